Background: an optimization exercise with open tools, aiming at small area. Do not read the settings as production practice. RTL that was checked went through simulation tests only; none was proved equivalent to the original. The runs stand in the order in which they began. Some may have run side by side, so a run need not build on the results above it, and the first need not be the original design. The series may have gaps, and a smaller design here may also do less where the tests do not look. For runs 1 to 3 and 6, only the layout was checked, not whether the RTL still works. Power figures rest on the tool's default switching activity, not on a simulated workload.

--- config.mk ---
export PLATFORM = sky130hd
export DESIGN_NAME = spec_top
export DESIGN_NICKNAME = spec_top
export VERILOG_FILES = /design/flow/design.v
export SDC_FILE = /design/flow/constraint.sdc
export NUM_CORES = 4
export LEC_CHECK = 0
export CAP_MARGIN = 20
export CORE_MARGIN = 2
export CORE_UTILIZATION = 40
export SLEW_MARGIN = 20
--- constraint.sdc ---
create_clock -name core_clock -period 10.0 [get_ports {sys_clk}]
set_input_delay 2.0000 -clock core_clock [delete_from_list [all_inputs] [get_ports {sys_clk}]]
set_output_delay 2.0000 -clock core_clock [all_outputs]
set_load 0.01 [all_outputs]
--- design.v ---
package fft_stream_pkg;
	typedef struct packed {
		logic                      valid;
		logic                      sop;    
		logic                      eop;    
		logic [10-1:0] addr;   
	} sink_frame_t;
	typedef struct packed {
		logic                             valid;
		logic                             sop;   
		logic                             eop;
		logic signed [10-1:0] re;
		logic signed [10-1:0] im;
	} spec_bin_t;
endpackage
package spectrum_pkg;
	typedef struct packed {
		logic                      valid;
		logic [10-1:0] bin;
		logic [20-1:0]  power;
		logic                      last;   
	} power_sample_t;
	typedef struct packed {
		logic [10-1:0] bin;
		logic [20-1:0]  power;
	} peak_t;
	typedef struct packed {
		peak_t a;
		peak_t b;
	} tone_pair_t;
	typedef struct packed {
		logic [10-1:0] bin;
		logic [20-1:0]  power;
		logic [10-1:0]    amp;
	} tone_t;
	typedef struct packed {
		tone_t a;
		tone_t b;
	} tone_report_t;
endpackage
module frame_sequencer (
	input  logic                        sys_clk,
	input  logic                        sys_rst,
	input  logic                        adc_flag,
	output fft_stream_pkg::sink_frame_t frame
);
	localparam int ADDR_W = 10;
	localparam logic [ADDR_W-1:0] LAST_ADDR = ADDR_W'(1024 - 1);
	localparam logic [ADDR_W-1:0] PRE_LAST_ADDR = ADDR_W'(1024 - 2);
	typedef enum logic {
		S_IDLE,
		S_RUN
	} state_t;
	state_t state;
	always_ff @(posedge sys_clk or negedge sys_rst)
	begin
		if (!sys_rst)
		begin
			state <= S_IDLE;
			frame <= '0;
		end
		else
		begin
			case (state)
				S_IDLE:
				begin
					if (adc_flag)  
					begin
						state       <= S_RUN;
						frame.valid <= 1'b1;
						frame.sop   <= 1'b1;
						frame.eop   <= 1'b0;
						frame.addr  <= '0;
					end
				end
				S_RUN:
				begin
					frame.sop <= 1'b0;
					if (frame.addr == LAST_ADDR)
					begin
						state       <= S_IDLE;  
						frame.valid <= 1'b0;
						frame.eop   <= 1'b0;
						frame.addr  <= '0;
					end
					else
					begin
						frame.addr <= frame.addr + 1'b1;
						frame.eop  <= (frame.addr == PRE_LAST_ADDR);  
					end
				end
				default:
				begin
					state <= S_IDLE;
					frame <= '0;
				end
			endcase
		end
	end
endmodule
module bin_power (
	input  logic                          sys_clk,
	input  logic                          sys_rst,
	input  fft_stream_pkg::spec_bin_t     spec,
	output spectrum_pkg::power_sample_t   sample
);
	localparam int BIN_W = 10;
	localparam int POW_W = 20;
	localparam logic [BIN_W-1:0] LAST_BIN = BIN_W'(511);
	logic [BIN_W-1:0]        bin_cnt;    
	logic [BIN_W-1:0]        bin_cur;
	logic signed [2*BIN_W-1:0] re_sq;
	logic signed [2*BIN_W-1:0] im_sq;
	logic [POW_W-1:0]        power_cur;
	logic                    valid_q;
	logic [BIN_W-1:0]        bin_q;
	logic [POW_W-1:0]        power_q;
	logic                    last_q;
	assign bin_cur = spec.sop ? '0 : bin_cnt;  
	assign re_sq     = spec.re * spec.re;
	assign im_sq     = spec.im * spec.im;
	assign power_cur = POW_W'($unsigned(re_sq)) + POW_W'($unsigned(im_sq));
	always_ff @(posedge sys_clk or negedge sys_rst)
	begin
		if (!sys_rst)
		begin
			bin_cnt <= '0;
			valid_q <= 1'b0;
		end
		else
		begin
			valid_q <= spec.valid;
			if (spec.valid)
				bin_cnt <= bin_cur + 1'b1;
		end
	end
	always_ff @(posedge sys_clk)
	begin
		if (spec.valid)
		begin
			bin_q   <= bin_cur;
			power_q <= power_cur;
			last_q  <= (bin_cur == LAST_BIN);
		end
	end
	assign sample = {valid_q, bin_q, power_q, last_q};
endmodule
module peak_pair_tracker (
	input  logic                        sys_clk,
	input  logic                        sys_rst,
	input  spectrum_pkg::power_sample_t sample,
	output spectrum_pkg::tone_pair_t    pair,
	output logic                        pair_valid
);
	localparam int BIN_W = 10;
	localparam logic [BIN_W-1:0] FIRST_BIN = BIN_W'(1);
	localparam logic [BIN_W-1:0] LAST_BIN = BIN_W'(511);
	spectrum_pkg::peak_t best;
	spectrum_pkg::peak_t second;
	spectrum_pkg::peak_t best_nxt;
	spectrum_pkg::peak_t second_nxt;
	spectrum_pkg::peak_t cand;
	logic                in_range;
	logic                range_end;
	assign in_range  = sample.valid && (sample.bin >= FIRST_BIN) && (sample.bin <= LAST_BIN);
	assign range_end = in_range && sample.last;
	assign cand      = {sample.bin, sample.power};
	always_comb
	begin
		best_nxt   = best;
		second_nxt = second;
		if (sample.bin == FIRST_BIN)
		begin
			best_nxt   = cand;  
			second_nxt = '0;
		end
		else if (cand.power > best.power)
		begin
			second_nxt = best;
			best_nxt   = cand;
		end
		else if (cand.power > second.power)
		begin
			second_nxt = cand;
		end
	end
	always_ff @(posedge sys_clk)
	begin
		if (in_range)
		begin
			best   <= best_nxt;
			second <= second_nxt;
		end
		if (range_end)
		begin
			if (best_nxt.bin < second_nxt.bin)  
				pair <= {best_nxt, second_nxt};
			else
				pair <= {second_nxt, best_nxt};
		end
	end
	always_ff @(posedge sys_clk or negedge sys_rst)
	begin
		if (!sys_rst)
			pair_valid <= 1'b0;
		else
			pair_valid <= range_end;  
	end
endmodule
module isqrt (
	input  logic                     sys_clk,
	input  logic                     sys_rst,
	input  logic                     start,
	input  logic [20-1:0] radicand,
	output logic [10-1:0]   root,
	output logic                     done
);
	localparam int STEPS = 10;
	localparam int STEP_W = $clog2(STEPS);
	localparam logic [STEP_W-1:0] LAST_STEP = STEP_W'(STEPS - 1);
	logic [20-1:0] rad_q;      
	logic [10+1:0]   rem_q;      
	logic [10+3:0]   rem_shift;
	logic [10+3:0]   trial;
	logic [10+3:0]   rem_diff;
	logic [STEP_W-1:0]        step_q;
	logic                     busy_q;
	assign rem_shift = {rem_q, rad_q[20-1 -: 2]};
	assign trial     = {2'b00, root, 2'b01};  
	assign rem_diff  = rem_shift - trial;
	always_ff @(posedge sys_clk or negedge sys_rst)
	begin
		if (!sys_rst)
		begin
			busy_q <= 1'b0;
			step_q <= '0;
			done   <= 1'b0;
		end
		else
		begin
			done <= busy_q && (step_q == LAST_STEP);
			if (start)
			begin
				busy_q <= 1'b1;
				step_q <= '0;
			end
			else if (busy_q)
			begin
				step_q <= step_q + 1'b1;
				if (step_q == LAST_STEP)
					busy_q <= 1'b0;
			end
		end
	end
	always_ff @(posedge sys_clk)
	begin
		if (start)
		begin
			rad_q <= radicand;
			rem_q <= '0;
			root  <= '0;
		end
		else if (busy_q)
		begin
			rad_q <= rad_q << 2;
			if (rem_shift >= trial)  
			begin
				rem_q <= rem_diff[10+1:0];
				root  <= {root[10-2:0], 1'b1};
			end
			else
			begin
				rem_q <= rem_shift[10+1:0];
				root  <= {root[10-2:0], 1'b0};
			end
		end
	end
endmodule
module peak_reporter (
	input  logic                       sys_clk,
	input  logic                       sys_rst,
	input  spectrum_pkg::tone_pair_t   pair,
	input  logic                       pair_valid,
	output spectrum_pkg::tone_report_t report,
	output logic                       update_flag
);
	spectrum_pkg::tone_pair_t pair_q;  
	logic [10-1:0]   root_a;
	logic [10-1:0]   root_b;
	logic                     done_a;
	logic                     done_b;
	logic                     roots_done;
	isqrt i_isqrt_a (
		.sys_clk  (sys_clk),
		.sys_rst  (sys_rst),
		.start    (pair_valid),
		.radicand (pair.a.power),
		.root     (root_a),
		.done     (done_a)
	);
	isqrt i_isqrt_b (
		.sys_clk  (sys_clk),
		.sys_rst  (sys_rst),
		.start    (pair_valid),
		.radicand (pair.b.power),
		.root     (root_b),
		.done     (done_b)
	);
	assign roots_done = done_a && done_b;  
	always_ff @(posedge sys_clk)
	begin
		if (pair_valid)
			pair_q <= pair;
	end
	always_ff @(posedge sys_clk or negedge sys_rst)
	begin
		if (!sys_rst)
		begin
			report      <= '0;
			update_flag <= 1'b0;
		end
		else
		begin
			update_flag <= roots_done;
			if (roots_done)
			begin
				report.a <= {pair_q.a.bin, pair_q.a.power, root_a};
				report.b <= {pair_q.b.bin, pair_q.b.power, root_b};
			end
		end
	end
endmodule
module spec_top (
	input  logic                             sys_clk,
	input  logic                             sys_rst,
	input  logic                             adc_flag,
	input  logic                             spec_valid,
	input  logic                             spec_sop,
	input  logic                             spec_eop,
	input  logic signed [10-1:0] spec_re,
	input  logic signed [10-1:0] spec_im,
	output logic [10-1:0]        sample_addr,
	output logic                             sink_valid,
	output logic                             sink_sop,
	output logic                             sink_eop,
	output logic                             power_valid,
	output logic [10-1:0]        power_bin,
	output logic [20-1:0]         power,
	output logic                             update_flag,
	output logic [10-1:0]        bin_a,
	output logic [10-1:0]        bin_b,
	output logic [20-1:0]         power_a,
	output logic [20-1:0]         power_b,
	output logic [10-1:0]           amp_a,
	output logic [10-1:0]           amp_b
);
	fft_stream_pkg::sink_frame_t  frame;
	fft_stream_pkg::spec_bin_t    spec;
	spectrum_pkg::power_sample_t  sample;
	spectrum_pkg::tone_pair_t     pair;
	logic                         pair_valid;
	spectrum_pkg::tone_report_t   report;
	assign spec = {spec_valid, spec_sop, spec_eop, spec_re, spec_im};
	frame_sequencer i_frame_sequencer (
		.sys_clk  (sys_clk),
		.sys_rst  (sys_rst),
		.adc_flag (adc_flag),
		.frame    (frame)
	);
	bin_power i_bin_power (
		.sys_clk (sys_clk),
		.sys_rst (sys_rst),
		.spec    (spec),
		.sample  (sample)
	);
	peak_pair_tracker i_peak_pair_tracker (
		.sys_clk    (sys_clk),
		.sys_rst    (sys_rst),
		.sample     (sample),
		.pair       (pair),
		.pair_valid (pair_valid)
	);
	peak_reporter i_peak_reporter (
		.sys_clk     (sys_clk),
		.sys_rst     (sys_rst),
		.pair        (pair),
		.pair_valid  (pair_valid),
		.report      (report),
		.update_flag (update_flag)
	);
	assign sample_addr = frame.addr;
	assign sink_valid  = frame.valid;
	assign sink_sop    = frame.sop;
	assign sink_eop    = frame.eop;
	assign power_valid = sample.valid;  
	assign power_bin   = sample.bin;
	assign power       = sample.power;
	assign bin_a   = report.a.bin;
	assign bin_b   = report.b.bin;
	assign power_a = report.a.power;
	assign power_b = report.b.power;
	assign amp_a   = report.a.amp;
	assign amp_b   = report.b.amp;
endmodule
--- run.sh ---
#!/bin/bash
# synth_recipe.tcl (not shown) runs the flow's synth.tcl, then flattens the netlist and writes it again
# the make line also repeats each setting of config.mk as NAME=value (left out here)
make -C /OpenROAD-flow-scripts/flow DESIGN_CONFIG=/design/flow/config.mk WORK_HOME=/design/flow/orfs CLKGATE_MAP_FILE= SYNTH_SCRIPT=/design/flow/synth_recipe.tcl finish
==> results of run 1 <==
==> stage by stage <==
step | area [sq um] | instances | utilization, % | hold slack (ns) | setup slack [ns]
2_1_floorplan | 25770 | 2236 | - | 0.4003 | 2.007
3_3_place_gp | 28170 | 3178 | 43.94 | 0.4044 | 0.9565
3_5_place_dp | 28170 | 3178 | 43.94 | 0.4072 | 0.9126
4_1_cts | 29560 | 3256 | 46.10 | 0.4243 | 1.478
5_1_grt | 29560 | 3256 | 46.10 | 0.4302 | 1.107
6_report | 29560 | 3256 | 46.10 | 0.4222 | 1.459
==> path summary, 6_finish.rpt <==
check / to / depth (start not counted)
worst max-delay path: i_bin_power.power_q[17]$_DFFE_PP_ / 22
worst min-delay path: i_peak_reporter.pair_q[21]$_DFFE_PP_ / 0
worst max register to register: i_peak_pair_tracker.pair[29]$_DFFE_PP_ / 15
worst min register to register: i_peak_reporter.pair_q[21]$_DFFE_PP_ / 0
max in group asynchronous: i_peak_pair_tracker.pair_valid$_DFF_PN0_ / 2
min in group asynchronous: i_peak_reporter.report[34]$_DFFE_PN0P_ / 1
==> cells by family (layout without fill, tap and decap cells) <==
kind of cell	count (synthesis)	count (layout)	share of synthesized area (%)
compound gates	256	256	6.579
flops	414	414	44.22
mux	224	224	9.205
simple gates	457	457	8.511
xor+xnor	59	59	2.005
fa+ha+maj	343	343	22.36
buf+inv	483	648	7.118
==> synthesized netlist by cell type, types with 11 or more instances <==
| cell | n |
|---|---|
| a211oi_1 | 30 |
| a21o_1 | 11 |
| a21oi_1 | 36 |
| a31o_2 | 12 |
| and2_1 | 49 |
| and3_1 | 32 |
| buf_1 | 13 |
| buf_2 | 11 |
| clkbuf_1 | 56 |
| dfrtp_1 | 119 |
| dfxtp_1 | 44 |
| edfxtp_1 | 251 |
| fa_1 | 196 |
| ha_1 | 147 |
| inv_1 | 401 |
| mux2_2 | 100 |
| mux2i_1 | 120 |
| nand2_1 | 138 |
| nand3_1 | 25 |
| nand4_1 | 18 |
| nor2_1 | 114 |
| nor2b_1 | 25 |
| nor3_1 | 22 |
| o21a_1 | 13 |
| o21ai_0 | 85 |
| o221ai_1 | 21 |
| xnor2_1 | 48 |
| xor2_1 | 11 |
==> area by class of cell <==
cell class | count | area [sq um] | area share (%)
multi-input cells | 1339 | 12570 | 42.52
flip-flops and latches | 414 | 11400 | 38.57
repair buffers | 168 | 1627 | 5.503
inverters | 402 | 1509 | 5.105
clock buffers | 56 | 1167 | 3.950
well taps | 855 | 1070 | 3.620
clock inverters | 22 | 217.7 | 0.7366
==> registers in the layout (all words and copies together) (netlist names), 20 cells and up <==
name	cells
i_bin_power.power_q	20
i_peak_pair_tracker.best	30
i_peak_pair_tracker.pair	60
i_peak_pair_tracker.second	30
i_peak_reporter.i_isqrt_a.rad_q	20
i_peak_reporter.i_isqrt_b.rad_q	20
i_peak_reporter.pair_q	60
i_peak_reporter.report	80
==> routing by layer <==
| metal | vias up | wire (um) |
|---|---|---|
| li1 | 7772 | - |
| met1 | 7912 | 23820 |
| met2 | 325 | 25470 |
| met3 | 73 | 2714 |
| met4 | 0 | 1275 |
| met5 | - | 0 |
==> impl_metrics.ini, run 1 <==
[routing]
routed_wire_length_per_instance_um = 16.37
drc_errors = 0
postRouteAntennaNets = 0
drt-initial-drc-count = 836
route.detailed.vias_per_inst = 4.939
totalWireLength_um = 53290
drt_pass1_iterations = 5
vias = 16080

[synthesis]
syn-mean-instance-area_sq_um = 11.53
seq_area_frac_synth_pct = 44.22
synth-edff-count = 251
synth_area_leaders = edfxtp_1 29%, fa_1 15%, dfrtp_1 12%, ha_1 7.1%, inv_1 5.8%
async_flop_share_pct = 28.74
top_flip_flop_cell_by_instance_count_after_synthesis = edfxtp_1
yosysWarningCount = 5
postSynthCellCount = 2236
count_of_different_cell_masters_after_synthesis = 65
synth_seq_cells = 414
synth.largest_area_cell = edfxtp_1
area_of_the_mapped_netlist_sq_um = 25770
netlist.area_leader.share_pct = 29.25

[timing]
final.setup.tns_ns = 0
report.final.hold_viol_count = 0
skew_ns = 0.01999
period_minus_slack_ns = 8.541
clock.fmax_mhz = 117.1
slew_violations = 0
worst_slew_pin_slew_ns = 0.9792
slew_headroom_pct = 34.72
final.period_utilization_pct = 85.41
setup_viol = 0
grt_setup_unrepaired = no

[critical_path]
setup.reg_to_reg.worst_slack_ns = 4.46
worst-setup-path-type = in2reg
top_family_by_delay_on_critical_path = adder cells
critPathRequiredTime_ns = 10.28
setup.worst_path.end_class = flip-flop
worst_setup_path_start_kind = input port
worst_path_largest_cell_delay_ns = 0.55
worstReg2RegStart = i_bin_power.power_q[7]$_DFFE_PP_
worst-endpoint-arrival_ns = 8.82
worst_path_max_delay_cell = fa_1
worst_setup_path_startpoint = spec_im[0]
worstPathCellList = clkdlybuf4s50_1 > buf_4 > and2_1 > inv_1 > fa_1 > fa_1 > inv_1 > fa_1 > fa_1 > fa_1 > fa_1 > inv_1 > fa_1 > inv_1 > ha_1 > o21ai_0 > o31ai_1 > nor4_1 > nor3_1 > a41oi_1 > nor2b_1 > xnor2_1
cp_max_fo = 14
worst-path-buf-inv = 6
critPathMostFrequentCell = fa_1

[cells_and_area]
nets = 2736
fill_count = 5816
drive_above_1_share_pct = 8.330
syn_to_final_growth_pct = 14.69
final_common_cell = inv_1
antenna-diode-count = 0
mostFrequentLayoutCells = 401 x inv_1, 251 x edfxtp_1, 196 x fa_1

[floorplan]
die-width_um = 257.8
initial_core_util_pct = 40.19
io-pin-count = 151
die_area_sq_um = 66470
die_h_um = 257.8
num_rows = 93
placeableCoreArea_sq_um = 64120

[grt]
antenna_found_initial = 0
wire_length_of_the_first_global_routing_pass_um = 88310
globalRoute.totalOverflow = 0
globalRouteMet3Util_pct = 2.935
grt_max_degree = 79
first_global_vias = 16850
grt_util_all_layers_pct = 16.29
globalRouteMet1Util_pct = 21.25
grt-busiest-layer = met2
globalRouteMet2Util_pct = 27.83

[flow_run]
maxCapViolations = 0

[clock_tree]
insertion_delay_ns = 0.54
cts.hold.buffers_added = 0
clock_tree.root_cell = clkbuf_16
cts_clk_pin_slew_worst_paths_ns = 0.06
clk_path_buf_depth = 3
cts_tree = built
tritoncts_buffers = 42
cts_num_sinks = 414
cts_setup_buffers = 0
cts_htree_levels = 2
cts_resized = 0

[run_status]
outcome = timing/DRC/antenna clean

[worst_hold_path]
hold_path.startpoint = i_peak_pair_tracker.pair[21]$_DFFE_PP_
holdCritPathClass = reg2reg

[placement]
count_of_buffers_from_port_buffering = 149
gp_congestion = 0.8517
placed_wire_length_estimate_after_detailed_placement_um = 39940
Power of run 1 is not shown: the default activity estimate is doubtful for this run.
==> run 2: changes to the inputs <==
==> design.v (replaced) <==
package fft_stream_pkg;
	typedef struct packed {
		logic                      valid;
		logic                      sop;    
		logic                      eop;    
		logic [10-1:0] addr;   
	} sink_frame_t;
	typedef struct packed {
		logic                             valid;
		logic                             sop;   
		logic                             eop;
		logic signed [10-1:0] re;
		logic signed [10-1:0] im;
	} spec_bin_t;
endpackage
package spectrum_pkg;
	typedef struct packed {
		logic                      valid;
		logic [10-1:0] bin;
		logic [20-1:0]  power;
		logic                      last;   
	} power_sample_t;
	typedef struct packed {
		logic [10-1:0] bin;
		logic [20-1:0]  power;
	} peak_t;
	typedef struct packed {
		peak_t a;
		peak_t b;
	} tone_pair_t;
	typedef struct packed {
		logic [10-1:0] bin;
		logic [20-1:0]  power;
		logic [10-1:0]    amp;
	} tone_t;
	typedef struct packed {
		tone_t a;
		tone_t b;
	} tone_report_t;
endpackage
module frame_sequencer (
	input  logic                        sys_clk,
	input  logic                        sys_rst,
	input  logic                        adc_flag,
	output fft_stream_pkg::sink_frame_t frame
);
	localparam int ADDR_W = 10;
	logic              run;    
	logic [ADDR_W-1:0] addr;   
	always_ff @(posedge sys_clk or negedge sys_rst)
	begin
		if (!sys_rst)
		begin
			run  <= 1'b0;
			addr <= '0;
		end
		else
		begin
			addr <= addr + ADDR_W'(run);
			if (run)
				run <= ~&addr;  
			else
				run <= adc_flag;  
		end
	end
	assign frame = {run, run & ~|addr, run & &addr, addr};
endmodule
module bin_power (
	input  logic                          sys_clk,
	input  logic                          sys_rst,
	input  fft_stream_pkg::spec_bin_t     spec,
	output spectrum_pkg::power_sample_t   sample
);
	localparam int BIN_W = 10;
	localparam int POW_W = 20;
	localparam logic [BIN_W-1:0] LAST_BIN = BIN_W'(511);
	logic                      first_q;   
	logic [BIN_W-1:0]          bin_cur;
	logic [POW_W-1:0]          power_cur;
	logic                      valid_q;
	logic [BIN_W-1:0]          bin_q;
	logic [POW_W-1:0]          power_q;
	assign bin_cur = (spec.sop | first_q) ? '0 : bin_q + 1'b1;
	power_sq i_power_sq (
		.re (spec.re),
		.im (spec.im),
		.p  (power_cur)
	);
	always_ff @(posedge sys_clk or negedge sys_rst)
	begin
		if (!sys_rst)
		begin
			first_q <= 1'b1;
			valid_q <= 1'b0;
		end
		else
		begin
			valid_q <= spec.valid;
			if (spec.valid)
				first_q <= 1'b0;
		end
	end
	always_ff @(posedge sys_clk)
	begin
		if (spec.valid)
			bin_q <= bin_cur;
		power_q <= power_cur;  
	end
	assign sample = {valid_q, bin_q, power_q, valid_q && bin_q == LAST_BIN};
endmodule
module power_sq (
	input  logic [9:0]  re,
	input  logic [9:0]  im,
	output logic [19:0] p
);
	logic c109, c111, c113, c115, c117, c119, c121, c123, c125, c127, c129, c131, c133, c135, c137, c139, c141, c143, c145, c147, c149, c151, c153, c155, c157, c159, c161, c163, c165, c167, c169, c171, c173, c175, c177, c179, c181, c183, c185, c187, c189, c191, c193, c195, c197, c199, c201, c203, c205, c207, c209, c211, c213, c215, c217, c219, c221, c223, c225, c227, c229, c231, c233, c235, c237, c239, c241, c243, c245, c247, c249, c251, c253, c255, c257, c259, c261, c263, c265, c267, c269, c271, c273, c275, c277, c279, c281, c283, c285, c287, c289, c291, c293, c295, c297, c299, c301, c303, c305, c307, c309, c311, s108, s110, s112, s114, s116, s118, s120, s122, s124, s126, s128, s130, s132, s134, s136, s138, s140, s142, s144, s146, s148, s150, s152, s154, s156, s158, s160, s162, s164, s166, s168, s170, s172, s174, s176, s178, s180, s182, s184, s186, s188, s190, s192, s194, s196, s198, s200, s202, s204, s206, s208, s210, s212, s214, s216, s218, s220, s222, s224, s226, s228, s230, s232, s234, s236, s238, s240, s242, s244, s246, s248, s250, s252, s254, s256, s258, s260, s262, s264, s266, s268, s270, s272, s274, s276, s278, s280, s282, s284, s286, s288, s290, s292, s294, s296, s298, s300, s302, s304, s306, s308, s310, t1, t2, t3, t4, t5, t6, t7, t8, t9, t10, t11, t12, t13, t14, t15, t16, t17, t18, t19, t20, t21, t22, t23, t24, t25, t26, t27, t28, t29, t30, t31, t32, t33, t34, t35, t36, t37, t38, t39, t40, t41, t42, t43, t44, t45, t46, t47, t48, t49, t50, t51, t52, t53, t54, t55, t56, t57, t58, t59, t60, t61, t62, t63, t64, t65, t66, t67, t68, t69, t70, t71, t72, t73, t74, t75, t76, t77, t78, t79, t80, t81, t82, t83, t84, t85, t86, t87, t88, t89, t90, t91, t92, t93, t94, t95, t96, t97, t98, t99, t100, t101, t102, t103, t104, t105, t106, t107;
	assign t1 = re[1] & ~re[0];
	assign t2 = re[1] & re[0];
	assign t3 = re[2] & ~re[1];
	assign t4 = re[2] & re[1];
	assign t5 = re[3] & ~re[2];
	assign t6 = re[3] & re[2];
	assign t7 = re[4] & ~re[3];
	assign t8 = re[4] & re[3];
	assign t9 = re[5] & ~re[4];
	assign t10 = re[5] & re[4];
	assign t11 = re[6] & ~re[5];
	assign t12 = re[6] & re[5];
	assign t13 = re[7] & ~re[6];
	assign t14 = re[7] & re[6];
	assign t15 = re[8] & ~re[7];
	assign t16 = re[8] & re[7];
	assign t17 = re[0] & re[2];
	assign t18 = re[0] & re[3];
	assign t19 = re[0] & re[4];
	assign t20 = re[0] & re[5];
	assign t21 = re[0] & re[6];
	assign t22 = re[0] & re[7];
	assign t23 = re[0] & re[8];
	assign t24 = re[1] & re[3];
	assign t25 = re[1] & re[4];
	assign t26 = re[1] & re[5];
	assign t27 = re[1] & re[6];
	assign t28 = re[1] & re[7];
	assign t29 = re[1] & re[8];
	assign t30 = re[2] & re[4];
	assign t31 = re[2] & re[5];
	assign t32 = re[2] & re[6];
	assign t33 = re[2] & re[7];
	assign t34 = re[2] & re[8];
	assign t35 = re[3] & re[5];
	assign t36 = re[3] & re[6];
	assign t37 = re[3] & re[7];
	assign t38 = re[3] & re[8];
	assign t39 = re[4] & re[6];
	assign t40 = re[4] & re[7];
	assign t41 = re[4] & re[8];
	assign t42 = re[5] & re[7];
	assign t43 = re[5] & re[8];
	assign t44 = re[6] & re[8];
	assign t45 = ~(re[0] & re[9]);
	assign t46 = ~(re[1] & re[9]);
	assign t47 = ~(re[2] & re[9]);
	assign t48 = ~(re[3] & re[9]);
	assign t49 = ~(re[4] & re[9]);
	assign t50 = ~(re[5] & re[9]);
	assign t51 = ~(re[6] & re[9]);
	assign t52 = ~(re[7] & re[9]);
	assign t53 = ~(re[8] & re[9]);
	assign t54 = im[1] & ~im[0];
	assign t55 = im[1] & im[0];
	assign t56 = im[2] & ~im[1];
	assign t57 = im[2] & im[1];
	assign t58 = im[3] & ~im[2];
	assign t59 = im[3] & im[2];
	assign t60 = im[4] & ~im[3];
	assign t61 = im[4] & im[3];
	assign t62 = im[5] & ~im[4];
	assign t63 = im[5] & im[4];
	assign t64 = im[6] & ~im[5];
	assign t65 = im[6] & im[5];
	assign t66 = im[7] & ~im[6];
	assign t67 = im[7] & im[6];
	assign t68 = im[8] & ~im[7];
	assign t69 = im[8] & im[7];
	assign t70 = im[0] & im[2];
	assign t71 = im[0] & im[3];
	assign t72 = im[0] & im[4];
	assign t73 = im[0] & im[5];
	assign t74 = im[0] & im[6];
	assign t75 = im[0] & im[7];
	assign t76 = im[0] & im[8];
	assign t77 = im[1] & im[3];
	assign t78 = im[1] & im[4];
	assign t79 = im[1] & im[5];
	assign t80 = im[1] & im[6];
	assign t81 = im[1] & im[7];
	assign t82 = im[1] & im[8];
	assign t83 = im[2] & im[4];
	assign t84 = im[2] & im[5];
	assign t85 = im[2] & im[6];
	assign t86 = im[2] & im[7];
	assign t87 = im[2] & im[8];
	assign t88 = im[3] & im[5];
	assign t89 = im[3] & im[6];
	assign t90 = im[3] & im[7];
	assign t91 = im[3] & im[8];
	assign t92 = im[4] & im[6];
	assign t93 = im[4] & im[7];
	assign t94 = im[4] & im[8];
	assign t95 = im[5] & im[7];
	assign t96 = im[5] & im[8];
	assign t97 = im[6] & im[8];
	assign t98 = ~(im[0] & im[9]);
	assign t99 = ~(im[1] & im[9]);
	assign t100 = ~(im[2] & im[9]);
	assign t101 = ~(im[3] & im[9]);
	assign t102 = ~(im[4] & im[9]);
	assign t103 = ~(im[5] & im[9]);
	assign t104 = ~(im[6] & im[9]);
	assign t105 = ~(im[7] & im[9]);
	assign t106 = ~(im[8] & im[9]);
	assign t107 = ~t10;
	assign s108 = t8 ^ t23;
	assign c109 = t8 & t23;
	assign s110 = t9 ^ t29 ^ t33;
	assign c111 = (t9 & t29) | (t9 & t33) | (t29 & t33);
	assign s112 = t34 ^ t37 ^ t39;
	assign c113 = (t34 & t37) | (t34 & t39) | (t37 & t39);
	assign s114 = t11 ^ t38;
	assign c115 = t11 & t38;
	assign s116 = t6 ^ t21 ^ t26;
	assign c117 = (t6 & t21) | (t6 & t26) | (t21 & t26);
	assign s118 = t7 ^ t22 ^ t27;
	assign c119 = (t7 & t22) | (t7 & t27) | (t22 & t27);
	assign s120 = t31 ^ t60;
	assign c121 = t31 & t60;
	assign s122 = t28 ^ t32 ^ t35;
	assign c123 = (t28 & t32) | (t28 & t35) | (t32 & t35);
	assign s124 = t61 ^ t76 ^ t81;
	assign c125 = (t61 & t76) | (t61 & t81) | (t76 & t81);
	assign s126 = t85 ^ t88;
	assign c127 = t85 & t88;
	assign s128 = t36 ^ t45 ^ t62;
	assign c129 = (t36 & t45) | (t36 & t62) | (t45 & t62);
	assign s130 = t82 ^ t86 ^ t89;
	assign c131 = (t82 & t86) | (t82 & t89) | (t86 & t89);
	assign s132 = t98 ^ c109 ^ s110;
	assign c133 = (t98 & c109) | (t98 & s110) | (c109 & s110);
	assign s134 = t46 ^ t63 ^ t87;
	assign c135 = (t46 & t63) | (t46 & t87) | (t63 & t87);
	assign s136 = t90 ^ t92 ^ t99;
	assign c137 = (t90 & t92) | (t90 & t99) | (t92 & t99);
	assign s138 = t107 ^ c111 ^ s112;
	assign c139 = (t107 & c111) | (t107 & s112) | (c111 & s112);
	assign s140 = t40 ^ t47 ^ t64;
	assign c141 = (t40 & t47) | (t40 & t64) | (t47 & t64);
	assign s142 = t91 ^ t93 ^ t100;
	assign c143 = (t91 & t93) | (t91 & t100) | (t93 & t100);
	assign s144 = t10 ^ c113 ^ s114;
	assign c145 = (t10 & c113) | (t10 & s114) | (c113 & s114);
	assign s146 = t12 ^ t41 ^ t42;
	assign c147 = (t12 & t41) | (t12 & t42) | (t41 & t42);
	assign s148 = t48 ^ t65 ^ t94;
	assign c149 = (t48 & t65) | (t48 & t94) | (t65 & t94);
	assign s150 = t95 ^ t101 ^ c115;
	assign c151 = (t95 & t101) | (t95 & c115) | (t101 & c115);
	assign s152 = t13 ^ t43 ^ t49;
	assign c153 = (t13 & t43) | (t13 & t49) | (t43 & t49);
	assign s154 = t66 ^ t96;
	assign c155 = t66 & t96;
	assign s156 = t14 ^ t44 ^ t50;
	assign c157 = (t14 & t44) | (t14 & t50) | (t44 & t50);
	assign s158 = t4 ^ t19 ^ t24;
	assign c159 = (t4 & t19) | (t4 & t24) | (t19 & t24);
	assign s160 = t5 ^ t20 ^ t25;
	assign c161 = (t5 & t20) | (t5 & t25) | (t20 & t25);
	assign s162 = t58 ^ t73;
	assign c163 = t58 & t73;
	assign s164 = t30 ^ t59 ^ t74;
	assign c165 = (t30 & t59) | (t30 & t74) | (t59 & t74);
	assign s166 = t79 ^ t83 ^ s116;
	assign c167 = (t79 & t83) | (t79 & s116) | (t83 & s116);
	assign s168 = t75 ^ t80 ^ t84;
	assign c169 = (t75 & t80) | (t75 & t84) | (t80 & t84);
	assign s170 = c117 ^ s118 ^ s120;
	assign c171 = (c117 & s118) | (c117 & s120) | (s118 & s120);
	assign s172 = s108 ^ c119 ^ c121;
	assign c173 = (s108 & c119) | (s108 & c121) | (c119 & c121);
	assign s174 = s122 ^ s124 ^ s126;
	assign c175 = (s122 & s124) | (s122 & s126) | (s124 & s126);
	assign s176 = c123 ^ c125 ^ c127;
	assign c177 = (c123 & c125) | (c123 & c127) | (c125 & c127);
	assign s178 = s128 ^ s130 ^ s132;
	assign c179 = (s128 & s130) | (s128 & s132) | (s130 & s132);
	assign s180 = c129 ^ c131 ^ c133;
	assign c181 = (c129 & c131) | (c129 & c133) | (c131 & c133);
	assign s182 = s134 ^ s136 ^ s138;
	assign c183 = (s134 & s136) | (s134 & s138) | (s136 & s138);
	assign s184 = c135 ^ c137 ^ c139;
	assign c185 = (c135 & c137) | (c135 & c139) | (c137 & c139);
	assign s186 = s140 ^ s142 ^ s144;
	assign c187 = (s140 & s142) | (s140 & s144) | (s142 & s144);
	assign s188 = c141 ^ c143 ^ c145;
	assign c189 = (c141 & c143) | (c141 & c145) | (c143 & c145);
	assign s190 = s146 ^ s148 ^ s150;
	assign c191 = (s146 & s148) | (s146 & s150) | (s148 & s150);
	assign s192 = t102 ^ c147 ^ c149;
	assign c193 = (t102 & c147) | (t102 & c149) | (c147 & c149);
	assign s194 = c151 ^ s152 ^ s154;
	assign c195 = (c151 & s152) | (c151 & s154) | (s152 & s154);
	assign s196 = t67 ^ t97 ^ t103;
	assign c197 = (t67 & t97) | (t67 & t103) | (t97 & t103);
	assign s198 = c153 ^ c155 ^ s156;
	assign c199 = (c153 & c155) | (c153 & s156) | (c155 & s156);
	assign s200 = t15 ^ t51 ^ t68;
	assign c201 = (t15 & t51) | (t15 & t68) | (t51 & t68);
	assign s202 = t104 ^ c157;
	assign c203 = t104 & c157;
	assign s204 = t16 ^ t52 ^ t69;
	assign c205 = (t16 & t52) | (t16 & t69) | (t52 & t69);
	assign s206 = re[9] ^ t53;
	assign c207 = re[9] & t53;
	assign s208 = t2 ^ t17;
	assign c209 = t2 & t17;
	assign s210 = t3 ^ t18 ^ t56;
	assign c211 = (t3 & t18) | (t3 & t56) | (t18 & t56);
	assign s212 = t57 ^ t72 ^ t77;
	assign c213 = (t57 & t72) | (t57 & t77) | (t72 & t77);
	assign s214 = t78 ^ c159 ^ s160;
	assign c215 = (t78 & c159) | (t78 & s160) | (c159 & s160);
	assign s216 = c161 ^ c163 ^ s164;
	assign c217 = (c161 & c163) | (c161 & s164) | (c163 & s164);
	assign s218 = c165 ^ c167 ^ s168;
	assign c219 = (c165 & c167) | (c165 & s168) | (c167 & s168);
	assign s220 = c169 ^ c171 ^ s172;
	assign c221 = (c169 & c171) | (c169 & s172) | (c171 & s172);
	assign s222 = c173 ^ c175 ^ s176;
	assign c223 = (c173 & c175) | (c173 & s176) | (c175 & s176);
	assign s224 = c177 ^ c179 ^ s180;
	assign c225 = (c177 & c179) | (c177 & s180) | (c179 & s180);
	assign s226 = c181 ^ c183 ^ s184;
	assign c227 = (c181 & c183) | (c181 & s184) | (c183 & s184);
	assign s228 = c185 ^ c187 ^ s188;
	assign c229 = (c185 & c187) | (c185 & s188) | (c187 & s188);
	assign s230 = c189 ^ c191 ^ s192;
	assign c231 = (c189 & c191) | (c189 & s192) | (c191 & s192);
	assign s232 = c193 ^ c195 ^ s196;
	assign c233 = (c193 & c195) | (c193 & s196) | (c195 & s196);
	assign s234 = c197 ^ c199 ^ s200;
	assign c235 = (c197 & c199) | (c197 & s200) | (c199 & s200);
	assign s236 = t105 ^ c201 ^ c203;
	assign c237 = (t105 & c201) | (t105 & c203) | (c201 & c203);
	assign s238 = im[9] ^ t106 ^ c205;
	assign c239 = (im[9] & t106) | (im[9] & c205) | (t106 & c205);
	assign s240 = t55 ^ t70;
	assign c241 = t55 & t70;
	assign s242 = t71 ^ c209 ^ s210;
	assign c243 = (t71 & c209) | (t71 & s210) | (c209 & s210);
	assign s244 = s158 ^ c211 ^ s212;
	assign c245 = (s158 & c211) | (s158 & s212) | (c211 & s212);
	assign s246 = s162 ^ c213 ^ s214;
	assign c247 = (s162 & c213) | (s162 & s214) | (c213 & s214);
	assign s248 = s166 ^ c215 ^ s216;
	assign c249 = (s166 & c215) | (s166 & s216) | (c215 & s216);
	assign s250 = s170 ^ c217 ^ s218;
	assign c251 = (s170 & c217) | (s170 & s218) | (c217 & s218);
	assign s252 = s174 ^ c219 ^ s220;
	assign c253 = (s174 & c219) | (s174 & s220) | (c219 & s220);
	assign s254 = s178 ^ c221 ^ s222;
	assign c255 = (s178 & c221) | (s178 & s222) | (c221 & s222);
	assign s256 = s182 ^ c223 ^ s224;
	assign c257 = (s182 & c223) | (s182 & s224) | (c223 & s224);
	assign s258 = s186 ^ c225 ^ s226;
	assign c259 = (s186 & c225) | (s186 & s226) | (c225 & s226);
	assign s260 = s190 ^ c227 ^ s228;
	assign c261 = (s190 & c227) | (s190 & s228) | (c227 & s228);
	assign s262 = s194 ^ c229 ^ s230;
	assign c263 = (s194 & c229) | (s194 & s230) | (c229 & s230);
	assign s264 = s198 ^ c231 ^ s232;
	assign c265 = (s198 & c231) | (s198 & s232) | (c231 & s232);
	assign s266 = s202 ^ c233 ^ s234;
	assign c267 = (s202 & c233) | (s202 & s234) | (c233 & s234);
	assign s268 = s204 ^ c235 ^ s236;
	assign c269 = (s204 & c235) | (s204 & s236) | (c235 & s236);
	assign s270 = s206 ^ c237 ^ s238;
	assign c271 = (s206 & c237) | (s206 & s238) | (c237 & s238);
	assign s272 = c207 ^ c239;
	assign c273 = c207 & c239;
	assign s274 = re[0] ^ im[0];
	assign c275 = re[0] & im[0];
	assign s276 = t1 ^ t54;
	assign c277 = t1 & t54;
	assign s278 = s208 ^ s240 ^ c277;
	assign c279 = (s208 & s240) | (s208 & c277) | (s240 & c277);
	assign s280 = c241 ^ s242 ^ c279;
	assign c281 = (c241 & s242) | (c241 & c279) | (s242 & c279);
	assign s282 = c243 ^ s244 ^ c281;
	assign c283 = (c243 & s244) | (c243 & c281) | (s244 & c281);
	assign s284 = c245 ^ s246 ^ c283;
	assign c285 = (c245 & s246) | (c245 & c283) | (s246 & c283);
	assign s286 = c247 ^ s248 ^ c285;
	assign c287 = (c247 & s248) | (c247 & c285) | (s248 & c285);
	assign s288 = c249 ^ s250 ^ c287;
	assign c289 = (c249 & s250) | (c249 & c287) | (s250 & c287);
	assign s290 = c251 ^ s252 ^ c289;
	assign c291 = (c251 & s252) | (c251 & c289) | (s252 & c289);
	assign s292 = c253 ^ s254 ^ c291;
	assign c293 = (c253 & s254) | (c253 & c291) | (s254 & c291);
	assign s294 = c255 ^ s256 ^ c293;
	assign c295 = (c255 & s256) | (c255 & c293) | (s256 & c293);
	assign s296 = c257 ^ s258 ^ c295;
	assign c297 = (c257 & s258) | (c257 & c295) | (s258 & c295);
	assign s298 = c259 ^ s260 ^ c297;
	assign c299 = (c259 & s260) | (c259 & c297) | (s260 & c297);
	assign s300 = c261 ^ s262 ^ c299;
	assign c301 = (c261 & s262) | (c261 & c299) | (s262 & c299);
	assign s302 = c263 ^ s264 ^ c301;
	assign c303 = (c263 & s264) | (c263 & c301) | (s264 & c301);
	assign s304 = c265 ^ s266 ^ c303;
	assign c305 = (c265 & s266) | (c265 & c303) | (s266 & c303);
	assign s306 = c267 ^ s268 ^ c305;
	assign c307 = (c267 & s268) | (c267 & c305) | (s268 & c305);
	assign s308 = c269 ^ s270 ^ c307;
	assign c309 = (c269 & s270) | (c269 & c307) | (s270 & c307);
	assign s310 = c271 ^ s272 ^ c309;
	assign c311 = (c271 & s272) | (c271 & c309) | (s272 & c309);
	assign p[0] = s274;
	assign p[1] = c275;
	assign p[2] = s276;
	assign p[3] = s278;
	assign p[4] = s280;
	assign p[5] = s282;
	assign p[6] = s284;
	assign p[7] = s286;
	assign p[8] = s288;
	assign p[9] = s290;
	assign p[10] = s292;
	assign p[11] = s294;
	assign p[12] = s296;
	assign p[13] = s298;
	assign p[14] = s300;
	assign p[15] = s302;
	assign p[16] = s304;
	assign p[17] = s306;
	assign p[18] = s308;
	assign p[19] = s310;
endmodule
module peak_pair_tracker (
	input  logic                        sys_clk,
	input  logic                        sys_rst,
	input  spectrum_pkg::power_sample_t sample,
	output spectrum_pkg::tone_pair_t    pair,
	output logic                        pair_valid
);
	localparam int BIN_W = 10;
	localparam logic [BIN_W-1:0] FIRST_BIN = BIN_W'(1);
	spectrum_pkg::peak_t lo;
	spectrum_pkg::peak_t hi;
	logic                best_hi;
	logic                in_range;
	logic                start;
	logic                gt_lo;
	logic                gt_hi;
	logic                gt_best;
	assign in_range = sample.valid && !sample.bin[BIN_W-1] && (sample.bin != '0);
	assign start    = sample.bin == FIRST_BIN;
	assign gt_lo    = sample.power > lo.power;
	assign gt_hi    = sample.power > hi.power;
	assign gt_best  = best_hi ? gt_hi : gt_lo;
	always_ff @(posedge sys_clk)
	begin
		if (in_range && (start || gt_lo || gt_hi))
		begin
			hi      <= {sample.bin, sample.power};
			best_hi <= start || gt_best;
			if (start)
				lo <= '0;
			else if (best_hi)
				lo <= hi;
		end
	end
	assign pair = {lo, hi};
	always_ff @(posedge sys_clk or negedge sys_rst)
	begin
		if (!sys_rst)
			pair_valid <= 1'b0;
		else
			pair_valid <= sample.last;  
	end
endmodule
module isqrt (
	input  logic [10:0]   rem,     
	input  logic [1:0]             bits,    
	input  logic [10-1:0] root,    
	output logic [10:0]   rem_nxt,
	output logic                   root_bit
);
	logic [10+2:0] rem_shift;
	logic [10+3:0] diff;
	assign rem_shift = {rem, bits};
	assign diff      = {1'b0, rem_shift} - {2'b00, root, 2'b01};  
	assign root_bit  = !diff[10+3];
	assign rem_nxt   = root_bit ? diff[10:0] : rem_shift[10:0];
endmodule
module peak_reporter (
	input  logic                       sys_clk,
	input  logic                       sys_rst,
	input  spectrum_pkg::tone_pair_t   pair,
	input  logic                       pair_valid,
	output spectrum_pkg::tone_report_t report,
	output logic                       update_flag
);
	localparam int POW_W = 20;
	localparam int AMP_W = 10;
	localparam int BIN_W = 10;
	logic [2*POW_W-1:0] pow_q;    
	logic [2*BIN_W-1:0] bin_q;
	logic [AMP_W:0]     rem_q;
	logic [2*AMP_W-1:0] root_q;   
	logic [4:0]         step_q;
	logic               busy_q;
	logic [AMP_W:0]     rem_nxt;
	logic               root_bit;
	logic [AMP_W-1:0]   root_mask;
	logic               fin;
	always_comb
		for (int i = 0; i < AMP_W; i++)
			root_mask[i] = (step_q < 5'(AMP_W)) || (step_q > 5'(AMP_W + i));
	isqrt i_isqrt (
		.rem      (rem_q),
		.bits     (pow_q[2*POW_W-1 -: 2]),
		.root     (root_q[AMP_W-1:0] & root_mask),
		.rem_nxt  (rem_nxt),
		.root_bit (root_bit)
	);
	assign fin = busy_q && (step_q == 5'(2 * AMP_W));
	always_ff @(posedge sys_clk)
	begin
		if (pair_valid)
		begin
			pow_q  <= {pair.a.power, pair.b.power};
			rem_q  <= '0;
			root_q <= '0;
			step_q <= '0;
		end
		else
		begin
			pow_q  <= {pow_q[2*POW_W-3:0], pow_q[2*POW_W-1 -: 2]};
			rem_q  <= (step_q == 5'(AMP_W - 1)) ? '0 : rem_nxt;
			root_q <= {root_q[2*AMP_W-2:0], root_bit};
			step_q <= step_q + 1'b1;
		end
		if (pair_valid)
			bin_q <= {pair.a.bin, pair.b.bin};
	end
	always_ff @(posedge sys_clk or negedge sys_rst)
	begin
		if (!sys_rst)
		begin
			busy_q      <= 1'b0;
			report      <= '0;
			update_flag <= 1'b0;
		end
		else
		begin
			update_flag <= fin;
			if (pair_valid)
				busy_q <= 1'b1;
			else if (fin)
				busy_q <= 1'b0;
			if (fin)
			begin
				report.a <= {bin_q[2*BIN_W-1 -: BIN_W], pow_q[2*POW_W-1 -: POW_W], root_q[2*AMP_W-1 -: AMP_W]};
				report.b <= {bin_q[BIN_W-1:0], pow_q[POW_W-1:0], root_q[AMP_W-1:0]};
			end
		end
	end
endmodule
module spec_top (
	input  logic                             sys_clk,
	input  logic                             sys_rst,
	input  logic                             adc_flag,
	input  logic                             spec_valid,
	input  logic                             spec_sop,
	input  logic                             spec_eop,
	input  logic signed [10-1:0] spec_re,
	input  logic signed [10-1:0] spec_im,
	output logic [10-1:0]        sample_addr,
	output logic                             sink_valid,
	output logic                             sink_sop,
	output logic                             sink_eop,
	output logic                             power_valid,
	output logic [10-1:0]        power_bin,
	output logic [20-1:0]         power,
	output logic                             update_flag,
	output logic [10-1:0]        bin_a,
	output logic [10-1:0]        bin_b,
	output logic [20-1:0]         power_a,
	output logic [20-1:0]         power_b,
	output logic [10-1:0]           amp_a,
	output logic [10-1:0]           amp_b
);
	fft_stream_pkg::sink_frame_t  frame;
	fft_stream_pkg::spec_bin_t    spec;
	spectrum_pkg::power_sample_t  sample;
	spectrum_pkg::tone_pair_t     pair;
	logic                         pair_valid;
	spectrum_pkg::tone_report_t   report;
	assign spec = {spec_valid, spec_sop, spec_eop, spec_re, spec_im};
	frame_sequencer i_frame_sequencer (
		.sys_clk  (sys_clk),
		.sys_rst  (sys_rst),
		.adc_flag (adc_flag),
		.frame    (frame)
	);
	bin_power i_bin_power (
		.sys_clk (sys_clk),
		.sys_rst (sys_rst),
		.spec    (spec),
		.sample  (sample)
	);
	peak_pair_tracker i_peak_pair_tracker (
		.sys_clk    (sys_clk),
		.sys_rst    (sys_rst),
		.sample     (sample),
		.pair       (pair),
		.pair_valid (pair_valid)
	);
	peak_reporter i_peak_reporter (
		.sys_clk     (sys_clk),
		.sys_rst     (sys_rst),
		.pair        (pair),
		.pair_valid  (pair_valid),
		.report      (report),
		.update_flag (update_flag)
	);
	assign sample_addr = frame.addr;
	assign sink_valid  = frame.valid;
	assign sink_sop    = frame.sop;
	assign sink_eop    = frame.eop;
	assign power_valid = sample.valid;  
	assign power_bin   = sample.bin;
	assign power       = sample.power;
	assign bin_a   = report.a.bin;
	assign bin_b   = report.b.bin;
	assign power_a = report.a.power;
	assign power_b = report.b.power;
	assign amp_a   = report.a.amp;
	assign amp_b   = report.b.amp;
endmodule
==> run 2 against run 1 <==
Effect of this change:
- cell area down 42%
- via count decreased by 42%
- die area down 44%
- clock-buffer cell count fell by 8
- critical path type unchanged
- largest cell class is now sequential cells
==> impl_metrics.ini, run 2 <==
[cells_and_area]
fill_count = 3289
drive_above_1_share_pct = 8.075
mostFrequentLayoutCells = 304 x nand2_1, 148 x clkdlybuf4s50_1, 126 x inv_1
final_common_cell = nand2_1
register_with_the_most_flip_flops = i_peak_reporter.report
flip_flop_count_of_the_largest_register_all_copies_and_words_added = 80
nets = 1646
multi_input_area_sq_um = 6431
antenna-diode-count = 0
final-seq-area_sq_um = 7062
syn_to_final_growth_pct = 19.57
reg_top3 = i_peak_reporter.report (80), i_peak_reporter.pow_q (40)

[routing]
vias = 9377
route.detailed.vias_per_inst = 4.816
routed_wire_length_per_instance_um = 16.11
totalWireLength_um = 31360
postRouteAntennaNets = 0
drc_errors = 0
drt_pass1_iterations = 5
drt-initial-drc-count = 424

[grt]
grt_max_degree = 84
wire_length_of_the_first_global_routing_pass_um = 51660
antenna_found_initial = 1
globalRoute.totalOverflow = 0
first_global_vias = 9657
grt_util_all_layers_pct = 17.08

[clock_tree]
tritoncts_buffers = 30
insertion_delay_ns = 0.57
cts_tree = built
cts.hold.buffers_added = 0
clock_tree.root_cell = clkbuf_16
clk_path_buf_depth = 3
cts_resized = 0
cts_clk_pin_slew_worst_paths_ns = 0.06
cts_htree_levels = 1
cts_num_sinks = 283
cts_setup_buffers = 0

[power_and_ir_drop]
power_density_nw_per_um2 = 240.3
p_leak_uw = 0.007646
power.ir.vdd_worst_uv = 206.9
totalPowerFinal_uw = 4127

[placement]
placed_wire_length_estimate_after_detailed_placement_um = 22720
gp_congestion = 0.8131
count_of_buffers_from_port_buffering = 149

[critical_path]
setup.reg_to_reg.worst_slack_ns = 5.95
cp_max_fo = 4
worst_setup_path_start_kind = input port
critPathRequiredTime_ns = 10.43
worst-endpoint-arrival_ns = 9.63
setup.worst_path.end_class = flip-flop
worst-setup-path-type = in2reg

[timing]
worst_slew_pin_slew_ns = 0.8982
skew_ns = 0.03317
final.setup.tns_ns = 0
report.final.hold_viol_count = 0
period_minus_slack_ns = 9.201
slew_violations = 0
clock.fmax_mhz = 108.7
slew_headroom_pct = 40.12
final.period_utilization_pct = 92.01
grt_setup_unrepaired = no
setup_viol = 0

[floorplan]
num_rows = 69
initial_core_util_pct = 40.47
io-pin-count = 151
die_area_sq_um = 37430
die-width_um = 193.5
placeableCoreArea_sq_um = 35480
die_h_um = 193.5

[synthesis]
syn-mean-instance-area_sq_um = 10.70
synth.largest_area_cell = edfxtp_1
post-synth-top-count-cell = nand2_1
postSynthCellCount = 1342
async_flop_share_pct = 33.92
yosysWarningCount = 4
synth_top_cells_by_count = 304 x nand2_1, 126 x inv_1, 96 x dfxtp_1, 95 x dfrtp_1, 91 x edfxtp_1
area_of_the_mapped_netlist_sq_um = 14360
seq_area_frac_synth_pct = 49.15
synth-edff-count = 91
netlist.area_leader.share_pct = 19.03
top_flip_flop_cell_by_instance_count_after_synthesis = dfxtp_1
synth_seq_cells = 283
count_of_different_cell_masters_after_synthesis = 59
synth_area_leaders = edfxtp_1 19%, dfrtp_1 17%, dfxtp_1 13%, fa_1 12%, nand2_1 7.9%

[worst_hold_path]
holdCritPathClass = reg2reg

[flow_run]
maxCapViolations = 0

[run_status]
outcome = timing/DRC/antenna clean
==> run 2: changes by cell type in the layout (fill, tap and decap cells not counted), sizes merged, moves of 72 or more <==
cell | previous run | this run
fa | 196 | 87
mux2i | 120 | 6
edfxtp | 251 | 91
inv | 402 | 129
nor2 | 114 | 42
nand2 | 138 | 304
ha | 147 | 71
==> run 2: area by class of cell <==
class	count	share of cell area (%)
inverter	127	2.776
multi-input combinational	851	37.46
sequential	283	41.13
clock inverter	8	0.4955
clock buffer	48	5.123
timing repair buffer	169	9.663
tap	461	3.359
==> run 2: metal layers <==
metal / global-route usage (%) / part of all wire (%) / wire length, um / vias to the layer above
met4: 4.156 / 2.3 / 709 / 2
met1: 22.87 / 45 / 14080 / 4617
met5: 0 / 0.041 / 13 / -
met2: 29.43 / 50 / 15620 / 157
met3: 2.249 / 3.0 / 932 / 42
li1: - / - / - / 4559
==> run 2: worst max-delay path, cell delays in order <==
cell	delay [ns]
clkdlybuf4s50_1	0.54
nand2_1	0.11
fa_1	0.49
fa_1	0.49
inv_1	0.05
fa_1	0.37
inv_1	0.07
fa_1	0.18
fa_1	0.16
inv_1	0.05
fa_1	0.37
fa_1	0.39
fa_1	0.42
fa_1	0.40
fa_1	0.39
fa_1	0.38
fa_1	0.38
fa_1	0.38
fa_1	0.39
fa_1	0.39
fa_1	0.38
fa_1	0.39
xnor2_1	0.21
xnor2_1	0.16
xnor2_1	0.09
==> run 2: logic make-up (layout without fill, tap and decap cells) <==
kind of cell	Yosys count	in the layout	share of synthesized area, %
AO/OA/AOI/OAI	105	105	4.714
XOR/XNOR	27	27	1.647
adder cells (fa/ha/maj)	158	158	18.31
buffers and inverters	208	352	6.352
flip-flops	283	283	49.15
multiplexers	44	44	3.398
AND/OR/NAND/NOR	517	517	16.42
==> run 2: power breakdown <==
group	internal (uW)	switching [uW]	total (uW)
sequential	1430	167	1600
combinational	672	774	1450
clock	629	449	1080
==> run 2: path summary, 6_finish.rpt <==
check | depth (start not counted) | endpoint | from
min in group asynchronous | 1 | i_peak_reporter.report[10]$_DFFE_PN0P_ | sys_rst
worst max-delay path | 25 | i_bin_power.power_q[19]$_DFF_P_ | spec_re[0]
max in group asynchronous | 2 | i_peak_pair_tracker.pair_valid$_DFF_PN0_ | sys_rst
worst min register to register | 0 | i_peak_reporter.bin_q[10]$_DFFE_PP_ | i_peak_pair_tracker.lo[20]$_SDFFCE_PP0P_
worst min-delay path | 0 | i_peak_reporter.bin_q[10]$_DFFE_PP_ | i_peak_pair_tracker.lo[20]$_SDFFCE_PP0P_
worst max register to register | 7 | i_peak_pair_tracker.lo[9]$_SDFFCE_PP0P_ | i_bin_power.bin_q[1]$_SDFFCE_PP0P_
==> run 2: through the flow <==
step,hold WS [ns],instance area (sq um),instances,utilization [%],setup WS [ns]
floorplan,0.3982,14360,1342,-,0.8174
global placement,0.4014,16180,1890,45.59,0.2765
detailed placement,0.4045,16180,1890,45.59,0.2124
CTS,0.4021,17140,1946,48.31,0.7537
global route,0.4275,17170,1947,48.39,0.4460
finish,0.3992,17170,1947,48.39,0.7992
==> run 3: changes to the inputs <==
--- a/design.v
+++ b/design.v
@@ -465,8 +465,16 @@
 	logic                gt_best;
 	assign in_range = sample.valid && !sample.bin[BIN_W-1] && (sample.bin != '0);
 	assign start    = sample.bin == FIRST_BIN;
-	assign gt_lo    = sample.power > lo.power;
-	assign gt_hi    = sample.power > hi.power;
+	always_comb
+	begin
+		gt_lo = 1'b0;
+		gt_hi = 1'b0;
+		for (int i = 0; i < 20; i++)
+		begin
+			gt_lo = (sample.power[i] & ~lo.power[i]) | ((sample.power[i] | ~lo.power[i]) & gt_lo);
+			gt_hi = (sample.power[i] & ~hi.power[i]) | ((sample.power[i] | ~hi.power[i]) & gt_hi);
+		end
+	end
 	assign gt_best  = best_hi ? gt_hi : gt_lo;
 	always_ff @(posedge sys_clk)
 	begin
--- a/config.mk
+++ b/config.mk
@@ -7,5 +7,6 @@
 export LEC_CHECK = 0
 export CAP_MARGIN = 20
 export CORE_MARGIN = 2
-export CORE_UTILIZATION = 40
+export CORE_UTILIZATION = 65
+export CTS_BUF_LIST = sky130_fd_sc_hd__clkbuf_4 sky130_fd_sc_hd__clkbuf_8
 export SLEW_MARGIN = 20
==> run 3 against run 2 <==
Effect of this change:
- sequential power is 2% higher
- sequential share of layout area is 1.6 points higher
- sequential cell count is the same
- largest cell class unchanged
- total power fell by 2.2%
- die area shrank 39%
- combinational power decreased by 6%
- cell count is 11% lower
- critical path depth shrank 1
- utilization is 30 points higher
- highest routed layer is now met4
==> impl_metrics.ini, run 3 <==
[run_status]
outcome = timing/DRC/antenna clean

[cells_and_area]
register_with_the_most_flip_flops = i_peak_reporter.report
final-seq-area_sq_um = 7062
fill_count = 1426
syn_to_final_growth_pct = 18.40
nets = 1572
reg_top3 = i_peak_reporter.report (80), i_peak_reporter.pow_q (40)
antenna-diode-count = 0
postLayoutCoreUtil_pct = 78.58
flip_flop_count_of_the_largest_register_all_copies_and_words_added = 80
mostFrequentLayoutCells = 293 x nand2_1, 148 x clkdlybuf4s50_1, 103 x inv_1
final_common_cell = nand2_1
design_area_sq_um = 16520
multi_input_area_sq_um = 6100
drive_above_1_share_pct = 10.51

[synthesis]
synth-edff-count = 91
postSynthCellCount = 1289
synth_seq_cells = 283
synth.largest_area_cell = edfxtp_1
area_of_the_mapped_netlist_sq_um = 13950
syn-mean-instance-area_sq_um = 10.82
netlist.area_leader.share_pct = 19.59
synth_top_cells_by_count = 294 x nand2_1, 103 x inv_1, 96 x dfxtp_1, 95 x dfrtp_1, 91 x edfxtp_1
top_flip_flop_cell_by_instance_count_after_synthesis = dfxtp_1
count_of_different_cell_masters_after_synthesis = 66
async_flop_share_pct = 33.92
post-synth-top-count-cell = nand2_1
synth_area_leaders = edfxtp_1 20%, dfrtp_1 17%, dfxtp_1 14%, fa_1 12%, nand2_1 7.9%
yosysWarningCount = 4
seq_area_frac_synth_pct = 50.59

[grt]
globalRoute.totalOverflow = 0
wire_length_of_the_first_global_routing_pass_um = 46140
grt_util_all_layers_pct = 25.82
globalRouteMet1Util_pct = 35.90
globalRouteMet2Util_pct = 42.20
grt_max_degree = 84
grt-busiest-layer = met2
antenna_found_initial = 0
globalRouteMet3Util_pct = 4.848
first_global_vias = 9152

[floorplan]
initial_core_util_pct = 66.37
die_h_um = 150.5
die_area_sq_um = 22650
io-pin-count = 151
placeableCoreArea_sq_um = 21020
die-width_um = 150.5
num_rows = 53

[timing]
worst_hold_margin_ns = 0.4170
slew_violations = 0
slew_headroom_pct = 30.62
period_minus_slack_ns = 9.305
final.setup.tns_ns = 0
report.final.hold_viol_count = 0
worst_slew_pin_slew_ns = 1.041
grt_setup_unrepaired = no
final.period_utilization_pct = 93.05
skew_ns = 0.03345
clock.fmax_mhz = 107.5
setup_viol = 0

[routing]
vias = 9180
postRouteAntennaNets = 0
routed_wire_length_per_instance_um = 16.19
drc_errors = 0
route.detailed.vias_per_inst = 5.276
totalWireLength_um = 28180
drt-initial-drc-count = 499
drt_pass1_iterations = 5

[critical_path]
critPathRequiredTime_ns = 10.42
cp_max_fo = 6
worst_path_max_delay_cell = clkdlybuf4s50_1
worstReg2RegStart = i_peak_reporter.step_q[2]$_SDFF_PP0_
setup.reg_to_reg.worst_slack_ns = 6.96
worst-endpoint-arrival_ns = 9.72
worst-setup-path-type = in2reg
setup.worst_path.end_class = flip-flop
worst_setup_path_start_kind = input port
critPathMostFrequentCell = fa_1
worst_r2r_endpoint = i_peak_reporter.rem_q[5]$_SDFF_PP0_
worst_path_largest_cell_delay_ns = 0.52
worstPathCellList = clkdlybuf4s50_1 > buf_4 > and2_1 > fa_1 > fa_1 > fa_1 > inv_1 > fa_1 > inv_1 > fa_1 > fa_1 > fa_1 > fa_1 > fa_1 > fa_1 > fa_1 > fa_1 > fa_1 > fa_1 > fa_1 > fa_1 > xnor2_1 > xnor2_1 > xnor2_1
timing.reg2reg.worst_path_depth = 9

[clock_tree]
cts_clk_pin_slew_worst_paths_ns = 0.06
cts_num_sinks = 283
clock_tree.root_cell = clkbuf_8
clk_path_buf_depth = 3
cts_setup_buffers = 0
cts_tree = built
cts.hold.buffers_added = 0
cts_resized = 0
tritoncts_buffers = 45
insertion_delay_ns = 0.56
cts_htree_levels = 2

[placement]
gp_congestion = 0.8991
placed_wire_length_estimate_after_detailed_placement_um = 20360
place_area_sq_um = 15550
count_of_buffers_from_port_buffering = 149

[power_and_ir_drop]
power_density_nw_per_um2 = 244.4
p_leak_uw = 0.007329
power.ir.vdd_worst_uv = 169.2
totalPowerFinal_uw = 4037

[worst_hold_path]
hold-path-endpoint = i_peak_reporter.bin_q[16]$_DFFE_PP_
holdCritPathClass = reg2reg
hold_path.startpoint = i_peak_pair_tracker.lo[26]$_SDFFCE_PP0P_
min_path_cells = 0

[flow_run]
maxCapViolations = 0
==> run 3: worst max-delay path: cells and delay by family <==
family                   cells  cell delay [ns]
adder cells (fa/ha/maj)     16             6.28
buffers and inverters        4             0.82
XOR/XNOR                     3             0.44
AND/OR/NAND/NOR              1             0.15
==> run 3: worst max-delay path by stage <==
stage,slack (ns),endpoint,cells after the start,startpoint
after floorplan,0.82,i_bin_power.power_q[19]$_DFF_P_,25,spec_re[3]
after global placement,0.25,i_bin_power.power_q[19]$_DFF_P_,25,spec_re[3]
after detailed placement,0.17,i_bin_power.power_q[19]$_DFF_P_,24,spec_re[0]
after CTS,0.72,i_bin_power.power_q[19]$_DFF_P_,24,spec_re[0]
after global routing,0.35,i_bin_power.power_q[19]$_DFF_P_,25,spec_re[0]
final,0.69,i_bin_power.power_q[19]$_DFF_P_,24,spec_re[0]
==> run 3: cells by family after synthesis <==
kind of cell,Yosys count,share of synthesized area (%)
fa+ha+maj,130,16.14
xor+xnor,28,1.758
flops,283,50.59
buf+inv,185,5.820
mux,46,3.641
simple gates,536,17.79
compound gates,81,4.260
==> run 3: final cells by class <==
class / count / area share (%)
clock buffer: 68 / 5.022
clock inverter: 16 / 0.8483
inverter: 108 / 2.454
multi-input combinational: 821 / 36.92
sequential: 283 / 42.75
tap: 275 / 2.083
timing repair buffer: 169 / 9.922
==> run 3: per-layer routing <==
layer  routed length, um  up-vias
li1                    -     4416
met1               12380     4459
met2               13500      260
met3                1762       45
met4                 542        0
met5                   0        -
==> run 3: stage by stage <==
stage               worst slack, ns  cells
finish                       0.6946   1740
global route                 0.3540   1740
CTS                          0.7159   1740
detailed placement           0.1675   1656
global placement             0.2504   1656
floorplan                    0.8174   1289
==> run 3: report_power, final <==
| group | total, uW | internal [uW] | switching [uW] |
|---|---|---|---|
| clock | 1030 | 586 | 446 |
| sequential | 1640 | 1460 | 187 |
| combinational | 1360 | 651 | 709 |
| total | 4040 | 2700 | 1340 |
==> run 4: changes to the inputs <==
--- a/design.v
+++ b/design.v
@@ -504,12 +504,24 @@
 	output logic [10:0]   rem_nxt,
 	output logic                   root_bit
 );
-	logic [10+2:0] rem_shift;
-	logic [10+3:0] diff;
+	localparam int W = 10 + 3;
+	logic [W-1:0] rem_shift;
+	logic [W-1:0] trial;
+	logic [W-1:0] diff;
+	logic         borrow;
 	assign rem_shift = {rem, bits};
-	assign diff      = {1'b0, rem_shift} - {2'b00, root, 2'b01};  
-	assign root_bit  = !diff[10+3];
-	assign rem_nxt   = root_bit ? diff[10:0] : rem_shift[10:0];
+	assign trial     = {1'b0, root, 2'b01};  
+	always_comb
+	begin
+		borrow = 1'b0;
+		for (int i = 0; i < W; i++)
+		begin
+			diff[i] = rem_shift[i] ^ trial[i] ^ borrow;
+			borrow  = (~rem_shift[i] & trial[i]) | (~(rem_shift[i] ^ trial[i]) & borrow);
+		end
+	end
+	assign root_bit = !borrow;
+	assign rem_nxt  = root_bit ? diff[10:0] : rem_shift[10:0];
 endmodule
 module peak_reporter (
 	input  logic                       sys_clk,
--- a/config.mk
+++ b/config.mk
@@ -7,6 +7,8 @@
 export LEC_CHECK = 0
 export CAP_MARGIN = 20
 export CORE_MARGIN = 2
-export CORE_UTILIZATION = 65
-export CTS_BUF_LIST = sky130_fd_sc_hd__clkbuf_4 sky130_fd_sc_hd__clkbuf_8
+export CORE_UTILIZATION = 75
+export CTS_BUF_LIST = sky130_fd_sc_hd__clkbuf_2 sky130_fd_sc_hd__clkbuf_4
+export CTS_CLUSTER_SIZE = 20
+export PLACE_DENSITY = 0.8
 export SLEW_MARGIN = 20
==> run 4 against run 3 <==
Effect of this change:
- combinational power down 15%
- sequential share of layout area up 0.78 points
- utilization up 12 points
- die area down 14%
- setup slack worse by 0.095 ns
- cell count down 2.2%
- register-to-register slack worse by 2.7 ns
- critical path type unchanged
- critical path depth up 1
- worst hold slack worse by 0.020 ns
- synthesized cell count down 3.2%
==> impl_metrics.ini, run 4 <==
[run_status]
outcome = timing/DRC/antenna clean

[timing]
grt_setup_unrepaired = no
setup_viol = 0
slew_violations = 0
final.setup.tns_ns = 0
worst_slew_pin_slew_ns = 1.065
slew_headroom_pct = 28.36
skew_ns = 0.06488
period_minus_slack_ns = 9.401
clock.fmax_mhz = 106.4
final.period_utilization_pct = 94.01
report.final.hold_viol_count = 0

[floorplan]
die_h_um = 139.2
die_area_sq_um = 19390
io-pin-count = 151
placeableCoreArea_sq_um = 17960
num_rows = 49
die-width_um = 139.2
initial_core_util_pct = 76.35

[clock_tree]
clk_path_buf_depth = 3
tritoncts_buffers = 72
clock_tree.root_cell = clkbuf_4
insertion_delay_ns = 0.70
cts_tree = built
cts.hold.buffers_added = 0
cts_num_sinks = 283
cts_htree_levels = 3
cts_clk_pin_slew_worst_paths_ns = 0.06
cts_resized = 0
cts_setup_buffers = 0

[routing]
route.detailed.vias_per_inst = 5.771
totalWireLength_um = 32590
drt_pass1_iterations = 8
postRouteAntennaNets = 0
vias = 9817
drt-initial-drc-count = 882
drc_errors = 0
routed_wire_length_per_instance_um = 19.16

[cells_and_area]
multi_input_area_sq_um = 5824
reg_top3 = i_peak_reporter.report (80), i_peak_reporter.pow_q (40)
nets = 1555
register_with_the_most_flip_flops = i_peak_reporter.report
fill_count = 786
final_common_cell = nand2_1
flip_flop_count_of_the_largest_register_all_copies_and_words_added = 80
final-seq-area_sq_um = 7059
syn_to_final_growth_pct = 18.24
drive_above_1_share_pct = 14.00
mostFrequentLayoutCells = 287 x nand2_1, 148 x clkdlybuf4s50_1, 125 x clkbuf_4

[synthesis]
post-synth-top-count-cell = nand2_1
area_of_the_mapped_netlist_sq_um = 13720
syn-mean-instance-area_sq_um = 10.99
top_flip_flop_cell_by_instance_count_after_synthesis = dfxtp_1
synth_area_leaders = edfxtp_1 20%, dfrtp_1 17%, dfxtp_1 14%, fa_1 14%, nand2_1 7.9%
synth-edff-count = 91
yosysWarningCount = 5
count_of_different_cell_masters_after_synthesis = 57
seq_area_frac_synth_pct = 51.46
synth.largest_area_cell = edfxtp_1
synth_top_cells_by_count = 287 x nand2_1, 115 x inv_1, 96 x dfxtp_1, 96 x fa_1, 95 x dfrtp_1
postSynthCellCount = 1248
async_flop_share_pct = 33.92
netlist.area_leader.share_pct = 19.92
synth_seq_cells = 283

[placement]
placed_wire_length_estimate_after_detailed_placement_um = 20650
count_of_buffers_from_port_buffering = 149
gp_congestion = 0.8939

[grt]
wire_length_of_the_first_global_routing_pass_um = 52640
globalRoute.totalOverflow = 0
first_global_vias = 10220
antenna_found_initial = 1
grt_util_all_layers_pct = 34.66
grt_max_degree = 84

[critical_path]
worst-setup-path-type = in2reg
critPathRequiredTime_ns = 10.53
setup.reg_to_reg.worst_slack_ns = 4.24
cp_max_fo = 3
worst_r2r_endpoint = i_peak_reporter.rem_q[3]$_SDFF_PP0_
timing.reg2reg.worst_path_depth = 17
worst_setup_path_start_kind = input port
setup.worst_path.end_class = flip-flop
worstReg2RegStart = i_peak_reporter.step_q[3]$_SDFF_PP0_
worst-endpoint-arrival_ns = 9.93

[power_and_ir_drop]
power_density_nw_per_um2 = 235.0
switching_power_uw = 1290
combinationalPowerShare_pct = 30.5
totalPowerFinal_uw = 3811
power.ir.vdd_worst_uv = 227.9
clock_power_share_pct = 27.3
power_report.internal_total_uw = 2521
p_leak_uw = 0.007332
power.sequential.fraction_pct = 42.2
switching_share_pct = 33.85

[worst_hold_path]
hold_path.startpoint = i_peak_reporter.pow_q[14]$_DFF_P_
holdCritPathClass = reg2reg
hold-path-endpoint = i_peak_reporter.report[24]$_DFFE_PN0P_
min_path_cells = 2

[flow_run]
maxCapViolations = 0
-- run 4: changes by cell type after synthesis, sizes merged, moves of 8 or more --
| cell | delta |
|---|---|
| a211oi | +11 |
| mux2i | -8 |
| o21ai | -8 |
| a21oi | +11 |
| fa | +9 |
| ha | -9 |
-- run 4: layout make-up --
| type | count | area share (%) |
|---|---|---|
| Sequential cell | 283 | 43.53 |
| Multi-Input combinational cell | 771 | 35.92 |
| Timing Repair Buffer | 167 | 10.01 |
| Clock buffer | 125 | 5.787 |
| Inverter | 116 | 2.685 |
| Tap cell | 229 | 1.767 |
| Clock inverter | 9 | 0.2855 |
| Antenna cell | 1 | 0.01543 |
-- run 4: layer usage --
layer	GRT usage (%)	vias to the layer above	part of all wire, %
met5	0	-	0
met4	14.35	0	3.4
met3	6.676	117	7.6
met2	59.21	549	51
met1	44.11	4819	38
li1	-	4332	-
-- run 4: how the worst max path moves through the flow --
stage | to | start | cells after the start
4_1_cts | i_bin_power.power_q[19]$_DFF_P_ | spec_re[3] | 25
3_3_place_gp | i_bin_power.power_q[19]$_DFF_P_ | spec_re[0] | 25
6_report | i_bin_power.power_q[19]$_DFF_P_ | spec_re[0] | 25
2_1_floorplan | i_bin_power.power_q[19]$_DFF_P_ | spec_re[3] | 25
5_1_grt | i_bin_power.power_q[19]$_DFF_P_ | spec_re[1] | 25
3_5_place_dp | i_bin_power.power_q[19]$_DFF_P_ | spec_re[0] | 25
-- run 4: logic make-up (layout without fill, tap and decap cells) --
logic type	after synthesis	after routing	synth area share, %
compound gates	84	84	4.288
buf+inv	194	417	6.158
xor+xnor	23	23	1.469
flops	283	283	51.46
fa+ha+maj	125	125	16.53
mux	38	38	3.120
simple gates	501	501	16.98
other cells	0	1	0
-- run 4: power by group through the flow --
stage          Sequential (uW)  Combinational [uW]  Clock [uW]
6_report                  1610                1160        1040
5_1_grt                   1630                1300        1110
4_1_cts                   1600                1160        1050
3_5_place_dp              1610                1110           0
3_3_place_gp              1600                1040           0
2_1_floorplan             1550                 816           0
-- run 4: worst max-delay path, cell delays in order --
cell and delay (ns):
clkdlybuf4s50_1 0.53, nand2_1 0.10, fa_1 0.52, fa_1 0.53
inv_1 0.06, fa_1 0.39, inv_1 0.09, fa_1 0.20
fa_1 0.17, inv_1 0.05, fa_1 0.39, fa_1 0.40
fa_1 0.41, fa_1 0.40, fa_1 0.42, fa_1 0.41
fa_1 0.40, fa_1 0.40, fa_1 0.40, fa_1 0.39
fa_1 0.39, fa_1 0.39, xnor2_1 0.22, xnor2_1 0.17
xnor2_1 0.10
-- run 4: through the flow --
step / std cells / instance area, sq um / utilization (%) / setup slack [ns] / hold slack [ns]
2_1_floorplan: 1248 / 13720 / - / 0.8157 / 0.3982
3_3_place_gp: 1566 / 15230 / 84.78 / 0.2647 / 0.4031
3_5_place_dp: 1566 / 15230 / 84.78 / 0.09467 / 0.4054
4_1_cts: 1700 / 16210 / 90.26 / 0.6368 / 0.3901
5_1_grt: 1701 / 16220 / 90.28 / 0.3222 / 0.3929
6_report: 1701 / 16220 / 90.28 / 0.5993 / 0.3968
==> run 5: changes to the inputs <==
==> flow/run.sh (new file) <==
#!/bin/bash
# The standard layout, with the port buffers made of the smallest buffer cell.
set -euo pipefail
bash standard.sh BUFFER_PORTS_ARGS="-buffer_cell sky130_fd_sc_hd__buf_1" finish > standard.log 2>&1
==> standard.sh (new file) <==
#!/bin/bash
# synth_recipe.tcl (not shown) runs the flow's synth.tcl, then flattens the netlist and writes it again
# the make line also repeats each setting of config.mk as NAME=value (left out here)
make -C /OpenROAD-flow-scripts/flow DESIGN_CONFIG=/design/flow/config.mk WORK_HOME=/design/flow/orfs CLKGATE_MAP_FILE= SYNTH_SCRIPT=/design/flow/synth_recipe.tcl "${@:-finish}"
--- a/config.mk
+++ b/config.mk
@@ -7,8 +7,9 @@
 export LEC_CHECK = 0
 export CAP_MARGIN = 20
 export CORE_MARGIN = 2
-export CORE_UTILIZATION = 75
-export CTS_BUF_LIST = sky130_fd_sc_hd__clkbuf_2 sky130_fd_sc_hd__clkbuf_4
-export CTS_CLUSTER_SIZE = 20
+export CORE_UTILIZATION = 70
+export CTS_BUF_LIST = sky130_fd_sc_hd__clkbuf_8
+export CTS_CLUSTER_DIAMETER = 60
+export CTS_CLUSTER_SIZE = 18
 export PLACE_DENSITY = 0.8
 export SLEW_MARGIN = 20
removed: run.sh
==> run 5 against run 4 <==
Effect of this change:
- sequential cell count stayed put
- sequential power hardly changed
- fmax is 2.4% higher
- clock skew is 0.027 ns lower
- total power is 15% lower
- still clean on timing, DRC and antenna
- clock power is 39% lower
- combinational power is 12% lower
- cell count is 4.0% lower
- largest power group unchanged
==> impl_metrics.ini, run 5 <==
[run_status]
outcome = timing/DRC/antenna clean

[critical_path]
cp_max_fo = 11
worst-setup-path-type = in2reg
worstReg2RegStart = i_peak_reporter.step_q[3]$_SDFF_PP0_
setup.reg_to_reg.worst_slack_ns = 4.24
top_family_by_delay_on_critical_path = adder cells
worst_path_max_delay_cell = fa_1
worst_path_largest_cell_delay_ns = 0.51
setup.worst_path.end_class = flip-flop
worst-endpoint-arrival_ns = 9.65
critPathMostFrequentCell = fa_1
worst_setup_path_start_kind = input port
timing.reg2reg.worst_path_depth = 17
worst-path-buf-inv = 4
worst_r2r_endpoint = i_peak_reporter.rem_q[6]$_SDFF_PP0_
critPathRequiredTime_ns = 10.47

[grt]
globalRoute.totalOverflow = 0
antenna_found_initial = 0
grt_max_degree = 84
grt_util_all_layers_pct = 25.98
first_global_vias = 8506
wire_length_of_the_first_global_routing_pass_um = 42590

[routing]
drt_pass1_iterations = 4
drt-initial-drc-count = 501
route.detailed.vias_per_inst = 5.311
totalWireLength_um = 26170
route.met2.wl_um = 12830
wl_met1_um = 11510
postRouteAntennaNets = 0
vias = 8673
met3_wire_len_um = 1469
drc_errors = 0
topRoutingLayerUsed = met4
routed_wire_length_per_instance_um = 16.03

[cells_and_area]
postLayoutCoreUtil_pct = 76.22
reg_top3 = i_peak_reporter.report (80), i_peak_reporter.pow_q (40)
fill_count = 1345
drive_above_1_share_pct = 7.383
register_with_the_most_flip_flops = i_peak_reporter.report
antenna-diode-count = 0
final-seq-area_sq_um = 7059
flip_flop_count_of_the_largest_register_all_copies_and_words_added = 80
design_area_sq_um = 14740
final_common_cell = nand2_1
nets = 1496
mostFrequentLayoutCells = 287 x nand2_1, 148 x buf_1, 121 x inv_1
stdcell_count = 1633
syn_to_final_growth_pct = 7.444
multi_input_area_sq_um = 5824

[synthesis]
yosysWarningCount = 5
postSynthCellCount = 1248
count_of_different_cell_masters_after_synthesis = 57
synth_top_cells_by_count = 287 x nand2_1, 115 x inv_1, 96 x dfxtp_1, 96 x fa_1, 95 x dfrtp_1
post-synth-top-count-cell = nand2_1
syn-mean-instance-area_sq_um = 10.99
synth_area_leaders = edfxtp_1 20%, dfrtp_1 17%, dfxtp_1 14%, fa_1 14%, nand2_1 7.9%
seq_area_frac_synth_pct = 51.46
async_flop_share_pct = 33.92
synth-edff-count = 91
synth_seq_cells = 283
synth.largest_area_cell = edfxtp_1
netlist.area_leader.share_pct = 19.92
top_flip_flop_cell_by_instance_count_after_synthesis = dfxtp_1
area_of_the_mapped_netlist_sq_um = 13720

[worst_hold_path]
hold-path-endpoint = i_peak_reporter.bin_q[10]$_DFFE_PP_
holdCritPathClass = reg2reg
hold_path.startpoint = i_peak_pair_tracker.lo[20]$_SDFFCE_PP0P_
min_path_cells = 0

[timing]
skew_ns = 0.03748
slew_headroom_pct = 42.32
final.period_utilization_pct = 91.77
report.final.hold_viol_count = 0
clock.fmax_mhz = 109.0
slew_violations = 0
final.setup.tns_ns = 0
setup_viol = 0
worst_slew_pin_slew_ns = 0.8652
grt_setup_unrepaired = no
period_minus_slack_ns = 9.177

[power_and_ir_drop]
power.ir.vdd_worst_uv = 122.5
p_leak_uw = 0.006600
totalPowerFinal_uw = 3241
power_density_nw_per_um2 = 219.9

[placement]
placed_cells_incl_taps = 1593
count_of_buffers_from_port_buffering = 149
place_area_sq_um = 14280
gp_congestion = 0.8500
placed_wire_length_estimate_after_detailed_placement_um = 19450

[clock_tree]
cts_clk_pin_slew_worst_paths_ns = 0.11
cts_num_sinks = 283
cts.hold.buffers_added = 0
clock_tree.root_cell = clkbuf_8
cts_tree = built
cts_htree_levels = 1
cts_resized = 0
cts_setup_buffers = 0
tritoncts_buffers = 22
clk_path_buf_depth = 3
insertion_delay_ns = 0.55

[floorplan]
io-pin-count = 151
initial_core_util_pct = 70.94
num_rows = 51
placeableCoreArea_sq_um = 19330
die_h_um = 144.0
die_area_sq_um = 20730
die-width_um = 144.0

[flow_run]
maxCapViolations = 0
-- run 5: cell count changes in the layout (fill, tap and decap cells not counted), moves of 2 or more --
cell	previous run	this run
inv_1	115	121
buf_1	0	148
inv_6	0	3
buf_4	19	9
clkbuf_8	0	24
clkinvlp_4	3	0
clkdlybuf4s50_1	148	0
clkinv_2	1	3
clkinv_1	4	0
clkbuf_4	125	1
-- run 5: per-layer routing --
metal | GRT usage [%] | up-vias
li1 | - | 4158
met1 | 36.94 | 4269
met2 | 43.83 | 216
met4 | 5.212 | 0
met5 | 0 | -
met3 | 3.477 | 30
-- run 5: cells by family after synthesis --
| group | Yosys count | synth area share [%] |
|---|---|---|
| flops | 283 | 51.46 |
| fa+ha+maj | 125 | 16.53 |
| simple gates | 501 | 16.98 |
| compound gates | 84 | 4.288 |
| xor+xnor | 23 | 1.469 |
| buf+inv | 194 | 6.158 |
| mux | 38 | 3.120 |
-- run 5: worst register-to-register path: stages (launching register included) --
cell      delay, ns
dfxtp_1        0.43
nor2b_1        0.32
nand2_1        0.11
o21ai_0        0.26
fa_1           0.22
inv_1          0.05
fa_1           0.41
fa_1           0.43
fa_1           0.43
fa_1           0.44
fa_1           0.43
fa_1           0.44
fa_1           0.44
fa_1           0.41
a21oi_1        0.16
or2_2          0.35
nor2_1         0.08
a211oi_1       0.24
-- run 5: cell type report --
type                    count  share of cell area [%]
flip-flops and latches    283                   47.90
multi-input cells         771                   39.52
clock inverters            16                  0.8490
inverters                 116                   2.955
well taps                 265                   2.250
repair buffers            158                   4.279
clock buffers              24                   2.241
-- run 5: worst max path at each step --
stage                    start                               to  slack (ns)  cells past startpoint
floorplan           spec_re[3]  i_bin_power.power_q[19]$_DFF_P_        0.82                     25
global placement    spec_re[2]  i_bin_power.power_q[19]$_DFF_P_        0.34                     25
detailed placement  spec_re[2]  i_bin_power.power_q[19]$_DFF_P_        0.23                     25
CTS                 spec_re[2]  i_bin_power.power_q[19]$_DFF_P_        0.80                     25
global route        spec_re[2]  i_bin_power.power_q[19]$_DFF_P_        0.55                     25
finish              spec_re[2]  i_bin_power.power_q[19]$_DFF_P_        0.82                     25
-- run 5: metrics by stage --
step | worst slack (ns) | hold slack (ns)
6_report | 0.8228 | 0.4239
5_1_grt | 0.5469 | 0.4417
4_1_cts | 0.8006 | 0.4213
3_5_place_dp | 0.2256 | 0.4045
3_3_place_gp | 0.3431 | 0.4037
2_1_floorplan | 0.8157 | 0.3982
-- run 5: where the power goes --
part	switching [uW]	leakage [uW]	total (uW)	internal [uW]
Combinational	576	0.00338	1020	443
Clock	371	0.000260	632	261
Sequential	164	0.00296	1590	1430
==> run 6: changes to the inputs <==
--- a/design.v
+++ b/design.v
@@ -480,7 +480,7 @@
 	begin
 		if (in_range && (start || gt_lo || gt_hi))
 		begin
-			hi      <= {sample.bin, sample.power};
+			hi      <= {1'b0, sample.bin[BIN_W-2:0], sample.power};  
 			best_hi <= start || gt_best;
 			if (start)
 				lo <= '0;
@@ -535,7 +535,8 @@
 	localparam int AMP_W = 10;
 	localparam int BIN_W = 10;
 	logic [2*POW_W-1:0] pow_q;    
-	logic [2*BIN_W-1:0] bin_q;
+	logic [BIN_W-2:0]   bin_a_q;   
+	logic [BIN_W-2:0]   bin_b_q;
 	logic [AMP_W:0]     rem_q;
 	logic [2*AMP_W-1:0] root_q;   
 	logic [4:0]         step_q;
@@ -572,7 +573,10 @@
 			step_q <= step_q + 1'b1;
 		end
 		if (pair_valid)
-			bin_q <= {pair.a.bin, pair.b.bin};
+		begin
+			bin_a_q <= pair.a.bin[BIN_W-2:0];
+			bin_b_q <= pair.b.bin[BIN_W-2:0];
+		end
 	end
 	always_ff @(posedge sys_clk or negedge sys_rst)
 	begin
@@ -591,8 +595,8 @@
 				busy_q <= 1'b0;
 			if (fin)
 			begin
-				report.a <= {bin_q[2*BIN_W-1 -: BIN_W], pow_q[2*POW_W-1 -: POW_W], root_q[2*AMP_W-1 -: AMP_W]};
-				report.b <= {bin_q[BIN_W-1:0], pow_q[POW_W-1:0], root_q[AMP_W-1:0]};
+				report.a <= {1'b0, bin_a_q, pow_q[2*POW_W-1 -: POW_W], root_q[2*AMP_W-1 -: AMP_W]};
+				report.b <= {1'b0, bin_b_q, pow_q[POW_W-1:0], root_q[AMP_W-1:0]};
 			end
 		end
 	end
==> run 6 against run 5 <==
Effect of this change:
- clock skew shrank 0.018 ns
- setup slack gained 0.012 ns
- cell count shrank 0.98%
- non-clock buffer count shrank 2
- highest routed layer unchanged
- via count grew 0.30%
- clock-buffer cell count shrank 3
- fmax grew 0.13%
- global-route usage grew 0.36 points
- cell area shrank 1.9%
- critical path depth is the same
- critical endpoint unchanged
- sequential share of layout area shrank 0.24 points
- area after synthesis shrank 1.2%
==> impl_metrics.ini, run 6 <==
[run_status]
outcome = timing/DRC/antenna clean

[clock_tree]
clock_tree.root_cell = clkbuf_8
insertion_delay_ns = 0.53
cts_htree_levels = 1
cts.hold.buffers_added = 0
cts_tree = built
cts_clk_pin_slew_worst_paths_ns = 0.11
tritoncts_buffers = 19
clk_path_buf_depth = 3
cts_num_sinks = 277
cts_setup_buffers = 0
cts_resized = 0

[placement]
count_of_buffers_from_port_buffering = 147
gp_congestion = 0.8556
place_area_sq_um = 14110
placed_wire_length_estimate_after_detailed_placement_um = 19320
placed_cells_incl_taps = 1584

[flow_run]
maxCapViolations = 0

[timing]
clock.fmax_mhz = 109.1
worst_slew_pin_slew_ns = 1.047
skew_ns = 0.01964
slew_headroom_pct = 30.17
slew_violations = 0
final.period_utilization_pct = 91.65
period_minus_slack_ns = 9.165
report.final.hold_viol_count = 0
grt_setup_unrepaired = no
worst_hold_margin_ns = 0.4259
final.setup.tns_ns = 0
setup_viol = 0

[cells_and_area]
mostFrequentLayoutCells = 282 x nand2_1, 146 x buf_1, 127 x inv_1
nets = 1489
drive_above_1_share_pct = 6.485
stdcell_count = 1617
antenna-diode-count = 0
register_with_the_most_flip_flops = i_peak_reporter.report
fill_count = 1314
reg_top3 = i_peak_reporter.report (78), i_peak_reporter.pow_q (40)
syn_to_final_growth_pct = 6.657
design_area_sq_um = 14450
final_common_cell = nand2_1
flip_flop_count_of_the_largest_register_all_copies_and_words_added = 78

[routing]
routed_wire_length_per_instance_um = 16.10
vias = 8699
postRouteAntennaNets = 0
route.detailed.vias_per_inst = 5.380
drt_pass1_iterations = 5
totalWireLength_um = 26030
drt-initial-drc-count = 542
drc_errors = 0

[critical_path]
cp_max_fo = 11
worst_setup_path_start_kind = input port
worst-setup-path-type = in2reg
setup.worst_path.end_class = flip-flop
worst-endpoint-arrival_ns = 9.62
critPathRequiredTime_ns = 10.46

[synthesis]
synth.largest_area_cell = edfxtp_1
count_of_different_cell_masters_after_synthesis = 61
netlist.area_leader.share_pct = 19.28
synth_area_leaders = edfxtp_1 19%, dfrtp_1 17%, dfxtp_1 14%, fa_1 14%, nand2_1 7.8%
yosysWarningCount = 5
top_flip_flop_cell_by_instance_count_after_synthesis = dfxtp_1
synth_seq_cells = 277
area_of_the_mapped_netlist_sq_um = 13550
postSynthCellCount = 1245
post-synth-top-count-cell = nand2_1
async_flop_share_pct = 33.94
synth_top_cells_by_count = 282 x nand2_1, 119 x inv_1, 96 x dfxtp_1, 96 x fa_1, 93 x dfrtp_1
syn-mean-instance-area_sq_um = 10.88
seq_area_frac_synth_pct = 50.83
synth-edff-count = 87

[floorplan]
num_rows = 50
die_h_um = 143.1
io-pin-count = 151
die_area_sq_um = 20490
placeableCoreArea_sq_um = 18830
initial_core_util_pct = 71.96
die-width_um = 143.1

[grt]
grt_util_all_layers_pct = 26.33
globalRoute.totalOverflow = 0
first_global_vias = 8763
grt_max_degree = 88
wire_length_of_the_first_global_routing_pass_um = 42810
antenna_found_initial = 0

[power_and_ir_drop]
totalPowerFinal_uw = 3103
p_leak_uw = 0.006441
power_density_nw_per_um2 = 214.7
power.ir.vdd_worst_uv = 99.79

[worst_hold_path]
holdCritPathClass = reg2reg
## run 6: cell types whose count changed after synthesis, sizes merged, moves of 4 or more
cell,change
buf,+8
clkbuf,-8
and2,-6
nand2,-6
nor2,+5
edfxtp,-4
inv,+4
nand2b,+4
or3,+4
xor2,-4
## run 6: logic make-up (layout without fill, tap and decap cells)
family	count (synthesis)	count (layout)	share of synthesized area (%)
AND/OR/NAND/NOR	506	506	17.32
flip-flops	277	277	50.83
buffers and inverters	197	308	6.371
adder cells (fa/ha/maj)	124	124	16.67
AO/OA/AOI/OAI	83	83	4.395
multiplexers	38	38	3.158
XOR/XNOR	19	19	1.228
other	1	2	0.02767
## run 6: layout make-up
class,instances,area (sq um),area share (%)
Clock inverter,12,51.30,0.3549
Tap cell,260,325.3,2.251
Inverter,119,446.7,3.091
Sequential cell,277,6889,47.67
Timing Repair Buffer,156,626.9,4.337
Clock buffer,21,289.0,2.000
Multi-Input combinational cell,772,5824,40.30
## run 6: final timing paths
path,from,to,slack (ns),cells after the start
worst max-delay path,spec_re[3],i_bin_power.power_q[19]$_DFF_P_,0.84,25
worst min-delay path,i_peak_reporter.root_q[11]$_SDFF_PP0_,i_peak_reporter.report[41]$_DFFE_PN0P_,0.43,2
worst max register to register,i_peak_reporter.step_q[3]$_SDFF_PP0_,i_peak_reporter.rem_q[1]$_SDFF_PP0_,4.22,17
worst min register to register,i_peak_reporter.root_q[11]$_SDFF_PP0_,i_peak_reporter.report[41]$_DFFE_PN0P_,0.43,2
max in group asynchronous,sys_rst,i_peak_pair_tracker.pair_valid$_DFF_PN0_,7.61,2
min in group asynchronous,sys_rst,i_peak_reporter.report[75]$_DFFE_PN0P_,1.35,1
## run 6: metrics by stage
step / setup WS, ns / util, %
detailed placement: 0.2430 / 74.92
CTS: 0.8197 / 76.73
floorplan: 0.8157 / -
global placement: 0.3580 / 74.92
global route: 0.4394 / 76.75
finish: 0.8351 / 76.75
## run 6: critical path, cell delays in order
cell and delay [ns]:
buf_1 0.36, nand2_1 0.16, fa_1 0.50, fa_1 0.49
inv_1 0.05, fa_1 0.37, inv_1 0.08, fa_1 0.18
fa_1 0.17, inv_1 0.05, fa_1 0.38, fa_1 0.40
fa_1 0.40, fa_1 0.40, fa_1 0.39, fa_1 0.40
fa_1 0.39, fa_1 0.40, fa_1 0.39, fa_1 0.39
fa_1 0.39, fa_1 0.38, xnor2_1 0.20, xnor2_1 0.16
xnor2_1 0.13
## run 6: power by group
part	total (uW)	switching (uW)	leakage, uW	internal [uW]
sequential	1560	169	0.00289	1390
combinational	1010	570	0.00334	438
clock	532	335	0.000205	197
## run 6: per-layer routing
| metal | up-vias | wire [um] | global-route usage (%) |
|---|---|---|---|
| met5 | - | 0 | 0 |
| met3 | 36 | 1492 | 4.393 |
| met1 | 4299 | 11130 | 34.81 |
| li1 | 4129 | - | - |
| met2 | 235 | 12930 | 45.81 |
| met4 | 0 | 484 | 6.670 |
==> run 7: changes to the inputs <==
--- a/design.v
+++ b/design.v
@@ -534,20 +534,25 @@
 	localparam int POW_W = 20;
 	localparam int AMP_W = 10;
 	localparam int BIN_W = 10;
-	logic [2*POW_W-1:0] pow_q;    
+	localparam logic [3:0] LAST_STEP = 4'(AMP_W - 1);
+	logic [2*POW_W-1:0] pow_q;     
+	logic [2*POW_W-1:0] pow_nxt;
 	logic [BIN_W-2:0]   bin_a_q;   
 	logic [BIN_W-2:0]   bin_b_q;
 	logic [AMP_W:0]     rem_q;
-	logic [2*AMP_W-1:0] root_q;   
-	logic [4:0]         step_q;
+	logic [2*AMP_W-1:0] root_q;    
+	logic [2*AMP_W-1:0] root_nxt;
+	logic [3:0]         step_q;    
+	logic               tone_b_q;
 	logic               busy_q;
 	logic [AMP_W:0]     rem_nxt;
 	logic               root_bit;
 	logic [AMP_W-1:0]   root_mask;
+	logic               tone_end;
 	logic               fin;
 	always_comb
 		for (int i = 0; i < AMP_W; i++)
-			root_mask[i] = (step_q < 5'(AMP_W)) || (step_q > 5'(AMP_W + i));
+			root_mask[i] = step_q > 4'(i);
 	isqrt i_isqrt (
 		.rem      (rem_q),
 		.bits     (pow_q[2*POW_W-1 -: 2]),
@@ -555,22 +560,25 @@
 		.rem_nxt  (rem_nxt),
 		.root_bit (root_bit)
 	);
-	assign fin = busy_q && (step_q == 5'(2 * AMP_W));
+	assign pow_nxt  = {pow_q[2*POW_W-3:0], pow_q[2*POW_W-1 -: 2]};
+	assign root_nxt = {root_q[2*AMP_W-2:0], root_bit};
+	assign tone_end = step_q == LAST_STEP;
+	assign fin      = busy_q && tone_b_q && tone_end;
 	always_ff @(posedge sys_clk)
 	begin
+		pow_q  <= pair_valid ? {pair.a.power, pair.b.power} : pow_nxt;
+		rem_q  <= (pair_valid || tone_end) ? '0 : rem_nxt;
+		root_q <= root_nxt;
 		if (pair_valid)
 		begin
-			pow_q  <= {pair.a.power, pair.b.power};
-			rem_q  <= '0;
-			root_q <= '0;
-			step_q <= '0;
+			step_q   <= '0;
+			tone_b_q <= 1'b0;
 		end
 		else
 		begin
-			pow_q  <= {pow_q[2*POW_W-3:0], pow_q[2*POW_W-1 -: 2]};
-			rem_q  <= (step_q == 5'(AMP_W - 1)) ? '0 : rem_nxt;
-			root_q <= {root_q[2*AMP_W-2:0], root_bit};
-			step_q <= step_q + 1'b1;
+			step_q <= tone_end ? '0 : step_q + 1'b1;
+			if (tone_end)
+				tone_b_q <= !tone_b_q;
 		end
 		if (pair_valid)
 		begin
@@ -595,8 +603,8 @@
 				busy_q <= 1'b0;
 			if (fin)
 			begin
-				report.a <= {1'b0, bin_a_q, pow_q[2*POW_W-1 -: POW_W], root_q[2*AMP_W-1 -: AMP_W]};
-				report.b <= {1'b0, bin_b_q, pow_q[POW_W-1:0], root_q[AMP_W-1:0]};
+				report.a <= {1'b0, bin_a_q, pow_nxt[2*POW_W-1 -: POW_W], root_nxt[2*AMP_W-1 -: AMP_W]};
+				report.b <= {1'b0, bin_b_q, pow_nxt[POW_W-1:0], root_nxt[AMP_W-1:0]};
 			end
 		end
 	end
--- a/config.mk
+++ b/config.mk
@@ -7,9 +7,9 @@
 export LEC_CHECK = 0
 export CAP_MARGIN = 20
 export CORE_MARGIN = 2
-export CORE_UTILIZATION = 70
+export CORE_UTILIZATION = 80
 export CTS_BUF_LIST = sky130_fd_sc_hd__clkbuf_8
-export CTS_CLUSTER_DIAMETER = 60
-export CTS_CLUSTER_SIZE = 18
-export PLACE_DENSITY = 0.8
+export CTS_CLUSTER_DIAMETER = 50
+export CTS_CLUSTER_SIZE = 16
+export PLACE_DENSITY = 0.88
 export SLEW_MARGIN = 20
==> run 7 against run 6 <==
Effect of this change:
- still clean
- first-iteration DRC count grew 40%
- cell count shrank 2.9%
- register-to-register slack gained 0.14 ns
- wire length grew 7.6%
- critical path depth is the same
- clock power grew 23%
- sequential share of layout area shrank 0.15 points
- area after synthesis shrank 0.62%
- clock skew grew 0.018 ns
- global-route usage grew 6.4 points
- clock-buffer cell count grew 5
- critical endpoint unchanged
- largest cell class unchanged
==> impl_metrics.ini, run 7 <==
[synthesis]
synth_seq_cells = 276
netlist.area_leader.share_pct = 19.40
top_flip_flop_cell_by_instance_count_after_synthesis = dfxtp_1
postSynthCellCount = 1224
area_of_the_mapped_netlist_sq_um = 13470
yosysWarningCount = 5
count_of_different_cell_masters_after_synthesis = 67
syn-mean-instance-area_sq_um = 11.00
synth.largest_area_cell = edfxtp_1
share_of_the_synthesized_netlist_area_taken_by_xor_and_xnor_gates_pct = 1.301
seq_area_frac_synth_pct = 51.00
post-synth-top-count-cell = nand2_1
largest_family_of_logic_cells_by_synthesized_area = simple AND/OR/NAND/NOR gates
synth_top_cells_by_count = 285 x nand2_1, 118 x inv_1, 96 x fa_1, 95 x dfxtp_1, 93 x dfrtp_1
synth_area_leaders = edfxtp_1 19%, dfrtp_1 17%, fa_1 14%, dfxtp_1 14%, nand2_1 7.9%
synth-edff-count = 87
adder_and_majority_gate_portion_of_the_synthesized_area_pct = 16.63
synth_compound_gate_area_share_pct = 3.949
synth_simple_gate_area_share_pct = 17.37
async_flop_share_pct = 34.06
synth_mux_area_share_pct = 3.178

[power_and_ir_drop]
totalPowerFinal_uw = 3255
combinationalPowerShare_pct = 31.9
clock_power_share_pct = 20.2
p_leak_uw = 0.006494
power_report.internal_total_uw = 2104
switching_power_uw = 1152
power_density_nw_per_um2 = 225.2
power.sequential.fraction_pct = 47.9
switching_share_pct = 35.38
power.ir.vdd_worst_uv = 171.4

[clock_tree]
cts_resized = 0
cts_setup_buffers = 0
cts_num_sinks = 276
insertion_delay_ns = 0.57
clk_path_buf_depth = 3
clock_tree.root_cell = clkbuf_8
cts_tree = built
cts_htree_levels = 1
tritoncts_buffers = 24
cts.hold.buffers_added = 0
cts_clk_pin_slew_worst_paths_ns = 0.10

[worst_hold_path]
hold-path-endpoint = i_peak_reporter.root_q[17]$_DFF_P_
holdCritPathClass = reg2reg
hold_path.startpoint = i_peak_reporter.root_q[16]$_DFF_P_
min_path_cells = 0

[placement]
placed_wire_length_estimate_after_detailed_placement_um = 20200
count_of_buffers_from_port_buffering = 147
placed_cells_incl_taps = 1526
gp_congestion = 0.8686

[grt]
antenna_found_initial = 0
wire_length_of_the_first_global_routing_pass_um = 46100
globalRoute.totalOverflow = 0
grt_util_all_layers_pct = 32.72
grt_max_degree = 82
first_global_vias = 9270

[critical_path]
setup.worst_path.end_class = flip-flop
timing.reg2reg.worst_path_depth = 19
cp_max_fo = 11
setup.reg_to_reg.worst_slack_ns = 4.36
worst-setup-path-type = in2reg
critPathRequiredTime_ns = 10.48
worst-endpoint-arrival_ns = 9.67
worstReg2RegStart = i_peak_reporter.step_q[1]$_SDFF_PP0_
worst_setup_path_start_kind = input port
worst_r2r_endpoint = i_peak_reporter.rem_q[5]$_SDFF_PP0_

[cells_and_area]
multi_input_area_sq_um = 5736
register_with_the_most_flip_flops = i_peak_reporter.report
fill_count = 811
nets = 1476
antenna-diode-count = 0
syn_to_final_growth_pct = 7.350
stdcell_count = 1570
mostFrequentLayoutCells = 285 x nand2_1, 146 x buf_1, 126 x inv_1
flip_flop_count_of_the_largest_register_all_copies_and_words_added = 78
drive_above_1_share_pct = 7.630
final_common_cell = nand2_1
final-seq-area_sq_um = 6869
reg_top3 = i_peak_reporter.report (78), i_peak_reporter.pow_q (40)

[timing]
skew_ns = 0.03746
final.setup.tns_ns = 0
clock.fmax_mhz = 108.8
setup_viol = 0
slew_headroom_pct = 39.51
period_minus_slack_ns = 9.191
worst_slew_pin_slew_ns = 0.9074
slew_violations = 0
grt_setup_unrepaired = no
report.final.hold_viol_count = 0
final.period_utilization_pct = 91.91

[routing]
routed_wire_length_per_instance_um = 17.83
drt-initial-drc-count = 757
drt_pass1_iterations = 5
route.detailed.vias_per_inst = 5.699
postRouteAntennaNets = 0
vias = 8948
totalWireLength_um = 28000
drc_errors = 0

[flow_run]
maxCapViolations = 0

[floorplan]
io-pin-count = 151
die_h_um = 133.7
placeableCoreArea_sq_um = 16520
initial_core_util_pct = 81.49
die_area_sq_um = 17890
num_rows = 47
die-width_um = 133.7

[run_status]
outcome = timing/DRC/antenna clean
==> run 7: changes by cell type in the layout (fill, tap and decap cells not counted), moves of 3 or more <==
cell        previous run  this run
nor2b_1               44        31
maj3_1                 5         2
nand2_1              282       285
clkbuf_8              21        26
nor2_1                47        40
nand4_1                6         3
and2_1                73        79
nand3_1               12         9
buf_4                  8        11
a21oi_1               17        11
clkinvlp_4             1         4
nand2b_1              22        19
==> run 7: logic make-up (layout without fill, tap and decap cells) <==
family / count (synthesis) / in the layout
fa+ha+maj: 122 / 122
flops: 276 / 276
xor+xnor: 20 / 20
other cells: 1 / 2
compound gates: 73 / 73
mux: 38 / 38
simple gates: 498 / 498
buf+inv: 196 / 321
==> run 7: per-layer routing <==
| metal | share of wire, % | global-route usage, % | vias to the layer above |
|---|---|---|---|
| met2 | 50 | 54.59 | 379 |
| met5 | 0 | 0 | - |
| li1 | - | - | 4079 |
| met4 | 3.1 | 11.11 | 0 |
| met3 | 7.7 | 5.708 | 78 |
| met1 | 39 | 44.34 | 4412 |
==> run 7: layout make-up <==
class	instances	area share, %
repair buffers	158	4.414
multi-input cells	753	39.67
flip-flops and latches	276	47.52
well taps	220	1.904
inverters	119	3.090
clock inverters	18	0.9261
clock buffers	26	2.475
==> run 7: worst max path at each step <==
| stage | from | endpoint | slack (ns) | cells after the start |
|---|---|---|---|---|
| floorplan | spec_re[3] | i_bin_power.power_q[19]$_DFF_P_ | 0.82 | 25 |
| CTS | spec_re[2] | i_bin_power.power_q[19]$_DFF_P_ | 0.83 | 25 |
| global placement | spec_re[2] | i_bin_power.power_q[19]$_DFF_P_ | 0.38 | 25 |
| finish | spec_re[2] | i_bin_power.power_q[19]$_DFF_P_ | 0.81 | 25 |
| global route | spec_re[2] | i_bin_power.power_q[19]$_DFF_P_ | 0.50 | 25 |
| detailed placement | spec_re[2] | i_bin_power.power_q[19]$_DFF_P_ | 0.27 | 25 |
==> run 7: critical path, stage by stage <==
cell      delay (ns)
buf_1           0.31
nand2b_1        0.14
fa_1            0.51
fa_1            0.49
inv_1           0.05
fa_1            0.38
inv_1           0.08
fa_1            0.17
fa_1            0.17
inv_1           0.06
fa_1            0.42
fa_1            0.42
fa_1            0.39
fa_1            0.39
fa_1            0.39
fa_1            0.39
fa_1            0.40
fa_1            0.42
fa_1            0.39
fa_1            0.39
fa_1            0.39
fa_1            0.39
xnor2_1         0.19
xnor2_1         0.17
xnor2_1         0.15
==> run 7: power groups by stage <==
stage	Combinational, uW	Clock, uW	Sequential [uW]
final	1040	657	1560
after global routing	1200	702	1580
after CTS	1050	661	1550
after detailed placement	1040	0	1570
after global placement	944	0	1560
after floorplan	816	0	1510
==> run 7: stage by stage <==
step / hold slack, ns / worst slack [ns] / utilization (%) / instance area, sq um
finish: 0.3335 / 0.8086 / 87.48 / 14460
global route: 0.3637 / 0.5032 / 87.48 / 14460
CTS: 0.3463 / 0.8301 / 87.48 / 14460
detailed placement: 0.3397 / 0.2711 / 84.51 / 13960
global placement: 0.3394 / 0.3829 / 84.51 / 13960
floorplan: 0.3306 / 0.8168 / - / 13470
==> run 8: changes to the inputs <==
--- a/config.mk
+++ b/config.mk
@@ -7,9 +7,9 @@
 export LEC_CHECK = 0
 export CAP_MARGIN = 20
 export CORE_MARGIN = 2
-export CORE_UTILIZATION = 80
+export CORE_UTILIZATION = 70
 export CTS_BUF_LIST = sky130_fd_sc_hd__clkbuf_8
-export CTS_CLUSTER_DIAMETER = 50
-export CTS_CLUSTER_SIZE = 16
-export PLACE_DENSITY = 0.88
+export CTS_CLUSTER_DIAMETER = 60
+export CTS_CLUSTER_SIZE = 18
+export PLACE_DENSITY = 0.8
 export SLEW_MARGIN = 20
==> run 8 against run 7 <==
Effect of this change:
- area after synthesis is the same
- sequential cell count is the same
- still clean
- global-route usage fell by 6.6 points
- die area rose by 14%
- highest routed layer unchanged
- via count down 4.6%
- setup slack better by 0.0066 ns
- sequential share of layout area rose by 0.27 points
- combinational power is 4% lower
- clock-buffer cell count decreased by 5
- sequential power is essentially flat
- worst hold slack better by 0.024 ns
==> impl_metrics.ini, run 8 <==
[grt]
wire_length_of_the_first_global_routing_pass_um = 42130
grt_max_degree = 82
first_global_vias = 8554
globalRoute.totalOverflow = 0
grt_util_all_layers_pct = 26.09
antenna_found_initial = 0

[synthesis]
synth.largest_area_cell = edfxtp_1
synth-edff-count = 87
synth_seq_cells = 276
area_of_the_mapped_netlist_sq_um = 13470
synth_area_leaders = edfxtp_1 19%, dfrtp_1 17%, fa_1 14%, dfxtp_1 14%, nand2_1 7.9%
synth_top_cells_by_count = 285 x nand2_1, 118 x inv_1, 96 x fa_1, 95 x dfxtp_1, 93 x dfrtp_1
top_flip_flop_cell_by_instance_count_after_synthesis = dfxtp_1
async_flop_share_pct = 34.06
netlist.area_leader.share_pct = 19.40
seq_area_frac_synth_pct = 51.00
postSynthCellCount = 1224
post-synth-top-count-cell = nand2_1
syn-mean-instance-area_sq_um = 11.00
yosysWarningCount = 5
count_of_different_cell_masters_after_synthesis = 67

[clock_tree]
cts_num_sinks = 276
cts_resized = 0
clock_tree.root_cell = clkbuf_8
clk_path_buf_depth = 3
cts_clk_pin_slew_worst_paths_ns = 0.11
cts_tree = built
insertion_delay_ns = 0.54
tritoncts_buffers = 21
cts.hold.buffers_added = 0
cts_setup_buffers = 0
cts_htree_levels = 1

[timing]
final.setup.tns_ns = 0
period_minus_slack_ns = 9.185
report.final.hold_viol_count = 0
clock.fmax_mhz = 108.9
slew_violations = 0
skew_ns = 0.03389
timing.final.ws_setup_ns = 0.8152
slew_headroom_pct = 36.24
setup_viol = 0
worst_slew_pin_slew_ns = 0.9565
final.period_utilization_pct = 91.85
worst_hold_margin_ns = 0.3576
grt_setup_unrepaired = no

[cells_and_area]
drive_above_1_share_pct = 7.068
multi_input_area_sq_um = 5736
final-seq-area_sq_um = 6869
antenna-diode-count = 0
fill_count = 1286
register_with_the_most_flip_flops = i_peak_reporter.report
reg_top3 = i_peak_reporter.report (78), i_peak_reporter.pow_q (40)
flip_flop_count_of_the_largest_register_all_copies_and_words_added = 78
mostFrequentLayoutCells = 285 x nand2_1, 146 x buf_1, 128 x inv_1
design_area_sq_um = 14380
syn_to_final_growth_pct = 6.745
nets = 1473
final_common_cell = nand2_1

[critical_path]
worst_setup_path_start_kind = input port
cp_max_fo = 11
worst-endpoint-arrival_ns = 9.65
worst_path_largest_cell_delay_ns = 0.52
critPathMostFrequentCell = fa_1
setup.worst_path.end_class = flip-flop
worst_path_max_delay_cell = fa_1
worst-setup-path-type = in2reg
critPathRequiredTime_ns = 10.47

[power_and_ir_drop]
combinationalPowerShare_pct = 32.0
power.ir.vdd_worst_uv = 97.79
p_leak_uw = 0.006463
switching_power_uw = 1085
power_report.internal_total_uw = 2029
power_density_nw_per_um2 = 216.7
clock_power_share_pct = 18.2
switching_share_pct = 34.85
power.sequential.fraction_pct = 49.8

[placement]
count_of_buffers_from_port_buffering = 147
place_area_sq_um = 13980
gp_congestion = 0.8669
pre_cts_slack_ns = 0.2328
placed_wire_length_estimate_after_detailed_placement_um = 19160

[floorplan]
placeableCoreArea_sq_um = 18770
initial_core_util_pct = 71.75
die-width_um = 142.7
io-pin-count = 151
num_rows = 50
die_h_um = 142.7
die_area_sq_um = 20360

[routing]
drt-initial-drc-count = 525
drt_pass1_iterations = 4
postRouteAntennaNets = 0
route.detailed.vias_per_inst = 5.410
totalWireLength_um = 25660
vias = 8537
routed_wire_length_per_instance_um = 16.26
drc_errors = 0

[run_status]
outcome = timing/DRC/antenna clean

[worst_hold_path]
holdCritPathClass = reg2reg

[flow_run]
maxCapViolations = 0
[run 8: cell types whose count changed in the layout (fill, tap and decap cells not counted), sizes merged]
cell	delta
clkinvlp	-3
clkbuf	-5
bufinv	-1
inv	+3
[run 8: layer usage]
layer / part of all wire [%] / wire [um] / global-route usage (%)
met1: 44 / 11260 / 36.35
met2: 49 / 12500 / 44.31
met3: 5.8 / 1499 / 3.622
met4: 1.6 / 408 / 6.097
met5: 0 / 0 / 0
[run 8: cells by family (layout without fill, tap and decap cells)]
| group | after synthesis | in the layout | synth area share [%] |
|---|---|---|---|
| simple gates | 498 | 498 | 17.37 |
| flops | 276 | 276 | 51.00 |
| buf+inv | 196 | 315 | 6.550 |
| fa+ha+maj | 122 | 122 | 16.63 |
| compound gates | 73 | 73 | 3.949 |
| mux | 38 | 38 | 3.178 |
| xor+xnor | 20 | 20 | 1.301 |
| other cells | 1 | 2 | 0.02785 |
[run 8: worst max-delay path: cells and delay by family]
kind | cells | cell delay (ns)
fa+ha+maj | 17 | 6.53
xor+xnor | 3 | 0.47
simple gates | 1 | 0.14
buf+inv | 4 | 0.50
[run 8: per-stage QoR]
| stage | instances | total power (uW) | utilization, % |
|---|---|---|---|
| 2_1_floorplan | 1225 | 2327 | - |
| 3_3_place_gp | 1540 | 2521 | 74.50 |
| 3_5_place_dp | 1540 | 2590 | 74.50 |
| 4_1_cts | 1578 | 3154 | 76.59 |
| 5_1_grt | 1578 | 3362 | 76.59 |
| 6_report | 1578 | 3115 | 76.59 |
[run 8: path summary, 6_finish.rpt]
check                                                           from  cells past startpoint                                  endpoint  slack (ns)
max in group asynchronous                                    sys_rst                      2  i_peak_pair_tracker.pair_valid$_DFF_PN0_        7.34
min in group asynchronous                                    sys_rst                      1    i_peak_reporter.report[17]$_DFFE_PN0P_        1.35
worst max-delay path                                      spec_re[2]                     25           i_bin_power.power_q[19]$_DFF_P_        0.82
worst max register to register  i_peak_reporter.step_q[1]$_SDFF_PP0_                     19       i_peak_reporter.rem_q[4]$_SDFF_PP0_        4.48
worst min register to register    i_peak_reporter.root_q[10]$_DFF_P_                      0        i_peak_reporter.root_q[11]$_DFF_P_        0.36
worst min-delay path              i_peak_reporter.root_q[10]$_DFF_P_                      0        i_peak_reporter.root_q[11]$_DFF_P_        0.36
[run 8: final cells by class]
cell class                      instances  share of cell area [%]
Multi-Input combinational cell        753                   39.90
Clock buffer                           21                   2.011
Timing Repair Buffer                  158                   4.439
Clock inverter                         17                  0.7224
Tap cell                              234                   2.037
Inverter                              119                   3.107
Sequential cell                       276                   47.78
[run 8: power by group through the flow]
stage,Combinational [uW],Clock [uW],Sequential [uW]
after floorplan,816,0,1510
after CTS,1020,584,1550
after detailed placement,1020,0,1570
after global routing,1160,626,1570
final,997,568,1550
after global placement,957,0,1560
==> run 9: changes to the inputs <==
==> flow/run.sh (replaced) <==
#!/bin/bash
# The standard layout with two changes: after the standard synthesis, flow/polarity.py
# removes inverters around the full adders and polarity-paired gates (registers are
# untouched), and the port buffers are made of the smallest buffer cell.
set -euo pipefail
R=orfs/results/sky130hd/spec_top/base
bash standard.sh synth > synth.log 2>&1
cp $R/1_2_yosys.v $R/1_2_yosys.standard.v
python3 flow/polarity.py $R/1_2_yosys.standard.v $R/1_2_yosys.v > polarity.log 2>&1
rm -f $R/1_synth.odb $R/1_synth.sdc
bash standard.sh BUFFER_PORTS_ARGS="-buffer_cell sky130_fd_sc_hd__buf_1" finish > standard.log 2>&1
==> flow/polarity.py (new file) <==
#!/usr/bin/env python3
"""Polarity clean-up of a flat Yosys netlist of sky130hd cells.

Full adders and majority gates are self-dual: complementing every input
complements the outputs. Some gates come in pairs that differ only in the
polarity of their output (and2/nand2, or2/nor2, xor2/xnor2, ...). This picks,
for each such cell, the form that needs the least area in cells plus inverters,
then rewrites the netlist: every inverter whose output is not a port is removed,
and one inverter is added for each net that still needs its complement.
usage: polarity.py IN.v OUT.v
"""
import random
import re
import sys

PFX = 'sky130_fd_sc_hd__'
src = open(sys.argv[1]).read()
mods = re.findall(r'\bmodule\b.*?\bendmodule\b', src, re.S)
assert len(mods) == 1, 'expects one flat module'
mod = mods[0]

cell_re = re.compile(r'(\s*)(' + PFX + r'\w+)\s+(\S+)\s*\((.*?)\);', re.S)
pin_re = re.compile(r'\.(\w+)\(\s*(.*?)\s*\)(?=\s*,|\s*$)', re.S)

cells = []
for m in cell_re.finditer(mod):
    pins = {p: n.strip() for p, n in pin_re.findall(m.group(4))}
    cells.append([m.group(2)[len(PFX):], m.group(3), pins, m.span()])

OUT_PINS = {'X', 'Y', 'Q', 'Q_N', 'SUM', 'COUT', 'HI', 'LO'}
INV_AREA = 3.7536
# self-dual cells: (inputs, outputs)
SELF_DUAL = {'fa_1': (('A', 'B', 'CIN'), ('SUM', 'COUT')),
             'maj3_1': (('A', 'B', 'C'), ('X',))}
# output-polarity pairs: type -> (other type, out pin, other out pin, area, other area)
PAIRS = {}
def pair(a, pa, aa, b, pb, ab):
    PAIRS[a] = (b, pa, pb, aa, ab)
    PAIRS[b] = (a, pb, pa, ab, aa)
pair('and2_1', 'X', 6.256, 'nand2_1', 'Y', 3.7536)
pair('or2_1', 'X', 6.256, 'nor2_1', 'Y', 3.7536)
pair('xor2_1', 'X', 8.7584, 'xnor2_1', 'Y', 8.7584)
pair('and3_1', 'X', 6.256, 'nand3_1', 'Y', 5.0048)
pair('or3_1', 'X', 6.256, 'nor3_1', 'Y', 5.0048)
pair('and4_1', 'X', 8.7584, 'nand4_1', 'Y', 6.256)
pair('or4_1', 'X', 7.5072, 'nor4_1', 'Y', 6.256)
pair('a21o_1', 'X', 7.5072, 'a21oi_1', 'Y', 5.0048)
pair('a211o_1', 'X', 8.7584, 'a211oi_1', 'Y', 7.5072)
pair('a22o_1', 'X', 8.7584, 'a22oi_1', 'Y', 7.5072)
pair('a31o_1', 'X', 8.7584, 'a31oi_1', 'Y', 6.256)
pair('a221o_1', 'X', 10.0096, 'a221oi_1', 'Y', 8.7584)
pair('a32o_1', 'X', 10.0096, 'a32oi_1', 'Y', 8.7584)
pair('a311o_1', 'X', 10.0096, 'a311oi_1', 'Y', 8.7584)
pair('a41o_1', 'X', 10.0096, 'a41oi_1', 'Y', 8.7584)
pair('a2111o_1', 'X', 11.2608, 'a2111oi_0', 'Y', 8.7584)
pair('a21bo_1', 'X', 10.0096, 'a21boi_0', 'Y', 7.5072)
pair('o21a_1', 'X', 7.5072, 'o21ai_0', 'Y', 5.0048)
pair('o211a_1', 'X', 10.0096, 'o211ai_1', 'Y', 7.5072)
pair('o22a_1', 'X', 8.7584, 'o22ai_1', 'Y', 6.256)
pair('o31a_1', 'X', 8.7584, 'o31ai_1', 'Y', 7.5072)
pair('o221a_1', 'X', 11.2608, 'o221ai_1', 'Y', 8.7584)
pair('o311a_1', 'X', 10.0096, 'o311ai_0', 'Y', 8.7584)
pair('o21ba_1', 'X', 10.0096, 'o21bai_1', 'Y', 7.5072)
pair('mux2_1', 'X', 11.2608, 'mux2i_1', 'Y', 10.0096)
pair('and2b_1', 'X', 7.5072, 'nand2b_1', 'Y', 6.256)
pair('or2b_1', 'X', 7.5072, 'nor2b_1', 'Y', 6.256)
pair('and3b_1', 'X', 8.7584, 'nand3b_1', 'Y', 7.5072)
pair('or3b_1', 'X', 8.7584, 'nor3b_1', 'Y', 7.5072)
pair('and4b_1', 'X', 10.0096, 'nand4b_1', 'Y', 8.7584)
pair('or4b_1', 'X', 10.0096, 'nor4b_1', 'Y', 8.7584)
pair('xor3_1', 'X', 23.7728, 'xnor3_1', 'X', 22.5216)

ports_out = set()
for m in re.finditer(r'\boutput\s+(?:wire\s+)?(\[[^\]]*\]\s*)?([^;]+);', mod):
    for nm in m.group(2).split(','):
        ports_out.add(nm.strip())
def is_port_net(n):
    return n in ports_out or re.sub(r'\s*\[\d+\]$', '', n) in ports_out

driver = {}
for i, c in enumerate(cells):
    for p, n in c[2].items():
        if p in OUT_PINS:
            driver[n] = (i, p)

def is_inv(c):
    return c[0] in ('inv_1', 'inv_2', 'clkinv_1')
removable = {i for i, c in enumerate(cells) if is_inv(c) and not is_port_net(c[2]['Y'])}

def literal(n):
    par = 0
    while n in driver and driver[n][0] in removable:
        n = cells[driver[n][0]][2]['A']
        par ^= 1
    return n, par

# variables: self-dual cells and pair cells whose outputs are not ports
var = {}
for i, c in enumerate(cells):
    if c[0] in SELF_DUAL or c[0] in PAIRS:
        outs = [n for p, n in c[2].items() if p in OUT_PINS]
        if not any(is_port_net(n) for n in outs):
            var[i] = 0

cons = []
for i, c in enumerate(cells):
    if i in removable:
        continue
    for p, n in c[2].items():
        if p in OUT_PINS or n == '' or re.match(r"^\d+'[bh]", n):
            continue
        b, par = literal(n)
        sd = c[0] in SELF_DUAL and i in var and p in SELF_DUAL[c[0]][0]
        d = driver.get(b)
        cons.append((i, p, b, par, sd, d[0] if d and d[0] in var else None))

by_var = {}
for k, (i, p, b, par, sd, dv) in enumerate(cons):
    if sd:
        by_var.setdefault(i, []).append(k)
    if dv is not None:
        by_var.setdefault(dv, []).append(k)

def need_bit(k, x):
    i, p, b, par, sd, dv = cons[k]
    return par ^ (x[dv] if dv is not None else 0) ^ (x[i] if sd else 0)

def gate_area(i, x):
    t = cells[i][0]
    if t in PAIRS:
        return PAIRS[t][4] if x[i] else PAIRS[t][3]
    return 0.0

def total(x):
    need = {}
    for k in range(len(cons)):
        if need_bit(k, x):
            need[cons[k][2]] = 1
    return len(need) * INV_AREA + sum(gate_area(i, x) for i in var)

# incremental: count of complement users per base net
def build(x):
    cnt = {}
    for k in range(len(cons)):
        if need_bit(k, x):
            b = cons[k][2]
            cnt[b] = cnt.get(b, 0) + 1
    return cnt

def delta(v, x, cnt):
    # area change if v flips
    d = 0.0
    t = cells[v][0]
    if t in PAIRS:
        d += (PAIRS[t][3] - PAIRS[t][4]) if x[v] else (PAIRS[t][4] - PAIRS[t][3])
    ch = {}
    for k in by_var.get(v, []):
        b = cons[k][2]
        ch[b] = ch.get(b, 0) + (-1 if need_bit(k, x) else 1)
    for b, dd in ch.items():
        before = cnt.get(b, 0) > 0
        after = cnt.get(b, 0) + dd > 0
        d += (after - before) * INV_AREA
    return d, ch

def apply(v, x, cnt, ch):
    x[v] ^= 1
    for b, dd in ch.items():
        cnt[b] = cnt.get(b, 0) + dd

def descend(x):
    cnt = build(x)
    vs = list(var)
    improved = True
    while improved:
        improved = False
        random.shuffle(vs)
        for v in vs:
            d, ch = delta(v, x, cnt)
            if d < -1e-9:
                apply(v, x, cnt, ch)
                improved = True
    return x

random.seed(7)
x = dict(var)
start = total(x)
x = descend(x)
best, bx = total(x), dict(x)
for rnd in range(60):
    y = dict(bx)
    for v in random.sample(list(var), max(1, len(var) // 12)):
        y[v] ^= 1
    y = descend(y)
    ty = total(y)
    if ty < best - 1e-9:
        best, bx = ty, dict(y)
x = bx
cnt = build(x)
need = sorted(b for b, c in cnt.items() if c > 0)
sys.stderr.write(f'polarity: {len(removable)} inverters removed, {len(need)} added; '
                 f'{sum(x.values())} of {len(var)} cells flipped; area {start:.1f} -> {best:.1f}\n')

def esc(n):
    return n + ' ' if n.startswith('\\') else n

inv_name = {b: f'_polinv_{k}_' for k, b in enumerate(need)}
newpins = {}
for k, (i, p, b, par, sd, dv) in enumerate(cons):
    newpins[(i, p)] = inv_name[b] if need_bit(k, x) else b

out = []
pos = 0
for i, c in enumerate(cells):
    a, e = c[3]
    out.append(mod[pos:a])
    pos = e
    if i in removable:
        continue
    typ, name, pins = c[0], c[1], c[2]
    plist = []
    for p, n in pins.items():
        q = p
        if i in var and x[i] and typ in PAIRS and p == PAIRS[typ][1]:
            q = PAIRS[typ][2]
        plist.append(f'    .{q}({esc(newpins.get((i, p), n))})')
    if i in var and x[i] and typ in PAIRS:
        typ = PAIRS[typ][0]
    out.append('\n  ' + PFX + typ + ' ' + name + ' (\n' + ',\n'.join(plist) + '\n  );')
out.append(mod[pos:])
body = ''.join(out)
decl = ''.join(f'  wire {w};\n' for w in inv_name.values())
body = body.replace(');', ');\n' + decl, 1)
body = body.replace('endmodule', ''.join(
    f'  {PFX}inv_1 _polinv_cell_{k}_ (\n    .A({esc(b)}),\n    .Y({inv_name[b]})\n  );\n'
    for k, b in enumerate(need)) + 'endmodule')
open(sys.argv[2], 'w').write(src.replace(mod, body))
==> run 9 against run 8 <==
Effect of this change:
- clock power shrank 9.5%
- wire length is essentially flat
- area after synthesis is 1.5% lower
- critical endpoint unchanged
- clock skew is 0.0065 ns lower
- fmax down 2.3%
- still clean
- global-route usage up 0.47 points
- critical path depth down 3
==> impl_metrics.ini, run 9 <==
[worst_hold_path]
hold_path.startpoint = i_peak_reporter.root_q[15]$_DFF_P_
hold-path-endpoint = i_peak_reporter.root_q[16]$_DFF_P_
min_path_cells = 0
holdCritPathClass = reg2reg

[floorplan]
num_rows = 50
placeableCoreArea_sq_um = 18640
io-pin-count = 151
die_area_sq_um = 20060
initial_core_util_pct = 71.14
die_h_um = 141.6
die-width_um = 141.6

[critical_path]
worst_r2r_endpoint = i_peak_reporter.rem_q[4]$_SDFF_PP0_
worstReg2RegStart = i_peak_reporter.step_q[0]$_SDFF_PP0_
worst_setup_path_start_kind = input port
cp_max_fo = 2
setup.worst_path.end_class = flip-flop
worst-setup-path-type = in2reg
timing.reg2reg.worst_path_depth = 18
worst_setup_path_startpoint = spec_re[1]
critPathRequiredTime_ns = 10.46
setup.reg_to_reg.worst_slack_ns = 4.75
worst-endpoint-arrival_ns = 9.85

[grt]
globalRouteMet3Util_pct = 4.286
antenna_found_initial = 0
grt_max_degree = 82
globalRoute.totalOverflow = 0
first_global_vias = 8471
globalRouteMet2Util_pct = 45.02
wire_length_of_the_first_global_routing_pass_um = 42370
grt_util_all_layers_pct = 26.56
globalRouteMet1Util_pct = 36.96
grt-busiest-layer = met2

[clock_tree]
cts_htree_levels = 1
cts.hold.buffers_added = 0
cts_clk_pin_slew_worst_paths_ns = 0.11
cts_setup_buffers = 0
tritoncts_buffers = 19
clock_tree.root_cell = clkbuf_8
cts_resized = 0
insertion_delay_ns = 0.53
cts_num_sinks = 276
cts_tree = built
clk_path_buf_depth = 3

[timing]
timing.final.ws_setup_ns = 0.6029
final.setup.tns_ns = 0
period_minus_slack_ns = 9.397
report.final.hold_viol_count = 0
slew_headroom_pct = 45.64
slew_violations = 0
grt_setup_unrepaired = no
setup_viol = 0
clock.fmax_mhz = 106.4
skew_ns = 0.02743
final.period_utilization_pct = 93.97
worst_slew_pin_slew_ns = 0.8154

[synthesis]
area_of_the_mapped_netlist_sq_um = 13260
syn-mean-instance-area_sq_um = 11.43
postSynthCellCount = 1160
yosysWarningCount = 5

[power_and_ir_drop]
power_density_nw_per_um2 = 216.8
power.ir.vdd_worst_uv = 102.3
p_leak_uw = 0.006297
totalPowerFinal_uw = 3074

[placement]
gp_congestion = 0.8543
place_area_sq_um = 13830
count_of_buffers_from_port_buffering = 147
placed_wire_length_estimate_after_detailed_placement_um = 19110
pre_cts_slack_ns = 0.05667

[cells_and_area]
mostFrequentLayoutCells = 273 x nand2_1, 146 x buf_1, 96 x fa_1
flip_flop_count_of_the_largest_register_all_copies_and_words_added = 78
antenna-diode-count = 0
drive_above_1_share_pct = 7.410
register_with_the_most_flip_flops = i_peak_reporter.report
design_area_sq_um = 14180
reg_top3 = i_peak_reporter.report (78), i_peak_reporter.pow_q (40)
nets = 1415
syn_to_final_growth_pct = 6.925
final_common_cell = nand2_1
fill_count = 1308

[run_status]
outcome = timing/DRC/antenna clean

[routing]
totalWireLength_um = 25680
postRouteAntennaNets = 0
vias = 8352
routed_wire_length_per_instance_um = 16.94
drt-initial-drc-count = 601
drt_pass1_iterations = 6
route.detailed.vias_per_inst = 5.509
drc_errors = 0

[flow_run]
maxCapViolations = 0
[run 9: changes by cell type in the layout (fill, tap and decap cells not counted), moves of 2 or more]
| cell | change |
|---|---|
| inv_1 | -62 |
| and2_1 | +12 |
| nand2b_1 | -6 |
| clkbuf_8 | -2 |
| inv_8 | -2 |
| nand2_1 | -12 |
| and2b_1 | +6 |
| buf_4 | +7 |
[run 9: cell type report]
| type | count | area (sq um) | share of cell area [%] |
|---|---|---|---|
| clock buffer | 19 | 261.5 | 1.844 |
| timing repair buffer | 166 | 718.2 | 5.064 |
| inverter | 55 | 206.4 | 1.456 |
| sequential | 276 | 6869 | 48.44 |
| tap | 234 | 292.8 | 2.065 |
| multi-input combinational | 753 | 5772 | 40.70 |
| clock inverter | 13 | 61.31 | 0.4323 |
[run 9: stage by stage]
step | instances | util, % | hold WS (ns)
global placement | 1483 | 74.19 | 0.3347
finish | 1516 | 76.07 | 0.3360
detailed placement | 1483 | 74.19 | 0.3363
global route | 1516 | 76.07 | 0.3483
CTS | 1515 | 75.92 | 0.3370
floorplan | 1161 | - | 0.3306
[run 9: where the power goes]
group | internal, uW | switching, uW | total [uW]
registers | 1380 | 164 | 1550
logic | 449 | 566 | 1010
clock network | 182 | 332 | 514
total | 2010 | 1060 | 3070
[run 9: layer usage]
metal / vias to the layer above / wire, um
li1: 3957 / -
met2: 204 / 12530
met5: - / 0
met1: 4148 / 11340
met4: 0 / 466
met3: 43 / 1345
[run 9: how the worst max path moves through the flow]
stage                                                 end  depth (start not counted)  slack (ns)
final                     i_bin_power.power_q[19]$_DFF_P_                         22        0.60
after floorplan           i_bin_power.power_q[19]$_DFF_P_                         22        0.50
after detailed placement  i_bin_power.power_q[19]$_DFF_P_                         22        0.06
after CTS                 i_bin_power.power_q[19]$_DFF_P_                         22        0.64
after global routing      i_bin_power.power_q[19]$_DFF_P_                         22        0.34
after global placement    i_bin_power.power_q[19]$_DFF_P_                         22        0.23
[run 9: worst max-delay path: stages]
cell and delay [ns]:
buf_1 0.08, and2b_1 0.19, fa_1 0.57, fa_1 0.45
fa_1 0.43, fa_1 0.40, fa_1 0.41, fa_1 0.43
fa_1 0.40, fa_1 0.40, fa_1 0.40, fa_1 0.40
fa_1 0.40, fa_1 0.39, fa_1 0.41, fa_1 0.41
fa_1 0.40, fa_1 0.40, fa_1 0.39, xnor2_1 0.20
xnor2_1 0.15, xnor2_1 0.13
==> run 10: changes to the inputs <==
==> flow/run.sh (replaced) <==
#!/bin/bash
# The standard layout with two changes:
# - after the standard synthesis, the combinational logic between the registers is
#   cleaned up: flow/polarity.py removes inverters around the full adders and
#   polarity-paired gates, and flow/resyn.tcl re-maps the rest with ABC for area.
#   Registers (cells and names), full and half adders are kept as they are.
# - the port buffers are made of the smallest buffer cell.
set -euo pipefail
R=orfs/results/sky130hd/spec_top/base
LIB=$FLOW_HOME/platforms/sky130hd/lib/sky130_fd_sc_hd__tt_025C_1v80.lib
YOSYS=yosys
[[ -x $FLOW_HOME/../tools/install/yosys/bin/yosys ]] && YOSYS=$FLOW_HOME/../tools/install/yosys/bin/yosys
bash standard.sh synth > synth.log 2>&1
cp $R/1_2_yosys.v $R/1_2_yosys.standard.v
python3 flow/polarity.py $R/1_2_yosys.standard.v $R/1_2_yosys.pol1.v > polarity1.log 2>&1
LIB=$LIB IN_V=$R/1_2_yosys.pol1.v OUT_V=$R/1_2_yosys.resyn.v TOP=$FLOW_TOP STAT=resyn_stat.txt \
  $YOSYS -c flow/resyn.tcl > resyn.log 2>&1
python3 flow/polarity.py $R/1_2_yosys.resyn.v $R/1_2_yosys.v > polarity2.log 2>&1
rm -f $R/1_synth.odb $R/1_synth.sdc
bash standard.sh BUFFER_PORTS_ARGS="-buffer_cell sky130_fd_sc_hd__buf_1" finish > standard.log 2>&1
==> flow/resyn.tcl (new file) <==
# Re-map the combinational logic of the polarity-cleaned netlist for area.
# Registers, full/half adders and tie cells are kept as they are (black boxes),
# so every register keeps its cell and name.
yosys -import
set lib $::env(LIB)
read_liberty -ignore_miss_func $lib
read_verilog $::env(IN_V)
hierarchy -top $::env(TOP)
blackbox sky130_fd_sc_hd__df* sky130_fd_sc_hd__edf* sky130_fd_sc_hd__fa_* sky130_fd_sc_hd__ha_* sky130_fd_sc_hd__conb_*
flatten
opt_clean
abc -liberty $lib -dont_use *probe* -dont_use *lpflow* -dont_use *clkdly* -dont_use *dlygate* -dont_use *dlymetal* -script "+strash;dch;map,-a;mfs2;strash;dch;map,-a;mfs2;strash;dch;map,-a"
opt_clean -purge
setundef -zero
splitnets
opt_clean -purge
hilomap -singleton -hicell sky130_fd_sc_hd__conb_1 HI -locell sky130_fd_sc_hd__conb_1 LO
insbuf -buf sky130_fd_sc_hd__buf_4 A X
opt_clean -purge
check
tee -o $::env(STAT) stat -liberty $lib
write_verilog -noattr -noexpr -nohex -nodec $::env(OUT_V)
==> run 10 against run 9 <==
Effect of this change:
- synthesized cell count is 11% higher
- register-to-register slack got worse by 0.65 ns
- clock-buffer cell count up 1
- area after synthesis grew 0.16%
- sequential power about the same
- cell count increased by 5.2%
- clock skew is essentially flat
- setup slack better by 0.17 ns
- critical path depth unchanged
- wire length fell by 2.2%
- via count rose by 2.6%
- largest cell class unchanged
- largest power group unchanged
- highest routed layer unchanged
==> impl_metrics.ini, run 10 <==
[run_status]
outcome = timing/DRC/antenna clean

[clock_tree]
insertion_delay_ns = 0.55
cts_htree_levels = 1
cts_resized = 0
cts_setup_buffers = 0
cts_clk_pin_slew_worst_paths_ns = 0.11
cts.hold.buffers_added = 0
clock_tree.root_cell = clkbuf_8
cts_num_sinks = 276
tritoncts_buffers = 20
cts_tree = built
clk_path_buf_depth = 3

[critical_path]
top_family_by_delay_on_critical_path = adder cells
worst_path_largest_cell_delay_ns = 0.58
worst-endpoint-arrival_ns = 9.69
worstPathCellList = buf_1 > nor2_1 > fa_1 > fa_1 > fa_1 > fa_1 > fa_1 > fa_1 > fa_1 > fa_1 > fa_1 > fa_1 > fa_1 > fa_1 > fa_1 > fa_1 > fa_1 > fa_1 > fa_1 > xnor2_1 > xor2_1 > xor2_1
setup.worst_path.end_class = flip-flop
worst-setup-path-type = in2reg
worst_path_max_delay_cell = fa_1
worst_setup_path_start_kind = input port
cp_max_fo = 3
critPathRequiredTime_ns = 10.47
worst-path-buf-inv = 1
critPathMostFrequentCell = fa_1

[synthesis]
syn-mean-instance-area_sq_um = 10.36
yosysWarningCount = 5
postSynthCellCount = 1282
area_of_the_mapped_netlist_sq_um = 13280

[timing]
skew_ns = 0.02717
slew_violations = 0
final.period_utilization_pct = 92.23
setup_viol = 0
grt_setup_unrepaired = no
period_minus_slack_ns = 9.223
report.final.hold_viol_count = 0
slew_headroom_pct = 34.14
worst_hold_margin_ns = 0.3510
worst_slew_pin_slew_ns = 0.9856
clock.fmax_mhz = 108.4
final.setup.tns_ns = 0

[floorplan]
die-width_um = 141.8
die_area_sq_um = 20090
initial_core_util_pct = 71.26
num_rows = 50
die_h_um = 141.8
placeableCoreArea_sq_um = 18640
io-pin-count = 151

[routing]
routed_wire_length_per_instance_um = 15.75
totalWireLength_um = 25120
drc_errors = 0
postRouteAntennaNets = 0
route.detailed.vias_per_inst = 5.372
drt-initial-drc-count = 645
drt_pass1_iterations = 6
vias = 8569

[grt]
grt_max_degree = 87
globalRouteMet1Util_pct = 35.83
globalRouteMet2Util_pct = 43.74
grt-busiest-layer = met2
globalRouteMet3Util_pct = 2.936
wire_length_of_the_first_global_routing_pass_um = 41060
first_global_vias = 8474
antenna_found_initial = 0
globalRoute.totalOverflow = 0
grt_util_all_layers_pct = 25.88

[power_and_ir_drop]
p_leak_uw = 0.006474
power_density_nw_per_um2 = 223.7
power.ir.vdd_worst_uv = 153.2

[cells_and_area]
flip_flop_count_of_the_largest_register_all_copies_and_words_added = 78
syn_to_final_growth_pct = 3.495
antenna-diode-count = 0
reg_top3 = i_peak_reporter.report (78), i_peak_reporter.pow_q (40)
nets = 1491
drive_above_1_share_pct = 3.821
register_with_the_most_flip_flops = i_peak_reporter.report
final_common_cell = nor2_1
mostFrequentLayoutCells = 209 x nor2_1, 175 x nand2_1, 164 x inv_1

[worst_hold_path]
holdCritPathClass = reg2reg

[placement]
count_of_buffers_from_port_buffering = 147
gp_congestion = 0.9598
placed_wire_length_estimate_after_detailed_placement_um = 18890

[flow_run]
maxCapViolations = 0
[run 10: changes by cell type in the layout (fill, tap and decap cells not counted), sizes merged, moves of 13 or more]
cell,change
mux2,-38
nor2,+170
nand2b,-13
nand2,-98
inv,+99
o21ai,+49
nor2b,-31
a21oi,+62
and2,-90
[run 10: per-stage QoR]
| stage | instance area (sq um) | setup WS [ns] | util [%] | total power, uW | std cells |
|---|---|---|---|---|---|
| floorplan | 13290 | 0.5147 | - | 2291 | 1283 |
| global placement | 13360 | 0.2468 | 71.68 | 2465 | 1559 |
| detailed placement | 13360 | 0.1836 | 71.68 | 2540 | 1559 |
| CTS | 13750 | 0.7430 | 73.75 | 3104 | 1595 |
| global route | 13750 | 0.4437 | 73.75 | 3299 | 1595 |
| finish | 13750 | 0.7766 | 73.75 | 3076 | 1595 |
[run 10: final cells by class]
cell class	count	area, sq um
clock buffers	20	275.3
clock inverters	16	108.9
fillers	1375	4895
inverters	155	581.8
multi-input cells	732	4952
flip-flops and latches	276	6869
well taps	234	292.8
repair buffers	162	668.1
[run 10: where the power goes]
group          total (uW)  internal (uW)  switching, uW  leakage (uW)
clock                 577            222            355      0.000233
sequential           1520           1380            140       0.00288
combinational         975            396            579       0.00336
total                3080           2000           1070       0.00647
[run 10: per-layer routing]
metal / vias to the layer above / wire (um)
li1: 4106 / -
met1: 4146 / 10890
met2: 275 / 12210
met3: 42 / 1328
met4: 0 / 685
met5: - / 0
[run 10: final timing paths]
check	startpoint	to	slack, ns	cells after the start
worst max-delay path	spec_re[1]	i_bin_power.power_q[19]$_DFF_P_	0.78	22
worst min-delay path	i_peak_reporter.root_q[9]$_DFF_P_	i_peak_reporter.root_q[10]$_DFF_P_	0.35	0
worst max register to register	i_peak_reporter.root_q[6]$_DFF_P_	i_bin_power.power_q[19]$_DFF_P_	4.10	16
worst min register to register	i_peak_reporter.root_q[9]$_DFF_P_	i_peak_reporter.root_q[10]$_DFF_P_	0.35	0
max in group asynchronous	sys_rst	i_peak_reporter.report[29]$_DFFE_PN0P_	7.41	2
min in group asynchronous	sys_rst	i_peak_reporter.report[46]$_DFFE_PN0P_	1.42	1
==> run 11: changes to the inputs <==
--- a/flow/polarity.py
+++ b/flow/polarity.py
@@ -204,7 +204,10 @@
 def esc(n):
     return n + ' ' if n.startswith('\\') else n
 
-inv_name = {b: f'_polinv_{k}_' for k, b in enumerate(need)}
+tag = 0
+while f'_polinv{tag}_' in src:
+    tag += 1
+inv_name = {b: f'_polinv{tag}_{k}_' for k, b in enumerate(need)}
 newpins = {}
 for k, (i, p, b, par, sd, dv) in enumerate(cons):
     newpins[(i, p)] = inv_name[b] if need_bit(k, x) else b
@@ -232,6 +235,6 @@
 decl = ''.join(f'  wire {w};\n' for w in inv_name.values())
 body = body.replace(');', ');\n' + decl, 1)
 body = body.replace('endmodule', ''.join(
-    f'  {PFX}inv_1 _polinv_cell_{k}_ (\n    .A({esc(b)}),\n    .Y({inv_name[b]})\n  );\n'
+    f'  {PFX}inv_1 _polinv{tag}_cell_{k}_ (\n    .A({esc(b)}),\n    .Y({inv_name[b]})\n  );\n'
     for k, b in enumerate(need)) + 'endmodule')
 open(sys.argv[2], 'w').write(src.replace(mod, body))
==> run 11 against run 10 <==
Effect of this change:
- worst hold slack improved by 0.0026 ns
- setup slack got worse by 0.19 ns
- utilization fell by 0.060 points
- non-clock buffer count rose by 4
- highest routed layer unchanged
- via count barely moved
- synthesized cell count barely moved
- critical endpoint unchanged
- total power fell by 2.2%
==> impl_metrics.ini, run 11 <==
[run_status]
outcome = timing/DRC/antenna clean

[routing]
drt-initial-drc-count = 645
route.detailed.vias_per_inst = 5.371
totalWireLength_um = 25550
vias = 8577
met3_wire_len_um = 1963
wl_met1_um = 10790
postRouteAntennaNets = 0
drt_pass1_iterations = 5
routed_wire_length_per_instance_um = 16.00
route.met2.wl_um = 12490
topRoutingLayerUsed = met4
drc_errors = 0

[floorplan]
initial_core_util_pct = 71.28
io-pin-count = 151
placeableCoreArea_sq_um = 18640
die_h_um = 141.8
num_rows = 50
die_area_sq_um = 20100
die-width_um = 141.8

[cells_and_area]
flip_flop_count_of_the_largest_register_all_copies_and_words_added = 78
postLayoutCoreUtil_pct = 73.68
drive_above_1_share_pct = 3.742
antenna-diode-count = 0
reg_top3 = i_peak_reporter.report (78), i_peak_reporter.pow_q (40)
nets = 1495
register_with_the_most_flip_flops = i_peak_reporter.report
syn_to_final_growth_pct = 3.380
mostFrequentLayoutCells = 210 x nor2_1, 175 x nand2_1, 166 x inv_1
final_common_cell = nor2_1

[critical_path]
worst-setup-path-type = in2reg
worst_path_largest_cell_delay_ns = 0.49
worst_path_max_delay_cell = fa_1
cp_max_fo = 3
critPathRequiredTime_ns = 10.46
worst-endpoint-arrival_ns = 9.88
worst_setup_path_start_kind = input port
setup.worst_path.end_class = flip-flop
worstPathCellList = buf_1 > inv_1 > nor2_1 > fa_1 > fa_1 > fa_1 > fa_1 > fa_1 > fa_1 > fa_1 > fa_1 > fa_1 > fa_1 > fa_1 > fa_1 > fa_1 > fa_1 > fa_1 > fa_1 > fa_1 > xnor2_1 > xor2_1 > xor2_1
critPathMostFrequentCell = fa_1

[clock_tree]
cts_htree_levels = 1
cts.hold.buffers_added = 0
clk_path_buf_depth = 3
clock_tree.root_cell = clkbuf_8
cts_clk_pin_slew_worst_paths_ns = 0.11
cts_tree = built
tritoncts_buffers = 19
cts_num_sinks = 276
cts_resized = 0
cts_setup_buffers = 0
insertion_delay_ns = 0.53

[timing]
final.period_utilization_pct = 94.16
final.setup.tns_ns = 0
skew_ns = 0.02273
report.final.hold_viol_count = 0
setup_viol = 0
grt_setup_unrepaired = no
clock.fmax_mhz = 106.2
slew_headroom_pct = 36.63
slew_violations = 0
worst_slew_pin_slew_ns = 0.9505
period_minus_slack_ns = 9.416

[power_and_ir_drop]
power_report.internal_total_uw = 1965
power.ir.vdd_worst_uv = 120.6
power_density_nw_per_um2 = 218.9
combinationalPowerShare_pct = 31.4
switching_power_uw = 1042
clock_power_share_pct = 17.8
power.sequential.fraction_pct = 50.8
p_leak_uw = 0.006478
switching_share_pct = 34.65

[placement]
count_of_buffers_from_port_buffering = 147
gp_congestion = 0.9909
placed_wire_length_estimate_after_detailed_placement_um = 19320

[grt]
first_global_vias = 8534
antenna_found_initial = 0
globalRoute.totalOverflow = 0
grt_max_degree = 101
wire_length_of_the_first_global_routing_pass_um = 41880
grt_util_all_layers_pct = 26.31

[worst_hold_path]
holdCritPathClass = reg2reg

[synthesis]
yosysWarningCount = 5
syn-mean-instance-area_sq_um = 10.36
area_of_the_mapped_netlist_sq_um = 13290
postSynthCellCount = 1283

[flow_run]
maxCapViolations = 0
run 11: power by group through the flow:
stage	logic [uW]	clock network (uW)	registers, uW
after floorplan	765	0	1500
after global placement	898	0	1540
after detailed placement	961	0	1550
after CTS	963	545	1530
after global routing	1110	584	1550
final	945	534	1530
run 11: area by class of cell:
class,count,area [sq um]
Sequential cell,276,6869
Fill cell,1333,4906
Tap cell,234,292.8
Clock buffer,21,289.0
Clock inverter,12,50.05
Timing Repair Buffer,166,698.2
Inverter,155,581.8
Multi-Input combinational cell,733,4956
run 11: routing by layer:
metal  track usage [%]  vias up
met1             36.31     4124
li1                  -     4122
met3             4.995       24
met2             44.97      307
met5                 0        -
met4             4.421        0
run 11: critical path: cells and delay by family:
kind | cells | cell delay [ns]
adders and majority gates | 17 | 6.99
buffers and inverters | 2 | 0.25
and+or+nand+nor | 1 | 0.12
xor gates and xnor gates | 3 | 0.51
run 11: worst paths after layout:
path | from | end | slack [ns] | depth (start not counted)
worst min register to register | i_peak_reporter.root_q[15]$_DFF_P_ | i_peak_reporter.root_q[16]$_DFF_P_ | 0.35 | 0
worst max register to register | i_peak_reporter.step_q[1]$_SDFF_PP0_ | i_peak_reporter.rem_q[6]$_SDFF_PP0_ | 4.89 | 19
worst max-delay path | spec_im[2] | i_bin_power.power_q[19]$_DFF_P_ | 0.58 | 23
max in group asynchronous | sys_rst | i_peak_pair_tracker.pair_valid$_DFF_PN0_ | 7.36 | 2
worst min-delay path | i_peak_reporter.root_q[15]$_DFF_P_ | i_peak_reporter.root_q[16]$_DFF_P_ | 0.35 | 0
min in group asynchronous | sys_rst | i_peak_reporter.report[10]$_DFFE_PN0P_ | 1.40 | 1
run 11: through the flow:
stage	cell area [sq um]	setup WS, ns	hold WS [ns]	total power, uW	instances
after floorplan	13290	0.5147	0.3308	2266	1284
after global placement	13400	0.1235	0.3333	2438	1564
after detailed placement	13400	0.003770	0.3369	2510	1564
after CTS	13740	0.5481	0.3556	3033	1597
after global routing	13740	0.3121	0.3657	3243	1597
final	13740	0.5835	0.3536	3006	1597
==> run 12: changes to the inputs <==
--- a/config.mk
+++ b/config.mk
@@ -5,11 +5,11 @@
 export SDC_FILE = /design/flow/constraint.sdc
 export NUM_CORES = 4
 export LEC_CHECK = 0
-export CAP_MARGIN = 20
+export CAP_MARGIN = 5
 export CORE_MARGIN = 2
 export CORE_UTILIZATION = 70
 export CTS_BUF_LIST = sky130_fd_sc_hd__clkbuf_8
 export CTS_CLUSTER_DIAMETER = 60
 export CTS_CLUSTER_SIZE = 18
 export PLACE_DENSITY = 0.8
-export SLEW_MARGIN = 20
+export SLEW_MARGIN = 5
==> run 12 against run 11 <==
Effect of this change:
- clock skew unchanged
- area after synthesis unchanged
- global-route usage unchanged
- clock power about the same
- cell count unchanged
- critical path depth unchanged
- setup slack unchanged
- sequential cell count unchanged
- critical path type unchanged
==> impl_metrics.ini, run 12 <==
[critical_path]
worst_r2r_endpoint = i_peak_reporter.rem_q[6]$_SDFF_PP0_
worst_setup_path_start_kind = input port
setup.worst_path.end_class = flip-flop
worst-setup-path-type = in2reg
worst-endpoint-arrival_ns = 9.88
timing.reg2reg.worst_path_depth = 19
critPathRequiredTime_ns = 10.46
worst_setup_path_startpoint = spec_im[2]
worstReg2RegStart = i_peak_reporter.step_q[1]$_SDFF_PP0_
setup.reg_to_reg.worst_slack_ns = 4.89
cp_max_fo = 3

[timing]
worst_slew_pin_slew_ns = 0.9505
setup_viol = 0
grt_setup_unrepaired = no
period_minus_slack_ns = 9.416
report.final.hold_viol_count = 0
slew_violations = 0
skew_ns = 0.02273
clock.fmax_mhz = 106.2
slew_headroom_pct = 36.63
final.setup.tns_ns = 0
final.period_utilization_pct = 94.16
timing.final.ws_setup_ns = 0.5835

[cells_and_area]
flip_flop_count_of_the_largest_register_all_copies_and_words_added = 78
syn_to_final_growth_pct = 3.380
antenna-diode-count = 0
nets = 1495
stdcell_count = 1597
mostFrequentLayoutCells = 210 x nor2_1, 175 x nand2_1, 166 x inv_1
reg_top3 = i_peak_reporter.report (78), i_peak_reporter.pow_q (40)
register_with_the_most_flip_flops = i_peak_reporter.report
drive_above_1_share_pct = 3.742
final_common_cell = nor2_1
fill_count = 1333
design_area_sq_um = 13740

[placement]
placed_wire_length_estimate_after_detailed_placement_um = 19320
place_area_sq_um = 13400
placed_cells_incl_taps = 1564
pre_cts_slack_ns = 0.003770
gp_congestion = 0.9909
count_of_buffers_from_port_buffering = 147

[floorplan]
die-width_um = 141.8
placeableCoreArea_sq_um = 18640
die_area_sq_um = 20100
initial_core_util_pct = 71.28
die_h_um = 141.8
num_rows = 50
io-pin-count = 151

[synthesis]
yosysWarningCount = 5
postSynthCellCount = 1283
syn-mean-instance-area_sq_um = 10.36
area_of_the_mapped_netlist_sq_um = 13290

[routing]
postRouteAntennaNets = 0
totalWireLength_um = 25550
drt_pass1_iterations = 5
vias = 8577
drt-initial-drc-count = 645
routed_wire_length_per_instance_um = 16.00
drc_errors = 0
route.detailed.vias_per_inst = 5.371

[clock_tree]
clk_path_buf_depth = 3
cts_setup_buffers = 0
cts_tree = built
insertion_delay_ns = 0.53
cts_num_sinks = 276
cts_htree_levels = 1
cts.hold.buffers_added = 0
tritoncts_buffers = 19
cts_clk_pin_slew_worst_paths_ns = 0.11
clock_tree.root_cell = clkbuf_8
cts_resized = 0

[grt]
first_global_vias = 8534
antenna_found_initial = 0
grt_util_all_layers_pct = 26.31
globalRoute.totalOverflow = 0
wire_length_of_the_first_global_routing_pass_um = 41880
grt_max_degree = 101

[flow_run]
maxCapViolations = 0

[worst_hold_path]
hold-path-endpoint = i_peak_reporter.root_q[16]$_DFF_P_
hold_path.startpoint = i_peak_reporter.root_q[15]$_DFF_P_
min_path_cells = 0
holdCritPathClass = reg2reg

[power_and_ir_drop]
totalPowerFinal_uw = 3006
p_leak_uw = 0.006478
power_density_nw_per_um2 = 218.9
power.ir.vdd_worst_uv = 120.6

[run_status]
outcome = timing/DRC/antenna clean
-- run 12: worst max path at each step --
stage,end,slack [ns],cells after the start
final,i_bin_power.power_q[19]$_DFF_P_,0.58,23
after CTS,i_bin_power.power_q[19]$_DFF_P_,0.55,23
after floorplan,i_bin_power.power_q[19]$_DFF_P_,0.51,22
after detailed placement,i_bin_power.power_q[19]$_DFF_P_,0.004,23
after global routing,i_bin_power.power_q[19]$_DFF_P_,0.31,23
after global placement,i_bin_power.power_q[19]$_DFF_P_,0.12,23
-- run 12: routing by layer --
layer  global-route usage [%]  part of all wire, %  vias to the layer above
li1                         -                    -                     4122
met1                    36.31                   42                     4124
met2                    44.97                   49                      307
met3                    4.995                  7.7                       24
met4                    4.421                  1.2                        0
met5                        0                    0                        -
-- run 12: cell type report --
class,instances,area [sq um],area share [%]
Sequential cell,276,6869,50.00
Multi-Input combinational cell,733,4956,36.08
Clock buffer,21,289.0,2.104
Clock inverter,12,50.05,0.3643
Inverter,155,581.8,4.235
Tap cell,234,292.8,2.131
Timing Repair Buffer,166,698.2,5.082
-- run 12: where the power goes --
group          switching, uW  internal, uW  total [uW]
sequential               146          1380        1530
combinational            559           386         945
clock                    337           197         534
total                   1040          1960        3010
-- run 12: per-stage QoR --
step / hold WS [ns] / util [%]
4_1_cts: 0.3556 / 73.68
2_1_floorplan: 0.3308 / -
6_report: 0.3536 / 73.68
3_5_place_dp: 0.3369 / 71.87
5_1_grt: 0.3657 / 73.68
3_3_place_gp: 0.3333 / 71.87
-- run 12: worst max-delay path, stage by stage --
cell and delay (ns):
buf_1 0.17, inv_1 0.08, nor2_1 0.12, fa_1 0.45, fa_1 0.49, fa_1 0.43
fa_1 0.39, fa_1 0.43, fa_1 0.41, fa_1 0.41, fa_1 0.40, fa_1 0.41
fa_1 0.39, fa_1 0.39, fa_1 0.39, fa_1 0.40, fa_1 0.40, fa_1 0.40
fa_1 0.41, fa_1 0.39, xnor2_1 0.18, xor2_1 0.18, xor2_1 0.15
==> run 13: changes to the inputs <==
--- a/flow/run.sh
+++ b/flow/run.sh
@@ -3,7 +3,7 @@
 # - after the standard synthesis, the combinational logic between the registers is
 #   cleaned up: flow/polarity.py removes inverters around the full adders and
 #   polarity-paired gates, and flow/resyn.tcl re-maps the rest with ABC for area.
-#   Registers (cells and names), full and half adders are kept as they are.
+#   Registers (cells and names) and full adders are kept as they are.
 # - the port buffers are made of the smallest buffer cell.
 set -euo pipefail
 R=orfs/results/sky130hd/spec_top/base
--- a/flow/resyn.tcl
+++ b/flow/resyn.tcl
@@ -1,12 +1,12 @@
 # Re-map the combinational logic of the polarity-cleaned netlist for area.
-# Registers, full/half adders and tie cells are kept as they are (black boxes),
+# Registers, full adders and tie cells are kept as they are (black boxes),
 # so every register keeps its cell and name.
 yosys -import
 set lib $::env(LIB)
 read_liberty -ignore_miss_func $lib
 read_verilog $::env(IN_V)
 hierarchy -top $::env(TOP)
-blackbox sky130_fd_sc_hd__df* sky130_fd_sc_hd__edf* sky130_fd_sc_hd__fa_* sky130_fd_sc_hd__ha_* sky130_fd_sc_hd__conb_*
+blackbox sky130_fd_sc_hd__df* sky130_fd_sc_hd__edf* sky130_fd_sc_hd__fa_* sky130_fd_sc_hd__conb_*
 flatten
 opt_clean
 abc -liberty $lib -dont_use *probe* -dont_use *lpflow* -dont_use *clkdly* -dont_use *dlygate* -dont_use *dlymetal* -script "+strash;dch;map,-a;mfs2;strash;dch;map,-a;mfs2;strash;dch;map,-a"
==> config.mk (replaced) <==
export PLATFORM = sky130hd
export DESIGN_NAME = spec_top
export DESIGN_NICKNAME = spec_top
export VERILOG_FILES = /design/flow/design.v
export SDC_FILE = /design/flow/constraint.sdc
export NUM_CORES = 4
export LEC_CHECK = 0
export CAP_MARGIN = 20
export CORE_MARGIN = 2
export CORE_UTILIZATION = 70
export CTS_BUF_LIST = sky130_fd_sc_hd__clkbuf_8
export CTS_CLUSTER_DIAMETER = 50
export CTS_CLUSTER_SIZE = 16
export PLACE_DENSITY = 0.8
export SLEW_MARGIN = 20
==> run 13 against run 12 <==
Effect of this change:
- via count decreased by 0.23%
- non-clock buffer count did not move
- area after synthesis decreased by 1.4%
- cell area about the same
- clock skew increased by 0.0052 ns
- critical path depth shrank 1
- clock power up 27%
- fmax up 0.15%
- critical endpoint unchanged
- largest cell class unchanged
- critical path type unchanged
==> impl_metrics.ini, run 13 <==
[timing]
worst_slew_pin_slew_ns = 0.9731
report.final.hold_viol_count = 0
clock.fmax_mhz = 106.4
grt_setup_unrepaired = no
slew_headroom_pct = 35.06
skew_ns = 0.02792
final.period_utilization_pct = 94.02
period_minus_slack_ns = 9.402
final.setup.tns_ns = 0
setup_viol = 0
slew_violations = 0
timing.final.ws_setup_ns = 0.5976

[cells_and_area]
final_common_cell = nand2_1
final-seq-area_sq_um = 6869
nets = 1475
register_with_the_most_flip_flops = i_peak_reporter.report
flip_flop_count_of_the_largest_register_all_copies_and_words_added = 78
antenna-diode-count = 0
fill_count = 1332
multi_input_area_sq_um = 4787
mostFrequentLayoutCells = 244 x nand2_1, 164 x nor2_1, 159 x inv_1
syn_to_final_growth_pct = 4.851
reg_top3 = i_peak_reporter.report (78), i_peak_reporter.pow_q (40)
stdcell_count = 1606
drive_above_1_share_pct = 5.029

[placement]
placed_cells_incl_taps = 1560
gp_congestion = 1.007
pre_cts_slack_ns = 0.007401
count_of_buffers_from_port_buffering = 147
placed_wire_length_estimate_after_detailed_placement_um = 19000

[power_and_ir_drop]
power.sequential.fraction_pct = 48.2
p_leak_uw = 0.006372
switching_share_pct = 34.92
totalPowerFinal_uw = 3203
power_density_nw_per_um2 = 233.1
clock_power_share_pct = 21.2
switching_power_uw = 1118
combinationalPowerShare_pct = 30.6
power_report.internal_total_uw = 2084
power.ir.vdd_worst_uv = 131.3

[floorplan]
die_h_um = 140.8
io-pin-count = 151
initial_core_util_pct = 70.76
die-width_um = 140.8
die_area_sq_um = 19830
num_rows = 50
placeableCoreArea_sq_um = 18520

[routing]
route.detailed.vias_per_inst = 5.328
drt-initial-drc-count = 532
totalWireLength_um = 25340
routed_wire_length_per_instance_um = 15.78
drc_errors = 0
drt_pass1_iterations = 5
vias = 8557
postRouteAntennaNets = 0

[flow_run]
maxCapViolations = 0

[clock_tree]
cts_tree = built
cts_setup_buffers = 0
insertion_delay_ns = 0.56
clock_tree.root_cell = clkbuf_8
cts_num_sinks = 276
cts_resized = 0
cts_clk_pin_slew_worst_paths_ns = 0.09
cts_htree_levels = 1
cts.hold.buffers_added = 0
tritoncts_buffers = 25
clk_path_buf_depth = 3

[grt]
grt_util_all_layers_pct = 26.33
globalRoute.totalOverflow = 0
grt_max_degree = 98
antenna_found_initial = 0
wire_length_of_the_first_global_routing_pass_um = 41770
first_global_vias = 8474

[run_status]
outcome = timing/DRC/antenna clean

[critical_path]
setup.worst_path.end_class = flip-flop
cp_max_fo = 6
critPathRequiredTime_ns = 10.49
worst-endpoint-arrival_ns = 9.89
setup.reg_to_reg.worst_slack_ns = 4.76
worst_setup_path_start_kind = input port
worst-setup-path-type = in2reg

[synthesis]
syn-mean-instance-area_sq_um = 10.24
area_of_the_mapped_netlist_sq_um = 13100
postSynthCellCount = 1279
yosysWarningCount = 5

[worst_hold_path]
holdCritPathClass = reg2reg
==> run 13: worst paths after layout <==
path,depth (start not counted),endpoint,start
worst max-delay path,22,i_bin_power.power_q[19]$_DFF_P_,spec_im[1]
worst min-delay path,0,i_peak_reporter.root_q[17]$_DFF_P_,i_peak_reporter.root_q[16]$_DFF_P_
worst max register to register,19,i_peak_reporter.rem_q[4]$_SDFF_PP0_,i_peak_reporter.step_q[2]$_SDFF_PP0_
worst min register to register,0,i_peak_reporter.root_q[17]$_DFF_P_,i_peak_reporter.root_q[16]$_DFF_P_
max in group asynchronous,2,i_peak_pair_tracker.pair_valid$_DFF_PN0_,sys_rst
min in group asynchronous,1,i_peak_reporter.report[50]$_DFFE_PN0P_,sys_rst
==> run 13: through the flow <==
stage	utilization, %	hold slack (ns)	instance area (sq um)
final	74.19	0.3513	13740
after global routing	74.19	0.3575	13740
after CTS	74.19	0.3505	13740
after detailed placement	71.38	0.3387	13220
after global placement	71.38	0.3359	13220
after floorplan	-	0.3308	13110
==> run 13: critical path, stage by stage <==
cell	delay (ns)
buf_1	0.28
nor2_1	0.11
fa_1	0.51
fa_1	0.44
fa_1	0.46
fa_1	0.42
fa_1	0.40
fa_1	0.41
fa_1	0.40
fa_1	0.41
fa_1	0.40
fa_1	0.39
fa_1	0.39
fa_1	0.39
fa_1	0.39
fa_1	0.38
fa_1	0.40
fa_1	0.40
fa_1	0.39
xnor2_1	0.18
xor2_1	0.19
xor2_1	0.14
==> run 13: routing by layer <==
layer / track usage, % / wire length, um / up-vias
met2: 43.41 / 12150 / 258
li1: - / - / 4109
met3: 4.925 / 1763 / 43
met5: 0 / 0 / -
met1: 37.01 / 10880 / 4147
met4: 6.474 / 549 / 0
==> run 13: cell type report <==
| class | instances | share of cell area [%] |
|---|---|---|
| Multi-Input combinational cell | 732 | 34.85 |
| Sequential cell | 276 | 50.00 |
| Clock inverter | 19 | 1.084 |
| Inverter | 152 | 4.153 |
| Timing Repair Buffer | 166 | 5.082 |
| Tap cell | 234 | 2.131 |
| Clock buffer | 27 | 2.705 |
==> run 13: power groups by stage <==
stage | Clock, uW | Sequential, uW | Combinational, uW
floorplan | 0 | 1520 | 805
global placement | 0 | 1560 | 911
detailed placement | 0 | 1570 | 985
CTS | 691 | 1540 | 995
global route | 733 | 1570 | 1140
finish | 679 | 1540 | 980
==> run 14: changes to the inputs <==
--- a/config.mk
+++ b/config.mk
@@ -9,7 +9,7 @@
 export CORE_MARGIN = 2
 export CORE_UTILIZATION = 70
 export CTS_BUF_LIST = sky130_fd_sc_hd__clkbuf_8
-export CTS_CLUSTER_DIAMETER = 50
-export CTS_CLUSTER_SIZE = 16
+export CTS_CLUSTER_DIAMETER = 60
+export CTS_CLUSTER_SIZE = 18
 export PLACE_DENSITY = 0.8
 export SLEW_MARGIN = 20
==> run 14 against run 13 <==
Effect of this change:
- total power decreased by 2.9%
- largest cell class unchanged
- utilization fell by 0.75 points
- cell area is 1.0% lower
- largest power group unchanged
- critical endpoint unchanged
- synthesized cell count is the same
- still clean on timing, DRC and antenna
- clock-buffer cell count decreased by 6
- via count shrank 0.37%
- sequential cell count did not move
==> impl_metrics.ini, run 14 <==
[run_status]
outcome = timing/DRC/antenna clean

[critical_path]
timing.reg2reg.worst_path_depth = 19
critPathRequiredTime_ns = 10.48
worst_r2r_endpoint = i_peak_reporter.rem_q[4]$_SDFF_PP0_
worst_setup_path_start_kind = input port
timing.critical_path.to = i_bin_power.power_q[19]$_DFF_P_
setup.reg_to_reg.worst_slack_ns = 4.73
worstReg2RegStart = i_peak_reporter.step_q[2]$_SDFF_PP0_
worst-setup-path-type = in2reg
worst_setup_path_startpoint = spec_im[1]
worst-endpoint-arrival_ns = 9.89
setup.worst_path.end_class = flip-flop
cp_max_fo = 6

[grt]
grt_max_degree = 98
globalRoute.totalOverflow = 0
wire_length_of_the_first_global_routing_pass_um = 41760
grt_util_all_layers_pct = 26.38
antenna_found_initial = 0
first_global_vias = 8402

[power_and_ir_drop]
power_density_nw_per_um2 = 228.7
power.ir.vdd_worst_uv = 114.7
p_leak_uw = 0.006313

[clock_tree]
cts_htree_levels = 1
cts_setup_buffers = 0
tritoncts_buffers = 20
cts_tree = built
clock_tree.root_cell = clkbuf_8
cts.hold.buffers_added = 0
cts_resized = 0
clk_path_buf_depth = 3
insertion_delay_ns = 0.54
cts_clk_pin_slew_worst_paths_ns = 0.11
cts_num_sinks = 276

[worst_hold_path]
holdCritPathClass = reg2reg

[cells_and_area]
nets = 1470
drive_above_1_share_pct = 3.971
final_common_cell = nand2_1
syn_to_final_growth_pct = 3.791
antenna-diode-count = 0
reg_top3 = i_peak_reporter.report (78), i_peak_reporter.pow_q (40)
register_with_the_most_flip_flops = i_peak_reporter.report
flip_flop_count_of_the_largest_register_all_copies_and_words_added = 78
design_area_sq_um = 13600
mostFrequentLayoutCells = 244 x nand2_1, 164 x nor2_1, 162 x inv_1

[timing]
period_minus_slack_ns = 9.410
final.period_utilization_pct = 94.10
worst_slew_pin_slew_ns = 0.9621
report.final.hold_viol_count = 0
slew_headroom_pct = 35.79
skew_ns = 0.03475
grt_setup_unrepaired = no
final.setup.tns_ns = 0
clock.fmax_mhz = 106.3
slew_violations = 0
worst_hold_margin_ns = 0.3575
setup_viol = 0

[routing]
totalWireLength_um = 25410
drc_errors = 0
postRouteAntennaNets = 0
route.detailed.vias_per_inst = 5.348
drt-initial-drc-count = 544
drt_pass1_iterations = 5
routed_wire_length_per_instance_um = 15.94
vias = 8525

[synthesis]
area_of_the_mapped_netlist_sq_um = 13100
postSynthCellCount = 1279
yosysWarningCount = 5
syn-mean-instance-area_sq_um = 10.24

[placement]
gp_congestion = 1.007
place_area_sq_um = 13220
count_of_buffers_from_port_buffering = 147
placed_wire_length_estimate_after_detailed_placement_um = 19000

[floorplan]
die_area_sq_um = 19830
placeableCoreArea_sq_um = 18520
initial_core_util_pct = 70.76
num_rows = 50
die_h_um = 140.8
die-width_um = 140.8
io-pin-count = 151

[flow_run]
maxCapViolations = 0
## run 14: where the power goes
part / internal (uW) / total, uW / switching, uW / leakage (uW)
sequential: 1400 / 1540 / 149 / 0.00287
clock: 228 / 576 / 349 / 0.000230
combinational: 400 / 990 / 590 / 0.00321
total: 2020 / 3110 / 1090 / 0.00631
## run 14: routing by layer
layer	part of all wire [%]	track usage (%)	wire length [um]
met1	43	37.26	11030
met4	2.0	6.737	520
met5	0	0	0
met2	48	43.47	12250
met3	6.3	4.586	1607
## run 14: per-stage QoR
stage / cells / setup WS (ns) / power, uW / util [%]
2_1_floorplan: 1280 / 0.5333 / 2320 / -
3_3_place_gp: 1560 / 0.1353 / 2466 / 71.38
3_5_place_dp: 1560 / 0.007401 / 2551 / 71.38
4_1_cts: 1594 / 0.5746 / 3128 / 73.44
5_1_grt: 1594 / 0.3031 / 3339 / 73.44
6_report: 1594 / 0.5900 / 3111 / 73.44
## run 14: final cells by class
type,instances,area (sq um)
fill,1351,4918
tap,234,292.8
sequential,276,6869
timing repair buffer,166,698.2
clock buffer,21,289.0
clock inverter,13,92.59
inverter,152,570.5
multi-input combinational,732,4787
## run 14: worst min path at each step
stage | cells after the start | slack (ns) | to | start
detailed placement | 0 | 0.34 | i_peak_reporter.root_q[13]$_DFF_P_ | i_peak_reporter.root_q[12]$_DFF_P_
global route | 0 | 0.37 | i_peak_reporter.root_q[18]$_DFF_P_ | i_peak_reporter.root_q[17]$_DFF_P_
CTS | 0 | 0.36 | i_peak_reporter.root_q[15]$_DFF_P_ | i_peak_reporter.root_q[14]$_DFF_P_
finish | 0 | 0.36 | i_peak_reporter.root_q[15]$_DFF_P_ | i_peak_reporter.root_q[14]$_DFF_P_
global placement | 0 | 0.34 | i_peak_reporter.root_q[16]$_DFF_P_ | i_peak_reporter.root_q[15]$_DFF_P_
floorplan | 0 | 0.33 | i_peak_reporter.root_q[10]$_DFF_P_ | i_peak_reporter.root_q[9]$_DFF_P_
## run 14: worst max-delay path, cell delays in order
cell and delay, ns:
buf_1 0.27, nor2_1 0.11, fa_1 0.51, fa_1 0.44, fa_1 0.46, fa_1 0.42, fa_1 0.40, fa_1 0.41
fa_1 0.40, fa_1 0.40, fa_1 0.43, fa_1 0.39, fa_1 0.39, fa_1 0.39, fa_1 0.39, fa_1 0.39
fa_1 0.39, fa_1 0.39, fa_1 0.39, xnor2_1 0.18, xor2_1 0.19, xor2_1 0.14
==> run 15: changes to the inputs <==
--- a/config.mk
+++ b/config.mk
@@ -7,9 +7,9 @@
 export LEC_CHECK = 0
 export CAP_MARGIN = 20
 export CORE_MARGIN = 2
-export CORE_UTILIZATION = 70
+export CORE_UTILIZATION = 55
 export CTS_BUF_LIST = sky130_fd_sc_hd__clkbuf_8
 export CTS_CLUSTER_DIAMETER = 60
 export CTS_CLUSTER_SIZE = 18
-export PLACE_DENSITY = 0.8
+export PLACE_DENSITY = 0.7
 export SLEW_MARGIN = 20
==> run 15 against run 14 <==
Effect of this change:
- critical path type unchanged
- global-route usage shrank 6.2 points
- still clean on timing, DRC and antenna
- first-iteration DRC count down 7.0%
- combinational power down 3.9%
- sequential share of layout area fell by 0.40 points
- utilization is 15 points lower
==> impl_metrics.ini, run 15 <==
[cells_and_area]
design_area_sq_um = 13710
nets = 1471
syn_to_final_growth_pct = 4.621
reg_top3 = i_peak_reporter.report (78), i_peak_reporter.pow_q (40)
drive_above_1_share_pct = 4.182
fill_count = 2081
register_with_the_most_flip_flops = i_peak_reporter.report
final_common_cell = nand2_1
mostFrequentLayoutCells = 244 x nand2_1, 164 x nor2_1, 162 x inv_1
antenna-diode-count = 0
flip_flop_count_of_the_largest_register_all_copies_and_words_added = 78

[grt]
grt_util_all_layers_pct = 20.16
globalRoute.totalOverflow = 0
wire_length_of_the_first_global_routing_pass_um = 39820
antenna_found_initial = 0
grt_max_degree = 100
first_global_vias = 7984

[timing]
report.final.hold_viol_count = 0
worst_hold_margin_ns = 0.3532
skew_ns = 0.02550
worst_slew_pin_slew_ns = 0.9792
setup_viol = 0
final.setup.tns_ns = 0
slew_violations = 0
period_minus_slack_ns = 9.402
final.period_utilization_pct = 94.02
clock.fmax_mhz = 106.4
grt_setup_unrepaired = no
slew_headroom_pct = 34.64

[routing]
drc_errors = 0
totalWireLength_um = 24830
routed_wire_length_per_instance_um = 14.76
drt-initial-drc-count = 506
postRouteAntennaNets = 0
vias = 8271
route.detailed.vias_per_inst = 4.917
drt_pass1_iterations = 5

[clock_tree]
clk_path_buf_depth = 3
cts_htree_levels = 1
cts_clk_pin_slew_worst_paths_ns = 0.11
tritoncts_buffers = 20
cts_tree = built
insertion_delay_ns = 0.54
cts.hold.buffers_added = 0
cts_resized = 0
clock_tree.root_cell = clkbuf_8
cts_setup_buffers = 0
cts_num_sinks = 276

[power_and_ir_drop]
power_density_nw_per_um2 = 222.5
p_leak_uw = 0.006318
power_report.internal_total_uw = 1995
power.ir.vdd_worst_uv = 83.56
power.sequential.fraction_pct = 50.4
switching_power_uw = 1056
switching_share_pct = 34.60
clock_power_share_pct = 18.5
combinationalPowerShare_pct = 31.2

[synthesis]
syn-mean-instance-area_sq_um = 10.24
postSynthCellCount = 1279
area_of_the_mapped_netlist_sq_um = 13100
yosysWarningCount = 5

[placement]
gp_congestion = 0.9951
placed_wire_length_estimate_after_detailed_placement_um = 18680
count_of_buffers_from_port_buffering = 147
place_area_sq_um = 13330

[floorplan]
die_area_sq_um = 25070
die-width_um = 158.3
initial_core_util_pct = 55.99
placeableCoreArea_sq_um = 23400
die_h_um = 158.3
num_rows = 56
io-pin-count = 151

[critical_path]
worst-endpoint-arrival_ns = 9.87
worstReg2RegStart = i_peak_reporter.step_q[2]$_SDFF_PP0_
cp_max_fo = 4
worst-setup-path-type = in2reg
worst_setup_path_start_kind = input port
worst_setup_path_startpoint = spec_re[0]
setup.worst_path.end_class = flip-flop
critPathRequiredTime_ns = 10.46

[flow_run]
maxCapViolations = 0

[worst_hold_path]
hold_path.startpoint = i_peak_reporter.root_q[15]$_DFF_P_
holdCritPathClass = reg2reg

[run_status]
outcome = timing/DRC/antenna clean
==> run 15: worst paths after layout <==
path | endpoint | slack, ns | cells past startpoint
min in group asynchronous | i_peak_reporter.report[10]$_DFFE_PN0P_ | 1.43 | 1
worst max-delay path | i_bin_power.power_q[19]$_DFF_P_ | 0.60 | 23
worst max register to register | i_peak_reporter.rem_q[4]$_SDFF_PP0_ | 4.89 | 19
max in group asynchronous | i_peak_pair_tracker.pair_valid$_DFF_PN0_ | 7.33 | 2
worst min-delay path | i_peak_reporter.root_q[16]$_DFF_P_ | 0.35 | 0
worst min register to register | i_peak_reporter.root_q[16]$_DFF_P_ | 0.35 | 0
==> run 15: per-layer routing <==
| layer | share of wire, % | vias to the layer above | global-route usage [%] |
|---|---|---|---|
| met4 | 1.4 | 0 | 4.719 |
| met1 | 46 | 3966 | 28.38 |
| met3 | 6.1 | 20 | 3.811 |
| met5 | 0 | - | 0 |
| li1 | - | 4086 | - |
| met2 | 47 | 199 | 32.77 |
==> run 15: critical path: stages <==
cell     delay, ns
buf_1         0.17
inv_1         0.08
nor2_1        0.19
fa_1          0.46
fa_1          0.47
fa_1          0.43
fa_1          0.41
fa_1          0.40
fa_1          0.39
fa_1          0.40
fa_1          0.41
fa_1          0.40
fa_1          0.40
fa_1          0.40
fa_1          0.39
fa_1          0.39
fa_1          0.39
fa_1          0.39
fa_1          0.39
fa_1          0.39
xnor2_1       0.18
xor2_1        0.19
xor2_1        0.15
==> run 15: area by class of cell <==
| type | instances | area, sq um | share of cell area [%] |
|---|---|---|---|
| Clock inverter | 14 | 73.82 | 0.5385 |
| Tap cell | 319 | 399.1 | 2.912 |
| Clock buffer | 22 | 302.8 | 2.209 |
| Timing Repair Buffer | 167 | 705.7 | 5.148 |
| Inverter | 152 | 570.5 | 4.162 |
| Sequential cell | 276 | 6869 | 50.11 |
| Multi-Input combinational cell | 732 | 4787 | 34.92 |
==> run 15: power groups by stage <==
stage / registers [uW] / clock network [uW] / logic, uW
3_5_place_dp: 1560 / 0 / 973
2_1_floorplan: 1520 / 0 / 805
3_3_place_gp: 1560 / 0 / 924
4_1_cts: 1540 / 582 / 975
6_report: 1540 / 563 / 951
5_1_grt: 1570 / 625 / 1120
==> run 15: stage by stage <==
stage,power [uW],instances,setup WS [ns],utilization [%]
2_1_floorplan,2320,1280,0.5333,-
3_3_place_gp,2482,1646,0.1017,56.97
3_5_place_dp,2536,1646,-0.02079,56.97
4_1_cts,3096,1682,0.5608,58.58
5_1_grt,3312,1682,0.2954,58.58
6_report,3050,1682,0.5978,58.58
==> run 16: changes to the inputs <==
--- a/config.mk
+++ b/config.mk
@@ -7,9 +7,9 @@
 export LEC_CHECK = 0
 export CAP_MARGIN = 20
 export CORE_MARGIN = 2
-export CORE_UTILIZATION = 55
+export CORE_UTILIZATION = 85
 export CTS_BUF_LIST = sky130_fd_sc_hd__clkbuf_8
 export CTS_CLUSTER_DIAMETER = 60
 export CTS_CLUSTER_SIZE = 18
-export PLACE_DENSITY = 0.7
+export PLACE_DENSITY = 0.9
 export SLEW_MARGIN = 20
==> run 16 against run 15 <==
Effect of this change:
- still clean
- cell count fell by 7.8%
- non-clock buffer count rose by 1
- combinational power rose by 19%
- register-to-register slack got worse by 0.76 ns
- worst hold slack improved by 0.012 ns
- setup slack got worse by 0.11 ns
- global-route usage rose by 16 points
- via count rose by 15%
- utilization rose by 31 points
- cell area fell by 1.3%
- largest power group unchanged
==> impl_metrics.ini, run 16 <==
[floorplan]
die_area_sq_um = 16420
num_rows = 45
die_h_um = 128.2
initial_core_util_pct = 86.51
die-width_um = 128.2
placeableCoreArea_sq_um = 15150
io-pin-count = 151

[routing]
route.met2.wl_um = 15510
routed_wire_length_per_instance_um = 20.36
drt-initial-drc-count = 1116
route.detailed.vias_per_inst = 6.157
wl_met1_um = 11180
vias = 9544
postRouteAntennaNets = 0
drt_pass1_iterations = 6
totalWireLength_um = 31560
topRoutingLayerUsed = met4
drc_errors = 0
met3_wire_len_um = 3185

[critical_path]
worst_path_max_delay_cell = fa_1
setup.reg_to_reg.worst_slack_ns = 4.13
top_family_by_delay_on_critical_path = adder cells
worst_path_largest_cell_delay_ns = 0.58
timing.reg2reg.worst_path_depth = 17
worst_setup_path_start_kind = input port
critPathMostFrequentCell = fa_1
worst-setup-path-type = in2reg
critPathRequiredTime_ns = 10.46
worst-endpoint-arrival_ns = 9.97
worst-path-buf-inv = 1
worst_r2r_endpoint = i_peak_reporter.rem_q[10]$_SDFF_PP0_
worstReg2RegStart = i_peak_reporter.step_q[2]$_SDFF_PP0_
worstPathCellList = buf_1 > nor2_1 > fa_1 > fa_1 > fa_1 > fa_1 > fa_1 > fa_1 > fa_1 > fa_1 > fa_1 > fa_1 > fa_1 > fa_1 > fa_1 > fa_1 > fa_1 > fa_1 > fa_1 > xnor2_1 > xor2_1 > xor2_1
cp_max_fo = 5
setup.worst_path.end_class = flip-flop

[cells_and_area]
syn_to_final_growth_pct = 3.256
flip_flop_count_of_the_largest_register_all_copies_and_words_added = 78
final_common_cell = nand2_1
antenna-diode-count = 0
drive_above_1_share_pct = 3.965
mostFrequentLayoutCells = 244 x nand2_1, 164 x nor2_1, 164 x inv_1
nets = 1471
register_with_the_most_flip_flops = i_peak_reporter.report
reg_top3 = i_peak_reporter.report (78), i_peak_reporter.pow_q (40)
postLayoutCoreUtil_pct = 89.33

[power_and_ir_drop]
power_density_nw_per_um2 = 238.4
totalPowerFinal_uw = 3225
p_leak_uw = 0.006312
power.ir.vdd_worst_uv = 144.5

[clock_tree]
cts_resized = 0
cts_clk_pin_slew_worst_paths_ns = 0.11
clk_path_buf_depth = 3
cts_num_sinks = 276
clock_tree.root_cell = clkbuf_8
insertion_delay_ns = 0.55
tritoncts_buffers = 19
cts_tree = built
cts_htree_levels = 1
cts.hold.buffers_added = 0
cts_setup_buffers = 0

[placement]
placed_wire_length_estimate_after_detailed_placement_um = 20800
gp_congestion = 0.9170
count_of_buffers_from_port_buffering = 147

[grt]
grt_util_all_layers_pct = 36.41
first_global_vias = 9236
globalRoute.totalOverflow = 0
antenna_found_initial = 0
grt_max_degree = 127
wire_length_of_the_first_global_routing_pass_um = 45990

[timing]
clock.fmax_mhz = 105.2
slew_violations = 0
worst_slew_pin_slew_ns = 1.022
setup_viol = 0
final.setup.tns_ns = 0
slew_headroom_pct = 31.00
worst_hold_margin_ns = 0.3650
skew_ns = 0.02913
report.final.hold_viol_count = 0
period_minus_slack_ns = 9.510
final.period_utilization_pct = 95.10
grt_setup_unrepaired = no

[synthesis]
area_of_the_mapped_netlist_sq_um = 13100
syn-mean-instance-area_sq_um = 10.24
yosysWarningCount = 5
postSynthCellCount = 1279

[flow_run]
maxCapViolations = 0

[worst_hold_path]
hold_path.startpoint = i_peak_reporter.root_q[11]$_DFF_P_
holdCritPathClass = reg2reg
hold-path-endpoint = i_peak_reporter.root_q[12]$_DFF_P_
min_path_cells = 0

[run_status]
outcome = timing/DRC/antenna clean
==> run 16: layout make-up <==
type	count	area [sq um]
timing repair buffer	168	737.0
clock inverter	15	68.82
clock buffer	19	261.5
tap	188	235.2
multi-input combinational	732	4787
fill	643	1617
inverter	152	570.5
sequential	276	6869
==> run 16: worst max path at each step <==
stage / to / depth (start not counted) / slack, ns / from
floorplan: i_bin_power.power_q[19]$_DFF_P_ / 22 / 0.53 / spec_re[2]
global placement: i_bin_power.power_q[19]$_DFF_P_ / 22 / 0.15 / spec_re[1]
detailed placement: i_bin_power.power_q[19]$_DFF_P_ / 22 / -0.08 / spec_re[1]
CTS: i_bin_power.power_q[19]$_DFF_P_ / 22 / 0.48 / spec_re[1]
global route: i_bin_power.power_q[19]$_DFF_P_ / 22 / 0.27 / spec_re[1]
finish: i_bin_power.power_q[19]$_DFF_P_ / 22 / 0.49 / spec_re[1]
==> run 16: report_power, final <==
group	total [uW]	switching, uW	internal [uW]
Combinational	1130	704	423
Clock	535	351	184
Sequential	1560	168	1400
==> run 16: stage by stage <==
stage | cell area, sq um | std cells | worst slack [ns]
floorplan | 13110 | 1280 | 0.5333
global placement | 13170 | 1515 | 0.1516
detailed placement | 13170 | 1515 | -0.07837
CTS | 13500 | 1549 | 0.4777
global route | 13530 | 1550 | 0.2666
finish | 13530 | 1550 | 0.4902
==> run 16: layer usage <==
metal / GRT usage, % / vias up
li1: - / 4082
met1: 46.88 / 4608
met2: 62.98 / 710
met3: 6.720 / 144
met4: 13.19 / 0
met5: 0 / -
==> run 17: changes to the inputs <==
--- a/flow/run.sh
+++ b/flow/run.sh
@@ -5,6 +5,7 @@
 #   polarity-paired gates, and flow/resyn.tcl re-maps the rest with ABC for area.
 #   Registers (cells and names) and full adders are kept as they are.
 # - the port buffers are made of the smallest buffer cell.
+# - clock tree synthesis adds no dummy loads (same settings as config.mk otherwise).
 set -euo pipefail
 R=orfs/results/sky130hd/spec_top/base
 LIB=$FLOW_HOME/platforms/sky130hd/lib/sky130_fd_sc_hd__tt_025C_1v80.lib
@@ -17,4 +18,6 @@
   $YOSYS -c flow/resyn.tcl > resyn.log 2>&1
 python3 flow/polarity.py $R/1_2_yosys.resyn.v $R/1_2_yosys.v > polarity2.log 2>&1
 rm -f $R/1_synth.odb $R/1_synth.sdc
-bash standard.sh BUFFER_PORTS_ARGS="-buffer_cell sky130_fd_sc_hd__buf_1" finish > standard.log 2>&1
+CTS="-sink_clustering_enable -repair_clock_nets -sink_clustering_size 18 -sink_clustering_max_diameter 60"
+CTS="$CTS -buf_list sky130_fd_sc_hd__clkbuf_8 -dont_use_dummy_load"
+bash standard.sh BUFFER_PORTS_ARGS="-buffer_cell sky130_fd_sc_hd__buf_1" "CTS_ARGS=$CTS" finish > standard.log 2>&1
--- a/config.mk
+++ b/config.mk
@@ -7,9 +7,9 @@
 export LEC_CHECK = 0
 export CAP_MARGIN = 20
 export CORE_MARGIN = 2
-export CORE_UTILIZATION = 85
+export CORE_UTILIZATION = 70
 export CTS_BUF_LIST = sky130_fd_sc_hd__clkbuf_8
 export CTS_CLUSTER_DIAMETER = 60
 export CTS_CLUSTER_SIZE = 18
-export PLACE_DENSITY = 0.9
+export PLACE_DENSITY = 0.8
 export SLEW_MARGIN = 20
==> run 17 against run 16 <==
Effect of this change:
- largest power group unchanged
- utilization is 16 points lower
- fmax is 1.0% higher
- still clean
- combinational power is 14% lower
- synthesized cell count stayed put
- register-to-register slack better by 0.64 ns
- clock power is 6.9% lower
==> impl_metrics.ini, run 17 <==
[power_and_ir_drop]
clock_power_share_pct = 16.5
power_report.internal_total_uw = 1972
combinationalPowerShare_pct = 32.4
switching_share_pct = 34.68
totalPowerFinal_uw = 3019
switching_power_uw = 1047
power.sequential.fraction_pct = 51.2
p_leak_uw = 0.006226
power_density_nw_per_um2 = 223.7
power.ir.vdd_worst_uv = 115.6

[floorplan]
placeableCoreArea_sq_um = 18520
num_rows = 50
die_area_sq_um = 19830
io-pin-count = 151
die_h_um = 140.8
die-width_um = 140.8
initial_core_util_pct = 70.76

[timing]
report.final.hold_viol_count = 0
period_minus_slack_ns = 9.414
clock.fmax_mhz = 106.2
final.setup.tns_ns = 0
slew_headroom_pct = 33.42
worst_hold_margin_ns = 0.3574
slew_violations = 0
setup_viol = 0
grt_setup_unrepaired = no
worst_slew_pin_slew_ns = 0.9977
final.period_utilization_pct = 94.14
timing.final.ws_setup_ns = 0.5857
skew_ns = 0.06660

[routing]
drt_pass1_iterations = 6
postRouteAntennaNets = 0
drt-initial-drc-count = 593
totalWireLength_um = 25110
vias = 8487
drc_errors = 0
routed_wire_length_per_instance_um = 15.89
route.detailed.vias_per_inst = 5.372

[cells_and_area]
syn_to_final_growth_pct = 2.979
reg_top3 = i_peak_reporter.report (78), i_peak_reporter.pow_q (40)
flip_flop_count_of_the_largest_register_all_copies_and_words_added = 78
register_with_the_most_flip_flops = i_peak_reporter.report
nets = 1470
drive_above_1_share_pct = 3.715
antenna-diode-count = 0
final_common_cell = nand2_1
mostFrequentLayoutCells = 244 x nand2_1, 164 x nor2_1, 152 x inv_1

[critical_path]
worst-endpoint-arrival_ns = 9.88
worst_setup_path_start_kind = input port
critPathRequiredTime_ns = 10.46
setup.worst_path.end_class = flip-flop
worst-setup-path-type = in2reg
cp_max_fo = 6

[placement]
gp_congestion = 1.007
pre_cts_slack_ns = 0.007401
count_of_buffers_from_port_buffering = 147
placed_wire_length_estimate_after_detailed_placement_um = 19000

[synthesis]
postSynthCellCount = 1279
yosysWarningCount = 5
syn-mean-instance-area_sq_um = 10.24
area_of_the_mapped_netlist_sq_um = 13100

[grt]
grt_max_degree = 98
grt_util_all_layers_pct = 26.12
wire_length_of_the_first_global_routing_pass_um = 41390
antenna_found_initial = 0
first_global_vias = 8359
globalRoute.totalOverflow = 0

[clock_tree]
cts_setup_buffers = 0
tritoncts_buffers = 20
clock_tree.root_cell = clkbuf_8
insertion_delay_ns = 0.53
cts_clk_pin_slew_worst_paths_ns = 0.10
clk_path_buf_depth = 3
cts_num_sinks = 276
cts_htree_levels = 1
cts_resized = 0
cts_tree = built
cts.hold.buffers_added = 0

[flow_run]
maxCapViolations = 0

[worst_hold_path]
holdCritPathClass = reg2reg

[run_status]
outcome = timing/DRC/antenna clean
-- run 17: cell count changes in the layout (fill, tap and decap cells not counted) --
| cell | change |
|---|---|
| clkinv_2 | -1 |
| clkbuf_8 | +1 |
| clkinvlp_4 | -1 |
| buf_6 | -1 |
| inv_8 | -1 |
| inv_1 | -12 |
| buf_16 | -1 |
-- run 17: area by class of cell --
cell class | instances | area [sq um]
Clock buffer | 20 | 275.3
Fill cell | 1365 | 5025
Inverter | 152 | 570.5
Multi-Input combinational cell | 732 | 4787
Sequential cell | 276 | 6869
Tap cell | 234 | 292.8
Timing Repair Buffer | 166 | 698.2
-- run 17: through the flow --
stage	utilization, %	instance area [sq um]	std cells
after floorplan	-	13110	1280
after global placement	71.38	13220	1560
after detailed placement	71.38	13220	1560
after CTS	72.86	13490	1580
after global routing	72.86	13490	1580
final	72.86	13490	1580
-- run 17: metal layers --
metal	track usage (%)	routed length [um]	vias to the layer above
met5	0	0	-
met4	6.526	573	0
met3	4.484	1750	48
met2	42.85	11990	288
met1	37.17	10800	4083
li1	-	-	4068
-- run 17: power by group through the flow --
stage	Clock (uW)	Combinational, uW	Sequential [uW]
4_1_cts	509	992	1540
2_1_floorplan	0	805	1520
6_report	498	977	1540
3_5_place_dp	0	985	1570
5_1_grt	552	1140	1570
3_3_place_gp	0	911	1560
-- run 17: path summary, 6_finish.rpt --
kind,startpoint,endpoint,slack [ns],cells past startpoint
max,spec_im[1],i_bin_power.power_q[19]$_DFF_P_,0.59,22
min,i_peak_reporter.root_q[14]$_DFF_P_,i_peak_reporter.root_q[15]$_DFF_P_,0.36,0
max reg2reg,i_peak_reporter.step_q[2]$_SDFF_PP0_,i_peak_reporter.rem_q[4]$_SDFF_PP0_,4.77,19
min reg2reg,i_peak_reporter.root_q[14]$_DFF_P_,i_peak_reporter.root_q[15]$_DFF_P_,0.36,0
max in group asynchronous,sys_rst,i_peak_pair_tracker.pair_valid$_DFF_PN0_,7.28,2
min in group asynchronous,sys_rst,i_peak_reporter.report[11]$_DFFE_PN0P_,1.43,1
-- run 17: worst max-delay path, cell delays in order --
cell     delay (ns)
buf_1          0.28
nor2_1         0.11
fa_1           0.51
fa_1           0.44
fa_1           0.46
fa_1           0.42
fa_1           0.40
fa_1           0.41
fa_1           0.40
fa_1           0.41
fa_1           0.40
fa_1           0.39
fa_1           0.39
fa_1           0.39
fa_1           0.39
fa_1           0.39
fa_1           0.39
fa_1           0.39
fa_1           0.39
xnor2_1        0.18
xor2_1         0.19
xor2_1         0.14
==> run 18: changes to the inputs <==
--- a/flow/run.sh
+++ b/flow/run.sh
@@ -1,5 +1,5 @@
 #!/bin/bash
-# The standard layout with two changes:
+# The standard layout with three changes:
 # - after the standard synthesis, the combinational logic between the registers is
 #   cleaned up: flow/polarity.py removes inverters around the full adders and
 #   polarity-paired gates, and flow/resyn.tcl re-maps the rest with ABC for area.
==> run 18 against run 17 <==
Effect of this change:
- sequential cell count unchanged
- cell count did not move
- via count stayed put
- fmax stayed put
- worst hold slack unchanged
- clock skew stayed put
- wire length did not move
- area after synthesis stayed put
- clock-buffer cell count stayed put
- total power stayed put
- non-clock buffer count did not move
- combinational power about the same
- critical path type unchanged
==> impl_metrics.ini, run 18 <==
[run_status]
outcome = timing/DRC/antenna clean

[grt]
antenna_found_initial = 0
grt_max_degree = 98
wire_length_of_the_first_global_routing_pass_um = 41390
first_global_vias = 8359
globalRoute.totalOverflow = 0
grt_util_all_layers_pct = 26.12

[timing]
worst_slew_pin_slew_ns = 0.9977
final.period_utilization_pct = 94.14
period_minus_slack_ns = 9.414
slew_headroom_pct = 33.42
report.final.hold_viol_count = 0
final.setup.tns_ns = 0
grt_setup_unrepaired = no
skew_ns = 0.06660
slew_violations = 0
setup_viol = 0
worst_hold_margin_ns = 0.3574
timing.final.ws_setup_ns = 0.5857
clock.fmax_mhz = 106.2

[critical_path]
worst-setup-path-type = in2reg
timing.reg2reg.worst_path_depth = 19
worst_r2r_endpoint = i_peak_reporter.rem_q[4]$_SDFF_PP0_
cp_max_fo = 6
worst_setup_path_start_kind = input port
critPathRequiredTime_ns = 10.46
setup.worst_path.end_class = flip-flop
setup.reg_to_reg.worst_slack_ns = 4.77
worstReg2RegStart = i_peak_reporter.step_q[2]$_SDFF_PP0_
worst-endpoint-arrival_ns = 9.88

[clock_tree]
cts_setup_buffers = 0
clk_path_buf_depth = 3
cts.hold.buffers_added = 0
insertion_delay_ns = 0.53
cts_htree_levels = 1
cts_resized = 0
cts_tree = built
cts_clk_pin_slew_worst_paths_ns = 0.10
clock_tree.root_cell = clkbuf_8
tritoncts_buffers = 20
cts_num_sinks = 276

[placement]
gp_congestion = 1.007
count_of_buffers_from_port_buffering = 147
place_area_sq_um = 13220
pre_cts_slack_ns = 0.007401
placed_wire_length_estimate_after_detailed_placement_um = 19000

[power_and_ir_drop]
power_density_nw_per_um2 = 223.7
p_leak_uw = 0.006226
power.ir.vdd_worst_uv = 115.6
totalPowerFinal_uw = 3019

[flow_run]
maxCapViolations = 0

[floorplan]
die-width_um = 140.8
initial_core_util_pct = 70.76
io-pin-count = 151
die_h_um = 140.8
placeableCoreArea_sq_um = 18520
num_rows = 50
die_area_sq_um = 19830

[worst_hold_path]
hold_path.startpoint = i_peak_reporter.root_q[14]$_DFF_P_
hold-path-endpoint = i_peak_reporter.root_q[15]$_DFF_P_
min_path_cells = 0
holdCritPathClass = reg2reg

[cells_and_area]
fill_count = 1365
syn_to_final_growth_pct = 2.979
nets = 1470
antenna-diode-count = 0
design_area_sq_um = 13490
final_common_cell = nand2_1
register_with_the_most_flip_flops = i_peak_reporter.report
drive_above_1_share_pct = 3.715
flip_flop_count_of_the_largest_register_all_copies_and_words_added = 78
mostFrequentLayoutCells = 244 x nand2_1, 164 x nor2_1, 152 x inv_1
reg_top3 = i_peak_reporter.report (78), i_peak_reporter.pow_q (40)

[routing]
totalWireLength_um = 25110
routed_wire_length_per_instance_um = 15.89
postRouteAntennaNets = 0
vias = 8487
drc_errors = 0
drt_pass1_iterations = 6
drt-initial-drc-count = 593
route.detailed.vias_per_inst = 5.372

[synthesis]
area_of_the_mapped_netlist_sq_um = 13100
syn-mean-instance-area_sq_um = 10.24
yosysWarningCount = 5
postSynthCellCount = 1279
## run 18: metal layers
metal / vias to the layer above / GRT usage, % / part of all wire, %
met5: - / 0 / 0
met4: 0 / 6.526 / 2.3
met3: 48 / 4.484 / 7.0
met2: 288 / 42.85 / 48
met1: 4083 / 37.17 / 43
li1: 4068 / - / -
## run 18: worst max-delay path, stage by stage
cell     delay [ns]
buf_1          0.28
nor2_1         0.11
fa_1           0.51
fa_1           0.44
fa_1           0.46
fa_1           0.42
fa_1           0.40
fa_1           0.41
fa_1           0.40
fa_1           0.41
fa_1           0.40
fa_1           0.39
fa_1           0.39
fa_1           0.39
fa_1           0.39
fa_1           0.39
fa_1           0.39
fa_1           0.39
fa_1           0.39
xnor2_1        0.18
xor2_1         0.19
xor2_1         0.14
## run 18: metrics by stage
stage | utilization (%) | instances
floorplan | - | 1280
CTS | 72.86 | 1580
global placement | 71.38 | 1560
global route | 72.86 | 1580
detailed placement | 71.38 | 1560
finish | 72.86 | 1580
## run 18: area by class of cell
type / count / area (sq um) / area share, %
inverters: 152 / 570.5 / 4.228
well taps: 234 / 292.8 / 2.170
flip-flops and latches: 276 / 6869 / 50.91
repair buffers: 166 / 698.2 / 5.174
multi-input cells: 732 / 4787 / 35.48
clock buffers: 20 / 275.3 / 2.040
## run 18: worst max path at each step
stage | endpoint | start | slack (ns) | depth (start not counted)
after CTS | i_bin_power.power_q[19]$_DFF_P_ | spec_re[1] | 0.58 | 22
after detailed placement | i_bin_power.power_q[19]$_DFF_P_ | spec_re[1] | 0.007 | 22
after global routing | i_bin_power.power_q[19]$_DFF_P_ | spec_re[1] | 0.31 | 22
final | i_bin_power.power_q[19]$_DFF_P_ | spec_im[1] | 0.59 | 22
after floorplan | i_bin_power.power_q[19]$_DFF_P_ | spec_re[2] | 0.53 | 22
after global placement | i_bin_power.power_q[19]$_DFF_P_ | spec_re[1] | 0.14 | 22
## run 18: power breakdown
group	internal [uW]	total, uW	switching [uW]
Combinational	395	977	581
Clock	180	498	318
Sequential	1400	1540	148
Total	1970	3020	1050
==> run 19: changes to the inputs <==
--- a/flow/run.sh
+++ b/flow/run.sh
@@ -20,4 +20,6 @@
 rm -f $R/1_synth.odb $R/1_synth.sdc
 CTS="-sink_clustering_enable -repair_clock_nets -sink_clustering_size 18 -sink_clustering_max_diameter 60"
 CTS="$CTS -buf_list sky130_fd_sc_hd__clkbuf_8 -dont_use_dummy_load"
-bash standard.sh BUFFER_PORTS_ARGS="-buffer_cell sky130_fd_sc_hd__buf_1" "CTS_ARGS=$CTS" finish > standard.log 2>&1
+DU="$(make -s -C $FLOW_HOME DESIGN_CONFIG=$FLOW_CONFIG WORK_HOME=$PWD/orfs print-DONT_USE_CELLS | sed -n 's/^DONT_USE_CELLS: //p')"
+DU="$DU sky130_fd_sc_hd__buf_4 sky130_fd_sc_hd__buf_6 sky130_fd_sc_hd__buf_8 sky130_fd_sc_hd__buf_12 sky130_fd_sc_hd__buf_16"
+bash standard.sh "DONT_USE_CELLS=$DU" BUFFER_PORTS_ARGS="-buffer_cell sky130_fd_sc_hd__buf_1" "CTS_ARGS=$CTS" finish > standard.log 2>&1
==> run 19 against run 18 <==
Effect of this change:
- synthesized cell count did not move
- via count fell by 0.93%
- worst hold slack got worse by 0.00071 ns
- critical path depth did not move
- first-iteration DRC count fell by 18%
- critical endpoint unchanged
- still clean
- clock skew rose by 0.00051 ns
- area after synthesis did not move
==> impl_metrics.ini, run 19 <==
[run_status]
outcome = timing/DRC/antenna clean

[routing]
vias = 8408
drt-initial-drc-count = 489
drt_pass1_iterations = 5
drc_errors = 0
postRouteAntennaNets = 0
route.detailed.vias_per_inst = 5.318
routed_wire_length_per_instance_um = 15.83
totalWireLength_um = 25030

[power_and_ir_drop]
clock_power_share_pct = 16.7
combinationalPowerShare_pct = 32.0
power_density_nw_per_um2 = 221.7
switching_share_pct = 34.50
switching_power_uw = 1035
p_leak_uw = 0.006256
power.ir.vdd_worst_uv = 123.5
power_report.internal_total_uw = 1966
power.sequential.fraction_pct = 51.4

[timing]
setup_viol = 0
period_minus_slack_ns = 9.395
worst_slew_pin_slew_ns = 1.051
clock.fmax_mhz = 106.4
grt_setup_unrepaired = no
skew_ns = 0.06711
report.final.hold_viol_count = 0
final.setup.tns_ns = 0
final.period_utilization_pct = 93.95
slew_headroom_pct = 29.92
slew_violations = 0

[floorplan]
die_h_um = 140.8
io-pin-count = 151
die-width_um = 140.8
initial_core_util_pct = 70.76
num_rows = 50
die_area_sq_um = 19830
placeableCoreArea_sq_um = 18520

[worst_hold_path]
hold-path-endpoint = i_peak_reporter.root_q[16]$_DFF_P_
hold_path.startpoint = i_peak_reporter.root_q[15]$_DFF_P_
holdCritPathClass = reg2reg
min_path_cells = 0

[cells_and_area]
mostFrequentLayoutCells = 244 x nand2_1, 164 x nor2_1, 152 x inv_1
postLayoutCoreUtil_pct = 73.11
flip_flop_count_of_the_largest_register_all_copies_and_words_added = 78
fill_count = 1403
nets = 1471
final_common_cell = nand2_1
antenna-diode-count = 0
reg_top3 = i_peak_reporter.report (78), i_peak_reporter.pow_q (40)
register_with_the_most_flip_flops = i_peak_reporter.report
drive_above_1_share_pct = 2.821
syn_to_final_growth_pct = 3.323
final-seq-area_sq_um = 6869
multi_input_area_sq_um = 4787

[critical_path]
setup.worst_path.end_class = flip-flop
worst-endpoint-arrival_ns = 9.85
setup.reg_to_reg.worst_slack_ns = 4.87
worst_setup_path_start_kind = input port
cp_max_fo = 6
worst_r2r_endpoint = i_peak_reporter.rem_q[2]$_SDFF_PP0_
timing.reg2reg.worst_path_depth = 18
worstReg2RegStart = i_peak_reporter.step_q[2]$_SDFF_PP0_
critPathRequiredTime_ns = 10.46
worst-setup-path-type = in2reg

[clock_tree]
cts_setup_buffers = 0
cts_tree = built
clk_path_buf_depth = 3
clock_tree.root_cell = clkbuf_8
cts_htree_levels = 1
cts_num_sinks = 276
tritoncts_buffers = 20
cts_resized = 0
cts_clk_pin_slew_worst_paths_ns = 0.10
cts.hold.buffers_added = 0
insertion_delay_ns = 0.54

[synthesis]
area_of_the_mapped_netlist_sq_um = 13100
syn-mean-instance-area_sq_um = 10.24
yosysWarningCount = 5
postSynthCellCount = 1279

[grt]
wire_length_of_the_first_global_routing_pass_um = 41200
first_global_vias = 8334
grt_util_all_layers_pct = 26.00
globalRoute.totalOverflow = 0
antenna_found_initial = 0
grt_max_degree = 101

[placement]
count_of_buffers_from_port_buffering = 147
placed_wire_length_estimate_after_detailed_placement_um = 18790
gp_congestion = 0.9438

[flow_run]
maxCapViolations = 0
run 19: worst max-delay path, cell delays in order:
cell	delay, ns
buf_1	0.27
nor2_1	0.11
fa_1	0.52
fa_1	0.45
fa_1	0.45
fa_1	0.40
fa_1	0.40
fa_1	0.40
fa_1	0.41
fa_1	0.41
fa_1	0.41
fa_1	0.39
fa_1	0.40
fa_1	0.39
fa_1	0.39
fa_1	0.39
fa_1	0.39
fa_1	0.38
fa_1	0.39
xnor2_1	0.18
xor2_1	0.19
xor2_1	0.15
run 19: worst max path at each step:
stage | startpoint | to | slack [ns] | depth (start not counted)
final | spec_im[1] | i_bin_power.power_q[19]$_DFF_P_ | 0.60 | 22
after global routing | spec_im[1] | i_bin_power.power_q[19]$_DFF_P_ | 0.33 | 22
after CTS | spec_im[1] | i_bin_power.power_q[19]$_DFF_P_ | 0.59 | 22
after detailed placement | spec_im[1] | i_bin_power.power_q[19]$_DFF_P_ | 0.02 | 22
after global placement | spec_re[1] | i_bin_power.power_q[19]$_DFF_P_ | 0.13 | 22
after floorplan | spec_re[2] | i_bin_power.power_q[19]$_DFF_P_ | 0.53 | 22
run 19: power by group through the flow:
stage	clock, uW	sequential, uW	combinational [uW]
2_1_floorplan	0	1520	805
3_5_place_dp	0	1560	970
5_1_grt	550	1570	1120
4_1_cts	510	1540	977
3_3_place_gp	0	1560	908
6_report	500	1540	960
run 19: stage by stage:
stage | hold WS, ns | instances | setup WS [ns] | area, sq um | total power, uW
6_report | 0.3567 | 1581 | 0.6048 | 13540 | 3001
2_1_floorplan | 0.3308 | 1280 | 0.5333 | 13110 | 2320
3_3_place_gp | 0.3349 | 1561 | 0.1344 | 13270 | 2466
5_1_grt | 0.3684 | 1581 | 0.3342 | 13540 | 3237
4_1_cts | 0.3574 | 1581 | 0.5896 | 13540 | 3029
3_5_place_dp | 0.3385 | 1561 | 0.02112 | 13270 | 2534
run 19: final cells by class:
| cell class | instances | share of cell area (%) |
|---|---|---|
| clock buffer | 20 | 2.033 |
| tap | 234 | 2.163 |
| multi-input combinational | 732 | 35.36 |
| inverter | 152 | 4.214 |
| timing repair buffer | 167 | 5.490 |
| sequential | 276 | 50.74 |
run 19: routing by layer:
metal / track usage (%) / part of all wire, %
met4: 5.632 / 1.6
met3: 4.416 / 6.9
met1: 36.84 / 43
met5: 0 / 0
met2: 43.31 / 49
==> run 20: changes to the inputs <==
--- a/flow/run.sh
+++ b/flow/run.sh
@@ -20,6 +20,4 @@
 rm -f $R/1_synth.odb $R/1_synth.sdc
 CTS="-sink_clustering_enable -repair_clock_nets -sink_clustering_size 18 -sink_clustering_max_diameter 60"
 CTS="$CTS -buf_list sky130_fd_sc_hd__clkbuf_8 -dont_use_dummy_load"
-DU="$(make -s -C $FLOW_HOME DESIGN_CONFIG=$FLOW_CONFIG WORK_HOME=$PWD/orfs print-DONT_USE_CELLS | sed -n 's/^DONT_USE_CELLS: //p')"
-DU="$DU sky130_fd_sc_hd__buf_4 sky130_fd_sc_hd__buf_6 sky130_fd_sc_hd__buf_8 sky130_fd_sc_hd__buf_12 sky130_fd_sc_hd__buf_16"
-bash standard.sh "DONT_USE_CELLS=$DU" BUFFER_PORTS_ARGS="-buffer_cell sky130_fd_sc_hd__buf_1" "CTS_ARGS=$CTS" finish > standard.log 2>&1
+bash standard.sh BUFFER_PORTS_ARGS="-buffer_cell sky130_fd_sc_hd__buf_1" "CTS_ARGS=$CTS" finish > standard.log 2>&1
--- a/config.mk
+++ b/config.mk
@@ -7,9 +7,10 @@
 export LEC_CHECK = 0
 export CAP_MARGIN = 20
 export CORE_MARGIN = 2
-export CORE_UTILIZATION = 70
+export CORE_UTILIZATION = 60
 export CTS_BUF_LIST = sky130_fd_sc_hd__clkbuf_8
 export CTS_CLUSTER_DIAMETER = 60
 export CTS_CLUSTER_SIZE = 18
-export PLACE_DENSITY = 0.8
+export GPL_ROUTABILITY_DRIVEN = 0
+export PLACE_DENSITY = 0.65
 export SLEW_MARGIN = 20
==> run 20 against run 19 <==
Effect of this change:
- utilization is 10 points lower
- die area increased by 16%
- highest routed layer unchanged
- cell count grew 2.8%
- cell area is 0.15% higher
- largest cell class unchanged
- critical endpoint unchanged
- sequential power barely moved
==> impl_metrics.ini, run 20 <==
[timing]
report.final.hold_viol_count = 0
worst_slew_pin_slew_ns = 0.9661
final.period_utilization_pct = 94.24
slew_headroom_pct = 35.52
timing.final.ws_setup_ns = 0.5757
clock.fmax_mhz = 106.1
slew_violations = 0
final.setup.tns_ns = 0
setup_viol = 0
period_minus_slack_ns = 9.424
grt_setup_unrepaired = no
skew_ns = 0.06103
worst_hold_margin_ns = 0.3472

[cells_and_area]
register_with_the_most_flip_flops = i_peak_reporter.report
design_area_sq_um = 13560
final_common_cell = nand2_1
antenna-diode-count = 0
syn_to_final_growth_pct = 3.476
fill_count = 1865
flip_flop_count_of_the_largest_register_all_copies_and_words_added = 78
drive_above_1_share_pct = 3.643
nets = 1469
mostFrequentLayoutCells = 244 x nand2_1, 164 x nor2_1, 152 x inv_1
reg_top3 = i_peak_reporter.report (78), i_peak_reporter.pow_q (40)

[worst_hold_path]
holdCritPathClass = reg2reg

[routing]
drt-initial-drc-count = 431
vias = 8282
totalWireLength_um = 24470
route.detailed.vias_per_inst = 5.097
postRouteAntennaNets = 0
drc_errors = 0
drt_pass1_iterations = 5
routed_wire_length_per_instance_um = 15.06

[critical_path]
critPathRequiredTime_ns = 10.44
cp_max_fo = 5
worst-endpoint-arrival_ns = 9.87
worst_path_largest_cell_delay_ns = 0.58
worst-setup-path-type = in2reg
setup.worst_path.end_class = flip-flop
worstPathCellList = buf_1 > nor2_1 > fa_1 > fa_1 > fa_1 > fa_1 > fa_1 > fa_1 > fa_1 > fa_1 > fa_1 > fa_1 > fa_1 > fa_1 > fa_1 > fa_1 > fa_1 > fa_1 > fa_1 > xnor2_1 > xor2_1 > xor2_1
worst_path_max_delay_cell = fa_1
critPathMostFrequentCell = fa_1
worst_setup_path_start_kind = input port

[clock_tree]
cts_resized = 0
cts_htree_levels = 1
insertion_delay_ns = 0.55
clk_path_buf_depth = 3
cts_setup_buffers = 0
clock_tree.root_cell = clkbuf_8
tritoncts_buffers = 21
cts_num_sinks = 276
cts_tree = built
cts_clk_pin_slew_worst_paths_ns = 0.10
cts.hold.buffers_added = 0

[floorplan]
io-pin-count = 151
initial_core_util_pct = 60.60
die-width_um = 151.8
die_h_um = 151.8
num_rows = 54
die_area_sq_um = 23040
placeableCoreArea_sq_um = 21620

[grt]
grt_max_degree = 128
globalRoute.totalOverflow = 0
first_global_vias = 7707
wire_length_of_the_first_global_routing_pass_um = 38630
antenna_found_initial = 0
grt_util_all_layers_pct = 21.41

[placement]
count_of_buffers_from_port_buffering = 147
placed_wire_length_estimate_after_detailed_placement_um = 18360
place_area_sq_um = 13260
pre_cts_slack_ns = 0.06308

[power_and_ir_drop]
p_leak_uw = 0.006226
power_density_nw_per_um2 = 221.6
power.ir.vdd_worst_uv = 160.1
totalPowerFinal_uw = 3005

[synthesis]
syn-mean-instance-area_sq_um = 10.24
area_of_the_mapped_netlist_sq_um = 13100
yosysWarningCount = 5
postSynthCellCount = 1279

[flow_run]
maxCapViolations = 0

[run_status]
outcome = timing/DRC/antenna clean
run 20: worst paths after layout:
path / slack [ns] / start / cells after the start / endpoint
worst max-delay path: 0.58 / spec_re[1] / 22 / i_bin_power.power_q[19]$_DFF_P_
worst min-delay path: 0.35 / i_peak_reporter.root_q[10]$_DFF_P_ / 0 / i_peak_reporter.root_q[11]$_DFF_P_
worst max register to register: 4.76 / i_peak_reporter.step_q[2]$_SDFF_PP0_ / 18 / i_peak_reporter.rem_q[3]$_SDFF_PP0_
worst min register to register: 0.35 / i_peak_reporter.root_q[10]$_DFF_P_ / 0 / i_peak_reporter.root_q[11]$_DFF_P_
max in group asynchronous: 7.29 / sys_rst / 2 / i_peak_pair_tracker.pair_valid$_DFF_PN0_
min in group asynchronous: 1.39 / sys_rst / 1 / i_peak_reporter.report[60]$_DFFE_PN0P_
run 20: area by class of cell:
cell class                 instances  area, sq um  area share, %
timing repair buffer             164        683.2          5.039
multi-input combinational        732         4796          35.37
sequential                       276         6869          50.66
clock buffer                      21        289.0          2.132
inverter                         152        570.5          4.208
tap                              280        350.3          2.584
run 20: per-stage QoR:
stage          util, %  instances
6_report         62.71       1625
5_1_grt          62.71       1625
4_1_cts          62.67       1625
3_5_place_dp     61.33       1604
3_3_place_gp     61.33       1604
2_1_floorplan        -       1280
run 20: per-layer routing:
metal,vias up,GRT usage [%],wire length (um)
met2,248,32.84,10950
li1,4079,-,-
met4,0,4.398,414
met1,3922,32.17,11250
met5,-,0,0
met3,33,4.251,1850
run 20: where the power goes:
part           internal, uW  total, uW  leakage, uW  switching (uW)
Combinational           389        951      0.00320             561
Clock                   189        514     0.000151             325
Sequential             1400       1540      0.00287             144
run 20: critical path, delay by kind of cell:
family	cells	cell delay, ns
AND/OR/NAND/NOR	1	0.11
adder cells (fa/ha/maj)	17	7.04
buffers and inverters	1	0.20
XOR/XNOR	3	0.50
==> run 21: changes to the inputs <==
--- a/config.mk
+++ b/config.mk
@@ -7,10 +7,10 @@
 export LEC_CHECK = 0
 export CAP_MARGIN = 20
 export CORE_MARGIN = 2
-export CORE_UTILIZATION = 60
+export CORE_UTILIZATION = 70
 export CTS_BUF_LIST = sky130_fd_sc_hd__clkbuf_8
 export CTS_CLUSTER_DIAMETER = 60
 export CTS_CLUSTER_SIZE = 18
-export GPL_ROUTABILITY_DRIVEN = 0
-export PLACE_DENSITY = 0.65
+export GPL_TIMING_DRIVEN = 0
+export PLACE_DENSITY = 0.8
 export SLEW_MARGIN = 20
==> run 21 against run 20 <==
Effect of this change:
- total power grew 4.4%
- non-clock buffer count up 114
- wire length increased by 5.6%
- synthesized cell count unchanged
- area after synthesis stayed put
- cell count rose by 4.1%
- cell area is 6.5% higher
- first-iteration DRC count up 44%
- register-to-register slack gained 0.07 ns
- via count grew 7.1%
- highest routed layer unchanged
==> impl_metrics.ini, run 21 <==
[grt]
globalRouteMet2Util_pct = 44.88
grt_max_degree = 79
wire_length_of_the_first_global_routing_pass_um = 42950
globalRoute.totalOverflow = 0
antenna_found_initial = 0
globalRouteMet1Util_pct = 38.10
grt_util_all_layers_pct = 26.94
grt-busiest-layer = met2
globalRouteMet3Util_pct = 3.193
first_global_vias = 9003

[synthesis]
area_of_the_mapped_netlist_sq_um = 13100
postSynthCellCount = 1279
syn-mean-instance-area_sq_um = 10.24
yosysWarningCount = 5

[routing]
routed_wire_length_per_instance_um = 15.27
drt_pass1_iterations = 5
drt-initial-drc-count = 620
vias = 8868
route.detailed.vias_per_inst = 5.241
drc_errors = 0
totalWireLength_um = 25840
postRouteAntennaNets = 0

[cells_and_area]
register_with_the_most_flip_flops = i_peak_reporter.report
syn_to_final_growth_pct = 10.15
antenna-diode-count = 0
nets = 1582
reg_top3 = i_peak_reporter.report (78), i_peak_reporter.pow_q (40)
drive_above_1_share_pct = 11.11
fill_count = 1296
flip_flop_count_of_the_largest_register_all_copies_and_words_added = 78
final_common_cell = nand2_1
mostFrequentLayoutCells = 244 x nand2_1, 164 x nor2_1, 152 x inv_1

[critical_path]
worst-setup-path-type = in2reg
setup.worst_path.end_class = flip-flop
worst_setup_path_start_kind = input port
worst-path-buf-inv = 2
worst_path_max_delay_cell = fa_1
worst-endpoint-arrival_ns = 10.18
top_family_by_delay_on_critical_path = adder cells
worst_path_largest_cell_delay_ns = 0.47
cp_max_fo = 9
worstPathCellList = buf_1 > inv_1 > nor2_1 > fa_1 > fa_1 > fa_1 > fa_1 > fa_1 > fa_1 > fa_1 > fa_1 > fa_1 > fa_1 > fa_1 > fa_1 > fa_1 > fa_1 > fa_1 > fa_1 > fa_1 > xnor2_1 > xor2_1 > xor2_1
critPathMostFrequentCell = fa_1
critPathRequiredTime_ns = 10.47

[clock_tree]
cts_tree = built
clock_tree.root_cell = clkbuf_8
cts.hold.buffers_added = 0
cts_htree_levels = 1
cts_clk_pin_slew_worst_paths_ns = 0.10
cts_resized = 0
cts_num_sinks = 276
cts_setup_buffers = 0
tritoncts_buffers = 20
insertion_delay_ns = 0.54
clk_path_buf_depth = 3

[timing]
worst_slew_pin_slew_ns = 0.9895
report.final.hold_viol_count = 0
clock.fmax_mhz = 103.1
period_minus_slack_ns = 9.704
setup_viol = 0
grt_setup_unrepaired = no
slew_headroom_pct = 33.96
skew_ns = 0.04633
final.period_utilization_pct = 97.04
timing.final.ws_setup_ns = 0.2965
slew_violations = 0

[run_status]
outcome = timing/DRC/antenna clean

[worst_hold_path]
holdCritPathClass = reg2reg

[power_and_ir_drop]
totalPowerFinal_uw = 3137
p_leak_uw = 0.006853
power.ir.vdd_worst_uv = 134.4
power_density_nw_per_um2 = 217.4

[placement]
gp_congestion = 0.9410
pre_cts_slack_ns = -0.1803
placed_wire_length_estimate_after_detailed_placement_um = 19790
count_of_buffers_from_port_buffering = 147

[floorplan]
die_area_sq_um = 19830
die-width_um = 140.8
num_rows = 50
die_h_um = 140.8
io-pin-count = 151
initial_core_util_pct = 70.76
placeableCoreArea_sq_um = 18520

[flow_run]
maxCapViolations = 0
==> run 21: layer usage <==
metal / vias up / wire (um)
met2: 268 / 12420
met1: 4260 / 11550
met5: - / 0
li1: 4293 / -
met4: 0 / 599
met3: 47 / 1271
==> run 21: through the flow <==
step	utilization (%)	hold slack (ns)	cell area (sq um)	TNS, ns	cells
after floorplan	-	0.3308	13110	0	1280
after CTS	77.94	0.3617	14430	0	1692
final	77.94	0.3598	14430	0	1692
after detailed placement	76.45	0.3416	14160	-0.1803	1672
after global placement	75.34	0.3345	13950	-0.1013	1661
after global routing	77.94	0.3676	14430	0	1692
==> run 21: area by class of cell <==
class | instances | area (sq um) | share of cell area (%)
multi-input cells | 732 | 4792 | 33.20
well taps | 234 | 292.8 | 2.029
flip-flops and latches | 276 | 6872 | 47.61
repair buffers | 158 | 729.5 | 5.054
inverters | 152 | 570.5 | 3.953
plain buffers | 120 | 900.9 | 6.242
clock buffers | 20 | 275.3 | 1.907
==> run 21: power breakdown <==
group | internal (uW) | total (uW) | switching, uW
clock | 181 | 508 | 327
sequential | 1400 | 1540 | 147
combinational | 487 | 1090 | 600
==> run 21: worst register-to-register path, stage by stage, from the launching register on <==
cell	delay [ns]
dfxtp_1	0.35
nor2_1	0.29
inv_1	0.10
o21ai_0	0.26
fa_1	0.28
fa_1	0.20
inv_1	0.06
fa_1	0.42
fa_1	0.43
fa_1	0.42
fa_1	0.43
fa_1	0.43
fa_1	0.39
inv_1	0.08
o32ai_1	0.06
nand2_1	0.43
inv_1	0.21
nor2_1	0.16
nor2_1	0.06
==> run 21: path summary, 6_finish.rpt <==
path	startpoint	to	slack [ns]	cells past startpoint
worst min-delay path	i_peak_reporter.root_q[3]$_DFF_P_	i_peak_reporter.root_q[4]$_DFF_P_	0.36	0
worst max register to register	i_peak_reporter.step_q[2]$_SDFF_PP0_	i_peak_reporter.rem_q[3]$_SDFF_PP0_	4.83	18
worst min register to register	i_peak_reporter.root_q[3]$_DFF_P_	i_peak_reporter.root_q[4]$_DFF_P_	0.36	0
worst max-delay path	spec_im[2]	i_bin_power.power_q[19]$_DFF_P_	0.30	23
max in group asynchronous	sys_rst	i_bin_power.first_q$_DFFE_PN1P_	7.94	3
min in group asynchronous	sys_rst	i_peak_reporter.report[8]$_DFFE_PN0P_	1.32	1
==> run 22: changes to the inputs <==
--- a/design.v
+++ b/design.v
@@ -458,6 +458,8 @@
 	spectrum_pkg::peak_t lo;
 	spectrum_pkg::peak_t hi;
 	logic                best_hi;
+	logic                lo_set;   
+	logic                gt_lo_set;
 	logic                in_range;
 	logic                start;
 	logic                gt_lo;
@@ -475,20 +477,24 @@
 			gt_hi = (sample.power[i] & ~hi.power[i]) | ((sample.power[i] | ~hi.power[i]) & gt_hi);
 		end
 	end
-	assign gt_best  = best_hi ? gt_hi : gt_lo;
+	assign gt_lo_set = lo_set ? gt_lo : (sample.power != '0);
+	assign gt_best   = best_hi ? gt_hi : gt_lo_set;
 	always_ff @(posedge sys_clk)
 	begin
-		if (in_range && (start || gt_lo || gt_hi))
+		if (in_range && (start || gt_lo_set || gt_hi))
 		begin
 			hi      <= {1'b0, sample.bin[BIN_W-2:0], sample.power};  
 			best_hi <= start || gt_best;
 			if (start)
-				lo <= '0;
+				lo_set <= 1'b0;
 			else if (best_hi)
-				lo <= hi;
+			begin
+				lo     <= hi;
+				lo_set <= 1'b1;
+			end
 		end
 	end
-	assign pair = {lo, hi};
+	assign pair = {lo_set ? lo : '0, hi};
 	always_ff @(posedge sys_clk or negedge sys_rst)
 	begin
 		if (!sys_rst)
--- a/flow/run.sh
+++ b/flow/run.sh
@@ -16,7 +16,10 @@
 python3 flow/polarity.py $R/1_2_yosys.standard.v $R/1_2_yosys.pol1.v > polarity1.log 2>&1
 LIB=$LIB IN_V=$R/1_2_yosys.pol1.v OUT_V=$R/1_2_yosys.resyn.v TOP=$FLOW_TOP STAT=resyn_stat.txt \
   $YOSYS -c flow/resyn.tcl > resyn.log 2>&1
-python3 flow/polarity.py $R/1_2_yosys.resyn.v $R/1_2_yosys.v > polarity2.log 2>&1
+python3 flow/polarity.py $R/1_2_yosys.resyn.v $R/1_2_yosys.pol2.v > polarity2.log 2>&1
+LIB=$LIB IN_V=$R/1_2_yosys.pol2.v OUT_V=$R/1_2_yosys.resyn2.v TOP=$FLOW_TOP STAT=resyn2_stat.txt \
+  $YOSYS -c flow/resyn.tcl > resyn2.log 2>&1
+python3 flow/polarity.py $R/1_2_yosys.resyn2.v $R/1_2_yosys.v > polarity3.log 2>&1
 rm -f $R/1_synth.odb $R/1_synth.sdc
 CTS="-sink_clustering_enable -repair_clock_nets -sink_clustering_size 18 -sink_clustering_max_diameter 60"
 CTS="$CTS -buf_list sky130_fd_sc_hd__clkbuf_8 -dont_use_dummy_load"
--- a/flow/resyn.tcl
+++ b/flow/resyn.tcl
@@ -9,7 +9,7 @@
 blackbox sky130_fd_sc_hd__df* sky130_fd_sc_hd__edf* sky130_fd_sc_hd__fa_* sky130_fd_sc_hd__conb_*
 flatten
 opt_clean
-abc -liberty $lib -dont_use *probe* -dont_use *lpflow* -dont_use *clkdly* -dont_use *dlygate* -dont_use *dlymetal* -script "+strash;dch;map,-a;mfs2;strash;dch;map,-a;mfs2;strash;dch;map,-a"
+abc -liberty $lib -dont_use *probe* -dont_use *lpflow* -dont_use *clkdly* -dont_use *dlygate* -dont_use *dlymetal* -script "+strash;ifraig;scorr;dc2;dch,-f;map,-a;mfs2;strash;dch,-f;map,-a;mfs2;strash;dch,-f;map,-a"
 opt_clean -purge
 setundef -zero
 splitnets
--- a/config.mk
+++ b/config.mk
@@ -11,6 +11,5 @@
 export CTS_BUF_LIST = sky130_fd_sc_hd__clkbuf_8
 export CTS_CLUSTER_DIAMETER = 60
 export CTS_CLUSTER_SIZE = 18
-export GPL_TIMING_DRIVEN = 0
 export PLACE_DENSITY = 0.8
 export SLEW_MARGIN = 20
==> run 22 against run 21 <==
Effect of this change:
- critical path type unchanged
- die area down 0.26%
- register-to-register slack better by 0.05 ns
- via count down 4.6%
- non-clock buffer count down 112
- still clean
- highest routed layer unchanged
- sequential cell count up 1
- wire length down 1.2%
- critical path depth unchanged
- sequential power about the same
- setup slack better by 0.41 ns
- cell count down 8.6%
==> impl_metrics.ini, run 22 <==
[floorplan]
io-pin-count = 151
die_h_um = 140.6
die-width_um = 140.6
num_rows = 49
placeableCoreArea_sq_um = 18150
initial_core_util_pct = 72.01
die_area_sq_um = 19780

[clock_tree]
cts_clk_pin_slew_worst_paths_ns = 0.10
cts_tree = built
cts_resized = 0
cts_htree_levels = 1
tritoncts_buffers = 19
cts_setup_buffers = 0
cts.hold.buffers_added = 0
insertion_delay_ns = 0.53
clk_path_buf_depth = 3
cts_num_sinks = 277
clock_tree.root_cell = clkbuf_8

[grt]
first_global_vias = 8502
globalRoute.totalOverflow = 0
antenna_found_initial = 0
grt_max_degree = 93
globalRouteMet3Util_pct = 4.144
globalRouteMet2Util_pct = 44.57
grt-busiest-layer = met2
globalRouteMet1Util_pct = 38.00
wire_length_of_the_first_global_routing_pass_um = 42220
grt_util_all_layers_pct = 26.79

[critical_path]
critPathRequiredTime_ns = 10.44
setup.worst_path.end_class = flip-flop
worst_setup_path_start_kind = input port
worst-endpoint-arrival_ns = 9.73
worst-setup-path-type = in2reg
worst_r2r_endpoint = i_peak_reporter.rem_q[3]$_SDFF_PP0_
timing.reg2reg.worst_path_depth = 19
cp_max_fo = 2
worstReg2RegStart = i_peak_reporter.step_q[3]$_SDFF_PP0_
setup.reg_to_reg.worst_slack_ns = 4.88

[routing]
route.detailed.vias_per_inst = 5.473
drc_errors = 0
postRouteAntennaNets = 0
drt-initial-drc-count = 550
drt_pass1_iterations = 5
totalWireLength_um = 25520
routed_wire_length_per_instance_um = 16.51
vias = 8461

[synthesis]
area_of_the_mapped_netlist_sq_um = 13070
yosysWarningCount = 5
postSynthCellCount = 1251
syn-mean-instance-area_sq_um = 10.45

[cells_and_area]
reg_top3 = i_peak_reporter.report (78), i_peak_reporter.pow_q (40)
drive_above_1_share_pct = 3.797
syn_to_final_growth_pct = 2.910
nets = 1441
flip_flop_count_of_the_largest_register_all_copies_and_words_added = 78
register_with_the_most_flip_flops = i_peak_reporter.report
final_common_cell = nor2_1
antenna-diode-count = 0
mostFrequentLayoutCells = 194 x nor2_1, 173 x nand2_1, 146 x buf_1

[placement]
gp_congestion = 0.9188
placed_wire_length_estimate_after_detailed_placement_um = 19330
count_of_buffers_from_port_buffering = 147

[timing]
slew_violations = 0
final.setup.tns_ns = 0
worst_slew_pin_slew_ns = 0.9319
clock.fmax_mhz = 107.6
slew_headroom_pct = 37.81
final.period_utilization_pct = 92.95
period_minus_slack_ns = 9.295
setup_viol = 0
skew_ns = 0.02989
report.final.hold_viol_count = 0
grt_setup_unrepaired = no

[worst_hold_path]
hold_path.startpoint = i_peak_reporter.root_q[3]$_DFF_P_
min_path_cells = 0
holdCritPathClass = reg2reg
hold-path-endpoint = i_peak_reporter.root_q[4]$_DFF_P_

[flow_run]
maxCapViolations = 0

[power_and_ir_drop]
power.ir.vdd_worst_uv = 108.2
power_density_nw_per_um2 = 217.8
p_leak_uw = 0.006218
totalPowerFinal_uw = 2929

[run_status]
outcome = timing/DRC/antenna clean
run 22: cell types whose count changed in the layout (fill, tap and decap cells not counted), sizes merged, moves of 4 or more:
cell,delta
a211oi,+4
a21oi,+48
buf,-113
inv,-7
nand2,-72
nand3,+12
nand4,+7
nor2,+31
o21ai,-66
o22ai,+18
run 22: metal layers:
| layer | vias to the layer above | part of all wire, % |
|---|---|---|
| met4 | 0 | 1.9 |
| met2 | 324 | 49 |
| li1 | 4029 | - |
| met1 | 4069 | 42 |
| met3 | 39 | 6.8 |
| met5 | - | 0 |
run 22: report_power, final:
part	internal [uW]	switching (uW)	total (uW)
sequential	1370	139	1510
clock	172	317	490
combinational	377	554	931
run 22: area by class of cell:
cell class	count	area, sq um
timing repair buffer	166	718.2
multi-input combinational	710	4740
sequential	277	6899
fill	1356	4698
inverter	145	544.3
clock buffer	19	261.5
tap	229	286.5
run 22: how the worst max path moves through the flow:
stage / from / endpoint / slack, ns / cells after the start
global placement: spec_re[3] / i_bin_power.power_q[19]$_DFF_P_ / 0.26 / 23
global route: spec_re[0] / i_bin_power.power_q[19]$_DFF_P_ / 0.36 / 23
CTS: spec_re[3] / i_bin_power.power_q[19]$_DFF_P_ / 0.71 / 23
floorplan: spec_re[2] / i_bin_power.power_q[19]$_DFF_P_ / 0.57 / 22
finish: spec_re[3] / i_bin_power.power_q[19]$_DFF_P_ / 0.71 / 23
detailed placement: spec_re[3] / i_bin_power.power_q[19]$_DFF_P_ / 0.17 / 23
run 22: per-stage QoR:
step                util (%)  std cells  instance area [sq um]  setup slack, ns  hold WS (ns)
global placement       72.52       1526                  13160           0.2634        0.3326
floorplan                  -       1252                  13070           0.5725        0.3308
detailed placement     72.52       1526                  13160           0.1669        0.3386
CTS                    73.96       1545                  13420           0.7120        0.3568
finish                 74.11       1546                  13450           0.7054        0.3572
global route           74.11       1546                  13450           0.3649        0.3599
run 22: critical path, stage by stage:
cell and delay (ns):
buf_1 0.09, inv_1 0.06, nor2_1 0.15, fa_1 0.47, fa_1 0.47, fa_1 0.42, fa_1 0.42, fa_1 0.40
fa_1 0.40, fa_1 0.41, fa_1 0.41, fa_1 0.40, fa_1 0.41, fa_1 0.39, fa_1 0.40, fa_1 0.39
fa_1 0.39, fa_1 0.38, fa_1 0.40, fa_1 0.39, xnor2_1 0.17, xnor2_1 0.15, xor2_1 0.16
==> run 23: changes to the inputs <==
--- a/flow/run.sh
+++ b/flow/run.sh
@@ -2,7 +2,8 @@
 # The standard layout with three changes:
 # - after the standard synthesis, the combinational logic between the registers is
 #   cleaned up: flow/polarity.py removes inverters around the full adders and
-#   polarity-paired gates, and flow/resyn.tcl re-maps the rest with ABC for area.
+#   polarity-paired gates, and flow/resyn.tcl re-maps the rest with ABC for area
+#   (both run twice).
 #   Registers (cells and names) and full adders are kept as they are.
 # - the port buffers are made of the smallest buffer cell.
 # - clock tree synthesis adds no dummy loads (same settings as config.mk otherwise).
==> run 23 against run 22 <==
Effect of this change:
- register-to-register slack hardly changed
- critical endpoint unchanged
- sequential share of layout area stayed put
- fmax stayed put
- synthesized cell count stayed put
- combinational power hardly changed
- non-clock buffer count stayed put
- clock skew stayed put
- cell area stayed put
- sequential cell count stayed put
- die area stayed put
- worst hold slack stayed put
- setup slack stayed put
==> impl_metrics.ini, run 23 <==
[run_status]
outcome = timing/DRC/antenna clean

[clock_tree]
cts_resized = 0
insertion_delay_ns = 0.53
clock_tree.root_cell = clkbuf_8
cts_num_sinks = 277
cts_clk_pin_slew_worst_paths_ns = 0.10
cts_tree = built
cts.hold.buffers_added = 0
tritoncts_buffers = 19
clk_path_buf_depth = 3
cts_setup_buffers = 0
cts_htree_levels = 1

[cells_and_area]
final_common_cell = nor2_1
design_area_sq_um = 13450
drive_above_1_share_pct = 3.797
flip_flop_count_of_the_largest_register_all_copies_and_words_added = 78
nets = 1441
mostFrequentLayoutCells = 194 x nor2_1, 173 x nand2_1, 146 x buf_1
reg_top3 = i_peak_reporter.report (78), i_peak_reporter.pow_q (40)
syn_to_final_growth_pct = 2.910
register_with_the_most_flip_flops = i_peak_reporter.report
antenna-diode-count = 0

[floorplan]
io-pin-count = 151
placeableCoreArea_sq_um = 18150
num_rows = 49
die_h_um = 140.6
initial_core_util_pct = 72.01
die_area_sq_um = 19780
die-width_um = 140.6

[placement]
placed_wire_length_estimate_after_detailed_placement_um = 19330
place_area_sq_um = 13160
gp_congestion = 0.9188
count_of_buffers_from_port_buffering = 147

[power_and_ir_drop]
power.ir.vdd_worst_uv = 108.2
clock_power_share_pct = 16.7
power_report.internal_total_uw = 1919
switching_share_pct = 34.51
combinationalPowerShare_pct = 31.8
p_leak_uw = 0.006218
power_density_nw_per_um2 = 217.8
totalPowerFinal_uw = 2929
switching_power_uw = 1011
power.sequential.fraction_pct = 51.5

[routing]
vias = 8461
route.detailed.vias_per_inst = 5.473
drc_errors = 0
drt_pass1_iterations = 5
totalWireLength_um = 25520
drt-initial-drc-count = 550
postRouteAntennaNets = 0
routed_wire_length_per_instance_um = 16.51

[timing]
setup_viol = 0
slew_violations = 0
skew_ns = 0.02989
report.final.hold_viol_count = 0
worst_slew_pin_slew_ns = 0.9319
final.setup.tns_ns = 0
clock.fmax_mhz = 107.6
slew_headroom_pct = 37.81
final.period_utilization_pct = 92.95
grt_setup_unrepaired = no
period_minus_slack_ns = 9.295

[critical_path]
cp_max_fo = 2
critPathRequiredTime_ns = 10.44
worst_setup_path_start_kind = input port
setup.reg_to_reg.worst_slack_ns = 4.88
worst_r2r_endpoint = i_peak_reporter.rem_q[3]$_SDFF_PP0_
worst-endpoint-arrival_ns = 9.73
timing.reg2reg.worst_path_depth = 19
worst-setup-path-type = in2reg
setup.worst_path.end_class = flip-flop
worstReg2RegStart = i_peak_reporter.step_q[3]$_SDFF_PP0_

[grt]
grt-busiest-layer = met2
wire_length_of_the_first_global_routing_pass_um = 42220
first_global_vias = 8502
antenna_found_initial = 0
grt_max_degree = 93
globalRouteMet1Util_pct = 38.00
globalRouteMet3Util_pct = 4.144
globalRoute.totalOverflow = 0
grt_util_all_layers_pct = 26.79
globalRouteMet2Util_pct = 44.57

[worst_hold_path]
hold-path-endpoint = i_peak_reporter.root_q[4]$_DFF_P_
hold_path.startpoint = i_peak_reporter.root_q[3]$_DFF_P_
min_path_cells = 0
holdCritPathClass = reg2reg

[synthesis]
yosysWarningCount = 5
area_of_the_mapped_netlist_sq_um = 13070
syn-mean-instance-area_sq_um = 10.45
postSynthCellCount = 1251

[flow_run]
maxCapViolations = 0
run 23: per-stage QoR:
stage	setup slack (ns)	util, %	hold WS (ns)	instances
2_1_floorplan	0.5725	-	0.3308	1252
3_3_place_gp	0.2634	72.52	0.3326	1526
3_5_place_dp	0.1669	72.52	0.3386	1526
4_1_cts	0.7120	73.96	0.3568	1545
5_1_grt	0.3649	74.11	0.3599	1546
6_report	0.7054	74.11	0.3572	1546
run 23: power groups by stage:
stage / clock network (uW) / registers (uW) / logic, uW
after detailed placement: 0 / 1530 / 937
after CTS: 498 / 1510 / 939
final: 490 / 1510 / 931
after floorplan: 0 / 1480 / 746
after global placement: 0 / 1520 / 868
after global routing: 537 / 1530 / 1070
run 23: layer usage:
layer  vias to the layer above  routed length (um)  part of all wire, %
met4                         0                 491                  1.9
met2                       324               12460                   49
met5                         -                   0                    0
li1                       4029                   -                    -
met1                      4069               10820                   42
met3                        39                1744                  6.8
run 23: worst max path at each step:
stage	startpoint	to	slack, ns	cells after the start
5_1_grt	spec_re[0]	i_bin_power.power_q[19]$_DFF_P_	0.36	23
2_1_floorplan	spec_re[2]	i_bin_power.power_q[19]$_DFF_P_	0.57	22
3_5_place_dp	spec_re[3]	i_bin_power.power_q[19]$_DFF_P_	0.17	23
6_report	spec_re[3]	i_bin_power.power_q[19]$_DFF_P_	0.71	23
4_1_cts	spec_re[3]	i_bin_power.power_q[19]$_DFF_P_	0.71	23
3_3_place_gp	spec_re[3]	i_bin_power.power_q[19]$_DFF_P_	0.26	23
run 23: final cells by class:
cell class,instances,area (sq um)
Inverter,145,544.3
Sequential cell,277,6899
Multi-Input combinational cell,710,4740
Clock buffer,19,261.5
Fill cell,1356,4698
Tap cell,229,286.5
Timing Repair Buffer,166,718.2
run 23: worst max-delay path, stage by stage:
cell	delay, ns
buf_1	0.09
inv_1	0.06
nor2_1	0.15
fa_1	0.47
fa_1	0.47
fa_1	0.42
fa_1	0.42
fa_1	0.40
fa_1	0.40
fa_1	0.41
fa_1	0.41
fa_1	0.40
fa_1	0.41
fa_1	0.39
fa_1	0.40
fa_1	0.39
fa_1	0.39
fa_1	0.38
fa_1	0.40
fa_1	0.39
xnor2_1	0.17
xnor2_1	0.15
xor2_1	0.16

==> static timing again, ports no longer ideal <==
In the flow no input, the clock included, has a driving cell. The finished layouts below were timed again as built, in two steps.
Step 1, drivers: a clkbuf_16 drives sys_clk and a buf_2 each remaining input, both assumed.
Step 2 adds t to the input delays and takes it off the output delays; t is the mean of the earliest and latest rising clock arrival at the registers after step 1. Input paths then give back, and output paths get back, about the clock's delay inside the block.
a / b / c = ideal / step 1 / step 2; a / b = the first two.
run | t, ns | slack for setup (ns) | hold WS [ns] | worst setup path after step 2 | latest minus earliest clock arrival (ns)
run 1 | 0.587 | 1.459 / 1.494 / 0.906 | 0.422 / 0.422 / 0.422 | input to register | 0.025 / 0.025
run 2 | 0.601 | 0.799 / 0.823 / 0.223 | 0.399 / 0.399 / 0.399 | input to register | 0.036 / 0.035
run 3 | 0.585 | 0.695 / 0.716 / 0.131 | 0.417 / 0.417 / 0.417 | input to register | 0.033 / 0.033
run 4 | 0.704 | 0.599 / 0.616 / -0.088 | 0.397 / 0.397 / 0.397 | input to register | 0.067 / 0.068
run 5 | 0.569 | 0.823 / 0.842 / 0.274 | 0.424 / 0.424 / 0.424 | input to register | 0.038 / 0.037
run 6 | 0.562 | 0.835 / 0.853 / 0.291 | 0.426 / 0.426 / 0.426 | input to register | 0.020 / 0.021
run 7 | 0.597 | 0.809 / 0.831 / 0.234 | 0.333 / 0.333 / 0.333 | input to register | 0.038 / 0.038
run 8 | 0.561 | 0.815 / 0.830 / 0.269 | 0.358 / 0.358 / 0.358 | input to register | 0.034 / 0.034
run 9 | 0.556 | 0.603 / 0.621 / 0.065 | 0.336 / 0.336 / 0.336 | input to register | 0.032 / 0.032
run 10 | 0.581 | 0.777 / 0.794 / 0.214 | 0.351 / 0.351 / 0.351 | input to register | 0.029 / 0.029
run 11 | 0.560 | 0.584 / 0.602 / 0.042 | 0.354 / 0.354 / 0.354 | input to register | 0.023 / 0.024
run 12 | 0.560 | 0.584 / 0.602 / 0.042 | 0.354 / 0.354 / 0.354 | input to register | 0.023 / 0.024
run 13 | 0.585 | 0.598 / 0.617 / 0.032 | 0.351 / 0.351 / 0.351 | input to register | 0.028 / 0.028
run 14 | 0.562 | 0.590 / 0.609 / 0.046 | 0.357 / 0.357 / 0.357 | input to register | 0.035 / 0.035
run 15 | 0.570 | 0.598 / 0.615 / 0.045 | 0.353 / 0.353 / 0.353 | input to register | 0.029 / 0.029
run 16 | 0.572 | 0.490 / 0.507 / -0.064 | 0.365 / 0.365 / 0.365 | input to register | 0.031 / 0.031
run 17 | 0.538 | 0.586 / 0.602 / 0.063 | 0.357 / 0.357 / 0.357 | input to register | 0.067 / 0.067
run 18 | 0.538 | 0.586 / 0.602 / 0.063 | 0.357 / 0.357 / 0.357 | input to register | 0.067 / 0.067
run 19 | 0.552 | 0.605 / 0.623 / 0.071 | 0.357 / 0.357 / 0.357 | input to register | 0.068 / 0.067
run 20 | 0.560 | 0.576 / 0.596 / 0.035 | 0.347 / 0.347 / 0.347 | input to register | 0.061 / 0.061
run 21 | 0.558 | 0.296 / 0.316 / -0.242 | 0.360 / 0.360 / 0.360 | input to register | 0.053 / 0.053
run 22 | 0.554 | 0.705 / 0.726 / 0.172 | 0.357 / 0.357 / 0.357 | input to register | 0.032 / 0.032
run 23 | 0.554 | 0.705 / 0.726 / 0.172 | 0.357 / 0.357 / 0.357 | input to register | 0.032 / 0.032
With both steps, setup timing fails in run 4, run 16 and run 21, where it was met with ideal ports. The setup slack of run 4, which loses most, moves by +0.017 ns with the drivers and by -0.687 ns with both steps.
